From an optimization exercise on the open Yosys and OpenROAD flow, aimed at small area; shortcuts taken in it are not production practice. RTL that was checked went through simulation tests only; none was proved equivalent to the original. Order is by start time. A run may have started before the one above it ended, and the first run may already hold edits. Not every run is shown, and edits may drop behaviour that the tests do not exercise. Only the layout flow was run in run 2; the RTL was not checked for function there. The clock port is modelled as an ideal driver; clocking choices that lean on that would not hold on a real chip. No activity file was given, so power comes from the tool's default toggle rates.

$ cat design.v
module matrix_datapath #(
  parameter int WIDTH_BIT = 1,
  parameter int INDEX_BIT = 3,
  parameter int INSTR_BIT = 8
) (
  input  logic                              CLK,
  input  logic                              RST,
  input  logic                              enable,
  input  logic [31:0]                       instruction,
  output logic                              pc_src,
  output logic [INSTR_BIT-1:0]              jump_addr,
  output logic                              done,
  input  logic [INDEX_BIT-1:0]              dbg_index,
  output logic [(32 << (2*WIDTH_BIT))-1:0]  dbg_data
);
  localparam int WIDTH = 1 << WIDTH_BIT;
  localparam int ELEMS = WIDTH * WIDTH;
  localparam int MW    = 32 * ELEMS;
  localparam int NREG  = 1 << INDEX_BIT;
  localparam int IMM_W = 29 - INDEX_BIT;
  localparam bit R0_ZERO = 1'b0;
  localparam logic [2:0] OP_LDE  = 3'b000;
  localparam logic [2:0] OP_ADD  = 3'b001;
  localparam logic [2:0] OP_SUB  = 3'b010;
  localparam logic [2:0] OP_MUL  = 3'b011;
  localparam logic [2:0] OP_TRN  = 3'b100;
  localparam logic [2:0] OP_LDI  = 3'b101;
  localparam logic [2:0] OP_JMP  = 3'b110;
  localparam logic [2:0] OP_HALT = 3'b111;
  logic [2:0]             op;
  logic [INDEX_BIT-1:0]   d_idx, a_idx, b_idx;
  logic [IMM_W-1:0]       imm;
  logic [2*WIDTH_BIT-1:0] lde_sel;
  assign op      = instruction[31:29];
  assign d_idx   = instruction[28 -: INDEX_BIT];
  assign a_idx   = instruction[28-INDEX_BIT -: INDEX_BIT];
  assign b_idx   = instruction[28-2*INDEX_BIT -: INDEX_BIT];
  assign imm     = instruction[IMM_W-1:0];
  assign lde_sel = instruction[16 +: 2*WIDTH_BIT];
  logic [NREG*MW-1:0] rf;
  logic [MW-1:0]      mat_a, mat_b, mat_d, result;
  logic [MW-1:0]      r_lde, r_add, r_sub, r_mul, r_trn, r_ldi;
  logic               wr_req, wr_en;
  assign mat_a    = (R0_ZERO && a_idx == '0)     ? '0 : rf[a_idx*MW +: MW];
  assign mat_b    = (R0_ZERO && b_idx == '0)     ? '0 : rf[b_idx*MW +: MW];
  assign mat_d    = (R0_ZERO && d_idx == '0)     ? '0 : rf[d_idx*MW +: MW];
  assign dbg_data = (R0_ZERO && dbg_index == '0) ? '0 : rf[dbg_index*MW +: MW];
  for (genvar e = 0; e < ELEMS; e++) begin : g_elem
    assign r_lde[32*e +: 32] = (lde_sel == e) ? {16'h0000, instruction[15:0]} : mat_d[32*e +: 32];
    assign r_add[32*e +: 32] = mat_a[32*e +: 32] + mat_b[32*e +: 32];
    assign r_sub[32*e +: 32] = mat_a[32*e +: 32] - mat_b[32*e +: 32];
    assign r_ldi[32*e +: 32] = {{(32-IMM_W){1'b0}}, imm};
  end
  for (genvar i = 0; i < WIDTH; i++) begin : g_row
    for (genvar j = 0; j < WIDTH; j++) begin : g_col
      logic [31:0] acc;
      always_comb begin
        acc = 32'h0;
        for (int k = 0; k < WIDTH; k++)
          acc = acc + mat_a[32*(i*WIDTH+k) +: 32] * mat_b[32*(k*WIDTH+j) +: 32];
      end
      assign r_mul[32*(i*WIDTH+j) +: 32] = acc;
      assign r_trn[32*(i*WIDTH+j) +: 32] = mat_a[32*(j*WIDTH+i) +: 32];
    end
  end
  always_comb begin
    result = mat_d;
    wr_req = 1'b1;
    case (op)
      OP_LDE:  result = r_lde;
      OP_ADD:  result = r_add;
      OP_SUB:  result = r_sub;
      OP_MUL:  result = r_mul;
      OP_TRN:  result = r_trn;
      OP_LDI:  result = r_ldi;
      default: wr_req = 1'b0;
    endcase
  end
  assign wr_en = enable && wr_req && !(R0_ZERO && d_idx == '0);
  for (genvar r = 0; r < NREG; r++) begin : g_reg
    always_ff @(posedge CLK or posedge RST) begin
      if (RST)
        rf[r*MW +: MW] <= '0;
      else if (wr_en && d_idx == r)
        rf[r*MW +: MW] <= result;
    end
  end
  assign pc_src    = (op == OP_JMP);
  assign done      = (op == OP_HALT);
  assign jump_addr = instruction[INSTR_BIT-1:0];
endmodule
$ cat config.mk
export PLATFORM = sky130hd
export DESIGN_NAME = matrix_datapath
export DESIGN_NICKNAME = matrix_datapath
export VERILOG_FILES = /design/flow/design.v
export SDC_FILE = /design/flow/constraint.sdc
export NUM_CORES = 8
export LEC_CHECK = 0
export CAP_MARGIN = 20
export CORE_MARGIN = 2
export CORE_UTILIZATION = 30
export PLACE_DENSITY = 0.5
export SLEW_MARGIN = 20
$ cat run.sh
#!/bin/bash
# synth_recipe.tcl (not shown) runs the flow's synth.tcl, then flattens the netlist and writes it again
# the make line also repeats each setting of config.mk as NAME=value (left out here)
make -C /OpenROAD-flow-scripts/flow DESIGN_CONFIG=/design/flow/config.mk WORK_HOME=/design/flow/orfs CLKGATE_MAP_FILE= SYNTH_SCRIPT=/design/flow/synth_recipe.tcl finish
$ cat constraint.sdc
create_clock -name core_clock -period 15.0 [get_ports {CLK}]
set_input_delay 3.0000 -clock core_clock [delete_from_list [all_inputs] [get_ports {CLK}]]
set_output_delay 3.0000 -clock core_clock [all_outputs]
set_load 0.01 [all_outputs]
==> impl_metrics.py, run 1 <==
metrics = {
    "synth": {
        "syn_area_um2": 207000,
        "synth_compound_area_share_pct": 5.37,
        "synthCells": 22000,
        "synth_mux_area_share_pct": 15.7,
        "yosys_warnings": 1,
        "synth_comb_area_leader": "adder cells",
        "syn_area_per_cell_um2": 9.41,
        "ys_seq_area_share_pct": 12.4,
        "synth_top_flop_cell": "dfrtp_1",
        "synthXorXnorAreaFrac_pct": 3.42,
        "synthSimpleGateAreaFrac_pct": 12.3,
        "synth_edf_count": 0,
        "ys_ff_latch": 1024,
        "synth_adder_area_share_pct": 40.7,
        "async_reset_ff_share_pct": 100,
        "synth.distinct_cells": 97,
    },
    "setup_path": {
        "critPathLaunchType": "primary input",
        "slowest_stage": "o31ai_2",
        "arrival_ps": 15210,
        "crit_type": "primary input to register",
        "slowest_delay_ps": 830,
        "cpMostUsedCell": "fa_1",
        "crit_path_max_fanout": 22,
        "end_kind": "register",
        "critPathRequiredTime_ps": 15650,
    },
    "grt": {
        "grt_antenna_before_repair": 123,
        "grt_pass1_vias": 176000,
        "grt_use_total_pct": 32.7,
        "overflow": 0,
        "grt_start_max_net_pins": 168,
        "grt_pass1_wl_um": 1550000,
    },
    "clock_network": {
        "cts_root_buf": "clkbuf_16",
        "cts_hold_buf": 0,
        "cts_sinks": 1024,
        "clk_pin_slew_ps": 70,
        "cts_max_path_buffers": 3,
        "post_cts.repair.setup_buffers": 0,
        "htreeDepth": 3,
        "clock_latency_ps": 800,
        "cts_resized": 0,
        "tritoncts.num_buffers": 99,
        "cts_tree": "done",
    },
    "final_layout": {
        "final_util_pct": 33.5,
        "syn_to_final_growth_pct": 11.3,
        "fin_nets": 26600,
        "largest_register_ffs": 1024,
        "regMostFlops": "rf",
        "drive_gt1_share_pct": 14.3,
        "top_regs": "rf: 1024 flops",
    },
    "route": {
        "drt_iter0_markers": 23500,
        "vias_per_cell": 5.59,
        "ant_nets": 0,
        "wl_um": 1150000,
        "avgRoutedWirePerCell_um": 36.7,
        "drt_pass1_iterations": 8,
        "vias": 175000,
        "remaining_drc_errors": 0,
    },
    "place": {
        "place_congestion": 1.04,
        "port_buffers": 175,
        "dp_hpwl_um": 905000,
    },
    "timing": {
        "slew-limit-headroom_pct": 14.8,
        "rsz0062_at_grt": "no",
        "hold_violations": 0,
        "post-route-period-util_pct": 97.0,
        "tightestPinTransition_ps": 1250,
        "min_period_ps": 14550,
        "max_freq_mhz": 68.7,
        "maxSlewViolCount": 0,
        "setup-violations-final": 0,
        "holdWs_ps": 548,
        "fin_skew_ps": 121,
    },
    "job": {
        "maxCapViolCount": 0,
    },
    "floorplan": {
        "ios": 176,
        "start_util_pct": 30.1,
        "core_um2": 686000,
        "die_w_um": 834,
        "rows": 304,
        "die_y_um": 834,
        "die_area_um2": 696000,
    },
    "min_path": {
        "min_path_type": "register to register",
    },
    "status": {
        "run_status": "finished clean",
    },
}
cells in the final DEF, fill, tap and decap left out, types with 34 or more instances in the layout:
cell / count
o21a_1: 59
a221oi_1: 55
nand2b_1: 75
buf_12: 181
a21o_1: 110
mux2i_4: 71
and2_1: 101
o21ai_0: 524
o21bai_1: 37
a31oi_1: 71
nand3_1: 69
clkbuf_16: 100
inv_1: 3874
o221ai_1: 34
mux2i_1: 437
nor2b_1: 49
fa_1: 3484
a21oi_1: 373
buf_4: 926
a22oi_1: 107
mux4_2: 872
nor3_1: 72
clkdlybuf4s50_1: 158
ha_1: 1150
xor2_1: 142
o22ai_1: 50
nor2_1: 2435
dfrtp_1: 1024
xnor2_1: 603
diode_2: 76
mux2_2: 667
nand2_1: 3359
area by class of cell:
| type | count | area [um2] |
|---|---|---|
| fillers | 71000 | 456000 |
| clock inverters | 41 | 666 |
| clock buffers | 138 | 2860 |
| inverters | 3922 | 14700 |
| diodes | 76 | 190 |
| multi-input cells | 15600 | 162000 |
| repair buffers | 1288 | 12400 |
| well taps | 9180 | 11500 |
| flip-flops and latches | 1024 | 25600 |
kinds of logic (layout without fill, tap and decap cells):
kind of cell               Yosys count  in the layout
and+or+nand+nor                   6399           6399
buffers and inverters             5318           5389
adders and majority gates         4634           4634
muxes                             2073           2073
AOI/OAI and AO/OA                 1733           1733
DFF                               1024           1024
xor gates and xnor gates           776            776
other                                0             76
metal layers:
layer | part of all wire, % | up-vias | track usage (%)
met4 | 7.3 | 56 | 18.7
li1 | - | 68900 | -
met5 | 0.032 | - | 0
met1 | 40 | 92500 | 43.7
met3 | 12 | 2243 | 9.95
met2 | 41 | 11200 | 46.9
per-stage QoR:
stage / instance area [um2] / instances / worst slack, ps / setup TNS [ps]
after floorplan: 207000 / 22000 / -2110 / -2164670
after global placement: 226000 / 31000 / -380 / -3150
after detailed placement: 226000 / 31000 / -4.33 / -4.33
after CTS: 230000 / 31200 / 794 / 0
after global routing: 230000 / 31200 / 291 / 0
final: 230000 / 31300 / 445 / 0
worst paths after layout:
check                      slack (ps)  depth (start not counted)       to       startpoint
setup / recovery                  450                         36  rf[573]  instruction[24]
hold / removal                    550                          2  rf[116]          rf[116]
setup reg to reg                 3270                         34  rf[573]          rf[545]
hold reg to reg                   550                          2  rf[116]          rf[116]
max in group asynchronous        9340                          5  rf[615]              RST
min in group asynchronous        2710                          2  rf[896]              RST
cells in the mapped netlist, types with 31 or more instances:
cell / n / area [um2]
a21o_1: 110 / 826
a21oi_1: 374 / 1870
a221o_1: 32 / 320
a221oi_1: 63 / 552
a22oi_1: 107 / 803
a31oi_1: 72 / 450
and2_1: 110 / 688
buf_1: 242 / 908
buf_2: 75 / 375
buf_4: 36 / 270
buf_6: 70 / 788
clkbuf_1: 962 / 3610
dfrtp_1: 1024 / 25600
fa_1: 3484 / 69700
ha_1: 1150 / 14400
inv_1: 3881 / 14600
mux2_2: 667 / 7510
mux2i_1: 519 / 5190
mux4_2: 873 / 19700
nand2_1: 3392 / 12700
nand2b_1: 75 / 469
nand3_1: 73 / 365
nand4_1: 31 / 194
nor2_1: 2451 / 9200
nor2b_1: 53 / 332
nor3_1: 78 / 390
o21a_1: 62 / 465
o21ai_0: 533 / 2670
o21bai_1: 37 / 278
o221ai_1: 39 / 342
o22ai_1: 50 / 313
xnor2_1: 610 / 5340
xor2_1: 147 / 1290
critical path: cells and delay by family:
family	cells	cell delay (ps)
buffers and inverters	9	1810
muxes	1	420
xor gates and xnor gates	1	180
adders and majority gates	11	5260
and+or+nand+nor	4	1390
AOI/OAI and AO/OA	10	3030
Power of run 1 is left out: the tool's default activity adds up to more than one toggle a clock period on the data nets, which glitch-free logic cannot reach.
==> run 2: changes to the inputs <==
==> design.v (replaced) <==
module matrix_datapath #(
  parameter int WIDTH_BIT = 1,
  parameter int INDEX_BIT = 3,
  parameter int INSTR_BIT = 8
) (
  input  logic                              CLK,
  input  logic                              RST,
  input  logic                              enable,
  input  logic [31:0]                       instruction,
  output logic                              pc_src,
  output logic [INSTR_BIT-1:0]              jump_addr,
  output logic                              done,
  input  logic [INDEX_BIT-1:0]              dbg_index,
  output logic [(32 << (2*WIDTH_BIT))-1:0]  dbg_data
);
  logic [2:0] op, d_idx, a_idx, b_idx;
  assign op    = instruction[31:29];
  assign d_idx = instruction[28:26];
  assign a_idx = instruction[25:23];
  assign b_idx = instruction[22:20];
  logic is_lde, is_add, is_sub, is_mul, is_trn, is_ldi, is_full;
  assign is_lde  = (op == 3'b000);
  assign is_add  = (op == 3'b001);
  assign is_sub  = (op == 3'b010);
  assign is_mul  = (op == 3'b011);
  assign is_trn  = (op == 3'b100);
  assign is_ldi  = (op == 3'b101);
  assign is_full = is_add | is_sub | is_mul | is_trn | is_ldi;
  logic mul_n, as_n, mas_n, trn_n;
  assign mul_n = ~is_mul;
  assign as_n  = ~(is_add | is_sub);
  assign mas_n = ~(is_add | is_sub | is_mul);
  assign trn_n = ~is_trn;
  logic [25:0] imm_n;
  for (genvar i = 0; i < 26; i++) begin : g_imm
    if (i < 16) begin : g_lo
      assign imm_n[i] = ~(instruction[i] & (is_lde | is_ldi));
    end else begin : g_hi
      assign imm_n[i] = ~(instruction[i] & is_ldi);
    end
  end
  logic [1023:0] rf;
  logic [31:0]   valid;        
  logic [127:0]  res;          
  for (genvar r = 0; r < 8; r++) begin : g_reg
    for (genvar e = 0; e < 4; e++) begin : g_el
      logic we;
      assign we = enable && d_idx == r && (is_full || (is_lde && instruction[17:16] == e));
      always_ff @(posedge CLK)
        if (we) rf[(4*r+e)*32 +: 32] <= res[32*e +: 32];
      always_ff @(posedge CLK or posedge RST)
        if (RST) valid[4*r+e] <= 1'b0;
        else if (we) valid[4*r+e] <= 1'b1;
    end
  end
  logic [127:0] ma_n, mb_n;
  for (genvar e = 0; e < 4; e++) begin : g_rd
    logic [7:0] sa, sb, sd;
    for (genvar r = 0; r < 8; r++) begin : g_sel
      assign sa[r] = valid[4*r+e] && a_idx == r;
      assign sb[r] = valid[4*r+e] && b_idx == r;
      assign sd[r] = valid[4*r+e] && dbg_index == r;
    end
    for (genvar i = 0; i < 32; i++) begin : g_bit
      logic [7:0] d;
      for (genvar r = 0; r < 8; r++) begin : g_d
        assign d[r] = rf[(4*r+e)*32 + i];
      end
      mdp_rd8n u_a (.d(d), .s(sa), .y_n(ma_n[32*e+i]));
      mdp_rd8n u_b (.d(d), .s(sb), .y_n(mb_n[32*e+i]));
      mdp_rd8  u_d (.d(d), .s(sd), .y(dbg_data[32*e+i]));
    end
  end
  logic [15:0] one_n [4], two_n [4], neg [4], neg_n [4];
  for (genvar e = 0; e < 4; e++) begin : g_benc
    for (genvar r = 0; r < 16; r++) begin : g_d
      mdp_benc u_enc (
        .b2n(mb_n[32*e+2*r+1]), .b1n(mb_n[32*e+2*r]),
        .b0n(r == 0 ? 1'b1 : mb_n[32*e+(r == 0 ? 0 : 2*r-1)]),
        .mul(is_mul), .mul_n(mul_n),
        .one_n(one_n[e][r]), .two_n(two_n[e][r]), .neg(neg[e][r]), .neg_n(neg_n[e][r]));
    end
  end
  logic [127:0] bx_n;    
  for (genvar i = 0; i < 128; i++) begin : g_bx
    mdp_xor2 u_bx (.a(mb_n[i]), .b(is_sub), .y(bx_n[i]));
  end
  for (genvar i = 0; i < 2; i++) begin : g_row
    for (genvar j = 0; j < 2; j++) begin : g_col
      localparam int E = 2*i + j;
      localparam int T = 2*j + i;       
      logic [31:0] s_n;
      mdp_mac u_mac (
        .a0_n(ma_n[32*(2*i) +: 32]), .a1_n(ma_n[32*(2*i+1) +: 32]),
        .one0_n(one_n[j]), .two0_n(two_n[j]), .neg0(neg[j]), .neg0_n(neg_n[j]),
        .one1_n(one_n[2+j]), .two1_n(two_n[2+j]), .neg1(neg[2+j]), .neg1_n(neg_n[2+j]),
        .addend_n(ma_n[32*E +: 32]), .bx_n(bx_n[32*E +: 32]), .as_n(as_n), .cin(is_sub),
        .s_n(s_n));
      for (genvar b = 0; b < 32; b++) begin : g_res
        if (b < 26) begin : g_imm
          logic t;
          mdp_o22a  u_t (.a1(s_n[b]), .a2(mas_n), .b1(ma_n[32*T+b]), .b2(trn_n), .x(t));
          mdp_nand2 u_r (.a(t), .b(imm_n[b]), .y(res[32*E+b]));
        end else begin : g_noimm
          mdp_o22ai u_r (.a1(s_n[b]), .a2(mas_n), .b1(ma_n[32*T+b]), .b2(trn_n), .y(res[32*E+b]));
        end
      end
    end
  end
  assign pc_src    = (op == 3'b110);
  assign done      = (op == 3'b111);
  assign jump_addr = instruction[INSTR_BIT-1:0];
endmodule
module mdp_mac (
  input  logic [31:0] a0_n, a1_n,
  input  logic [15:0] one0_n, two0_n, neg0, neg0_n,
  input  logic [15:0] one1_n, two1_n, neg1, neg1_n,
  input  logic [31:0] addend_n, bx_n,
  input  logic        as_n, cin,
  output logic [31:0] s_n
);
  logic [543:0] pp_n;
  for (genvar k = 0; k < 2; k++) begin : g_prod
    for (genvar r = 0; r < 16; r++) begin : g_row
      for (genvar kk = 0; kk < 32 - 2*r; kk++) begin : g_bit
        logic sel;
        if (kk == 0) begin : g_lsb
          mdp_nor2 u_sel (.a(k == 0 ? a0_n[0] : a1_n[0]), .b(k == 0 ? one0_n[r] : one1_n[r]), .y(sel));
        end else begin : g_mid
          mdp_o22ai u_sel (
            .a1(k == 0 ? a0_n[kk] : a1_n[kk]), .a2(k == 0 ? one0_n[r] : one1_n[r]),
            .b1(k == 0 ? a0_n[kk == 0 ? 0 : kk-1] : a1_n[kk == 0 ? 0 : kk-1]),
            .b2(k == 0 ? two0_n[r] : two1_n[r]), .y(sel));
        end
        mdp_xnor2 u_pp (.a(sel), .b(k == 0 ? neg0[r] : neg1[r]), .y(pp_n[k*272 + r*(33-r) + kk]));
      end
    end
  end
  logic s1, c2, s3, c4, s5, c6, s7, c8, s9, c10, s11, c12, s13, c14, s15, c16, s17, c18, s19, c20, s21, c22, s23, c24, s25, c26, s27, c28, s29, c30, s31, c32, s33, c34, s35, c36, s37, c38, s39, c40, s41, c42, s43, c44, s45, c46, s47, c48, s49, c50, s51, c52, s53, c54, s55, c56, s57, c58, s59, c60, s61, c62, s63, c64, s65, c66, s67, c68, s69, c70, s71, c72, s73, c74, s75, c76, s77, c78, s79, c80, s81, c82, s83, c84, s85, c86, s87, c88, s89, c90, s91, c92, s93, c94, s95, c96, s97, c98, s99, c100, s101, c102, s103, c104, s105, c106, s107, c108, s109, c110, s111, c112, s113, c114, s115, c116, s117, c118, s119, c120, s121, c122, s123, c124, s125, c126, s127, c128, s129, c130, s131, c132, s133, c134, s135, c136, s137, c138, s139, c140, s141, c142, s143, c144, s145, c146, s147, c148, s149, c150, s151, c152, s153, c154, s155, c156, s157, c158, s159, c160, s161, c162, s163, c164, s165, c166, s167, c168, s169, c170, s171, c172, s173, c174, s175, c176, s177, c178, s179, c180, s181, c182, s183, c184, s185, c186, s187, c188, s189, c190, s191, c192, s193, c194, s195, c196, s197, c198, s199, c200, s201, c202, s203, c204, s205, c206, s207, c208, s209, c210, s211, c212, s213, c214, s215, c216, s217, c218, s219, c220, s221, c222, s223, c224, s225, c226, s227, c228, s229, c230, s231, c232, s233, c234, s235, c236, s237, c238, s239, c240, s241, c242, s243, c244, s245, c246, s247, c248, s249, c250, s251, c252, s253, c254, s255, c256, s257, c258, s259, c260, s261, c262, s263, c264, s265, c266, s267, c268, s269, c270, s271, c272, s273, c274, s275, c276, s277, c278, s279, c280, s281, c282, s283, c284, s285, c286, s287, c288, s289, c290, s291, c292, s293, c294, s295, c296, s297, c298, s299, c300, s301, c302, s303, c304, s305, c306, s307, c308, s309, c310, s311, c312, s313, c314, s315, c316, s317, c318, s319, c320, s321, c322, s323, c324, s325, c326, s327, c328, s329, c330, s331, c332, s333, c334, s335, c336, s337, c338, s339, c340, s341, c342, s343, c344, s345, c346, s347, c348, s349, c350, s351, c352, s353, c354, s355, c356, s357, c358, s359, c360, s361, c362, s363, c364, s365, c366, s367, c368, s369, c370, s371, c372, s373, c374, s375, c376, s377, c378, s379, c380, s381, c382, s383, c384, s385, c386, s387, c388, s389, c390, s391, c392, s393, c394, s395, c396, s397, c398, s399, c400, s401, c402, s403, c404, s405, c406, s407, c408, s409, c410, s411, c412, s413, c414, s415, c416, s417, c418, s419, c420, s421, c422, s423, c424, s425, c426, s427, c428, s429, c430, s431, c432, s433, c434, s435, c436, s437, c438, s439, c440, s441, c442, s443, c444, s445, c446, s447, c448, s449, c450, s451, c452, s453, c454, s455, c456, s457, c458, s459, c460, s461, c462, s463, c464, s465, c466, s467, c468, s469, c470, s471, c472, s473, c474, s475, c476, s477, c478, s479, c480, s481, c482, s483, c484, s485, c486, s487, c488, s489, c490, s491, c492, s493, c494, s495, c496, s497, c498, s499, c500, s501, c502, s503, c504, s505, c506, s507, c508, s509, c510, s511, c512, s513, c514, s515, c516, s517, c518, s519, c520, s521, c522, s523, c524, s525, c526, s527, c528, s529, c530, s531, c532, s533, c534, s535, c536, s537, c538, s539, c540, s541, c542, s543, c544, s545, c546, s547, c548, s549, c550, s551, c552, s553, c554, s555, c556, s557, c558, s559, c560, s561, c562, s563, c564, s565, c566, s567, c568, s569, c570, s571, c572, s573, c574, s575, c576, s577, c578, s579, c580, s581, c582, s583, c584, s585, c586, s587, c588, s589, c590, s591, c592, s593, c594, s595, c596, s597, c598, s599, c600, s601, c602, s603, c604, s605, c606, s607, c608, s609, c610, s611, c612, s613, c614, s615, c616, s617, c618, s619, c620, s621, c622, s623, c624, s625, c626, s627, c628, s629, c630, s631, c632, s633, c634, s635, c636, s637, c638, s639, c640, s641, c642, s643, c644, s645, c646, s647, c648, s649, c650, s651, c652, s653, c654, s655, c656, s657, c658, s659, c660, s661, c662, s663, c664, s665, c666, s667, c668, s669, c670, s671, c672, s673, c674, s675, c676, s677, c678, s679, c680, s681, c682, s683, c684, s685, c686, s687, c688, s689, c690, s691, c692, s693, c694, s695, c696, s697, c698, s699, c700, s701, c702, s703, c704, s705, c706, s707, c708, s709, c710, s711, c712, s713, c714, s715, c716, s717, c718, s719, c720, s721, c722, s723, c724, s725, c726, s727, c728, s729, c730, s731, c732, s733, c734, s735, c736, s737, c738, s739, c740, s741, c742, s743, c744, s745, c746, s747, c748, s749, c750, s751, c752, s753, c754, s755, c756, s757, c758, s759, c760, s761, c762, s763, c764, s765, c766, s767, c768, s769, c770, s771, c772, s773, c774, s775, c776, s777, c778, s779, c780, s781, c782, s783, c784, s785, c786, s787, c788, s789, c790, s791, c792, s793, c794, s795, c796, s797, c798, s799, c800, s801, c802, s803, c804, s805, c806, s807, c808, s809, c810, s811, c812, s813, c814, s815, c816, s817, c818, s819, c820, s821, c822, s823, c824, s825, c826, s827, c828, s829, c830, s831, c832, s833, c834, s835, c836, s837, c838, s839, c840, s841, c842, s843, c844, s845, c846, s847, c848, s849, c850, s851, c852, s853, c854, s855, c856, s857, c858, s859, c860, s861, c862, s863, c864, s865, c866, s867, c868, s869, c870, s871, c872, s873, c874, s875, c876, s877, c878, s879, c880, s881, c882, s883, c884, s885, c886, s887, c888, s889, c890, s891, c892, s893, c894, s895, c896, s897, c898, s899, c900, s901, c902, s903, c904, s905, c906, s907, c908, s909, c910, s911, c912, s913, c914, s915, c916, s917, c918, s919, c920, s921, c922, s923, c924, s925, c926, s927, c928, s929, c930, s931, c932, s933, c934, s935, c936, s937, c938, s939, c940, s941, c942, s943, c944, s945, c946, s947, c948, s949, c950, s951, c952, s953, c954, s955, c956, s957, c958, s959, c960, s961, c962, x963, x964, x965, x966, x967, x968, x969, x970, x971, x972, x973, x974, x975, x976, x977, x978, x979, x980, x981, x982, x983, x984, x985, x986, x987, x988, x989, x990, x991, x992, x993, x994, x995, x996, x997, x998, x999, x1000, x1001, x1002, x1003, x1004, x1005, x1006, x1007, x1008, x1009, x1010, x1011, x1012, x1013, x1014, x1015, x1016, x1017, x1018, x1019, x1020, x1021, x1022, x1023, x1024;
  mdp_fa u_s1 (.a(neg0_n[0]), .b(neg1_n[0]), .c(pp_n[0]), .s(s1), .co(c2));
  mdp_ha u_s3 (.a(pp_n[1]), .b(pp_n[273]), .s(s3), .co(c4));
  mdp_fa u_s5 (.a(neg0_n[1]), .b(neg1_n[1]), .c(pp_n[2]), .s(s5), .co(c6));
  mdp_fa u_s7 (.a(pp_n[32]), .b(pp_n[274]), .c(pp_n[304]), .s(s7), .co(c8));
  mdp_fa u_s9 (.a(c4), .b(s5), .c(s7), .s(s9), .co(c10));
  mdp_fa u_s11 (.a(pp_n[3]), .b(pp_n[33]), .c(pp_n[275]), .s(s11), .co(c12));
  mdp_fa u_s13 (.a(pp_n[305]), .b(c6), .c(c8), .s(s13), .co(c14));
  mdp_fa u_s15 (.a(s11), .b(c10), .c(s13), .s(s15), .co(c16));
  mdp_fa u_s17 (.a(neg0_n[2]), .b(neg1_n[2]), .c(pp_n[4]), .s(s17), .co(c18));
  mdp_fa u_s19 (.a(pp_n[34]), .b(pp_n[62]), .c(pp_n[276]), .s(s19), .co(c20));
  mdp_fa u_s21 (.a(pp_n[306]), .b(pp_n[334]), .c(c12), .s(s21), .co(c22));
  mdp_fa u_s23 (.a(s17), .b(s19), .c(c14), .s(s23), .co(c24));
  mdp_fa u_s25 (.a(s21), .b(c16), .c(s23), .s(s25), .co(c26));
  mdp_fa u_s27 (.a(pp_n[5]), .b(pp_n[35]), .c(pp_n[63]), .s(s27), .co(c28));
  mdp_fa u_s29 (.a(pp_n[277]), .b(pp_n[307]), .c(pp_n[335]), .s(s29), .co(c30));
  mdp_fa u_s31 (.a(c18), .b(c20), .c(s27), .s(s31), .co(c32));
  mdp_fa u_s33 (.a(s29), .b(c22), .c(s31), .s(s33), .co(c34));
  mdp_ha u_s35 (.a(c24), .b(s33), .s(s35), .co(c36));
  mdp_fa u_s37 (.a(neg0_n[3]), .b(neg1_n[3]), .c(pp_n[6]), .s(s37), .co(c38));
  mdp_fa u_s39 (.a(pp_n[36]), .b(pp_n[64]), .c(pp_n[90]), .s(s39), .co(c40));
  mdp_fa u_s41 (.a(pp_n[278]), .b(pp_n[308]), .c(pp_n[336]), .s(s41), .co(c42));
  mdp_fa u_s43 (.a(pp_n[362]), .b(c28), .c(c30), .s(s43), .co(c44));
  mdp_fa u_s45 (.a(s37), .b(s39), .c(s41), .s(s45), .co(c46));
  mdp_fa u_s47 (.a(c32), .b(s43), .c(s45), .s(s47), .co(c48));
  mdp_fa u_s49 (.a(c34), .b(s47), .c(c36), .s(s49), .co(c50));
  mdp_fa u_s51 (.a(pp_n[7]), .b(pp_n[37]), .c(pp_n[65]), .s(s51), .co(c52));
  mdp_fa u_s53 (.a(pp_n[91]), .b(pp_n[279]), .c(pp_n[309]), .s(s53), .co(c54));
  mdp_fa u_s55 (.a(pp_n[337]), .b(pp_n[363]), .c(c38), .s(s55), .co(c56));
  mdp_fa u_s57 (.a(c40), .b(c42), .c(s51), .s(s57), .co(c58));
  mdp_fa u_s59 (.a(s53), .b(c44), .c(c46), .s(s59), .co(c60));
  mdp_fa u_s61 (.a(s55), .b(s57), .c(c48), .s(s61), .co(c62));
  mdp_fa u_s63 (.a(s59), .b(s61), .c(c50), .s(s63), .co(c64));
  mdp_fa u_s65 (.a(neg0_n[4]), .b(neg1_n[4]), .c(pp_n[8]), .s(s65), .co(c66));
  mdp_fa u_s67 (.a(pp_n[38]), .b(pp_n[66]), .c(pp_n[92]), .s(s67), .co(c68));
  mdp_fa u_s69 (.a(pp_n[116]), .b(pp_n[280]), .c(pp_n[310]), .s(s69), .co(c70));
  mdp_fa u_s71 (.a(pp_n[338]), .b(pp_n[364]), .c(pp_n[388]), .s(s71), .co(c72));
  mdp_fa u_s73 (.a(c52), .b(c54), .c(s65), .s(s73), .co(c74));
  mdp_fa u_s75 (.a(s67), .b(s69), .c(s71), .s(s75), .co(c76));
  mdp_fa u_s77 (.a(c56), .b(c58), .c(s73), .s(s77), .co(c78));
  mdp_fa u_s79 (.a(s75), .b(c60), .c(s77), .s(s79), .co(c80));
  mdp_ha u_s81 (.a(c62), .b(s79), .s(s81), .co(c82));
  mdp_fa u_s83 (.a(pp_n[9]), .b(pp_n[39]), .c(pp_n[67]), .s(s83), .co(c84));
  mdp_fa u_s85 (.a(pp_n[93]), .b(pp_n[117]), .c(pp_n[281]), .s(s85), .co(c86));
  mdp_fa u_s87 (.a(pp_n[311]), .b(pp_n[339]), .c(pp_n[365]), .s(s87), .co(c88));
  mdp_fa u_s89 (.a(pp_n[389]), .b(c66), .c(c68), .s(s89), .co(c90));
  mdp_fa u_s91 (.a(c70), .b(c72), .c(s83), .s(s91), .co(c92));
  mdp_fa u_s93 (.a(s85), .b(s87), .c(c74), .s(s93), .co(c94));
  mdp_fa u_s95 (.a(c76), .b(s89), .c(s91), .s(s95), .co(c96));
  mdp_fa u_s97 (.a(c78), .b(s93), .c(s95), .s(s97), .co(c98));
  mdp_fa u_s99 (.a(c80), .b(s97), .c(c82), .s(s99), .co(c100));
  mdp_fa u_s101 (.a(neg0_n[5]), .b(neg1_n[5]), .c(pp_n[10]), .s(s101), .co(c102));
  mdp_fa u_s103 (.a(pp_n[40]), .b(pp_n[68]), .c(pp_n[94]), .s(s103), .co(c104));
  mdp_fa u_s105 (.a(pp_n[118]), .b(pp_n[140]), .c(pp_n[282]), .s(s105), .co(c106));
  mdp_fa u_s107 (.a(pp_n[312]), .b(pp_n[340]), .c(pp_n[366]), .s(s107), .co(c108));
  mdp_fa u_s109 (.a(pp_n[390]), .b(pp_n[412]), .c(c84), .s(s109), .co(c110));
  mdp_fa u_s111 (.a(c86), .b(c88), .c(s101), .s(s111), .co(c112));
  mdp_fa u_s113 (.a(s103), .b(s105), .c(s107), .s(s113), .co(c114));
  mdp_fa u_s115 (.a(c90), .b(c92), .c(s109), .s(s115), .co(c116));
  mdp_fa u_s117 (.a(s111), .b(s113), .c(c94), .s(s117), .co(c118));
  mdp_fa u_s119 (.a(c96), .b(s115), .c(s117), .s(s119), .co(c120));
  mdp_ha u_s121 (.a(c98), .b(s119), .s(s121), .co(c122));
  mdp_fa u_s123 (.a(pp_n[11]), .b(pp_n[41]), .c(pp_n[69]), .s(s123), .co(c124));
  mdp_fa u_s125 (.a(pp_n[95]), .b(pp_n[119]), .c(pp_n[141]), .s(s125), .co(c126));
  mdp_fa u_s127 (.a(pp_n[283]), .b(pp_n[313]), .c(pp_n[341]), .s(s127), .co(c128));
  mdp_fa u_s129 (.a(pp_n[367]), .b(pp_n[391]), .c(pp_n[413]), .s(s129), .co(c130));
  mdp_fa u_s131 (.a(c102), .b(c104), .c(c106), .s(s131), .co(c132));
  mdp_fa u_s133 (.a(c108), .b(s123), .c(s125), .s(s133), .co(c134));
  mdp_fa u_s135 (.a(s127), .b(s129), .c(c110), .s(s135), .co(c136));
  mdp_fa u_s137 (.a(c112), .b(c114), .c(s131), .s(s137), .co(c138));
  mdp_fa u_s139 (.a(s133), .b(c116), .c(s135), .s(s139), .co(c140));
  mdp_fa u_s141 (.a(s137), .b(c118), .c(s139), .s(s141), .co(c142));
  mdp_fa u_s143 (.a(c120), .b(s141), .c(c122), .s(s143), .co(c144));
  mdp_fa u_s145 (.a(neg0_n[6]), .b(neg1_n[6]), .c(pp_n[12]), .s(s145), .co(c146));
  mdp_fa u_s147 (.a(pp_n[42]), .b(pp_n[70]), .c(pp_n[96]), .s(s147), .co(c148));
  mdp_fa u_s149 (.a(pp_n[120]), .b(pp_n[142]), .c(pp_n[162]), .s(s149), .co(c150));
  mdp_fa u_s151 (.a(pp_n[284]), .b(pp_n[314]), .c(pp_n[342]), .s(s151), .co(c152));
  mdp_fa u_s153 (.a(pp_n[368]), .b(pp_n[392]), .c(pp_n[414]), .s(s153), .co(c154));
  mdp_fa u_s155 (.a(pp_n[434]), .b(c124), .c(c126), .s(s155), .co(c156));
  mdp_fa u_s157 (.a(c128), .b(c130), .c(s145), .s(s157), .co(c158));
  mdp_fa u_s159 (.a(s147), .b(s149), .c(s151), .s(s159), .co(c160));
  mdp_fa u_s161 (.a(s153), .b(c132), .c(c134), .s(s161), .co(c162));
  mdp_fa u_s163 (.a(s155), .b(s157), .c(s159), .s(s163), .co(c164));
  mdp_fa u_s165 (.a(c136), .b(c138), .c(s161), .s(s165), .co(c166));
  mdp_fa u_s167 (.a(s163), .b(c140), .c(s165), .s(s167), .co(c168));
  mdp_ha u_s169 (.a(c142), .b(s167), .s(s169), .co(c170));
  mdp_fa u_s171 (.a(pp_n[13]), .b(pp_n[43]), .c(pp_n[71]), .s(s171), .co(c172));
  mdp_fa u_s173 (.a(pp_n[97]), .b(pp_n[121]), .c(pp_n[143]), .s(s173), .co(c174));
  mdp_fa u_s175 (.a(pp_n[163]), .b(pp_n[285]), .c(pp_n[315]), .s(s175), .co(c176));
  mdp_fa u_s177 (.a(pp_n[343]), .b(pp_n[369]), .c(pp_n[393]), .s(s177), .co(c178));
  mdp_fa u_s179 (.a(pp_n[415]), .b(pp_n[435]), .c(c146), .s(s179), .co(c180));
  mdp_fa u_s181 (.a(c148), .b(c150), .c(c152), .s(s181), .co(c182));
  mdp_fa u_s183 (.a(c154), .b(s171), .c(s173), .s(s183), .co(c184));
  mdp_fa u_s185 (.a(s175), .b(s177), .c(c156), .s(s185), .co(c186));
  mdp_fa u_s187 (.a(c158), .b(c160), .c(s179), .s(s187), .co(c188));
  mdp_fa u_s189 (.a(s181), .b(s183), .c(c162), .s(s189), .co(c190));
  mdp_fa u_s191 (.a(s185), .b(c164), .c(s187), .s(s191), .co(c192));
  mdp_fa u_s193 (.a(c166), .b(s189), .c(s191), .s(s193), .co(c194));
  mdp_fa u_s195 (.a(c168), .b(s193), .c(c170), .s(s195), .co(c196));
  mdp_fa u_s197 (.a(neg0_n[7]), .b(neg1_n[7]), .c(pp_n[14]), .s(s197), .co(c198));
  mdp_fa u_s199 (.a(pp_n[44]), .b(pp_n[72]), .c(pp_n[98]), .s(s199), .co(c200));
  mdp_fa u_s201 (.a(pp_n[122]), .b(pp_n[144]), .c(pp_n[164]), .s(s201), .co(c202));
  mdp_fa u_s203 (.a(pp_n[182]), .b(pp_n[286]), .c(pp_n[316]), .s(s203), .co(c204));
  mdp_fa u_s205 (.a(pp_n[344]), .b(pp_n[370]), .c(pp_n[394]), .s(s205), .co(c206));
  mdp_fa u_s207 (.a(pp_n[416]), .b(pp_n[436]), .c(pp_n[454]), .s(s207), .co(c208));
  mdp_fa u_s209 (.a(c172), .b(c174), .c(c176), .s(s209), .co(c210));
  mdp_fa u_s211 (.a(c178), .b(s197), .c(s199), .s(s211), .co(c212));
  mdp_fa u_s213 (.a(s201), .b(s203), .c(s205), .s(s213), .co(c214));
  mdp_fa u_s215 (.a(s207), .b(c180), .c(c182), .s(s215), .co(c216));
  mdp_fa u_s217 (.a(c184), .b(s209), .c(s211), .s(s217), .co(c218));
  mdp_fa u_s219 (.a(s213), .b(c186), .c(c188), .s(s219), .co(c220));
  mdp_fa u_s221 (.a(s215), .b(s217), .c(c190), .s(s221), .co(c222));
  mdp_fa u_s223 (.a(c192), .b(s219), .c(s221), .s(s223), .co(c224));
  mdp_ha u_s225 (.a(c194), .b(s223), .s(s225), .co(c226));
  mdp_fa u_s227 (.a(pp_n[15]), .b(pp_n[45]), .c(pp_n[73]), .s(s227), .co(c228));
  mdp_fa u_s229 (.a(pp_n[99]), .b(pp_n[123]), .c(pp_n[145]), .s(s229), .co(c230));
  mdp_fa u_s231 (.a(pp_n[165]), .b(pp_n[183]), .c(pp_n[287]), .s(s231), .co(c232));
  mdp_fa u_s233 (.a(pp_n[317]), .b(pp_n[345]), .c(pp_n[371]), .s(s233), .co(c234));
  mdp_fa u_s235 (.a(pp_n[395]), .b(pp_n[417]), .c(pp_n[437]), .s(s235), .co(c236));
  mdp_fa u_s237 (.a(pp_n[455]), .b(c198), .c(c200), .s(s237), .co(c238));
  mdp_fa u_s239 (.a(c202), .b(c204), .c(c206), .s(s239), .co(c240));
  mdp_fa u_s241 (.a(c208), .b(s227), .c(s229), .s(s241), .co(c242));
  mdp_fa u_s243 (.a(s231), .b(s233), .c(s235), .s(s243), .co(c244));
  mdp_fa u_s245 (.a(c210), .b(c212), .c(c214), .s(s245), .co(c246));
  mdp_fa u_s247 (.a(s237), .b(s239), .c(s241), .s(s247), .co(c248));
  mdp_fa u_s249 (.a(s243), .b(c216), .c(c218), .s(s249), .co(c250));
  mdp_fa u_s251 (.a(s245), .b(s247), .c(c220), .s(s251), .co(c252));
  mdp_fa u_s253 (.a(s249), .b(c222), .c(s251), .s(s253), .co(c254));
  mdp_fa u_s255 (.a(c224), .b(s253), .c(c226), .s(s255), .co(c256));
  mdp_fa u_s257 (.a(neg0_n[8]), .b(neg1_n[8]), .c(pp_n[16]), .s(s257), .co(c258));
  mdp_fa u_s259 (.a(pp_n[46]), .b(pp_n[74]), .c(pp_n[100]), .s(s259), .co(c260));
  mdp_fa u_s261 (.a(pp_n[124]), .b(pp_n[146]), .c(pp_n[166]), .s(s261), .co(c262));
  mdp_fa u_s263 (.a(pp_n[184]), .b(pp_n[200]), .c(pp_n[288]), .s(s263), .co(c264));
  mdp_fa u_s265 (.a(pp_n[318]), .b(pp_n[346]), .c(pp_n[372]), .s(s265), .co(c266));
  mdp_fa u_s267 (.a(pp_n[396]), .b(pp_n[418]), .c(pp_n[438]), .s(s267), .co(c268));
  mdp_fa u_s269 (.a(pp_n[456]), .b(pp_n[472]), .c(c228), .s(s269), .co(c270));
  mdp_fa u_s271 (.a(c230), .b(c232), .c(c234), .s(s271), .co(c272));
  mdp_fa u_s273 (.a(c236), .b(s257), .c(s259), .s(s273), .co(c274));
  mdp_fa u_s275 (.a(s261), .b(s263), .c(s265), .s(s275), .co(c276));
  mdp_fa u_s277 (.a(s267), .b(c238), .c(c240), .s(s277), .co(c278));
  mdp_fa u_s279 (.a(c242), .b(c244), .c(s269), .s(s279), .co(c280));
  mdp_fa u_s281 (.a(s271), .b(s273), .c(s275), .s(s281), .co(c282));
  mdp_fa u_s283 (.a(c246), .b(s277), .c(c248), .s(s283), .co(c284));
  mdp_fa u_s285 (.a(s279), .b(s281), .c(c250), .s(s285), .co(c286));
  mdp_fa u_s287 (.a(s283), .b(c252), .c(s285), .s(s287), .co(c288));
  mdp_ha u_s289 (.a(c254), .b(s287), .s(s289), .co(c290));
  mdp_fa u_s291 (.a(pp_n[17]), .b(pp_n[47]), .c(pp_n[75]), .s(s291), .co(c292));
  mdp_fa u_s293 (.a(pp_n[101]), .b(pp_n[125]), .c(pp_n[147]), .s(s293), .co(c294));
  mdp_fa u_s295 (.a(pp_n[167]), .b(pp_n[185]), .c(pp_n[201]), .s(s295), .co(c296));
  mdp_fa u_s297 (.a(pp_n[289]), .b(pp_n[319]), .c(pp_n[347]), .s(s297), .co(c298));
  mdp_fa u_s299 (.a(pp_n[373]), .b(pp_n[397]), .c(pp_n[419]), .s(s299), .co(c300));
  mdp_fa u_s301 (.a(pp_n[439]), .b(pp_n[457]), .c(pp_n[473]), .s(s301), .co(c302));
  mdp_fa u_s303 (.a(c258), .b(c260), .c(c262), .s(s303), .co(c304));
  mdp_fa u_s305 (.a(c264), .b(c266), .c(c268), .s(s305), .co(c306));
  mdp_fa u_s307 (.a(s291), .b(s293), .c(s295), .s(s307), .co(c308));
  mdp_fa u_s309 (.a(s297), .b(s299), .c(s301), .s(s309), .co(c310));
  mdp_fa u_s311 (.a(c270), .b(c272), .c(c274), .s(s311), .co(c312));
  mdp_fa u_s313 (.a(c276), .b(s303), .c(s305), .s(s313), .co(c314));
  mdp_fa u_s315 (.a(s307), .b(s309), .c(c278), .s(s315), .co(c316));
  mdp_fa u_s317 (.a(c280), .b(c282), .c(s311), .s(s317), .co(c318));
  mdp_fa u_s319 (.a(s313), .b(s315), .c(c284), .s(s319), .co(c320));
  mdp_fa u_s321 (.a(s317), .b(c286), .c(s319), .s(s321), .co(c322));
  mdp_fa u_s323 (.a(c288), .b(s321), .c(c290), .s(s323), .co(c324));
  mdp_fa u_s325 (.a(neg0_n[9]), .b(neg1_n[9]), .c(pp_n[18]), .s(s325), .co(c326));
  mdp_fa u_s327 (.a(pp_n[48]), .b(pp_n[76]), .c(pp_n[102]), .s(s327), .co(c328));
  mdp_fa u_s329 (.a(pp_n[126]), .b(pp_n[148]), .c(pp_n[168]), .s(s329), .co(c330));
  mdp_fa u_s331 (.a(pp_n[186]), .b(pp_n[202]), .c(pp_n[216]), .s(s331), .co(c332));
  mdp_fa u_s333 (.a(pp_n[290]), .b(pp_n[320]), .c(pp_n[348]), .s(s333), .co(c334));
  mdp_fa u_s335 (.a(pp_n[374]), .b(pp_n[398]), .c(pp_n[420]), .s(s335), .co(c336));
  mdp_fa u_s337 (.a(pp_n[440]), .b(pp_n[458]), .c(pp_n[474]), .s(s337), .co(c338));
  mdp_fa u_s339 (.a(pp_n[488]), .b(c292), .c(c294), .s(s339), .co(c340));
  mdp_fa u_s341 (.a(c296), .b(c298), .c(c300), .s(s341), .co(c342));
  mdp_fa u_s343 (.a(c302), .b(s325), .c(s327), .s(s343), .co(c344));
  mdp_fa u_s345 (.a(s329), .b(s331), .c(s333), .s(s345), .co(c346));
  mdp_fa u_s347 (.a(s335), .b(s337), .c(c304), .s(s347), .co(c348));
  mdp_fa u_s349 (.a(c306), .b(c308), .c(c310), .s(s349), .co(c350));
  mdp_fa u_s351 (.a(s339), .b(s341), .c(s343), .s(s351), .co(c352));
  mdp_fa u_s353 (.a(s345), .b(c312), .c(c314), .s(s353), .co(c354));
  mdp_fa u_s355 (.a(s347), .b(s349), .c(s351), .s(s355), .co(c356));
  mdp_fa u_s357 (.a(c316), .b(c318), .c(s353), .s(s357), .co(c358));
  mdp_fa u_s359 (.a(s355), .b(c320), .c(s357), .s(s359), .co(c360));
  mdp_ha u_s361 (.a(c322), .b(s359), .s(s361), .co(c362));
  mdp_fa u_s363 (.a(pp_n[19]), .b(pp_n[49]), .c(pp_n[77]), .s(s363), .co(c364));
  mdp_fa u_s365 (.a(pp_n[103]), .b(pp_n[127]), .c(pp_n[149]), .s(s365), .co(c366));
  mdp_fa u_s367 (.a(pp_n[169]), .b(pp_n[187]), .c(pp_n[203]), .s(s367), .co(c368));
  mdp_fa u_s369 (.a(pp_n[217]), .b(pp_n[291]), .c(pp_n[321]), .s(s369), .co(c370));
  mdp_fa u_s371 (.a(pp_n[349]), .b(pp_n[375]), .c(pp_n[399]), .s(s371), .co(c372));
  mdp_fa u_s373 (.a(pp_n[421]), .b(pp_n[441]), .c(pp_n[459]), .s(s373), .co(c374));
  mdp_fa u_s375 (.a(pp_n[475]), .b(pp_n[489]), .c(c326), .s(s375), .co(c376));
  mdp_fa u_s377 (.a(c328), .b(c330), .c(c332), .s(s377), .co(c378));
  mdp_fa u_s379 (.a(c334), .b(c336), .c(c338), .s(s379), .co(c380));
  mdp_fa u_s381 (.a(s363), .b(s365), .c(s367), .s(s381), .co(c382));
  mdp_fa u_s383 (.a(s369), .b(s371), .c(s373), .s(s383), .co(c384));
  mdp_fa u_s385 (.a(c340), .b(c342), .c(c344), .s(s385), .co(c386));
  mdp_fa u_s387 (.a(c346), .b(s375), .c(s377), .s(s387), .co(c388));
  mdp_fa u_s389 (.a(s379), .b(s381), .c(s383), .s(s389), .co(c390));
  mdp_fa u_s391 (.a(c348), .b(c350), .c(c352), .s(s391), .co(c392));
  mdp_fa u_s393 (.a(s385), .b(s387), .c(s389), .s(s393), .co(c394));
  mdp_fa u_s395 (.a(c354), .b(c356), .c(s391), .s(s395), .co(c396));
  mdp_fa u_s397 (.a(s393), .b(c358), .c(s395), .s(s397), .co(c398));
  mdp_fa u_s399 (.a(c360), .b(s397), .c(c362), .s(s399), .co(c400));
  mdp_fa u_s401 (.a(neg0_n[10]), .b(neg1_n[10]), .c(pp_n[20]), .s(s401), .co(c402));
  mdp_fa u_s403 (.a(pp_n[50]), .b(pp_n[78]), .c(pp_n[104]), .s(s403), .co(c404));
  mdp_fa u_s405 (.a(pp_n[128]), .b(pp_n[150]), .c(pp_n[170]), .s(s405), .co(c406));
  mdp_fa u_s407 (.a(pp_n[188]), .b(pp_n[204]), .c(pp_n[218]), .s(s407), .co(c408));
  mdp_fa u_s409 (.a(pp_n[230]), .b(pp_n[292]), .c(pp_n[322]), .s(s409), .co(c410));
  mdp_fa u_s411 (.a(pp_n[350]), .b(pp_n[376]), .c(pp_n[400]), .s(s411), .co(c412));
  mdp_fa u_s413 (.a(pp_n[422]), .b(pp_n[442]), .c(pp_n[460]), .s(s413), .co(c414));
  mdp_fa u_s415 (.a(pp_n[476]), .b(pp_n[490]), .c(pp_n[502]), .s(s415), .co(c416));
  mdp_fa u_s417 (.a(c364), .b(c366), .c(c368), .s(s417), .co(c418));
  mdp_fa u_s419 (.a(c370), .b(c372), .c(c374), .s(s419), .co(c420));
  mdp_fa u_s421 (.a(s401), .b(s403), .c(s405), .s(s421), .co(c422));
  mdp_fa u_s423 (.a(s407), .b(s409), .c(s411), .s(s423), .co(c424));
  mdp_fa u_s425 (.a(s413), .b(s415), .c(c376), .s(s425), .co(c426));
  mdp_fa u_s427 (.a(c378), .b(c380), .c(c382), .s(s427), .co(c428));
  mdp_fa u_s429 (.a(c384), .b(s417), .c(s419), .s(s429), .co(c430));
  mdp_fa u_s431 (.a(s421), .b(s423), .c(c386), .s(s431), .co(c432));
  mdp_fa u_s433 (.a(c388), .b(s425), .c(c390), .s(s433), .co(c434));
  mdp_fa u_s435 (.a(s427), .b(s429), .c(c392), .s(s435), .co(c436));
  mdp_fa u_s437 (.a(s431), .b(c394), .c(s433), .s(s437), .co(c438));
  mdp_fa u_s439 (.a(c396), .b(s435), .c(s437), .s(s439), .co(c440));
  mdp_ha u_s441 (.a(c398), .b(s439), .s(s441), .co(c442));
  mdp_fa u_s443 (.a(pp_n[21]), .b(pp_n[51]), .c(pp_n[79]), .s(s443), .co(c444));
  mdp_fa u_s445 (.a(pp_n[105]), .b(pp_n[129]), .c(pp_n[151]), .s(s445), .co(c446));
  mdp_fa u_s447 (.a(pp_n[171]), .b(pp_n[189]), .c(pp_n[205]), .s(s447), .co(c448));
  mdp_fa u_s449 (.a(pp_n[219]), .b(pp_n[231]), .c(pp_n[293]), .s(s449), .co(c450));
  mdp_fa u_s451 (.a(pp_n[323]), .b(pp_n[351]), .c(pp_n[377]), .s(s451), .co(c452));
  mdp_fa u_s453 (.a(pp_n[401]), .b(pp_n[423]), .c(pp_n[443]), .s(s453), .co(c454));
  mdp_fa u_s455 (.a(pp_n[461]), .b(pp_n[477]), .c(pp_n[491]), .s(s455), .co(c456));
  mdp_fa u_s457 (.a(pp_n[503]), .b(c402), .c(c404), .s(s457), .co(c458));
  mdp_fa u_s459 (.a(c406), .b(c408), .c(c410), .s(s459), .co(c460));
  mdp_fa u_s461 (.a(c412), .b(c414), .c(c416), .s(s461), .co(c462));
  mdp_fa u_s463 (.a(s443), .b(s445), .c(s447), .s(s463), .co(c464));
  mdp_fa u_s465 (.a(s449), .b(s451), .c(s453), .s(s465), .co(c466));
  mdp_fa u_s467 (.a(s455), .b(c418), .c(c420), .s(s467), .co(c468));
  mdp_fa u_s469 (.a(c422), .b(c424), .c(s457), .s(s469), .co(c470));
  mdp_fa u_s471 (.a(s459), .b(s461), .c(s463), .s(s471), .co(c472));
  mdp_fa u_s473 (.a(s465), .b(c426), .c(c428), .s(s473), .co(c474));
  mdp_fa u_s475 (.a(c430), .b(s467), .c(s469), .s(s475), .co(c476));
  mdp_fa u_s477 (.a(s471), .b(c432), .c(c434), .s(s477), .co(c478));
  mdp_fa u_s479 (.a(s473), .b(s475), .c(c436), .s(s479), .co(c480));
  mdp_fa u_s481 (.a(c438), .b(s477), .c(s479), .s(s481), .co(c482));
  mdp_fa u_s483 (.a(c440), .b(c442), .c(s481), .s(s483), .co(c484));
  mdp_fa u_s485 (.a(neg0_n[11]), .b(neg1_n[11]), .c(pp_n[22]), .s(s485), .co(c486));
  mdp_fa u_s487 (.a(pp_n[52]), .b(pp_n[80]), .c(pp_n[106]), .s(s487), .co(c488));
  mdp_fa u_s489 (.a(pp_n[130]), .b(pp_n[152]), .c(pp_n[172]), .s(s489), .co(c490));
  mdp_fa u_s491 (.a(pp_n[190]), .b(pp_n[206]), .c(pp_n[220]), .s(s491), .co(c492));
  mdp_fa u_s493 (.a(pp_n[232]), .b(pp_n[242]), .c(pp_n[294]), .s(s493), .co(c494));
  mdp_fa u_s495 (.a(pp_n[324]), .b(pp_n[352]), .c(pp_n[378]), .s(s495), .co(c496));
  mdp_fa u_s497 (.a(pp_n[402]), .b(pp_n[424]), .c(pp_n[444]), .s(s497), .co(c498));
  mdp_fa u_s499 (.a(pp_n[462]), .b(pp_n[478]), .c(pp_n[492]), .s(s499), .co(c500));
  mdp_fa u_s501 (.a(pp_n[504]), .b(pp_n[514]), .c(c444), .s(s501), .co(c502));
  mdp_fa u_s503 (.a(c446), .b(c448), .c(c450), .s(s503), .co(c504));
  mdp_fa u_s505 (.a(c452), .b(c454), .c(c456), .s(s505), .co(c506));
  mdp_fa u_s507 (.a(s485), .b(s487), .c(s489), .s(s507), .co(c508));
  mdp_fa u_s509 (.a(s491), .b(s493), .c(s495), .s(s509), .co(c510));
  mdp_fa u_s511 (.a(s497), .b(s499), .c(c458), .s(s511), .co(c512));
  mdp_fa u_s513 (.a(c460), .b(c462), .c(c464), .s(s513), .co(c514));
  mdp_fa u_s515 (.a(c466), .b(s501), .c(s503), .s(s515), .co(c516));
  mdp_fa u_s517 (.a(s505), .b(s507), .c(s509), .s(s517), .co(c518));
  mdp_fa u_s519 (.a(c468), .b(c470), .c(s511), .s(s519), .co(c520));
  mdp_fa u_s521 (.a(c472), .b(s513), .c(s515), .s(s521), .co(c522));
  mdp_fa u_s523 (.a(s517), .b(c474), .c(c476), .s(s523), .co(c524));
  mdp_fa u_s525 (.a(s519), .b(s521), .c(c478), .s(s525), .co(c526));
  mdp_fa u_s527 (.a(s523), .b(c480), .c(s525), .s(s527), .co(c528));
  mdp_ha u_s529 (.a(c482), .b(s527), .s(s529), .co(c530));
  mdp_fa u_s531 (.a(pp_n[23]), .b(pp_n[53]), .c(pp_n[81]), .s(s531), .co(c532));
  mdp_fa u_s533 (.a(pp_n[107]), .b(pp_n[131]), .c(pp_n[153]), .s(s533), .co(c534));
  mdp_fa u_s535 (.a(pp_n[173]), .b(pp_n[191]), .c(pp_n[207]), .s(s535), .co(c536));
  mdp_fa u_s537 (.a(pp_n[221]), .b(pp_n[233]), .c(pp_n[243]), .s(s537), .co(c538));
  mdp_fa u_s539 (.a(pp_n[295]), .b(pp_n[325]), .c(pp_n[353]), .s(s539), .co(c540));
  mdp_fa u_s541 (.a(pp_n[379]), .b(pp_n[403]), .c(pp_n[425]), .s(s541), .co(c542));
  mdp_fa u_s543 (.a(pp_n[445]), .b(pp_n[463]), .c(pp_n[479]), .s(s543), .co(c544));
  mdp_fa u_s545 (.a(pp_n[493]), .b(pp_n[505]), .c(pp_n[515]), .s(s545), .co(c546));
  mdp_fa u_s547 (.a(c486), .b(c488), .c(c490), .s(s547), .co(c548));
  mdp_fa u_s549 (.a(c492), .b(c494), .c(c496), .s(s549), .co(c550));
  mdp_fa u_s551 (.a(c498), .b(c500), .c(s531), .s(s551), .co(c552));
  mdp_fa u_s553 (.a(s533), .b(s535), .c(s537), .s(s553), .co(c554));
  mdp_fa u_s555 (.a(s539), .b(s541), .c(s543), .s(s555), .co(c556));
  mdp_fa u_s557 (.a(s545), .b(c502), .c(c504), .s(s557), .co(c558));
  mdp_fa u_s559 (.a(c506), .b(c508), .c(c510), .s(s559), .co(c560));
  mdp_fa u_s561 (.a(s547), .b(s549), .c(s551), .s(s561), .co(c562));
  mdp_fa u_s563 (.a(s553), .b(s555), .c(c512), .s(s563), .co(c564));
  mdp_fa u_s565 (.a(c514), .b(c516), .c(s557), .s(s565), .co(c566));
  mdp_fa u_s567 (.a(c518), .b(s559), .c(s561), .s(s567), .co(c568));
  mdp_fa u_s569 (.a(c520), .b(s563), .c(c522), .s(s569), .co(c570));
  mdp_fa u_s571 (.a(s565), .b(s567), .c(c524), .s(s571), .co(c572));
  mdp_fa u_s573 (.a(s569), .b(c526), .c(s571), .s(s573), .co(c574));
  mdp_fa u_s575 (.a(c528), .b(s573), .c(c530), .s(s575), .co(c576));
  mdp_fa u_s577 (.a(neg0_n[12]), .b(neg1_n[12]), .c(pp_n[24]), .s(s577), .co(c578));
  mdp_fa u_s579 (.a(pp_n[54]), .b(pp_n[82]), .c(pp_n[108]), .s(s579), .co(c580));
  mdp_fa u_s581 (.a(pp_n[132]), .b(pp_n[154]), .c(pp_n[174]), .s(s581), .co(c582));
  mdp_fa u_s583 (.a(pp_n[192]), .b(pp_n[208]), .c(pp_n[222]), .s(s583), .co(c584));
  mdp_fa u_s585 (.a(pp_n[234]), .b(pp_n[244]), .c(pp_n[252]), .s(s585), .co(c586));
  mdp_fa u_s587 (.a(pp_n[296]), .b(pp_n[326]), .c(pp_n[354]), .s(s587), .co(c588));
  mdp_fa u_s589 (.a(pp_n[380]), .b(pp_n[404]), .c(pp_n[426]), .s(s589), .co(c590));
  mdp_fa u_s591 (.a(pp_n[446]), .b(pp_n[464]), .c(pp_n[480]), .s(s591), .co(c592));
  mdp_fa u_s593 (.a(pp_n[494]), .b(pp_n[506]), .c(pp_n[516]), .s(s593), .co(c594));
  mdp_fa u_s595 (.a(pp_n[524]), .b(c532), .c(c534), .s(s595), .co(c596));
  mdp_fa u_s597 (.a(c536), .b(c538), .c(c540), .s(s597), .co(c598));
  mdp_fa u_s599 (.a(c542), .b(c544), .c(c546), .s(s599), .co(c600));
  mdp_fa u_s601 (.a(s577), .b(s579), .c(s581), .s(s601), .co(c602));
  mdp_fa u_s603 (.a(s583), .b(s585), .c(s587), .s(s603), .co(c604));
  mdp_fa u_s605 (.a(s589), .b(s591), .c(s593), .s(s605), .co(c606));
  mdp_fa u_s607 (.a(c548), .b(c550), .c(c552), .s(s607), .co(c608));
  mdp_fa u_s609 (.a(c554), .b(c556), .c(s595), .s(s609), .co(c610));
  mdp_fa u_s611 (.a(s597), .b(s599), .c(s601), .s(s611), .co(c612));
  mdp_fa u_s613 (.a(s603), .b(s605), .c(c558), .s(s613), .co(c614));
  mdp_fa u_s615 (.a(c560), .b(c562), .c(s607), .s(s615), .co(c616));
  mdp_fa u_s617 (.a(s609), .b(s611), .c(c564), .s(s617), .co(c618));
  mdp_fa u_s619 (.a(c566), .b(s613), .c(c568), .s(s619), .co(c620));
  mdp_fa u_s621 (.a(s615), .b(s617), .c(c570), .s(s621), .co(c622));
  mdp_fa u_s623 (.a(s619), .b(c572), .c(s621), .s(s623), .co(c624));
  mdp_ha u_s625 (.a(c574), .b(s623), .s(s625), .co(c626));
  mdp_fa u_s627 (.a(pp_n[25]), .b(pp_n[55]), .c(pp_n[83]), .s(s627), .co(c628));
  mdp_fa u_s629 (.a(pp_n[109]), .b(pp_n[133]), .c(pp_n[155]), .s(s629), .co(c630));
  mdp_fa u_s631 (.a(pp_n[175]), .b(pp_n[193]), .c(pp_n[209]), .s(s631), .co(c632));
  mdp_fa u_s633 (.a(pp_n[223]), .b(pp_n[235]), .c(pp_n[245]), .s(s633), .co(c634));
  mdp_fa u_s635 (.a(pp_n[253]), .b(pp_n[297]), .c(pp_n[327]), .s(s635), .co(c636));
  mdp_fa u_s637 (.a(pp_n[355]), .b(pp_n[381]), .c(pp_n[405]), .s(s637), .co(c638));
  mdp_fa u_s639 (.a(pp_n[427]), .b(pp_n[447]), .c(pp_n[465]), .s(s639), .co(c640));
  mdp_fa u_s641 (.a(pp_n[481]), .b(pp_n[495]), .c(pp_n[507]), .s(s641), .co(c642));
  mdp_fa u_s643 (.a(pp_n[517]), .b(pp_n[525]), .c(c578), .s(s643), .co(c644));
  mdp_fa u_s645 (.a(c580), .b(c582), .c(c584), .s(s645), .co(c646));
  mdp_fa u_s647 (.a(c586), .b(c588), .c(c590), .s(s647), .co(c648));
  mdp_fa u_s649 (.a(c592), .b(c594), .c(s627), .s(s649), .co(c650));
  mdp_fa u_s651 (.a(s629), .b(s631), .c(s633), .s(s651), .co(c652));
  mdp_fa u_s653 (.a(s635), .b(s637), .c(s639), .s(s653), .co(c654));
  mdp_fa u_s655 (.a(s641), .b(c596), .c(c598), .s(s655), .co(c656));
  mdp_fa u_s657 (.a(c600), .b(c602), .c(c604), .s(s657), .co(c658));
  mdp_fa u_s659 (.a(c606), .b(s643), .c(s645), .s(s659), .co(c660));
  mdp_fa u_s661 (.a(s647), .b(s649), .c(s651), .s(s661), .co(c662));
  mdp_fa u_s663 (.a(s653), .b(c608), .c(c610), .s(s663), .co(c664));
  mdp_fa u_s665 (.a(s655), .b(c612), .c(s657), .s(s665), .co(c666));
  mdp_fa u_s667 (.a(s659), .b(s661), .c(c614), .s(s667), .co(c668));
  mdp_fa u_s669 (.a(c616), .b(s663), .c(s665), .s(s669), .co(c670));
  mdp_fa u_s671 (.a(c618), .b(s667), .c(c620), .s(s671), .co(c672));
  mdp_fa u_s673 (.a(s669), .b(c622), .c(s671), .s(s673), .co(c674));
  mdp_fa u_s675 (.a(c624), .b(s673), .c(c626), .s(s675), .co(c676));
  mdp_fa u_s677 (.a(neg0_n[13]), .b(neg1_n[13]), .c(pp_n[26]), .s(s677), .co(c678));
  mdp_fa u_s679 (.a(pp_n[56]), .b(pp_n[84]), .c(pp_n[110]), .s(s679), .co(c680));
  mdp_fa u_s681 (.a(pp_n[134]), .b(pp_n[156]), .c(pp_n[176]), .s(s681), .co(c682));
  mdp_fa u_s683 (.a(pp_n[194]), .b(pp_n[210]), .c(pp_n[224]), .s(s683), .co(c684));
  mdp_fa u_s685 (.a(pp_n[236]), .b(pp_n[246]), .c(pp_n[254]), .s(s685), .co(c686));
  mdp_fa u_s687 (.a(pp_n[260]), .b(pp_n[298]), .c(pp_n[328]), .s(s687), .co(c688));
  mdp_fa u_s689 (.a(pp_n[356]), .b(pp_n[382]), .c(pp_n[406]), .s(s689), .co(c690));
  mdp_fa u_s691 (.a(pp_n[428]), .b(pp_n[448]), .c(pp_n[466]), .s(s691), .co(c692));
  mdp_fa u_s693 (.a(pp_n[482]), .b(pp_n[496]), .c(pp_n[508]), .s(s693), .co(c694));
  mdp_fa u_s695 (.a(pp_n[518]), .b(pp_n[526]), .c(pp_n[532]), .s(s695), .co(c696));
  mdp_fa u_s697 (.a(c628), .b(c630), .c(c632), .s(s697), .co(c698));
  mdp_fa u_s699 (.a(c634), .b(c636), .c(c638), .s(s699), .co(c700));
  mdp_fa u_s701 (.a(c640), .b(c642), .c(s677), .s(s701), .co(c702));
  mdp_fa u_s703 (.a(s679), .b(s681), .c(s683), .s(s703), .co(c704));
  mdp_fa u_s705 (.a(s685), .b(s687), .c(s689), .s(s705), .co(c706));
  mdp_fa u_s707 (.a(s691), .b(s693), .c(s695), .s(s707), .co(c708));
  mdp_fa u_s709 (.a(c644), .b(c646), .c(c648), .s(s709), .co(c710));
  mdp_fa u_s711 (.a(c650), .b(c652), .c(c654), .s(s711), .co(c712));
  mdp_fa u_s713 (.a(s697), .b(s699), .c(s701), .s(s713), .co(c714));
  mdp_fa u_s715 (.a(s703), .b(s705), .c(s707), .s(s715), .co(c716));
  mdp_fa u_s717 (.a(c656), .b(c658), .c(c660), .s(s717), .co(c718));
  mdp_fa u_s719 (.a(s709), .b(c662), .c(s711), .s(s719), .co(c720));
  mdp_fa u_s721 (.a(s713), .b(s715), .c(c664), .s(s721), .co(c722));
  mdp_fa u_s723 (.a(c666), .b(s717), .c(s719), .s(s723), .co(c724));
  mdp_fa u_s725 (.a(c668), .b(s721), .c(c670), .s(s725), .co(c726));
  mdp_fa u_s727 (.a(s723), .b(c672), .c(s725), .s(s727), .co(c728));
  mdp_ha u_s729 (.a(c674), .b(s727), .s(s729), .co(c730));
  mdp_fa u_s731 (.a(pp_n[27]), .b(pp_n[57]), .c(pp_n[85]), .s(s731), .co(c732));
  mdp_fa u_s733 (.a(pp_n[111]), .b(pp_n[135]), .c(pp_n[157]), .s(s733), .co(c734));
  mdp_fa u_s735 (.a(pp_n[177]), .b(pp_n[195]), .c(pp_n[211]), .s(s735), .co(c736));
  mdp_fa u_s737 (.a(pp_n[225]), .b(pp_n[237]), .c(pp_n[247]), .s(s737), .co(c738));
  mdp_fa u_s739 (.a(pp_n[255]), .b(pp_n[261]), .c(pp_n[299]), .s(s739), .co(c740));
  mdp_fa u_s741 (.a(pp_n[329]), .b(pp_n[357]), .c(pp_n[383]), .s(s741), .co(c742));
  mdp_fa u_s743 (.a(pp_n[407]), .b(pp_n[429]), .c(pp_n[449]), .s(s743), .co(c744));
  mdp_fa u_s745 (.a(pp_n[467]), .b(pp_n[483]), .c(pp_n[497]), .s(s745), .co(c746));
  mdp_fa u_s747 (.a(pp_n[509]), .b(pp_n[519]), .c(pp_n[527]), .s(s747), .co(c748));
  mdp_fa u_s749 (.a(pp_n[533]), .b(c678), .c(c680), .s(s749), .co(c750));
  mdp_fa u_s751 (.a(c682), .b(c684), .c(c686), .s(s751), .co(c752));
  mdp_fa u_s753 (.a(c688), .b(c690), .c(c692), .s(s753), .co(c754));
  mdp_fa u_s755 (.a(c694), .b(c696), .c(s731), .s(s755), .co(c756));
  mdp_fa u_s757 (.a(s733), .b(s735), .c(s737), .s(s757), .co(c758));
  mdp_fa u_s759 (.a(s739), .b(s741), .c(s743), .s(s759), .co(c760));
  mdp_fa u_s761 (.a(s745), .b(s747), .c(c698), .s(s761), .co(c762));
  mdp_fa u_s763 (.a(c700), .b(c702), .c(c704), .s(s763), .co(c764));
  mdp_fa u_s765 (.a(c706), .b(c708), .c(s749), .s(s765), .co(c766));
  mdp_fa u_s767 (.a(s751), .b(s753), .c(s755), .s(s767), .co(c768));
  mdp_fa u_s769 (.a(s757), .b(s759), .c(c710), .s(s769), .co(c770));
  mdp_fa u_s771 (.a(c712), .b(s761), .c(c714), .s(s771), .co(c772));
  mdp_fa u_s773 (.a(c716), .b(s763), .c(s765), .s(s773), .co(c774));
  mdp_fa u_s775 (.a(s767), .b(c718), .c(s769), .s(s775), .co(c776));
  mdp_fa u_s777 (.a(c720), .b(s771), .c(s773), .s(s777), .co(c778));
  mdp_fa u_s779 (.a(c722), .b(s775), .c(c724), .s(s779), .co(c780));
  mdp_fa u_s781 (.a(s777), .b(c726), .c(s779), .s(s781), .co(c782));
  mdp_fa u_s783 (.a(c728), .b(s781), .c(c730), .s(s783), .co(c784));
  mdp_fa u_s785 (.a(neg0_n[14]), .b(neg1_n[14]), .c(pp_n[28]), .s(s785), .co(c786));
  mdp_fa u_s787 (.a(pp_n[58]), .b(pp_n[86]), .c(pp_n[112]), .s(s787), .co(c788));
  mdp_fa u_s789 (.a(pp_n[136]), .b(pp_n[158]), .c(pp_n[178]), .s(s789), .co(c790));
  mdp_fa u_s791 (.a(pp_n[196]), .b(pp_n[212]), .c(pp_n[226]), .s(s791), .co(c792));
  mdp_fa u_s793 (.a(pp_n[238]), .b(pp_n[248]), .c(pp_n[256]), .s(s793), .co(c794));
  mdp_fa u_s795 (.a(pp_n[262]), .b(pp_n[266]), .c(pp_n[300]), .s(s795), .co(c796));
  mdp_fa u_s797 (.a(pp_n[330]), .b(pp_n[358]), .c(pp_n[384]), .s(s797), .co(c798));
  mdp_fa u_s799 (.a(pp_n[408]), .b(pp_n[430]), .c(pp_n[450]), .s(s799), .co(c800));
  mdp_fa u_s801 (.a(pp_n[468]), .b(pp_n[484]), .c(pp_n[498]), .s(s801), .co(c802));
  mdp_fa u_s803 (.a(pp_n[510]), .b(pp_n[520]), .c(pp_n[528]), .s(s803), .co(c804));
  mdp_fa u_s805 (.a(pp_n[534]), .b(pp_n[538]), .c(c732), .s(s805), .co(c806));
  mdp_fa u_s807 (.a(c734), .b(c736), .c(c738), .s(s807), .co(c808));
  mdp_fa u_s809 (.a(c740), .b(c742), .c(c744), .s(s809), .co(c810));
  mdp_fa u_s811 (.a(c746), .b(c748), .c(s785), .s(s811), .co(c812));
  mdp_fa u_s813 (.a(s787), .b(s789), .c(s791), .s(s813), .co(c814));
  mdp_fa u_s815 (.a(s793), .b(s795), .c(s797), .s(s815), .co(c816));
  mdp_fa u_s817 (.a(s799), .b(s801), .c(s803), .s(s817), .co(c818));
  mdp_fa u_s819 (.a(c750), .b(c752), .c(c754), .s(s819), .co(c820));
  mdp_fa u_s821 (.a(c756), .b(c758), .c(c760), .s(s821), .co(c822));
  mdp_fa u_s823 (.a(s805), .b(s807), .c(s809), .s(s823), .co(c824));
  mdp_fa u_s825 (.a(s811), .b(s813), .c(s815), .s(s825), .co(c826));
  mdp_fa u_s827 (.a(s817), .b(c762), .c(c764), .s(s827), .co(c828));
  mdp_fa u_s829 (.a(c766), .b(s819), .c(c768), .s(s829), .co(c830));
  mdp_fa u_s831 (.a(s821), .b(s823), .c(s825), .s(s831), .co(c832));
  mdp_fa u_s833 (.a(c770), .b(c772), .c(c774), .s(s833), .co(c834));
  mdp_fa u_s835 (.a(s827), .b(s829), .c(s831), .s(s835), .co(c836));
  mdp_fa u_s837 (.a(c776), .b(c778), .c(s833), .s(s837), .co(c838));
  mdp_fa u_s839 (.a(s835), .b(c780), .c(s837), .s(s839), .co(c840));
  mdp_ha u_s841 (.a(c782), .b(s839), .s(s841), .co(c842));
  mdp_fa u_s843 (.a(pp_n[29]), .b(pp_n[59]), .c(pp_n[87]), .s(s843), .co(c844));
  mdp_fa u_s845 (.a(pp_n[113]), .b(pp_n[137]), .c(pp_n[159]), .s(s845), .co(c846));
  mdp_fa u_s847 (.a(pp_n[179]), .b(pp_n[197]), .c(pp_n[213]), .s(s847), .co(c848));
  mdp_fa u_s849 (.a(pp_n[227]), .b(pp_n[239]), .c(pp_n[249]), .s(s849), .co(c850));
  mdp_fa u_s851 (.a(pp_n[257]), .b(pp_n[263]), .c(pp_n[267]), .s(s851), .co(c852));
  mdp_fa u_s853 (.a(pp_n[301]), .b(pp_n[331]), .c(pp_n[359]), .s(s853), .co(c854));
  mdp_fa u_s855 (.a(pp_n[385]), .b(pp_n[409]), .c(pp_n[431]), .s(s855), .co(c856));
  mdp_fa u_s857 (.a(pp_n[451]), .b(pp_n[469]), .c(pp_n[485]), .s(s857), .co(c858));
  mdp_fa u_s859 (.a(pp_n[499]), .b(pp_n[511]), .c(pp_n[521]), .s(s859), .co(c860));
  mdp_fa u_s861 (.a(pp_n[529]), .b(pp_n[535]), .c(pp_n[539]), .s(s861), .co(c862));
  mdp_fa u_s863 (.a(c786), .b(c788), .c(c790), .s(s863), .co(c864));
  mdp_fa u_s865 (.a(c792), .b(c794), .c(c796), .s(s865), .co(c866));
  mdp_fa u_s867 (.a(c798), .b(c800), .c(c802), .s(s867), .co(c868));
  mdp_fa u_s869 (.a(c804), .b(s843), .c(s845), .s(s869), .co(c870));
  mdp_fa u_s871 (.a(s847), .b(s849), .c(s851), .s(s871), .co(c872));
  mdp_fa u_s873 (.a(s853), .b(s855), .c(s857), .s(s873), .co(c874));
  mdp_fa u_s875 (.a(s859), .b(s861), .c(c806), .s(s875), .co(c876));
  mdp_fa u_s877 (.a(c808), .b(c810), .c(c812), .s(s877), .co(c878));
  mdp_fa u_s879 (.a(c814), .b(c816), .c(c818), .s(s879), .co(c880));
  mdp_fa u_s881 (.a(s863), .b(s865), .c(s867), .s(s881), .co(c882));
  mdp_fa u_s883 (.a(s869), .b(s871), .c(s873), .s(s883), .co(c884));
  mdp_fa u_s885 (.a(c820), .b(c822), .c(c824), .s(s885), .co(c886));
  mdp_fa u_s887 (.a(s875), .b(c826), .c(s877), .s(s887), .co(c888));
  mdp_fa u_s889 (.a(s879), .b(s881), .c(s883), .s(s889), .co(c890));
  mdp_fa u_s891 (.a(c828), .b(c830), .c(s885), .s(s891), .co(c892));
  mdp_fa u_s893 (.a(c832), .b(s887), .c(s889), .s(s893), .co(c894));
  mdp_fa u_s895 (.a(c834), .b(s891), .c(c836), .s(s895), .co(c896));
  mdp_fa u_s897 (.a(s893), .b(c838), .c(s895), .s(s897), .co(c898));
  mdp_fa u_s899 (.a(c840), .b(s897), .c(c842), .s(s899), .co(c900));
  mdp_fa u_s901 (.a(neg0_n[15]), .b(neg1_n[15]), .c(pp_n[30]), .s(s901), .co(c902));
  mdp_fa u_s903 (.a(pp_n[60]), .b(pp_n[88]), .c(pp_n[114]), .s(s903), .co(c904));
  mdp_fa u_s905 (.a(pp_n[138]), .b(pp_n[160]), .c(pp_n[180]), .s(s905), .co(c906));
  mdp_fa u_s907 (.a(pp_n[198]), .b(pp_n[214]), .c(pp_n[228]), .s(s907), .co(c908));
  mdp_fa u_s909 (.a(pp_n[240]), .b(pp_n[250]), .c(pp_n[258]), .s(s909), .co(c910));
  mdp_fa u_s911 (.a(pp_n[264]), .b(pp_n[268]), .c(pp_n[270]), .s(s911), .co(c912));
  mdp_fa u_s913 (.a(pp_n[302]), .b(pp_n[332]), .c(pp_n[360]), .s(s913), .co(c914));
  mdp_fa u_s915 (.a(pp_n[386]), .b(pp_n[410]), .c(pp_n[432]), .s(s915), .co(c916));
  mdp_fa u_s917 (.a(pp_n[452]), .b(pp_n[470]), .c(pp_n[486]), .s(s917), .co(c918));
  mdp_fa u_s919 (.a(pp_n[500]), .b(pp_n[512]), .c(pp_n[522]), .s(s919), .co(c920));
  mdp_fa u_s921 (.a(pp_n[530]), .b(pp_n[536]), .c(pp_n[540]), .s(s921), .co(c922));
  mdp_fa u_s923 (.a(pp_n[542]), .b(c844), .c(c846), .s(s923), .co(c924));
  mdp_fa u_s925 (.a(c848), .b(c850), .c(c852), .s(s925), .co(c926));
  mdp_fa u_s927 (.a(c854), .b(c856), .c(c858), .s(s927), .co(c928));
  mdp_fa u_s929 (.a(c860), .b(c862), .c(s901), .s(s929), .co(c930));
  mdp_fa u_s931 (.a(s903), .b(s905), .c(s907), .s(s931), .co(c932));
  mdp_fa u_s933 (.a(s909), .b(s911), .c(s913), .s(s933), .co(c934));
  mdp_fa u_s935 (.a(s915), .b(s917), .c(s919), .s(s935), .co(c936));
  mdp_fa u_s937 (.a(s921), .b(c864), .c(c866), .s(s937), .co(c938));
  mdp_fa u_s939 (.a(c868), .b(c870), .c(c872), .s(s939), .co(c940));
  mdp_fa u_s941 (.a(c874), .b(s923), .c(s925), .s(s941), .co(c942));
  mdp_fa u_s943 (.a(s927), .b(s929), .c(s931), .s(s943), .co(c944));
  mdp_fa u_s945 (.a(s933), .b(s935), .c(c876), .s(s945), .co(c946));
  mdp_fa u_s947 (.a(c878), .b(c880), .c(c882), .s(s947), .co(c948));
  mdp_fa u_s949 (.a(s937), .b(c884), .c(s939), .s(s949), .co(c950));
  mdp_fa u_s951 (.a(s941), .b(s943), .c(c886), .s(s951), .co(c952));
  mdp_fa u_s953 (.a(s945), .b(c888), .c(s947), .s(s953), .co(c954));
  mdp_fa u_s955 (.a(c890), .b(s949), .c(c892), .s(s955), .co(c956));
  mdp_fa u_s957 (.a(s951), .b(s953), .c(c894), .s(s957), .co(c958));
  mdp_fa u_s959 (.a(s955), .b(c896), .c(s957), .s(s959), .co(c960));
  mdp_ha u_s961 (.a(c898), .b(s959), .s(s961), .co(c962));
  mdp_xor2 u_x963 (.a(pp_n[31]), .b(pp_n[61]), .y(x963));
  mdp_xor2 u_x964 (.a(pp_n[89]), .b(pp_n[115]), .y(x964));
  mdp_xor2 u_x965 (.a(pp_n[139]), .b(pp_n[161]), .y(x965));
  mdp_xor2 u_x966 (.a(pp_n[181]), .b(pp_n[199]), .y(x966));
  mdp_xor2 u_x967 (.a(pp_n[215]), .b(pp_n[229]), .y(x967));
  mdp_xor2 u_x968 (.a(pp_n[241]), .b(pp_n[251]), .y(x968));
  mdp_xor2 u_x969 (.a(pp_n[259]), .b(pp_n[265]), .y(x969));
  mdp_xor2 u_x970 (.a(pp_n[269]), .b(pp_n[271]), .y(x970));
  mdp_xor2 u_x971 (.a(pp_n[303]), .b(pp_n[333]), .y(x971));
  mdp_xor2 u_x972 (.a(pp_n[361]), .b(pp_n[387]), .y(x972));
  mdp_xor2 u_x973 (.a(pp_n[411]), .b(pp_n[433]), .y(x973));
  mdp_xor2 u_x974 (.a(pp_n[453]), .b(pp_n[471]), .y(x974));
  mdp_xor2 u_x975 (.a(pp_n[487]), .b(pp_n[501]), .y(x975));
  mdp_xor2 u_x976 (.a(pp_n[513]), .b(pp_n[523]), .y(x976));
  mdp_xor2 u_x977 (.a(pp_n[531]), .b(pp_n[537]), .y(x977));
  mdp_xor2 u_x978 (.a(pp_n[541]), .b(pp_n[543]), .y(x978));
  mdp_xor2 u_x979 (.a(x963), .b(x964), .y(x979));
  mdp_xor2 u_x980 (.a(x965), .b(x966), .y(x980));
  mdp_xor2 u_x981 (.a(x967), .b(x968), .y(x981));
  mdp_xor2 u_x982 (.a(x969), .b(x970), .y(x982));
  mdp_xor2 u_x983 (.a(x971), .b(x972), .y(x983));
  mdp_xor2 u_x984 (.a(x973), .b(x974), .y(x984));
  mdp_xor2 u_x985 (.a(x975), .b(x976), .y(x985));
  mdp_xor2 u_x986 (.a(x977), .b(x978), .y(x986));
  mdp_xor2 u_x987 (.a(x979), .b(x980), .y(x987));
  mdp_xor2 u_x988 (.a(x981), .b(x982), .y(x988));
  mdp_xor2 u_x989 (.a(x983), .b(x984), .y(x989));
  mdp_xor2 u_x990 (.a(x985), .b(x986), .y(x990));
  mdp_xor2 u_x991 (.a(c902), .b(c904), .y(x991));
  mdp_xor2 u_x992 (.a(c906), .b(c908), .y(x992));
  mdp_xor2 u_x993 (.a(c910), .b(c912), .y(x993));
  mdp_xor2 u_x994 (.a(c914), .b(c916), .y(x994));
  mdp_xor2 u_x995 (.a(c918), .b(c920), .y(x995));
  mdp_xor2 u_x996 (.a(c922), .b(x987), .y(x996));
  mdp_xor2 u_x997 (.a(x988), .b(x989), .y(x997));
  mdp_xor2 u_x998 (.a(x990), .b(x991), .y(x998));
  mdp_xor2 u_x999 (.a(x992), .b(x993), .y(x999));
  mdp_xor2 u_x1000 (.a(x994), .b(x995), .y(x1000));
  mdp_xor2 u_x1001 (.a(x996), .b(x997), .y(x1001));
  mdp_xor2 u_x1002 (.a(x998), .b(x999), .y(x1002));
  mdp_xor2 u_x1003 (.a(x1000), .b(c924), .y(x1003));
  mdp_xor2 u_x1004 (.a(c926), .b(c928), .y(x1004));
  mdp_xor2 u_x1005 (.a(c930), .b(c932), .y(x1005));
  mdp_xor2 u_x1006 (.a(c934), .b(c936), .y(x1006));
  mdp_xor2 u_x1007 (.a(x1001), .b(x1002), .y(x1007));
  mdp_xor2 u_x1008 (.a(x1003), .b(x1004), .y(x1008));
  mdp_xor2 u_x1009 (.a(x1005), .b(x1006), .y(x1009));
  mdp_xor2 u_x1010 (.a(x1007), .b(x1008), .y(x1010));
  mdp_xor2 u_x1011 (.a(c938), .b(x1009), .y(x1011));
  mdp_xor2 u_x1012 (.a(c940), .b(c942), .y(x1012));
  mdp_xor2 u_x1013 (.a(c944), .b(x1010), .y(x1013));
  mdp_xor2 u_x1014 (.a(x1011), .b(x1012), .y(x1014));
  mdp_xor2 u_x1015 (.a(x1013), .b(c946), .y(x1015));
  mdp_xor2 u_x1016 (.a(x1014), .b(c948), .y(x1016));
  mdp_xor2 u_x1017 (.a(c950), .b(x1015), .y(x1017));
  mdp_xor2 u_x1018 (.a(x1016), .b(x1017), .y(x1018));
  mdp_xor2 u_x1019 (.a(c952), .b(c954), .y(x1019));
  mdp_xor2 u_x1020 (.a(x1018), .b(x1019), .y(x1020));
  mdp_xor2 u_x1021 (.a(x1020), .b(c956), .y(x1021));
  mdp_xor2 u_x1022 (.a(c958), .b(x1021), .y(x1022));
  mdp_xor2 u_x1023 (.a(x1022), .b(c960), .y(x1023));
  mdp_xor2 u_x1024 (.a(x1023), .b(c962), .y(x1024));
  logic [31:0] r0_n, r1_n, x, y;
  assign r0_n = {x1024, s961, s899, s841, s783, s729, s675, s625, s575, s529, s483, s441, s399, s361, s323, s289, s255, c196, s195, s169, s143, c100, s99, s81, s63, s49, c26, s25, s15, s9, s3, pp_n[272]};
  assign r1_n = {1'b1, c900, 1'b1, c784, 1'b1, c676, 1'b1, c576, 1'b1, c484, 1'b1, c400, 1'b1, c324, 1'b1, c256, 1'b1, s225, 1'b1, c144, 1'b1, s121, 1'b1, c64, 1'b1, 1'b1, s35, 1'b1, 1'b1, 1'b1, c2, s1};
  for (genvar b = 0; b < 32; b++) begin : g_op
    mdp_o21ai u_x (.a1(addend_n[b]), .a2(as_n), .b1(r0_n[b]), .y(x[b]));
    mdp_o21ai u_y (.a1(bx_n[b]),     .a2(as_n), .b1(r1_n[b]), .y(y[b]));
  end
  mdp_cpa u_cpa (.x(x), .y(y), .cin(cin), .s_n(s_n));
endmodule
module mdp_cpa (input logic [31:0] x, input logic [31:0] y, input logic cin, output logic [31:0] s_n);
  logic p1, g2, p3, g4, p5, g6, p7, g8, p9, g10, p11, g12, p13, g14, p15, g16, p17, g18, p19, g20, p21, g22, p23, g24, p25, g26, p27, g28, p29, g30, p31, g32, p33, g34, p35, g36, p37, g38, p39, g40, p41, g42, p43, g44, p45, g46, p47, g48, p49, g50, p51, g52, p53, g54, p55, g56, p57, g58, p59, g60, p61, g62, p63, g64, g65, g66, g67, q68, g69, q70, g71, q72, g73, q74, g75, q76, g77, q78, g79, q80, g81, q82, g83, q84, g85, q86, g87, q88, g89, q90, g91, q92, g93, q94, g95, g96, q97, g98, q99, g100, q101, g102, q103, g104, q105, g106, q107, g108, g109, q110, g111, q112, g113, g114, g115, g116, g117, g118, g119, g120, g121, g122, g123, g124, g125, g126, g127, g128, g129, g130, g131, g132, g133, g134, g135, g136, g137, g138, g139;
  mdp_ha u_p1 (.a(x[0]), .b(y[0]), .s(p1), .co(g2));
  mdp_ha u_p3 (.a(x[1]), .b(y[1]), .s(p3), .co(g4));
  mdp_ha u_p5 (.a(x[2]), .b(y[2]), .s(p5), .co(g6));
  mdp_ha u_p7 (.a(x[3]), .b(y[3]), .s(p7), .co(g8));
  mdp_ha u_p9 (.a(x[4]), .b(y[4]), .s(p9), .co(g10));
  mdp_ha u_p11 (.a(x[5]), .b(y[5]), .s(p11), .co(g12));
  mdp_ha u_p13 (.a(x[6]), .b(y[6]), .s(p13), .co(g14));
  mdp_ha u_p15 (.a(x[7]), .b(y[7]), .s(p15), .co(g16));
  mdp_ha u_p17 (.a(x[8]), .b(y[8]), .s(p17), .co(g18));
  mdp_ha u_p19 (.a(x[9]), .b(y[9]), .s(p19), .co(g20));
  mdp_ha u_p21 (.a(x[10]), .b(y[10]), .s(p21), .co(g22));
  mdp_ha u_p23 (.a(x[11]), .b(y[11]), .s(p23), .co(g24));
  mdp_ha u_p25 (.a(x[12]), .b(y[12]), .s(p25), .co(g26));
  mdp_ha u_p27 (.a(x[13]), .b(y[13]), .s(p27), .co(g28));
  mdp_ha u_p29 (.a(x[14]), .b(y[14]), .s(p29), .co(g30));
  mdp_ha u_p31 (.a(x[15]), .b(y[15]), .s(p31), .co(g32));
  mdp_ha u_p33 (.a(x[16]), .b(y[16]), .s(p33), .co(g34));
  mdp_ha u_p35 (.a(x[17]), .b(y[17]), .s(p35), .co(g36));
  mdp_ha u_p37 (.a(x[18]), .b(y[18]), .s(p37), .co(g38));
  mdp_ha u_p39 (.a(x[19]), .b(y[19]), .s(p39), .co(g40));
  mdp_ha u_p41 (.a(x[20]), .b(y[20]), .s(p41), .co(g42));
  mdp_ha u_p43 (.a(x[21]), .b(y[21]), .s(p43), .co(g44));
  mdp_ha u_p45 (.a(x[22]), .b(y[22]), .s(p45), .co(g46));
  mdp_ha u_p47 (.a(x[23]), .b(y[23]), .s(p47), .co(g48));
  mdp_ha u_p49 (.a(x[24]), .b(y[24]), .s(p49), .co(g50));
  mdp_ha u_p51 (.a(x[25]), .b(y[25]), .s(p51), .co(g52));
  mdp_ha u_p53 (.a(x[26]), .b(y[26]), .s(p53), .co(g54));
  mdp_ha u_p55 (.a(x[27]), .b(y[27]), .s(p55), .co(g56));
  mdp_ha u_p57 (.a(x[28]), .b(y[28]), .s(p57), .co(g58));
  mdp_ha u_p59 (.a(x[29]), .b(y[29]), .s(p59), .co(g60));
  mdp_ha u_p61 (.a(x[30]), .b(y[30]), .s(p61), .co(g62));
  mdp_ha u_p63 (.a(x[31]), .b(y[31]), .s(p63), .co(g64));
  mdp_a21o u_g65 (.a1(p1), .a2(cin), .b1(g2), .x(g65));
  mdp_a21o u_g66 (.a1(p3), .a2(g65), .b1(g4), .x(g66));
  mdp_a21o u_g67 (.a1(p7), .a2(g6), .b1(g8), .x(g67));
  mdp_and2 u_q68 (.a(p7), .b(p5), .x(q68));
  mdp_a21o u_g69 (.a1(p11), .a2(g10), .b1(g12), .x(g69));
  mdp_and2 u_q70 (.a(p11), .b(p9), .x(q70));
  mdp_a21o u_g71 (.a1(p15), .a2(g14), .b1(g16), .x(g71));
  mdp_and2 u_q72 (.a(p15), .b(p13), .x(q72));
  mdp_a21o u_g73 (.a1(p19), .a2(g18), .b1(g20), .x(g73));
  mdp_and2 u_q74 (.a(p19), .b(p17), .x(q74));
  mdp_a21o u_g75 (.a1(p23), .a2(g22), .b1(g24), .x(g75));
  mdp_and2 u_q76 (.a(p23), .b(p21), .x(q76));
  mdp_a21o u_g77 (.a1(p27), .a2(g26), .b1(g28), .x(g77));
  mdp_and2 u_q78 (.a(p27), .b(p25), .x(q78));
  mdp_a21o u_g79 (.a1(p31), .a2(g30), .b1(g32), .x(g79));
  mdp_and2 u_q80 (.a(p31), .b(p29), .x(q80));
  mdp_a21o u_g81 (.a1(p35), .a2(g34), .b1(g36), .x(g81));
  mdp_and2 u_q82 (.a(p35), .b(p33), .x(q82));
  mdp_a21o u_g83 (.a1(p39), .a2(g38), .b1(g40), .x(g83));
  mdp_and2 u_q84 (.a(p39), .b(p37), .x(q84));
  mdp_a21o u_g85 (.a1(p43), .a2(g42), .b1(g44), .x(g85));
  mdp_and2 u_q86 (.a(p43), .b(p41), .x(q86));
  mdp_a21o u_g87 (.a1(p47), .a2(g46), .b1(g48), .x(g87));
  mdp_and2 u_q88 (.a(p47), .b(p45), .x(q88));
  mdp_a21o u_g89 (.a1(p51), .a2(g50), .b1(g52), .x(g89));
  mdp_and2 u_q90 (.a(p51), .b(p49), .x(q90));
  mdp_a21o u_g91 (.a1(p55), .a2(g54), .b1(g56), .x(g91));
  mdp_and2 u_q92 (.a(p55), .b(p53), .x(q92));
  mdp_a21o u_g93 (.a1(p59), .a2(g58), .b1(g60), .x(g93));
  mdp_and2 u_q94 (.a(p59), .b(p57), .x(q94));
  mdp_a21o u_g95 (.a1(q68), .a2(g66), .b1(g67), .x(g95));
  mdp_a21o u_g96 (.a1(q72), .a2(g69), .b1(g71), .x(g96));
  mdp_and2 u_q97 (.a(q72), .b(q70), .x(q97));
  mdp_a21o u_g98 (.a1(q76), .a2(g73), .b1(g75), .x(g98));
  mdp_and2 u_q99 (.a(q76), .b(q74), .x(q99));
  mdp_a21o u_g100 (.a1(q80), .a2(g77), .b1(g79), .x(g100));
  mdp_and2 u_q101 (.a(q80), .b(q78), .x(q101));
  mdp_a21o u_g102 (.a1(q84), .a2(g81), .b1(g83), .x(g102));
  mdp_and2 u_q103 (.a(q84), .b(q82), .x(q103));
  mdp_a21o u_g104 (.a1(q88), .a2(g85), .b1(g87), .x(g104));
  mdp_and2 u_q105 (.a(q88), .b(q86), .x(q105));
  mdp_a21o u_g106 (.a1(q92), .a2(g89), .b1(g91), .x(g106));
  mdp_and2 u_q107 (.a(q92), .b(q90), .x(q107));
  mdp_a21o u_g108 (.a1(q97), .a2(g95), .b1(g96), .x(g108));
  mdp_a21o u_g109 (.a1(q101), .a2(g98), .b1(g100), .x(g109));
  mdp_and2 u_q110 (.a(q101), .b(q99), .x(q110));
  mdp_a21o u_g111 (.a1(q105), .a2(g102), .b1(g104), .x(g111));
  mdp_and2 u_q112 (.a(q105), .b(q103), .x(q112));
  mdp_a21o u_g113 (.a1(q110), .a2(g108), .b1(g109), .x(g113));
  mdp_a21o u_g114 (.a1(q112), .a2(g113), .b1(g111), .x(g114));
  mdp_a21o u_g115 (.a1(q99), .a2(g108), .b1(g98), .x(g115));
  mdp_a21o u_g116 (.a1(q103), .a2(g113), .b1(g102), .x(g116));
  mdp_a21o u_g117 (.a1(q107), .a2(g114), .b1(g106), .x(g117));
  mdp_a21o u_g118 (.a1(q70), .a2(g95), .b1(g69), .x(g118));
  mdp_a21o u_g119 (.a1(q74), .a2(g108), .b1(g73), .x(g119));
  mdp_a21o u_g120 (.a1(q78), .a2(g115), .b1(g77), .x(g120));
  mdp_a21o u_g121 (.a1(q82), .a2(g113), .b1(g81), .x(g121));
  mdp_a21o u_g122 (.a1(q86), .a2(g116), .b1(g85), .x(g122));
  mdp_a21o u_g123 (.a1(q90), .a2(g114), .b1(g89), .x(g123));
  mdp_a21o u_g124 (.a1(q94), .a2(g117), .b1(g93), .x(g124));
  mdp_a21o u_g125 (.a1(p5), .a2(g66), .b1(g6), .x(g125));
  mdp_a21o u_g126 (.a1(p9), .a2(g95), .b1(g10), .x(g126));
  mdp_a21o u_g127 (.a1(p13), .a2(g118), .b1(g14), .x(g127));
  mdp_a21o u_g128 (.a1(p17), .a2(g108), .b1(g18), .x(g128));
  mdp_a21o u_g129 (.a1(p21), .a2(g119), .b1(g22), .x(g129));
  mdp_a21o u_g130 (.a1(p25), .a2(g115), .b1(g26), .x(g130));
  mdp_a21o u_g131 (.a1(p29), .a2(g120), .b1(g30), .x(g131));
  mdp_a21o u_g132 (.a1(p33), .a2(g113), .b1(g34), .x(g132));
  mdp_a21o u_g133 (.a1(p37), .a2(g121), .b1(g38), .x(g133));
  mdp_a21o u_g134 (.a1(p41), .a2(g116), .b1(g42), .x(g134));
  mdp_a21o u_g135 (.a1(p45), .a2(g122), .b1(g46), .x(g135));
  mdp_a21o u_g136 (.a1(p49), .a2(g114), .b1(g50), .x(g136));
  mdp_a21o u_g137 (.a1(p53), .a2(g123), .b1(g54), .x(g137));
  mdp_a21o u_g138 (.a1(p57), .a2(g117), .b1(g58), .x(g138));
  mdp_a21o u_g139 (.a1(p61), .a2(g124), .b1(g62), .x(g139));
  mdp_xnor2 u_sn0 (.a(p1), .b(cin), .y(s_n[0]));
  mdp_xnor2 u_sn1 (.a(p3), .b(g65), .y(s_n[1]));
  mdp_xnor2 u_sn2 (.a(p5), .b(g66), .y(s_n[2]));
  mdp_xnor2 u_sn3 (.a(p7), .b(g125), .y(s_n[3]));
  mdp_xnor2 u_sn4 (.a(p9), .b(g95), .y(s_n[4]));
  mdp_xnor2 u_sn5 (.a(p11), .b(g126), .y(s_n[5]));
  mdp_xnor2 u_sn6 (.a(p13), .b(g118), .y(s_n[6]));
  mdp_xnor2 u_sn7 (.a(p15), .b(g127), .y(s_n[7]));
  mdp_xnor2 u_sn8 (.a(p17), .b(g108), .y(s_n[8]));
  mdp_xnor2 u_sn9 (.a(p19), .b(g128), .y(s_n[9]));
  mdp_xnor2 u_sn10 (.a(p21), .b(g119), .y(s_n[10]));
  mdp_xnor2 u_sn11 (.a(p23), .b(g129), .y(s_n[11]));
  mdp_xnor2 u_sn12 (.a(p25), .b(g115), .y(s_n[12]));
  mdp_xnor2 u_sn13 (.a(p27), .b(g130), .y(s_n[13]));
  mdp_xnor2 u_sn14 (.a(p29), .b(g120), .y(s_n[14]));
  mdp_xnor2 u_sn15 (.a(p31), .b(g131), .y(s_n[15]));
  mdp_xnor2 u_sn16 (.a(p33), .b(g113), .y(s_n[16]));
  mdp_xnor2 u_sn17 (.a(p35), .b(g132), .y(s_n[17]));
  mdp_xnor2 u_sn18 (.a(p37), .b(g121), .y(s_n[18]));
  mdp_xnor2 u_sn19 (.a(p39), .b(g133), .y(s_n[19]));
  mdp_xnor2 u_sn20 (.a(p41), .b(g116), .y(s_n[20]));
  mdp_xnor2 u_sn21 (.a(p43), .b(g134), .y(s_n[21]));
  mdp_xnor2 u_sn22 (.a(p45), .b(g122), .y(s_n[22]));
  mdp_xnor2 u_sn23 (.a(p47), .b(g135), .y(s_n[23]));
  mdp_xnor2 u_sn24 (.a(p49), .b(g114), .y(s_n[24]));
  mdp_xnor2 u_sn25 (.a(p51), .b(g136), .y(s_n[25]));
  mdp_xnor2 u_sn26 (.a(p53), .b(g123), .y(s_n[26]));
  mdp_xnor2 u_sn27 (.a(p55), .b(g137), .y(s_n[27]));
  mdp_xnor2 u_sn28 (.a(p57), .b(g117), .y(s_n[28]));
  mdp_xnor2 u_sn29 (.a(p59), .b(g138), .y(s_n[29]));
  mdp_xnor2 u_sn30 (.a(p61), .b(g124), .y(s_n[30]));
  mdp_xnor2 u_sn31 (.a(p63), .b(g139), .y(s_n[31]));
endmodule
module mdp_benc (input logic b2n, input logic b1n, input logic b0n, input logic mul, input logic mul_n,
                 output logic one_n, output logic two_n, output logic neg, output logic neg_n);
  assign one_n = ~((b1n ^ b0n) & mul);
  assign two_n = ~((b1n ~^ b0n) & (b2n ^ b1n) & mul);
  assign neg   = ~(b2n | mul_n);
  assign neg_n = b2n | mul_n;
endmodule
module mdp_rd8 (input logic [7:0] d, input logic [7:0] s, output logic y);
  logic t0, t1, t2, t3;
  mdp_a222oi u0 (.a1(d[0]), .a2(s[0]), .b1(d[1]), .b2(s[1]), .c1(d[2]), .c2(s[2]), .y(t0));
  mdp_a222oi u1 (.a1(d[3]), .a2(s[3]), .b1(d[4]), .b2(s[4]), .c1(d[5]), .c2(s[5]), .y(t1));
  mdp_nand2  u2 (.a(d[6]), .b(s[6]), .y(t2));
  mdp_nand2  u3 (.a(d[7]), .b(s[7]), .y(t3));
  mdp_nand4  u4 (.a(t0), .b(t1), .c(t2), .d(t3), .y(y));
endmodule
module mdp_rd8n (input logic [7:0] d, input logic [7:0] s, output logic y_n);
  logic t0, t1, t2, t3;
  mdp_a222oi u0 (.a1(d[0]), .a2(s[0]), .b1(d[1]), .b2(s[1]), .c1(d[2]), .c2(s[2]), .y(t0));
  mdp_a222oi u1 (.a1(d[3]), .a2(s[3]), .b1(d[4]), .b2(s[4]), .c1(d[5]), .c2(s[5]), .y(t1));
  mdp_nand2  u2 (.a(d[6]), .b(s[6]), .y(t2));
  mdp_nand2  u3 (.a(d[7]), .b(s[7]), .y(t3));
  mdp_and4   u4 (.a(t0), .b(t1), .c(t2), .d(t3), .x(y_n));
endmodule
module mdp_fa (input logic a, input logic b, input logic c, output logic s, output logic co);
  assign s  = a ^ b ^ c;
  assign co = (a & b) | (a & c) | (b & c);
endmodule
module mdp_ha (input logic a, input logic b, output logic s, output logic co);
  assign s  = a ^ b;
  assign co = a & b;
endmodule
module mdp_xor2 (input logic a, input logic b, output logic y);
  assign y = a ^ b;
endmodule
module mdp_xnor2 (input logic a, input logic b, output logic y);
  assign y = ~(a ^ b);
endmodule
module mdp_inv (input logic a, output logic y);
  assign y = ~a;
endmodule
module mdp_nand2 (input logic a, input logic b, output logic y);
  assign y = ~(a & b);
endmodule
module mdp_nor2 (input logic a, input logic b, output logic y);
  assign y = ~(a | b);
endmodule
module mdp_nand4 (input logic a, input logic b, input logic c, input logic d, output logic y);
  assign y = ~(a & b & c & d);
endmodule
module mdp_and2 (input logic a, input logic b, output logic x);
  assign x = a & b;
endmodule
module mdp_and4 (input logic a, input logic b, input logic c, input logic d, output logic x);
  assign x = a & b & c & d;
endmodule
module mdp_a21o (input logic a1, input logic a2, input logic b1, output logic x);
  assign x = (a1 & a2) | b1;
endmodule
module mdp_o21ai (input logic a1, input logic a2, input logic b1, output logic y);
  assign y = ~((a1 | a2) & b1);
endmodule
module mdp_o22ai (input logic a1, input logic a2, input logic b1, input logic b2, output logic y);
  assign y = ~((a1 | a2) & (b1 | b2));
endmodule
module mdp_o22a (input logic a1, input logic a2, input logic b1, input logic b2, output logic x);
  assign x = (a1 | a2) & (b1 | b2);
endmodule
module mdp_a222oi (input logic a1, input logic a2, input logic b1, input logic b2,
                   input logic c1, input logic c2, output logic y);
  assign y = ~((a1 & a2) | (b1 & b2) | (c1 & c2));
endmodule
--- a/config.mk
+++ b/config.mk
@@ -7,6 +7,7 @@
 export LEC_CHECK = 0
 export CAP_MARGIN = 20
 export CORE_MARGIN = 2
-export CORE_UTILIZATION = 30
-export PLACE_DENSITY = 0.5
+export CORE_UTILIZATION = 50
+export PLACE_DENSITY = 0.6
 export SLEW_MARGIN = 20
+export SYNTH_HIERARCHICAL = 1
==> run 2 against run 1 <==
Compared with the run above: still clean on timing, DRC and antenna; final area decreased by 35%; area after synthesis shrank 37%; highest routed layer unchanged; flip-flop and latch count grew 32.
==> impl_metrics.py, run 2 <==
metrics = {
    "status": {
        "run_status": "finished clean",
    },
    "power_and_ir_drop": {
        "p_total_uw": 39800,
        "sequentialPowerShare_pct": 19.0,
        "ir_worst_vdd_uv": 652,
        "power-per-cell-area_nw_per_um2": 267,
        "swShare_pct": 48.9,
        "switchingPower_uw": 19500,
        "p_comb_share_pct": 74.1,
        "leakagePower_uw": 0.0376,
        "intPower_uw": 20300,
        "pwr-share-clk_pct": 6.9,
    },
    "final_layout": {
        "final_cells": 16300,
        "fillCellCount": 22000,
        "drive_gt1_share_pct": 10.2,
        "regMostFlops": "rf",
        "largest_register_ffs": 1024,
        "layout_commonest_cell": "xnor2_1",
        "fin_nets": 14700,
        "syn_to_final_growth_pct": 13.9,
        "top_regs": "rf: 1024 flops, valid: 32 flops",
        "final_cell_mix": "2304 x xnor2_1, 2072 x o22ai_1, 1868 x fa_1",
    },
    "route": {
        "m1WireLength_um": 236000,
        "drt_pass1_iterations": 17,
        "wl_met3_um": 118000,
        "ant_nets": 0,
        "wl_um": 727000,
        "remaining_drc_errors": 0,
        "vias_per_cell": 7.90,
        "avgRoutedWirePerCell_um": 44.6,
        "vias": 129000,
        "top_layer_used": "met5",
        "wl_met2_um": 288000,
        "drt_iter0_markers": 28400,
    },
    "timing": {
        "setup-violations-final": 0,
        "fin_skew_ps": 45.0,
        "worst_slack_ps": 938,
        "post-route-period-util_pct": 93.7,
        "max_freq_mhz": 71.1,
        "rsz0062_at_grt": "no",
        "finalSetupTns_ps": 0,
        "holdWs_ps": 503,
        "tightestPinTransition_ps": 1390,
        "hold_violations": 0,
        "maxSlewViolCount": 0,
        "slew-limit-headroom_pct": 7.45,
        "min_period_ps": 14060,
    },
    "synth": {
        "synth_comb_area_leader": "adder cells",
        "synth_top_flop_cell": "edfxtp_1",
        "synthCells": 11400,
        "ys_seq_area_share_pct": 24.1,
        "yosys-top-cells-count": "2304 x xnor2_1, 2072 x o22ai_1, 1868 x fa_1",
        "synth_edf_count": 1024,
        "synth_top_area_share_pct": 28.6,
        "ys_ff_latch": 1056,
        "syn_area_per_cell_um2": 11.5,
        "synth_area_leaders": "fa_1 29%, edfxtp_1 23%, xnor2_1 15%",
        "yosys_warnings": 11,
        "syn_area_um2": 131000,
        "synth.largest_area_cell": "fa_1",
        "synthSimpleGateAreaFrac_pct": 7.74,
        "synthXorXnorAreaFrac_pct": 18.4,
        "synth_compound_area_share_pct": 19.2,
        "async_reset_ff_share_pct": 3.03,
        "synth_adder_area_share_pct": 30.3,
        "synth.distinct_cells": 40,
        "synth_mux_area_share_pct": 0,
        "synth.most_common_cell": "xnor2_1",
    },
    "floorplan": {
        "die_w_um": 516,
        "core_um2": 260000,
        "ios": 176,
        "rows": 187,
        "die_area_um2": 266000,
        "start_util_pct": 50.4,
        "die_y_um": 516,
    },
    "clock_network": {
        "htreeDepth": 3,
        "clock_latency_ps": 910,
        "cts_max_path_buffers": 4,
        "cts_root_buf": "clkbuf_16",
        "cts_sinks": 1056,
        "tritoncts.num_buffers": 115,
        "clk_pin_slew_ps": 60,
        "cts_hold_buf": 0,
        "post_cts.repair.setup_buffers": 0,
        "cts_resized": 0,
        "cts_tree": "done",
    },
    "setup_path": {
        "end_kind": "register",
        "critPathRequiredTime_ps": 15610,
        "slowest_delay_ps": 1010,
        "slowest_stage": "or2_1",
        "crit_path_max_fanout": 16,
        "critPathLaunchType": "primary input",
        "crit_type": "primary input to register",
        "cpMostUsedCell": "fa_1",
        "cp_top_family": "adder cells",
        "critPathBufInv": 2,
        "arrival_ps": 14670,
    },
    "grt": {
        "grt_use_total_pct": 53.8,
        "grt_pass1_wl_um": 996000,
        "grt_start_max_net_pins": 77,
        "grt_antenna_before_repair": 79,
        "grt_pass1_vias": 125000,
        "overflow": 0,
    },
    "job": {
        "maxCapViolCount": 0,
    },
    "place": {
        "dp_hpwl_um": 523000,
        "port_buffers": 175,
        "pre_cts_ws_ps": 582,
        "placed_cells": 16000,
        "place_congestion": 1.15,
    },
    "min_path": {
        "min_path_type": "register to register",
    },
}
-- run 2: cell type report --
cell class                      count  area, um2  share of cell area, %
Clock inverter                     66        534                  0.358
Tap cell                         3496       4370                   2.93
Antenna cell                      102        255                  0.171
Multi-Input combinational cell  10300     100000                   67.2
Clock buffer                      135       3000                   2.01
Sequential cell                  1056      31600                   21.2
Timing Repair Buffer             1046       8980                   6.02
Inverter                           68        284                  0.190
-- run 2: routing by layer --
metal,GRT usage (%),vias up
li1,-,47100
met1,64.1,63300
met2,73.0,14300
met3,23.5,3963
met4,48.2,62
met5,1.35,-
-- run 2: path summary, 6_finish.rpt --
kind	endpoint	from	cells past startpoint	slack, ps
max in group asynchronous	valid[27]	RST	3	11930
worst min-delay path	valid[29]	valid[29]	1	500
worst max-delay path	rf[191]	instruction[22]	28	940
worst min register to register	valid[29]	valid[29]	1	500
min in group asynchronous	valid[13]	RST	3	2520
worst max register to register	rf[191]	valid[1]	27	3940
-- run 2: per-module statistics from Yosys, one instance, submodules excluded, excerpt --
| module | cell area [um2] | cells | flip-flops and latches | copies in the design |
|---|---|---|---|---|
| mdp_and4 | 8.76 | 1 | 0 | 256 |
| mdp_and2 | 6.26 | 1 | 0 | 88 |
| mdp_xnor2 | 8.76 | 1 | 0 | 2304 |
| mdp_mac | 3.75 | 1 | 0 | 4 |
| mdp_xor2 | 8.76 | 1 | 0 | 376 |
| mdp_ha | 12.5 | 1 | 0 | 184 |
| matrix_datapath | 33200 | 1332 | 1056 | 1 |
-- run 2: metrics by stage --
stage	area (um2)	util, %
2_1_floorplan	131000	-
3_3_place_gp	145000	55.9
3_5_place_dp	145000	55.9
4_1_cts	149000	57.3
5_1_grt	149000	57.3
6_report	149000	57.4
-- run 2: worst reg2reg max path, delay by kind of cell (launching register included) --
| kind | cells | cell delay [ps] |
|---|---|---|
| adders and majority gates | 9 | 4080 |
| and+or+nand+nor | 6 | 2520 |
| AOI/OAI and AO/OA | 7 | 1870 |
| buffers and inverters | 3 | 1450 |
| xor gates and xnor gates | 2 | 420 |
| DFF | 1 | 400 |
-- run 2: kinds of logic after synthesis --
logic type / after synthesis
other: 5
AOI/OAI and AO/OA: 3515
buffers and inverters: 93
adders and majority gates: 2052
xor gates and xnor gates: 2746
and+or+nand+nor: 1933
DFF: 1056
-- run 2: power groups by stage --
stage / registers [uW] / logic (uW) / clock network (uW)
CTS: 7530 / 28300 / 2740
finish: 7560 / 29500 / 2740
detailed placement: 7590 / 28100 / 0
global placement: 7530 / 27700 / 0
floorplan: 7470 / 18800 / 0
global route: 7620 / 31100 / 2860
==> run 3: changes to the inputs <==
--- a/design.v
+++ b/design.v
@@ -26,11 +26,13 @@
   assign is_trn  = (op == 3'b100);
   assign is_ldi  = (op == 3'b101);
   assign is_full = is_add | is_sub | is_mul | is_trn | is_ldi;
-  logic mul_n, as_n, mas_n, trn_n;
+  logic mul_n, as_n, ast_n, mas_n, mast_n, trn_n;
   assign mul_n = ~is_mul;
   assign as_n  = ~(is_add | is_sub);
   assign mas_n = ~(is_add | is_sub | is_mul);
   assign trn_n = ~is_trn;
+  assign ast_n  = ~(is_add | is_sub | is_trn);
+  assign mast_n = ~(is_add | is_sub | is_mul | is_trn);
   logic [25:0] imm_n;
   for (genvar i = 0; i < 26; i++) begin : g_imm
     if (i < 16) begin : g_lo
@@ -74,11 +76,16 @@
   logic [15:0] one_n [4], two_n [4], neg [4], neg_n [4];
   for (genvar e = 0; e < 4; e++) begin : g_benc
     for (genvar r = 0; r < 16; r++) begin : g_d
-      mdp_benc u_enc (
-        .b2n(mb_n[32*e+2*r+1]), .b1n(mb_n[32*e+2*r]),
-        .b0n(r == 0 ? 1'b1 : mb_n[32*e+(r == 0 ? 0 : 2*r-1)]),
-        .mul(is_mul), .mul_n(mul_n),
-        .one_n(one_n[e][r]), .two_n(two_n[e][r]), .neg(neg[e][r]), .neg_n(neg_n[e][r]));
+      if (r == 0) begin : g_r0
+        mdp_benc0 u_enc (
+          .b2n(mb_n[32*e+1]), .b1n(mb_n[32*e]), .mul(is_mul), .mul_n(mul_n),
+          .one_n(one_n[e][r]), .two_n(two_n[e][r]), .neg(neg[e][r]), .neg_n(neg_n[e][r]));
+      end else begin : g_rn
+        mdp_benc u_enc (
+          .b2n(mb_n[32*e+2*r+1]), .b1n(mb_n[32*e+2*r]), .b0n(mb_n[32*e+(r == 0 ? 0 : 2*r-1)]),
+          .mul(is_mul), .mul_n(mul_n),
+          .one_n(one_n[e][r]), .two_n(two_n[e][r]), .neg(neg[e][r]), .neg_n(neg_n[e][r]));
+      end
     end
   end
   logic [127:0] bx_n;    
@@ -94,15 +101,26 @@
         .a0_n(ma_n[32*(2*i) +: 32]), .a1_n(ma_n[32*(2*i+1) +: 32]),
         .one0_n(one_n[j]), .two0_n(two_n[j]), .neg0(neg[j]), .neg0_n(neg_n[j]),
         .one1_n(one_n[2+j]), .two1_n(two_n[2+j]), .neg1(neg[2+j]), .neg1_n(neg_n[2+j]),
-        .addend_n(ma_n[32*E +: 32]), .bx_n(bx_n[32*E +: 32]), .as_n(as_n), .cin(is_sub),
+        .addend_n(ma_n[32*E +: 32]), .bx_n(bx_n[32*E +: 32]),
+        .ax_n(T == E ? ast_n : as_n), .by_n(as_n), .cin(is_sub),
         .s_n(s_n));
-      for (genvar b = 0; b < 32; b++) begin : g_res
-        if (b < 26) begin : g_imm
-          logic t;
-          mdp_o22a  u_t (.a1(s_n[b]), .a2(mas_n), .b1(ma_n[32*T+b]), .b2(trn_n), .x(t));
-          mdp_nand2 u_r (.a(t), .b(imm_n[b]), .y(res[32*E+b]));
-        end else begin : g_noimm
-          mdp_o22ai u_r (.a1(s_n[b]), .a2(mas_n), .b1(ma_n[32*T+b]), .b2(trn_n), .y(res[32*E+b]));
+      if (T == E) begin : g_diag
+        for (genvar b = 0; b < 32; b++) begin : g_res
+          if (b < 26) begin : g_imm
+            mdp_o21ai u_r (.a1(s_n[b]), .a2(mast_n), .b1(imm_n[b]), .y(res[32*E+b]));
+          end else begin : g_noimm
+            mdp_nor2  u_r (.a(s_n[b]), .b(mast_n), .y(res[32*E+b]));
+          end
+        end
+      end else begin : g_off
+        for (genvar b = 0; b < 32; b++) begin : g_res
+          if (b < 26) begin : g_imm
+            logic t;
+            mdp_o22a  u_t (.a1(s_n[b]), .a2(mas_n), .b1(ma_n[32*T+b]), .b2(trn_n), .x(t));
+            mdp_nand2 u_r (.a(t), .b(imm_n[b]), .y(res[32*E+b]));
+          end else begin : g_noimm
+            mdp_o22ai u_r (.a1(s_n[b]), .a2(mas_n), .b1(ma_n[32*T+b]), .b2(trn_n), .y(res[32*E+b]));
+          end
         end
       end
     end
@@ -116,7 +134,7 @@
   input  logic [15:0] one0_n, two0_n, neg0, neg0_n,
   input  logic [15:0] one1_n, two1_n, neg1, neg1_n,
   input  logic [31:0] addend_n, bx_n,
-  input  logic        as_n, cin,
+  input  logic        ax_n, by_n, cin,
   output logic [31:0] s_n
 );
   logic [543:0] pp_n;
@@ -138,7 +156,7 @@
   end
   logic s1, c2, s3, c4, s5, c6, s7, c8, s9, c10, s11, c12, s13, c14, s15, c16, s17, c18, s19, c20, s21, c22, s23, c24, s25, c26, s27, c28, s29, c30, s31, c32, s33, c34, s35, c36, s37, c38, s39, c40, s41, c42, s43, c44, s45, c46, s47, c48, s49, c50, s51, c52, s53, c54, s55, c56, s57, c58, s59, c60, s61, c62, s63, c64, s65, c66, s67, c68, s69, c70, s71, c72, s73, c74, s75, c76, s77, c78, s79, c80, s81, c82, s83, c84, s85, c86, s87, c88, s89, c90, s91, c92, s93, c94, s95, c96, s97, c98, s99, c100, s101, c102, s103, c104, s105, c106, s107, c108, s109, c110, s111, c112, s113, c114, s115, c116, s117, c118, s119, c120, s121, c122, s123, c124, s125, c126, s127, c128, s129, c130, s131, c132, s133, c134, s135, c136, s137, c138, s139, c140, s141, c142, s143, c144, s145, c146, s147, c148, s149, c150, s151, c152, s153, c154, s155, c156, s157, c158, s159, c160, s161, c162, s163, c164, s165, c166, s167, c168, s169, c170, s171, c172, s173, c174, s175, c176, s177, c178, s179, c180, s181, c182, s183, c184, s185, c186, s187, c188, s189, c190, s191, c192, s193, c194, s195, c196, s197, c198, s199, c200, s201, c202, s203, c204, s205, c206, s207, c208, s209, c210, s211, c212, s213, c214, s215, c216, s217, c218, s219, c220, s221, c222, s223, c224, s225, c226, s227, c228, s229, c230, s231, c232, s233, c234, s235, c236, s237, c238, s239, c240, s241, c242, s243, c244, s245, c246, s247, c248, s249, c250, s251, c252, s253, c254, s255, c256, s257, c258, s259, c260, s261, c262, s263, c264, s265, c266, s267, c268, s269, c270, s271, c272, s273, c274, s275, c276, s277, c278, s279, c280, s281, c282, s283, c284, s285, c286, s287, c288, s289, c290, s291, c292, s293, c294, s295, c296, s297, c298, s299, c300, s301, c302, s303, c304, s305, c306, s307, c308, s309, c310, s311, c312, s313, c314, s315, c316, s317, c318, s319, c320, s321, c322, s323, c324, s325, c326, s327, c328, s329, c330, s331, c332, s333, c334, s335, c336, s337, c338, s339, c340, s341, c342, s343, c344, s345, c346, s347, c348, s349, c350, s351, c352, s353, c354, s355, c356, s357, c358, s359, c360, s361, c362, s363, c364, s365, c366, s367, c368, s369, c370, s371, c372, s373, c374, s375, c376, s377, c378, s379, c380, s381, c382, s383, c384, s385, c386, s387, c388, s389, c390, s391, c392, s393, c394, s395, c396, s397, c398, s399, c400, s401, c402, s403, c404, s405, c406, s407, c408, s409, c410, s411, c412, s413, c414, s415, c416, s417, c418, s419, c420, s421, c422, s423, c424, s425, c426, s427, c428, s429, c430, s431, c432, s433, c434, s435, c436, s437, c438, s439, c440, s441, c442, s443, c444, s445, c446, s447, c448, s449, c450, s451, c452, s453, c454, s455, c456, s457, c458, s459, c460, s461, c462, s463, c464, s465, c466, s467, c468, s469, c470, s471, c472, s473, c474, s475, c476, s477, c478, s479, c480, s481, c482, s483, c484, s485, c486, s487, c488, s489, c490, s491, c492, s493, c494, s495, c496, s497, c498, s499, c500, s501, c502, s503, c504, s505, c506, s507, c508, s509, c510, s511, c512, s513, c514, s515, c516, s517, c518, s519, c520, s521, c522, s523, c524, s525, c526, s527, c528, s529, c530, s531, c532, s533, c534, s535, c536, s537, c538, s539, c540, s541, c542, s543, c544, s545, c546, s547, c548, s549, c550, s551, c552, s553, c554, s555, c556, s557, c558, s559, c560, s561, c562, s563, c564, s565, c566, s567, c568, s569, c570, s571, c572, s573, c574, s575, c576, s577, c578, s579, c580, s581, c582, s583, c584, s585, c586, s587, c588, s589, c590, s591, c592, s593, c594, s595, c596, s597, c598, s599, c600, s601, c602, s603, c604, s605, c606, s607, c608, s609, c610, s611, c612, s613, c614, s615, c616, s617, c618, s619, c620, s621, c622, s623, c624, s625, c626, s627, c628, s629, c630, s631, c632, s633, c634, s635, c636, s637, c638, s639, c640, s641, c642, s643, c644, s645, c646, s647, c648, s649, c650, s651, c652, s653, c654, s655, c656, s657, c658, s659, c660, s661, c662, s663, c664, s665, c666, s667, c668, s669, c670, s671, c672, s673, c674, s675, c676, s677, c678, s679, c680, s681, c682, s683, c684, s685, c686, s687, c688, s689, c690, s691, c692, s693, c694, s695, c696, s697, c698, s699, c700, s701, c702, s703, c704, s705, c706, s707, c708, s709, c710, s711, c712, s713, c714, s715, c716, s717, c718, s719, c720, s721, c722, s723, c724, s725, c726, s727, c728, s729, c730, s731, c732, s733, c734, s735, c736, s737, c738, s739, c740, s741, c742, s743, c744, s745, c746, s747, c748, s749, c750, s751, c752, s753, c754, s755, c756, s757, c758, s759, c760, s761, c762, s763, c764, s765, c766, s767, c768, s769, c770, s771, c772, s773, c774, s775, c776, s777, c778, s779, c780, s781, c782, s783, c784, s785, c786, s787, c788, s789, c790, s791, c792, s793, c794, s795, c796, s797, c798, s799, c800, s801, c802, s803, c804, s805, c806, s807, c808, s809, c810, s811, c812, s813, c814, s815, c816, s817, c818, s819, c820, s821, c822, s823, c824, s825, c826, s827, c828, s829, c830, s831, c832, s833, c834, s835, c836, s837, c838, s839, c840, s841, c842, s843, c844, s845, c846, s847, c848, s849, c850, s851, c852, s853, c854, s855, c856, s857, c858, s859, c860, s861, c862, s863, c864, s865, c866, s867, c868, s869, c870, s871, c872, s873, c874, s875, c876, s877, c878, s879, c880, s881, c882, s883, c884, s885, c886, s887, c888, s889, c890, s891, c892, s893, c894, s895, c896, s897, c898, s899, c900, s901, c902, s903, c904, s905, c906, s907, c908, s909, c910, s911, c912, s913, c914, s915, c916, s917, c918, s919, c920, s921, c922, s923, c924, s925, c926, s927, c928, s929, c930, s931, c932, s933, c934, s935, c936, s937, c938, s939, c940, s941, c942, s943, c944, s945, c946, s947, c948, s949, c950, s951, c952, s953, c954, s955, c956, s957, c958, s959, c960, s961, c962, x963, x964, x965, x966, x967, x968, x969, x970, x971, x972, x973, x974, x975, x976, x977, x978, x979, x980, x981, x982, x983, x984, x985, x986, x987, x988, x989, x990, x991, x992, x993, x994, x995, x996, x997, x998, x999, x1000, x1001, x1002, x1003, x1004, x1005, x1006, x1007, x1008, x1009, x1010, x1011, x1012, x1013, x1014, x1015, x1016, x1017, x1018, x1019, x1020, x1021, x1022, x1023, x1024;
   mdp_fa u_s1 (.a(neg0_n[0]), .b(neg1_n[0]), .c(pp_n[0]), .s(s1), .co(c2));
-  mdp_ha u_s3 (.a(pp_n[1]), .b(pp_n[273]), .s(s3), .co(c4));
+  mdp_iha u_s3 (.a_n(pp_n[1]), .b_n(pp_n[273]), .s_n(s3), .co_n(c4));
   mdp_fa u_s5 (.a(neg0_n[1]), .b(neg1_n[1]), .c(pp_n[2]), .s(s5), .co(c6));
   mdp_fa u_s7 (.a(pp_n[32]), .b(pp_n[274]), .c(pp_n[304]), .s(s7), .co(c8));
   mdp_fa u_s9 (.a(c4), .b(s5), .c(s7), .s(s9), .co(c10));
@@ -154,7 +172,7 @@
   mdp_fa u_s29 (.a(pp_n[277]), .b(pp_n[307]), .c(pp_n[335]), .s(s29), .co(c30));
   mdp_fa u_s31 (.a(c18), .b(c20), .c(s27), .s(s31), .co(c32));
   mdp_fa u_s33 (.a(s29), .b(c22), .c(s31), .s(s33), .co(c34));
-  mdp_ha u_s35 (.a(c24), .b(s33), .s(s35), .co(c36));
+  mdp_iha u_s35 (.a_n(c24), .b_n(s33), .s_n(s35), .co_n(c36));
   mdp_fa u_s37 (.a(neg0_n[3]), .b(neg1_n[3]), .c(pp_n[6]), .s(s37), .co(c38));
   mdp_fa u_s39 (.a(pp_n[36]), .b(pp_n[64]), .c(pp_n[90]), .s(s39), .co(c40));
   mdp_fa u_s41 (.a(pp_n[278]), .b(pp_n[308]), .c(pp_n[336]), .s(s41), .co(c42));
@@ -177,7 +195,7 @@
   mdp_fa u_s75 (.a(s67), .b(s69), .c(s71), .s(s75), .co(c76));
   mdp_fa u_s77 (.a(c56), .b(c58), .c(s73), .s(s77), .co(c78));
   mdp_fa u_s79 (.a(s75), .b(c60), .c(s77), .s(s79), .co(c80));
-  mdp_ha u_s81 (.a(c62), .b(s79), .s(s81), .co(c82));
+  mdp_iha u_s81 (.a_n(c62), .b_n(s79), .s_n(s81), .co_n(c82));
   mdp_fa u_s83 (.a(pp_n[9]), .b(pp_n[39]), .c(pp_n[67]), .s(s83), .co(c84));
   mdp_fa u_s85 (.a(pp_n[93]), .b(pp_n[117]), .c(pp_n[281]), .s(s85), .co(c86));
   mdp_fa u_s87 (.a(pp_n[311]), .b(pp_n[339]), .c(pp_n[365]), .s(s87), .co(c88));
@@ -197,7 +215,7 @@
   mdp_fa u_s115 (.a(c90), .b(c92), .c(s109), .s(s115), .co(c116));
   mdp_fa u_s117 (.a(s111), .b(s113), .c(c94), .s(s117), .co(c118));
   mdp_fa u_s119 (.a(c96), .b(s115), .c(s117), .s(s119), .co(c120));
-  mdp_ha u_s121 (.a(c98), .b(s119), .s(s121), .co(c122));
+  mdp_iha u_s121 (.a_n(c98), .b_n(s119), .s_n(s121), .co_n(c122));
   mdp_fa u_s123 (.a(pp_n[11]), .b(pp_n[41]), .c(pp_n[69]), .s(s123), .co(c124));
   mdp_fa u_s125 (.a(pp_n[95]), .b(pp_n[119]), .c(pp_n[141]), .s(s125), .co(c126));
   mdp_fa u_s127 (.a(pp_n[283]), .b(pp_n[313]), .c(pp_n[341]), .s(s127), .co(c128));
@@ -221,7 +239,7 @@
   mdp_fa u_s163 (.a(s155), .b(s157), .c(s159), .s(s163), .co(c164));
   mdp_fa u_s165 (.a(c136), .b(c138), .c(s161), .s(s165), .co(c166));
   mdp_fa u_s167 (.a(s163), .b(c140), .c(s165), .s(s167), .co(c168));
-  mdp_ha u_s169 (.a(c142), .b(s167), .s(s169), .co(c170));
+  mdp_iha u_s169 (.a_n(c142), .b_n(s167), .s_n(s169), .co_n(c170));
   mdp_fa u_s171 (.a(pp_n[13]), .b(pp_n[43]), .c(pp_n[71]), .s(s171), .co(c172));
   mdp_fa u_s173 (.a(pp_n[97]), .b(pp_n[121]), .c(pp_n[143]), .s(s173), .co(c174));
   mdp_fa u_s175 (.a(pp_n[163]), .b(pp_n[285]), .c(pp_n[315]), .s(s175), .co(c176));
@@ -249,7 +267,7 @@
   mdp_fa u_s219 (.a(s213), .b(c186), .c(c188), .s(s219), .co(c220));
   mdp_fa u_s221 (.a(s215), .b(s217), .c(c190), .s(s221), .co(c222));
   mdp_fa u_s223 (.a(c192), .b(s219), .c(s221), .s(s223), .co(c224));
-  mdp_ha u_s225 (.a(c194), .b(s223), .s(s225), .co(c226));
+  mdp_iha u_s225 (.a_n(c194), .b_n(s223), .s_n(s225), .co_n(c226));
   mdp_fa u_s227 (.a(pp_n[15]), .b(pp_n[45]), .c(pp_n[73]), .s(s227), .co(c228));
   mdp_fa u_s229 (.a(pp_n[99]), .b(pp_n[123]), .c(pp_n[145]), .s(s229), .co(c230));
   mdp_fa u_s231 (.a(pp_n[165]), .b(pp_n[183]), .c(pp_n[287]), .s(s231), .co(c232));
@@ -281,7 +299,7 @@
   mdp_fa u_s283 (.a(c246), .b(s277), .c(c248), .s(s283), .co(c284));
   mdp_fa u_s285 (.a(s279), .b(s281), .c(c250), .s(s285), .co(c286));
   mdp_fa u_s287 (.a(s283), .b(c252), .c(s285), .s(s287), .co(c288));
-  mdp_ha u_s289 (.a(c254), .b(s287), .s(s289), .co(c290));
+  mdp_iha u_s289 (.a_n(c254), .b_n(s287), .s_n(s289), .co_n(c290));
   mdp_fa u_s291 (.a(pp_n[17]), .b(pp_n[47]), .c(pp_n[75]), .s(s291), .co(c292));
   mdp_fa u_s293 (.a(pp_n[101]), .b(pp_n[125]), .c(pp_n[147]), .s(s293), .co(c294));
   mdp_fa u_s295 (.a(pp_n[167]), .b(pp_n[185]), .c(pp_n[201]), .s(s295), .co(c296));
@@ -317,7 +335,7 @@
   mdp_fa u_s355 (.a(s347), .b(s349), .c(s351), .s(s355), .co(c356));
   mdp_fa u_s357 (.a(c316), .b(c318), .c(s353), .s(s357), .co(c358));
   mdp_fa u_s359 (.a(s355), .b(c320), .c(s357), .s(s359), .co(c360));
-  mdp_ha u_s361 (.a(c322), .b(s359), .s(s361), .co(c362));
+  mdp_iha u_s361 (.a_n(c322), .b_n(s359), .s_n(s361), .co_n(c362));
   mdp_fa u_s363 (.a(pp_n[19]), .b(pp_n[49]), .c(pp_n[77]), .s(s363), .co(c364));
   mdp_fa u_s365 (.a(pp_n[103]), .b(pp_n[127]), .c(pp_n[149]), .s(s365), .co(c366));
   mdp_fa u_s367 (.a(pp_n[169]), .b(pp_n[187]), .c(pp_n[203]), .s(s367), .co(c368));
@@ -357,7 +375,7 @@
   mdp_fa u_s435 (.a(s427), .b(s429), .c(c392), .s(s435), .co(c436));
   mdp_fa u_s437 (.a(s431), .b(c394), .c(s433), .s(s437), .co(c438));
   mdp_fa u_s439 (.a(c396), .b(s435), .c(s437), .s(s439), .co(c440));
-  mdp_ha u_s441 (.a(c398), .b(s439), .s(s441), .co(c442));
+  mdp_iha u_s441 (.a_n(c398), .b_n(s439), .s_n(s441), .co_n(c442));
   mdp_fa u_s443 (.a(pp_n[21]), .b(pp_n[51]), .c(pp_n[79]), .s(s443), .co(c444));
   mdp_fa u_s445 (.a(pp_n[105]), .b(pp_n[129]), .c(pp_n[151]), .s(s445), .co(c446));
   mdp_fa u_s447 (.a(pp_n[171]), .b(pp_n[189]), .c(pp_n[205]), .s(s447), .co(c448));
@@ -401,7 +419,7 @@
   mdp_fa u_s523 (.a(s517), .b(c474), .c(c476), .s(s523), .co(c524));
   mdp_fa u_s525 (.a(s519), .b(s521), .c(c478), .s(s525), .co(c526));
   mdp_fa u_s527 (.a(s523), .b(c480), .c(s525), .s(s527), .co(c528));
-  mdp_ha u_s529 (.a(c482), .b(s527), .s(s529), .co(c530));
+  mdp_iha u_s529 (.a_n(c482), .b_n(s527), .s_n(s529), .co_n(c530));
   mdp_fa u_s531 (.a(pp_n[23]), .b(pp_n[53]), .c(pp_n[81]), .s(s531), .co(c532));
   mdp_fa u_s533 (.a(pp_n[107]), .b(pp_n[131]), .c(pp_n[153]), .s(s533), .co(c534));
   mdp_fa u_s535 (.a(pp_n[173]), .b(pp_n[191]), .c(pp_n[207]), .s(s535), .co(c536));
@@ -449,7 +467,7 @@
   mdp_fa u_s619 (.a(c566), .b(s613), .c(c568), .s(s619), .co(c620));
   mdp_fa u_s621 (.a(s615), .b(s617), .c(c570), .s(s621), .co(c622));
   mdp_fa u_s623 (.a(s619), .b(c572), .c(s621), .s(s623), .co(c624));
-  mdp_ha u_s625 (.a(c574), .b(s623), .s(s625), .co(c626));
+  mdp_iha u_s625 (.a_n(c574), .b_n(s623), .s_n(s625), .co_n(c626));
   mdp_fa u_s627 (.a(pp_n[25]), .b(pp_n[55]), .c(pp_n[83]), .s(s627), .co(c628));
   mdp_fa u_s629 (.a(pp_n[109]), .b(pp_n[133]), .c(pp_n[155]), .s(s629), .co(c630));
   mdp_fa u_s631 (.a(pp_n[175]), .b(pp_n[193]), .c(pp_n[209]), .s(s631), .co(c632));
@@ -501,7 +519,7 @@
   mdp_fa u_s723 (.a(c666), .b(s717), .c(s719), .s(s723), .co(c724));
   mdp_fa u_s725 (.a(c668), .b(s721), .c(c670), .s(s725), .co(c726));
   mdp_fa u_s727 (.a(s723), .b(c672), .c(s725), .s(s727), .co(c728));
-  mdp_ha u_s729 (.a(c674), .b(s727), .s(s729), .co(c730));
+  mdp_iha u_s729 (.a_n(c674), .b_n(s727), .s_n(s729), .co_n(c730));
   mdp_fa u_s731 (.a(pp_n[27]), .b(pp_n[57]), .c(pp_n[85]), .s(s731), .co(c732));
   mdp_fa u_s733 (.a(pp_n[111]), .b(pp_n[135]), .c(pp_n[157]), .s(s733), .co(c734));
   mdp_fa u_s735 (.a(pp_n[177]), .b(pp_n[195]), .c(pp_n[211]), .s(s735), .co(c736));
@@ -557,7 +575,7 @@
   mdp_fa u_s835 (.a(s827), .b(s829), .c(s831), .s(s835), .co(c836));
   mdp_fa u_s837 (.a(c776), .b(c778), .c(s833), .s(s837), .co(c838));
   mdp_fa u_s839 (.a(s835), .b(c780), .c(s837), .s(s839), .co(c840));
-  mdp_ha u_s841 (.a(c782), .b(s839), .s(s841), .co(c842));
+  mdp_iha u_s841 (.a_n(c782), .b_n(s839), .s_n(s841), .co_n(c842));
   mdp_fa u_s843 (.a(pp_n[29]), .b(pp_n[59]), .c(pp_n[87]), .s(s843), .co(c844));
   mdp_fa u_s845 (.a(pp_n[113]), .b(pp_n[137]), .c(pp_n[159]), .s(s845), .co(c846));
   mdp_fa u_s847 (.a(pp_n[179]), .b(pp_n[197]), .c(pp_n[213]), .s(s847), .co(c848));
@@ -617,7 +635,7 @@
   mdp_fa u_s955 (.a(c890), .b(s949), .c(c892), .s(s955), .co(c956));
   mdp_fa u_s957 (.a(s951), .b(s953), .c(c894), .s(s957), .co(c958));
   mdp_fa u_s959 (.a(s955), .b(c896), .c(s957), .s(s959), .co(c960));
-  mdp_ha u_s961 (.a(c898), .b(s959), .s(s961), .co(c962));
+  mdp_iha u_s961 (.a_n(c898), .b_n(s959), .s_n(s961), .co_n(c962));
   mdp_xor2 u_x963 (.a(pp_n[31]), .b(pp_n[61]), .y(x963));
   mdp_xor2 u_x964 (.a(pp_n[89]), .b(pp_n[115]), .y(x964));
   mdp_xor2 u_x965 (.a(pp_n[139]), .b(pp_n[161]), .y(x965));
@@ -680,13 +698,71 @@
   mdp_xor2 u_x1022 (.a(c958), .b(x1021), .y(x1022));
   mdp_xor2 u_x1023 (.a(x1022), .b(c960), .y(x1023));
   mdp_xor2 u_x1024 (.a(x1023), .b(c962), .y(x1024));
-  logic [31:0] r0_n, r1_n, x, y;
-  assign r0_n = {x1024, s961, s899, s841, s783, s729, s675, s625, s575, s529, s483, s441, s399, s361, s323, s289, s255, c196, s195, s169, s143, c100, s99, s81, s63, s49, c26, s25, s15, s9, s3, pp_n[272]};
-  assign r1_n = {1'b1, c900, 1'b1, c784, 1'b1, c676, 1'b1, c576, 1'b1, c484, 1'b1, c400, 1'b1, c324, 1'b1, c256, 1'b1, s225, 1'b1, c144, 1'b1, s121, 1'b1, c64, 1'b1, 1'b1, s35, 1'b1, 1'b1, 1'b1, c2, s1};
-  for (genvar b = 0; b < 32; b++) begin : g_op
-    mdp_o21ai u_x (.a1(addend_n[b]), .a2(as_n), .b1(r0_n[b]), .y(x[b]));
-    mdp_o21ai u_y (.a1(bx_n[b]),     .a2(as_n), .b1(r1_n[b]), .y(y[b]));
-  end
+  logic [31:0] x, y;
+  mdp_o21ai u_x0 (.a1(addend_n[0]), .a2(ax_n), .b1(pp_n[272]), .y(x[0]));
+  mdp_o21ai u_y0 (.a1(bx_n[0]), .a2(by_n), .b1(s1), .y(y[0]));
+  mdp_o21ai u_x1 (.a1(addend_n[1]), .a2(ax_n), .b1(s3), .y(x[1]));
+  mdp_o21ai u_y1 (.a1(bx_n[1]), .a2(by_n), .b1(c2), .y(y[1]));
+  mdp_o21ai u_x2 (.a1(addend_n[2]), .a2(ax_n), .b1(s9), .y(x[2]));
+  mdp_nor2  u_y2 (.a(bx_n[2]), .b(by_n), .y(y[2]));
+  mdp_o21ai u_x3 (.a1(addend_n[3]), .a2(ax_n), .b1(s15), .y(x[3]));
+  mdp_nor2  u_y3 (.a(bx_n[3]), .b(by_n), .y(y[3]));
+  mdp_o21ai u_x4 (.a1(addend_n[4]), .a2(ax_n), .b1(s25), .y(x[4]));
+  mdp_nor2  u_y4 (.a(bx_n[4]), .b(by_n), .y(y[4]));
+  mdp_o21ai u_x5 (.a1(addend_n[5]), .a2(ax_n), .b1(c26), .y(x[5]));
+  mdp_o21ai u_y5 (.a1(bx_n[5]), .a2(by_n), .b1(s35), .y(y[5]));
+  mdp_o21ai u_x6 (.a1(addend_n[6]), .a2(ax_n), .b1(s49), .y(x[6]));
+  mdp_nor2  u_y6 (.a(bx_n[6]), .b(by_n), .y(y[6]));
+  mdp_o21ai u_x7 (.a1(addend_n[7]), .a2(ax_n), .b1(s63), .y(x[7]));
+  mdp_nor2  u_y7 (.a(bx_n[7]), .b(by_n), .y(y[7]));
+  mdp_o21ai u_x8 (.a1(addend_n[8]), .a2(ax_n), .b1(s81), .y(x[8]));
+  mdp_o21ai u_y8 (.a1(bx_n[8]), .a2(by_n), .b1(c64), .y(y[8]));
+  mdp_o21ai u_x9 (.a1(addend_n[9]), .a2(ax_n), .b1(s99), .y(x[9]));
+  mdp_nor2  u_y9 (.a(bx_n[9]), .b(by_n), .y(y[9]));
+  mdp_o21ai u_x10 (.a1(addend_n[10]), .a2(ax_n), .b1(c100), .y(x[10]));
+  mdp_o21ai u_y10 (.a1(bx_n[10]), .a2(by_n), .b1(s121), .y(y[10]));
+  mdp_o21ai u_x11 (.a1(addend_n[11]), .a2(ax_n), .b1(s143), .y(x[11]));
+  mdp_nor2  u_y11 (.a(bx_n[11]), .b(by_n), .y(y[11]));
+  mdp_o21ai u_x12 (.a1(addend_n[12]), .a2(ax_n), .b1(s169), .y(x[12]));
+  mdp_o21ai u_y12 (.a1(bx_n[12]), .a2(by_n), .b1(c144), .y(y[12]));
+  mdp_o21ai u_x13 (.a1(addend_n[13]), .a2(ax_n), .b1(s195), .y(x[13]));
+  mdp_nor2  u_y13 (.a(bx_n[13]), .b(by_n), .y(y[13]));
+  mdp_o21ai u_x14 (.a1(addend_n[14]), .a2(ax_n), .b1(c196), .y(x[14]));
+  mdp_o21ai u_y14 (.a1(bx_n[14]), .a2(by_n), .b1(s225), .y(y[14]));
+  mdp_o21ai u_x15 (.a1(addend_n[15]), .a2(ax_n), .b1(s255), .y(x[15]));
+  mdp_nor2  u_y15 (.a(bx_n[15]), .b(by_n), .y(y[15]));
+  mdp_o21ai u_x16 (.a1(addend_n[16]), .a2(ax_n), .b1(s289), .y(x[16]));
+  mdp_o21ai u_y16 (.a1(bx_n[16]), .a2(by_n), .b1(c256), .y(y[16]));
+  mdp_o21ai u_x17 (.a1(addend_n[17]), .a2(ax_n), .b1(s323), .y(x[17]));
+  mdp_nor2  u_y17 (.a(bx_n[17]), .b(by_n), .y(y[17]));
+  mdp_o21ai u_x18 (.a1(addend_n[18]), .a2(ax_n), .b1(s361), .y(x[18]));
+  mdp_o21ai u_y18 (.a1(bx_n[18]), .a2(by_n), .b1(c324), .y(y[18]));
+  mdp_o21ai u_x19 (.a1(addend_n[19]), .a2(ax_n), .b1(s399), .y(x[19]));
+  mdp_nor2  u_y19 (.a(bx_n[19]), .b(by_n), .y(y[19]));
+  mdp_o21ai u_x20 (.a1(addend_n[20]), .a2(ax_n), .b1(s441), .y(x[20]));
+  mdp_o21ai u_y20 (.a1(bx_n[20]), .a2(by_n), .b1(c400), .y(y[20]));
+  mdp_o21ai u_x21 (.a1(addend_n[21]), .a2(ax_n), .b1(s483), .y(x[21]));
+  mdp_nor2  u_y21 (.a(bx_n[21]), .b(by_n), .y(y[21]));
+  mdp_o21ai u_x22 (.a1(addend_n[22]), .a2(ax_n), .b1(s529), .y(x[22]));
+  mdp_o21ai u_y22 (.a1(bx_n[22]), .a2(by_n), .b1(c484), .y(y[22]));
+  mdp_o21ai u_x23 (.a1(addend_n[23]), .a2(ax_n), .b1(s575), .y(x[23]));
+  mdp_nor2  u_y23 (.a(bx_n[23]), .b(by_n), .y(y[23]));
+  mdp_o21ai u_x24 (.a1(addend_n[24]), .a2(ax_n), .b1(s625), .y(x[24]));
+  mdp_o21ai u_y24 (.a1(bx_n[24]), .a2(by_n), .b1(c576), .y(y[24]));
+  mdp_o21ai u_x25 (.a1(addend_n[25]), .a2(ax_n), .b1(s675), .y(x[25]));
+  mdp_nor2  u_y25 (.a(bx_n[25]), .b(by_n), .y(y[25]));
+  mdp_o21ai u_x26 (.a1(addend_n[26]), .a2(ax_n), .b1(s729), .y(x[26]));
+  mdp_o21ai u_y26 (.a1(bx_n[26]), .a2(by_n), .b1(c676), .y(y[26]));
+  mdp_o21ai u_x27 (.a1(addend_n[27]), .a2(ax_n), .b1(s783), .y(x[27]));
+  mdp_nor2  u_y27 (.a(bx_n[27]), .b(by_n), .y(y[27]));
+  mdp_o21ai u_x28 (.a1(addend_n[28]), .a2(ax_n), .b1(s841), .y(x[28]));
+  mdp_o21ai u_y28 (.a1(bx_n[28]), .a2(by_n), .b1(c784), .y(y[28]));
+  mdp_o21ai u_x29 (.a1(addend_n[29]), .a2(ax_n), .b1(s899), .y(x[29]));
+  mdp_nor2  u_y29 (.a(bx_n[29]), .b(by_n), .y(y[29]));
+  mdp_o21ai u_x30 (.a1(addend_n[30]), .a2(ax_n), .b1(s961), .y(x[30]));
+  mdp_o21ai u_y30 (.a1(bx_n[30]), .a2(by_n), .b1(c900), .y(y[30]));
+  mdp_o21ai u_x31 (.a1(addend_n[31]), .a2(ax_n), .b1(x1024), .y(x[31]));
+  mdp_nor2  u_y31 (.a(bx_n[31]), .b(by_n), .y(y[31]));
   mdp_cpa u_cpa (.x(x), .y(y), .cin(cin), .s_n(s_n));
 endmodule
 module mdp_cpa (input logic [31:0] x, input logic [31:0] y, input logic cin, output logic [31:0] s_n);
@@ -722,7 +798,7 @@
   mdp_ha u_p57 (.a(x[28]), .b(y[28]), .s(p57), .co(g58));
   mdp_ha u_p59 (.a(x[29]), .b(y[29]), .s(p59), .co(g60));
   mdp_ha u_p61 (.a(x[30]), .b(y[30]), .s(p61), .co(g62));
-  mdp_ha u_p63 (.a(x[31]), .b(y[31]), .s(p63), .co(g64));
+  mdp_xor2 u_p63 (.a(x[31]), .b(y[31]), .y(p63));
   mdp_a21o u_g65 (.a1(p1), .a2(cin), .b1(g2), .x(g65));
   mdp_a21o u_g66 (.a1(p3), .a2(g65), .b1(g4), .x(g66));
   mdp_a21o u_g67 (.a1(p7), .a2(g6), .b1(g8), .x(g67));
@@ -833,8 +909,18 @@
 endmodule
 module mdp_benc (input logic b2n, input logic b1n, input logic b0n, input logic mul, input logic mul_n,
                  output logic one_n, output logic two_n, output logic neg, output logic neg_n);
-  assign one_n = ~((b1n ^ b0n) & mul);
-  assign two_n = ~((b1n ~^ b0n) & (b2n ^ b1n) & mul);
+  logic x, y;
+  mdp_xor2   u_x  (.a(b1n), .b(b0n), .y(x));                   
+  mdp_xor2   u_y  (.a(b2n), .b(b1n), .y(y));
+  mdp_nand2  u_o  (.a(x), .b(mul), .y(one_n));
+  mdp_nand3b u_t  (.a_n(x), .b(y), .c(mul), .y(two_n));         
+  mdp_nor2   u_n  (.a(b2n), .b(mul_n), .y(neg));
+  mdp_inv    u_nn (.a(neg), .y(neg_n));
+endmodule
+module mdp_benc0 (input logic b2n, input logic b1n, input logic mul, input logic mul_n,
+                  output logic one_n, output logic two_n, output logic neg, output logic neg_n);
+  assign one_n = ~(~b1n & mul);
+  assign two_n = ~(~b2n & b1n & mul);
   assign neg   = ~(b2n | mul_n);
   assign neg_n = b2n | mul_n;
 endmodule
@@ -862,6 +948,13 @@
   assign s  = a ^ b;
   assign co = a & b;
 endmodule
+module mdp_iha (input logic a_n, input logic b_n, output logic s_n, output logic co_n);
+  mdp_xnor2 u_s (.a(a_n), .b(b_n), .y(s_n));
+  mdp_or2   u_c (.a(a_n), .b(b_n), .x(co_n));
+endmodule
+module mdp_or2 (input logic a, input logic b, output logic x);
+  assign x = a | b;
+endmodule
 module mdp_xor2 (input logic a, input logic b, output logic y);
   assign y = a ^ b;
 endmodule
@@ -877,6 +970,9 @@
 module mdp_nor2 (input logic a, input logic b, output logic y);
   assign y = ~(a | b);
 endmodule
+module mdp_nand3b (input logic a_n, input logic b, input logic c, output logic y);
+  assign y = ~(~a_n & b & c);
+endmodule
 module mdp_nand4 (input logic a, input logic b, input logic c, input logic d, output logic y);
   assign y = ~(a & b & c & d);
 endmodule
==> flow/run.sh (new file) <==
#!/bin/bash
# Layout flow: the standard ORFS flow (standard.sh) with a few extra ORFS settings.
#  - every port still gets a buffer, a buf_1 instead of a clkdlybuf4s50_1;
#  - placement and timing repair insert only small buffers (flow/small_buffers.tcl);
#  - clock tree built from clkbuf_8, in clusters of up to 16 flip-flops, without dummy loads;
#  - after global routing, non-critical gates are downsized (RECOVER_POWER).
# The full make output goes to flow_make.log; ORFS keeps each step's log under orfs/logs.
set -euo pipefail
HOOK=$PWD/flow/small_buffers.tcl
bash standard.sh \
  "BUFFER_PORTS_ARGS=-buffer_cell sky130_fd_sc_hd__buf_1" \
  "CTS_ARGS=-sink_clustering_enable -repair_clock_nets -dont_use_dummy_load -buf_list sky130_fd_sc_hd__clkbuf_8 -sink_clustering_size 16 -sink_clustering_max_diameter 70" \
  "RECOVER_POWER=100" \
  "PRE_GLOBAL_PLACE_TCL=$HOOK" "PRE_RESIZE_TCL=$HOOK" "PRE_CTS_TCL=$HOOK" \
  "PRE_GLOBAL_ROUTE_TCL=$HOOK" "PRE_DETAIL_PLACE_TCL=$HOOK" "PRE_FLOORPLAN_TCL=$HOOK" \
  "PRE_REPAIR_TIMING_POST_PLACE_TCL=$HOOK" \
  finish > flow_make.log 2>&1
==> flow/small_buffers.tcl (new file) <==
# Sourced before placement, resizing, CTS and routing steps: buffer insertion and
# repair use only the small buffers (buf_1, buf_2); gates may still be upsized.
set_dont_use {sky130_fd_sc_hd__buf_4 sky130_fd_sc_hd__buf_6 sky130_fd_sc_hd__buf_8
  sky130_fd_sc_hd__buf_12 sky130_fd_sc_hd__buf_16 sky130_fd_sc_hd__bufbuf_8
  sky130_fd_sc_hd__bufbuf_16 sky130_fd_sc_hd__bufinv_8 sky130_fd_sc_hd__bufinv_16}
==> standard.sh (new file) <==
#!/bin/bash
# synth_recipe.tcl (not shown) runs the flow's synth.tcl, then flattens the netlist and writes it again
# the make line also repeats each setting of config.mk as NAME=value (left out here)
make -C /OpenROAD-flow-scripts/flow DESIGN_CONFIG=/design/flow/config.mk WORK_HOME=/design/flow/orfs CLKGATE_MAP_FILE= SYNTH_SCRIPT=/design/flow/synth_recipe.tcl "${@:-finish}"
--- a/config.mk
+++ b/config.mk
@@ -6,8 +6,10 @@
 export NUM_CORES = 8
 export LEC_CHECK = 0
 export CAP_MARGIN = 20
+export CELL_PAD_IN_SITES_DETAIL_PLACEMENT = 1
+export CELL_PAD_IN_SITES_GLOBAL_PLACEMENT = 1
 export CORE_MARGIN = 2
-export CORE_UTILIZATION = 50
-export PLACE_DENSITY = 0.6
+export CORE_UTILIZATION = 35
+export PLACE_DENSITY = 0.5
 export SLEW_MARGIN = 20
 export SYNTH_HIERARCHICAL = 1
removed: run.sh
==> run 3 against run 2 <==
Compared with the run above: the layout now fails its checks (capacitance limit, slew limit, setup timing); core utilization shrank 18 points; non-clock buffer count grew 445; largest cell class unchanged; critical endpoint is now rf[695]; routed wire length grew 22%.
==> impl_metrics.py, run 3 <==
metrics = {
    "status": {
        "run_status": "failed layout checks",
        "violations": "capacitance limit, slew limit, setup timing",
    },
    "power_and_ir_drop": {
        "swShare_pct": 59.5,
        "intPower_uw": 14500,
        "power-per-cell-area_nw_per_um2": 248,
        "pwr-share-clk_pct": 4.1,
        "ir_worst_vdd_uv": 411,
        "leakagePower_uw": 0.0342,
        "p_total_uw": 35800,
        "p_comb_share_pct": 78.8,
        "switchingPower_uw": 21300,
        "sequentialPowerShare_pct": 17.1,
    },
    "final_layout": {
        "final_cell_mix": "2359 x xnor2_1, 2059 x o22ai_1, 1839 x fa_1",
        "drive_gt1_share_pct": 8.34,
        "largest_register_ffs": 1024,
        "syn_to_final_growth_pct": 11.4,
        "final_cells": 18000,
        "final_util_pct": 39.2,
        "top_regs": "rf: 1024 flops, valid: 32 flops",
        "fin_nets": 14900,
        "layout_commonest_cell": "xnor2_1",
        "regMostFlops": "rf",
    },
    "synth": {
        "synth.most_common_cell": "xnor2_1",
        "synth_edf_count": 1024,
        "ys_seq_area_share_pct": 24.3,
        "yosys-top-cells-count": "2360 x xnor2_1, 2060 x o22ai_1, 1868 x fa_1",
        "synth_area_leaders": "fa_1 29%, edfxtp_1 24%, xnor2_1 16%",
        "synth.largest_area_cell": "fa_1",
        "syn_area_um2": 130000,
        "ys_ff_latch": 1056,
        "async_reset_ff_share_pct": 3.03,
        "synth_top_flop_cell": "edfxtp_1",
        "synth_top_area_share_pct": 28.8,
        "synth.distinct_cells": 38,
        "yosys_warnings": 11,
        "syn_area_per_cell_um2": 11.5,
        "synthCells": 11300,
    },
    "floorplan": {
        "die_y_um": 614,
        "start_util_pct": 35.2,
        "rows": 223,
        "ios": 176,
        "die_w_um": 614,
        "core_um2": 369000,
        "die_area_um2": 376000,
    },
    "timing": {
        "maxSlewViolCount": 1000,
        "tightestPinTransition_ps": 3200,
        "holdWs_ps": 527,
        "worst_slack_ps": -87.1,
        "finalSetupTns_ps": -464,
        "setup-violations-final": 15,
        "max_freq_mhz": 66.3,
        "slew-limit-headroom_pct": -114,
        "rsz0062_at_grt": "no",
        "hold_violations": 0,
        "fin_skew_ps": 193,
        "post-route-period-util_pct": 101,
        "min_period_ps": 15090,
    },
    "route": {
        "avgRoutedWirePerCell_um": 49.2,
        "ant_nets": 0,
        "remaining_drc_errors": 0,
        "drt_iter0_markers": 23300,
        "wl_um": 884000,
        "vias": 127000,
        "vias_per_cell": 7.07,
        "drt_pass1_iterations": 15,
    },
    "place": {
        "dp_hpwl_um": 697000,
        "place_congestion": 1.07,
        "port_buffers": 175,
        "placed_cells": 17700,
    },
    "clock_network": {
        "clock_latency_ps": 880,
        "post_cts.repair.setup_buffers": 0,
        "tritoncts.num_buffers": 82,
        "cts_tree": "done",
        "cts_resized": 0,
        "cts_sinks": 1056,
        "clk_pin_slew_ps": 100,
        "cts_hold_buf": 0,
    },
    "setup_path": {
        "critPathRequiredTime_ps": 15380,
        "end_kind": "register",
        "cpMostUsedCell": "fa_1",
        "slowest_delay_ps": 1870,
        "arrival_ps": 15470,
        "crit_type": "primary input to register",
        "critPathLaunchType": "primary input",
        "slowest_stage": "nor2_1",
        "crit_path_max_fanout": 12,
    },
    "grt": {
        "grt_pass1_wl_um": 1170000,
        "grt_antenna_before_repair": 96,
        "grt_start_max_net_pins": 47,
        "grt_pass1_vias": 126000,
        "grt_use_total_pct": 46.0,
        "overflow": 0,
    },
    "job": {
        "maxCapViolCount": 55,
    },
    "min_path": {
        "min_path_type": "register to register",
    },
}
run 3: critical path: cells and delay by family:
| family | cells | cell delay [ps] |
|---|---|---|
| AO/OA/AOI/OAI | 8 | 1600 |
| XOR/XNOR | 2 | 980 |
| adder cells (fa/ha/maj) | 8 | 3730 |
| buffers and inverters | 4 | 1830 |
| AND/OR/NAND/NOR | 8 | 4240 |
run 3: metal layers:
| metal | GRT usage [%] | share of wire, % | vias up |
|---|---|---|---|
| met3 | 17.6 | 14 | 1882 |
| met4 | 28.1 | 7.3 | 44 |
| met5 | 0 | 0.038 | - |
| li1 | - | - | 47300 |
| met1 | 61.1 | 39 | 67400 |
| met2 | 62.6 | 40 | 10200 |
run 3: final timing paths:
kind	depth (start not counted)	end	from	slack (ps)
setup / recovery	30	rf[695]	instruction[20]	-90
max in group asynchronous	3	valid[26]	RST	11060
hold / removal	1	valid[19]	valid[19]	530
setup reg to reg	28	rf[439]	valid[5]	2590
min in group asynchronous	3	valid[28]	RST	2800
hold reg to reg	1	valid[19]	valid[19]	530
run 3: logic make-up after synthesis:
logic type               after synthesis  share of synthesized area, %
AO/OA/AOI/OAI                       3374                          18.6
XOR/XNOR                            2863                          19.3
adder cells (fa/ha/maj)             1992                          30.0
AND/OR/NAND/NOR                     1958                          7.61
flip-flops                          1056                          24.3
buffers and inverters                 89                         0.306
run 3: per-module statistics from Yosys (local to each module, per instance), excerpt:
module,copies in the design,flops+latches,area [um2],cells
mdp_xnor2,2360,0,8.76,1
mdp_nand3b,60,0,7.51,1
mdp_o22a,52,0,8.76,1
mdp_benc0,4,0,23.8,4
mdp_and2,88,0,6.26,1
mdp_nand4,128,0,6.26,1
mdp_and4,256,0,8.76,1
mdp_o22ai,2060,0,6.26,1
matrix_datapath,1,1056,33200,1336
mdp_nand2,880,0,3.75,1
mdp_nor2,268,0,3.75,1
run 3: power by group through the flow:
| stage | Combinational [uW] | Clock [uW] | Sequential (uW) |
|---|---|---|---|
| 2_1_floorplan | 13000 | 0 | 6050 |
| 3_3_place_gp | 26500 | 0 | 6120 |
| 3_5_place_dp | 26500 | 0 | 6150 |
| 4_1_cts | 26800 | 1510 | 6080 |
| 5_1_grt | 28800 | 1580 | 6160 |
| 6_report | 28200 | 1490 | 6120 |
run 3: final cells by class:
| cell class | instances | area [um2] |
|---|---|---|
| Fill cell | 40700 | 225000 |
| Multi-Input combinational cell | 10200 | 98900 |
| Sequential cell | 1056 | 31600 |
| Timing Repair Buffer | 1491 | 6540 |
| Tap cell | 4950 | 6190 |
| Clock buffer | 82 | 1130 |
| Antenna cell | 121 | 303 |
| Inverter | 64 | 245 |
run 3: per-stage QoR:
stage / cell area [um2] / setup slack [ps]
floorplan: 130000 / -191
finish: 145000 / -87.1
detailed placement: 144000 / 85.7
global route: 145000 / 136
global placement: 144000 / 30.1
CTS: 145000 / 901
==> run 4: changes to the inputs <==
==> run.sh (new file) <==
#!/bin/bash
# synth_recipe.tcl (not shown) runs the flow's synth.tcl, then flattens the netlist and writes it again
# the make line also repeats each setting of config.mk as NAME=value (left out here)
make -C /OpenROAD-flow-scripts/flow DESIGN_CONFIG=/design/flow/config.mk WORK_HOME=/design/flow/orfs CLKGATE_MAP_FILE= SYNTH_SCRIPT=/design/flow/synth_recipe.tcl finish
removed: flow/run.sh
removed: flow/small_buffers.tcl
removed: standard.sh
==> run 4 against run 3 <==
Compared with the run above: the run now finishes clean; flip-flop and latch count stayed put; sequential power about the same; final area up 4.7%; clock skew fell by 61 ps; synthesized cell count did not move; register-to-register slack better by 1100 ps; critical endpoint is now rf[63]; global-route usage shrank 0.58 points; cell count down 1.7%; non-clock buffer count shrank 361; core utilization up 1.9 points; sequential share of layout area shrank 0.98 points.
==> impl_metrics.py, run 4 <==
metrics = {
    "setup_path": {
        "cp-startpoint": "instruction[22]",
        "critical_path.endpoint": "rf[63]",
        "ff2ff_setup_slack_ps": 3710,
        "end_kind": "register",
        "crit_type": "primary input to register",
        "arrival_ps": 14580,
        "critPathLaunchType": "primary input",
        "reg2reg_depth": 29,
        "r2r_end": "rf[63]",
        "slowest_stage": "nand3b_1",
        "critPathRequiredTime_ps": 15450,
        "rr_startpoint": "valid[17]",
        "cpMostUsedCell": "fa_1",
        "slowest_delay_ps": 990,
        "crit_path_max_fanout": 12,
    },
    "timing": {
        "maxSlewViolCount": 0,
        "min_period_ps": 14130,
        "slew-limit-headroom_pct": 13.3,
        "post-route-period-util_pct": 94.2,
        "setup-violations-final": 0,
        "max_freq_mhz": 70.8,
        "fin_skew_ps": 133,
        "finalSetupTns_ps": 0,
        "hold_violations": 0,
        "tightestPinTransition_ps": 1300,
        "rsz0062_at_grt": "no",
    },
    "clock_network": {
        "cts_hold_buf": 0,
        "cts_tree": "done",
        "cts_max_path_buffers": 3,
        "cts_sinks": 1056,
        "cts_root_buf": "clkbuf_16",
        "clock_latency_ps": 840,
        "clk_pin_slew_ps": 70,
        "htreeDepth": 3,
        "post_cts.repair.setup_buffers": 0,
        "tritoncts.num_buffers": 109,
        "cts_resized": 0,
    },
    "route": {
        "m1WireLength_um": 329000,
        "top_layer_used": "met5",
        "vias": 126000,
        "avgRoutedWirePerCell_um": 49.4,
        "wl_um": 871000,
        "drt_pass1_iterations": 12,
        "wl_met3_um": 123000,
        "remaining_drc_errors": 0,
        "vias_per_cell": 7.12,
        "wl_met2_um": 349000,
        "drt_iter0_markers": 22700,
        "ant_nets": 0,
    },
    "power_and_ir_drop": {
        "switchingPower_uw": 21400,
        "sequentialPowerShare_pct": 16.1,
        "p_total_uw": 37900,
        "ir_worst_vdd_uv": 722,
        "p_comb_share_pct": 76.1,
        "power-per-cell-area_nw_per_um2": 250,
        "leakagePower_uw": 0.0377,
        "intPower_uw": 16500,
        "pwr-share-clk_pct": 7.8,
        "swShare_pct": 56.5,
    },
    "synth": {
        "syn_area_um2": 130000,
        "ys_seq_area_share_pct": 24.3,
        "synth_adder_area_share_pct": 30.0,
        "synthSimpleGateAreaFrac_pct": 7.61,
        "yosys_warnings": 11,
        "synth.distinct_cells": 38,
        "yosys-top-cells-count": "2360 x xnor2_1, 2060 x o22ai_1, 1868 x fa_1",
        "synth_comb_area_leader": "adder cells",
        "synth_top_flop_cell": "edfxtp_1",
        "async_reset_ff_share_pct": 3.03,
        "synth.largest_area_cell": "fa_1",
        "synthXorXnorAreaFrac_pct": 19.3,
        "synthCells": 11300,
        "syn_area_per_cell_um2": 11.5,
        "synth.most_common_cell": "xnor2_1",
        "synth_compound_area_share_pct": 18.6,
        "ys_ff_latch": 1056,
        "synth_area_leaders": "fa_1 29%, edfxtp_1 24%, xnor2_1 16%",
        "synth_edf_count": 1024,
        "synth_top_area_share_pct": 28.8,
        "synth_mux_area_share_pct": 0,
    },
    "floorplan": {
        "rows": 223,
        "ios": 176,
        "die_w_um": 614,
        "start_util_pct": 35.2,
        "core_um2": 369000,
        "die_y_um": 614,
        "die_area_um2": 376000,
    },
    "final_layout": {
        "largest_register_ffs": 1024,
        "fin_nets": 14600,
        "final_cell_mix": "2356 x xnor2_1, 2058 x o22ai_1, 1836 x fa_1",
        "design_area_um2": 152000,
        "top_regs": "rf: 1024 flops, valid: 32 flops",
        "fillCellCount": 39700,
        "regMostFlops": "rf",
        "layout_commonest_cell": "xnor2_1",
        "syn_to_final_growth_pct": 16.6,
        "drive_gt1_share_pct": 11.2,
    },
    "job": {
        "maxCapViolCount": 0,
    },
    "place": {
        "port_buffers": 175,
        "dp_hpwl_um": 645000,
        "dpl-instance-area_um2": 148000,
        "place_congestion": 1.03,
    },
    "grt": {
        "overflow": 0,
        "grt_start_max_net_pins": 103,
        "grt_pass1_vias": 128000,
        "grt_use_total_pct": 45.4,
        "grt_pass1_wl_um": 1160000,
        "grt_antenna_before_repair": 84,
    },
    "min_path": {
        "min_path_type": "register to register",
    },
    "status": {
        "run_status": "finished clean",
    },
}
run 4: cell count changes in the layout (fill, tap and decap cells not counted), sizes merged:
cell,before,now
clkdlybuf4s50,0,175
clkinv,0,54
clkbuf,177,127
buf,1396,955
diode,121,43
inv,64,66
bufinv,0,19
clkinvlp,0,5
run 4: metrics by stage:
step	utilization, %	hold WS [ps]	setup WS [ps]	cells
6_report	41.1	514	873	17600
5_1_grt	41.0	541	757	17600
4_1_cts	41.0	520	1310	17600
3_5_place_dp	40.0	502	587	17400
3_3_place_gp	40.0	485	652	17400
2_1_floorplan	-	463	-191	11300
run 4: Yosys stat by module, one instance, submodules excluded, excerpt:
module,cells,area [um2]
mdp_or2,1,6.26
mdp_nand3b,1,7.51
mdp_a21o,1,7.51
mdp_fa,1,20.0
mdp_and2,1,6.26
mdp_ha,1,12.5
mdp_nand2,1,3.75
mdp_o21ai,1,5.00
mdp_nor2,1,3.75
mdp_and4,1,8.76
matrix_datapath,1336,33200
mdp_a222oi,1,10.0
mdp_benc0,4,23.8
mdp_nand4,1,6.26
mdp_o22a,1,8.76
mdp_xnor2,1,8.76
run 4: logic make-up (layout without fill, tap and decap cells):
family / after synthesis / count (layout)
AOI/OAI and AO/OA: 3374 / 3374
xor gates and xnor gates: 2863 / 2863
adders and majority gates: 1992 / 1992
buffers and inverters: 89 / 1401
DFF: 1056 / 1056
other: 0 / 43
and+or+nand+nor: 1958 / 1958
run 4: area by class of cell:
type	count	area (um2)	area share [%]
multi-input combinational	10200	99200	65.4
antenna	43	108	0.0709
timing repair buffer	1130	10600	6.96
tap	4950	6190	4.08
clock buffer	127	2800	1.84
inverter	64	245	0.162
sequential	1056	31600	20.8
clock inverter	80	1050	0.690
run 4: worst max-delay path, delay by kind of cell:
| kind | cells | cell delay [ps] |
|---|---|---|
| xor gates and xnor gates | 3 | 630 |
| buffers and inverters | 2 | 900 |
| AOI/OAI and AO/OA | 8 | 2050 |
| and+or+nand+nor | 9 | 3570 |
| adders and majority gates | 9 | 4400 |
run 4: worst min-delay path by stage:
stage | slack [ps] | cells after the start | endpoint | from
after floorplan | 460 | 1 | valid[0] | valid[0]
after global placement | 480 | 1 | valid[12] | valid[12]
after detailed placement | 500 | 1 | valid[14] | valid[14]
after CTS | 520 | 1 | valid[14] | valid[14]
after global routing | 540 | 1 | valid[4] | valid[4]
final | 510 | 1 | valid[12] | valid[12]
run 4: power by group through the flow:
| stage | clock network, uW | logic, uW | registers, uW |
|---|---|---|---|
| after floorplan | 0 | 13000 | 6050 |
| after global placement | 0 | 26900 | 6120 |
| after detailed placement | 0 | 27100 | 6150 |
| after CTS | 2990 | 27400 | 6090 |
| after global routing | 3090 | 29400 | 6150 |
| final | 2960 | 28800 | 6110 |
run 4: routing by layer:
layer / up-vias / global-route usage [%]
met5: - / 0.478
met4: 66 / 29.9
met3: 2206 / 17.6
met2: 10200 / 62.5
met1: 66500 / 58.7
li1: 46600 / -
==> run 5: changes to the inputs <==
--- a/design.v
+++ b/design.v
@@ -33,36 +33,43 @@
   assign trn_n = ~is_trn;
   assign ast_n  = ~(is_add | is_sub | is_trn);
   assign mast_n = ~(is_add | is_sub | is_mul | is_trn);
-  logic [25:0] imm_n;
-  for (genvar i = 0; i < 26; i++) begin : g_imm
-    if (i < 16) begin : g_lo
-      assign imm_n[i] = ~(instruction[i] & (is_lde | is_ldi));
-    end else begin : g_hi
-      assign imm_n[i] = ~(instruction[i] & is_ldi);
+  logic [25:0] imm_n [4];
+  for (genvar e = 0; e < 4; e++) begin : g_imm
+    logic ld_e;
+    assign ld_e = is_ldi | (is_lde && instruction[17:16] == e);
+    for (genvar i = 0; i < 26; i++) begin : g_bit
+      if (i < 16) begin : g_lo
+        assign imm_n[e][i] = ~(instruction[i] & ld_e);
+      end else begin : g_hi
+        assign imm_n[e][i] = ~(instruction[i] & is_ldi);
+      end
     end
   end
   logic [1023:0] rf;
-  logic [31:0]   valid;        
+  logic [7:0]    valid;
   logic [127:0]  res;          
   for (genvar r = 0; r < 8; r++) begin : g_reg
+    logic wr;
+    assign wr = enable && d_idx == r && (is_full || is_lde);
     for (genvar e = 0; e < 4; e++) begin : g_el
       logic we;
-      assign we = enable && d_idx == r && (is_full || (is_lde && instruction[17:16] == e));
+      assign we = enable && d_idx == r &&
+                  (is_full || (is_lde && (instruction[17:16] == e || !valid[r])));
       always_ff @(posedge CLK)
         if (we) rf[(4*r+e)*32 +: 32] <= res[32*e +: 32];
-      always_ff @(posedge CLK or posedge RST)
-        if (RST) valid[4*r+e] <= 1'b0;
-        else if (we) valid[4*r+e] <= 1'b1;
     end
+    always_ff @(posedge CLK or posedge RST)
+      if (RST) valid[r] <= 1'b0;
+      else if (wr) valid[r] <= 1'b1;
   end
   logic [127:0] ma_n, mb_n;
+  logic [7:0] sa, sb, sd;
+  for (genvar r = 0; r < 8; r++) begin : g_sel
+    assign sa[r] = valid[r] && a_idx == r;
+    assign sb[r] = valid[r] && b_idx == r;
+    assign sd[r] = valid[r] && dbg_index == r;
+  end
   for (genvar e = 0; e < 4; e++) begin : g_rd
-    logic [7:0] sa, sb, sd;
-    for (genvar r = 0; r < 8; r++) begin : g_sel
-      assign sa[r] = valid[4*r+e] && a_idx == r;
-      assign sb[r] = valid[4*r+e] && b_idx == r;
-      assign sd[r] = valid[4*r+e] && dbg_index == r;
-    end
     for (genvar i = 0; i < 32; i++) begin : g_bit
       logic [7:0] d;
       for (genvar r = 0; r < 8; r++) begin : g_d
@@ -107,7 +114,7 @@
       if (T == E) begin : g_diag
         for (genvar b = 0; b < 32; b++) begin : g_res
           if (b < 26) begin : g_imm
-            mdp_o21ai u_r (.a1(s_n[b]), .a2(mast_n), .b1(imm_n[b]), .y(res[32*E+b]));
+            mdp_o21ai u_r (.a1(s_n[b]), .a2(mast_n), .b1(imm_n[E][b]), .y(res[32*E+b]));
           end else begin : g_noimm
             mdp_nor2  u_r (.a(s_n[b]), .b(mast_n), .y(res[32*E+b]));
           end
@@ -117,7 +124,7 @@
           if (b < 26) begin : g_imm
             logic t;
             mdp_o22a  u_t (.a1(s_n[b]), .a2(mas_n), .b1(ma_n[32*T+b]), .b2(trn_n), .x(t));
-            mdp_nand2 u_r (.a(t), .b(imm_n[b]), .y(res[32*E+b]));
+            mdp_nand2 u_r (.a(t), .b(imm_n[E][b]), .y(res[32*E+b]));
           end else begin : g_noimm
             mdp_o22ai u_r (.a1(s_n[b]), .a2(mas_n), .b1(ma_n[32*T+b]), .b2(trn_n), .y(res[32*E+b]));
           end
==> flow/run.sh (new file) <==
#!/bin/bash
# Layout flow: the standard ORFS flow (standard.sh) with a few extra ORFS settings.
#  - every port still gets a buffer, a buf_1 instead of a clkdlybuf4s50_1;
#  - placement and timing repair insert only small buffers (flow/small_buffers.tcl);
#  - clock tree built from clkbuf_8, in clusters of up to 16 flip-flops, without dummy loads.
# The full make output goes to flow_make.log; ORFS keeps each step's log under orfs/logs.
set -euo pipefail
HOOK=$PWD/flow/small_buffers.tcl
bash standard.sh \
  "BUFFER_PORTS_ARGS=-buffer_cell sky130_fd_sc_hd__buf_1" \
  "CTS_ARGS=-sink_clustering_enable -repair_clock_nets -dont_use_dummy_load -buf_list sky130_fd_sc_hd__clkbuf_8 -sink_clustering_size 16 -sink_clustering_max_diameter 70" \
  "PRE_GLOBAL_PLACE_TCL=$HOOK" "PRE_RESIZE_TCL=$HOOK" "PRE_CTS_TCL=$HOOK" \
  "PRE_GLOBAL_ROUTE_TCL=$HOOK" "PRE_DETAIL_PLACE_TCL=$HOOK" "PRE_FLOORPLAN_TCL=$HOOK" \
  "PRE_REPAIR_TIMING_POST_PLACE_TCL=$HOOK" \
  finish > flow_make.log 2>&1
==> flow/small_buffers.tcl (new file) <==
# Sourced before placement, resizing, CTS and routing steps: buffer insertion and
# repair use only the small buffers (buf_1, buf_2); gates may still be upsized.
set_dont_use {sky130_fd_sc_hd__buf_4 sky130_fd_sc_hd__buf_6 sky130_fd_sc_hd__buf_8
  sky130_fd_sc_hd__buf_12 sky130_fd_sc_hd__buf_16 sky130_fd_sc_hd__bufbuf_8
  sky130_fd_sc_hd__bufbuf_16 sky130_fd_sc_hd__bufinv_8 sky130_fd_sc_hd__bufinv_16}
==> standard.sh (new file) <==
#!/bin/bash
# synth_recipe.tcl (not shown) runs the flow's synth.tcl, then flattens the netlist and writes it again
# the make line also repeats each setting of config.mk as NAME=value (left out here)
make -C /OpenROAD-flow-scripts/flow DESIGN_CONFIG=/design/flow/config.mk WORK_HOME=/design/flow/orfs CLKGATE_MAP_FILE= SYNTH_SCRIPT=/design/flow/synth_recipe.tcl "${@:-finish}"
--- a/config.mk
+++ b/config.mk
@@ -11,5 +11,6 @@
 export CORE_MARGIN = 2
 export CORE_UTILIZATION = 35
 export PLACE_DENSITY = 0.5
+export SETUP_SLACK_MARGIN = 0.3
 export SLEW_MARGIN = 20
 export SYNTH_HIERARCHICAL = 1
removed: run.sh
==> run 5 against run 4 <==
Compared with the run above: highest routed layer unchanged; fmax fell by 4.0%; synthesized cell count fell by 0.69%; sequential power rose by 2%; global-route usage rose by 1.0 points; first-iteration DRC count rose by 5.5%; largest cell class unchanged; register-to-register slack got worse by 1500 ps; via count rose by 1.8%; routed wire length rose by 2.1%; flip-flop and latch count fell by 24.
==> impl_metrics.py, run 5 <==
metrics = {
    "floorplan": {
        "core_um2": 369000,
        "start_util_pct": 35.1,
        "rows": 223,
        "die_area_um2": 375000,
        "die_y_um": 612,
        "die_w_um": 612,
        "ios": 176,
    },
    "place": {
        "port_buffers": 175,
        "dp_hpwl_um": 695000,
        "place_congestion": 1.07,
        "placed_cells": 17800,
    },
    "power_and_ir_drop": {
        "p_total_uw": 36600,
        "sequentialPowerShare_pct": 17.0,
        "p_comb_share_pct": 79.2,
        "switchingPower_uw": 21400,
        "leakagePower_uw": 0.0349,
        "intPower_uw": 15200,
        "swShare_pct": 58.5,
        "power-per-cell-area_nw_per_um2": 251,
        "ir_worst_vdd_uv": 489,
        "pwr-share-clk_pct": 3.9,
    },
    "timing": {
        "maxSlewViolCount": 0,
        "post-route-period-util_pct": 98.2,
        "slew-limit-headroom_pct": 11.2,
        "tightestPinTransition_ps": 1330,
        "max_freq_mhz": 67.9,
        "fin_skew_ps": 103,
        "min_period_ps": 14720,
        "rsz0062_at_grt": "no",
        "finalSetupTns_ps": 0,
        "hold_violations": 0,
        "setup-violations-final": 0,
    },
    "setup_path": {
        "critical_path.endpoint": "rf[989]",
        "critPathBufInv": 7,
        "end_kind": "register",
        "arrival_ps": 15340,
        "cpMostUsedCell": "fa_1",
        "crit_cells": 32,
        "r2r_end": "rf[989]",
        "cp_top_family": "adder cells",
        "rr_startpoint": "valid[2]",
        "reg2reg_depth": 31,
        "critPathRequiredTime_ps": 15620,
        "ff2ff_setup_slack_ps": 2260,
        "crit_path_max_fanout": 11,
        "slowest_delay_ps": 960,
        "cp-startpoint": "instruction[20]",
        "crit_type": "primary input to register",
        "critPathLaunchType": "primary input",
        "slowest_stage": "fa_1",
    },
    "status": {
        "run_status": "finished clean",
    },
    "synth": {
        "synth.most_common_cell": "xnor2_1",
        "ys_seq_area_share_pct": 23.9,
        "syn_area_um2": 129000,
        "synth_top_area_share_pct": 28.9,
        "yosys_warnings": 13,
        "async_reset_ff_share_pct": 0.775,
        "syn_area_per_cell_um2": 11.5,
        "synth.largest_area_cell": "fa_1",
        "synth_edf_count": 1024,
        "synth.distinct_cells": 49,
        "ys_ff_latch": 1032,
        "synth_top_flop_cell": "edfxtp_1",
        "synth_area_leaders": "fa_1 29%, edfxtp_1 24%, xnor2_1 16%",
        "yosys-top-cells-count": "2360 x xnor2_1, 2060 x o22ai_1, 1868 x fa_1",
        "synthCells": 11300,
    },
    "route": {
        "ant_nets": 0,
        "avgRoutedWirePerCell_um": 49.3,
        "top_layer_used": "met5",
        "wl_met3_um": 133000,
        "wl_met2_um": 351000,
        "wl_um": 888000,
        "remaining_drc_errors": 0,
        "m1WireLength_um": 349000,
        "drt_iter0_markers": 24000,
        "drt_pass1_iterations": 11,
        "vias_per_cell": 7.10,
        "vias": 128000,
    },
    "grt": {
        "grt_start_max_net_pins": 52,
        "grt_use_total_pct": 46.4,
        "grt_pass1_vias": 128000,
        "grt_antenna_before_repair": 110,
        "grt_pass1_wl_um": 1180000,
        "overflow": 0,
    },
    "clock_network": {
        "cts_hold_buf": 0,
        "tritoncts.num_buffers": 75,
        "clk_pin_slew_ps": 120,
        "post_cts.repair.setup_buffers": 0,
        "clock_latency_ps": 800,
        "cts_tree": "done",
        "cts_sinks": 1032,
    },
    "final_layout": {
        "largest_register_ffs": 1024,
        "layout_commonest_cell": "xnor2_1",
        "drive_gt1_share_pct": 10.3,
        "top_regs": "rf: 1024 flops, valid: 8 flops",
        "regMostFlops": "rf",
        "final_cells": 18000,
        "final_cell_mix": "2358 x xnor2_1, 2058 x o22ai_1, 1837 x fa_1",
        "fin_nets": 15000,
        "final_util_pct": 39.5,
        "syn_to_final_growth_pct": 12.6,
    },
    "job": {
        "maxCapViolCount": 0,
    },
    "min_path": {
        "hold_depth": 1,
        "min_path_type": "register to register",
    },
}
-- run 5: layer usage --
layer / global-route usage (%) / up-vias
li1: - / 47500
met1: 62.3 / 67600
met2: 63.1 / 10700
met3: 19.6 / 1938
met4: 23.8 / 58
met5: 0.452 / -
-- run 5: how the worst min path moves through the flow --
stage                to  slack [ps]     start
2_1_floorplan  valid[7]         550  valid[7]
3_5_place_dp   valid[1]         860  valid[1]
6_report       valid[1]         880  valid[1]
4_1_cts        valid[1]         880  valid[1]
3_3_place_gp   valid[1]         860  valid[1]
5_1_grt        valid[5]         910  valid[5]
-- run 5: logic make-up (layout without fill, tap and decap cells) --
| group | Yosys count | in the layout | synth area share (%) |
|---|---|---|---|
| XOR/XNOR | 2862 | 2862 | 19.4 |
| AO/OA/AOI/OAI | 3439 | 3439 | 19.0 |
| buffers and inverters | 98 | 1820 | 0.374 |
| adder cells (fa/ha/maj) | 1992 | 1992 | 30.1 |
| flip-flops | 1032 | 1032 | 23.9 |
| other | 0 | 89 | 0 |
| AND/OR/NAND/NOR | 1830 | 1830 | 7.25 |
| multiplexers | 1 | 1 | 0.00774 |
-- run 5: repair_timing --
action	CTS	global route
gates resized for setup	0	1
hold endpoints to repair	0	0
endpoints found under the setup margin	0	8
-- run 5: final cells by class --
type	count	area (um2)
well taps	4950	6190
multi-input cells	10100	99500
clock buffers	75	1030
fillers	40400	223000
inverters	61	229
repair buffers	1684	7540
flip-flops and latches	1032	30900
diodes	89	223
-- run 5: per-stage QoR --
stage	hold slack, ps	cell area, um2	setup WS (ps)
floorplan	549	130000	-255
global placement	859	144000	282
detailed placement	856	144000	193
CTS	876	145000	962
global route	908	146000	402
finish	881	146000	277
-- run 5: worst reg2reg max path, delay by kind of cell, from the launching register on --
kind / cells / cell delay, ps
and+or+nand+nor: 6 / 2250
buffers and inverters: 6 / 2120
xor gates and xnor gates: 3 / 1430
DFF: 1 / 710
adders and majority gates: 7 / 3990
AOI/OAI and AO/OA: 9 / 2070
-- run 5: power by group through the flow --
stage                     Clock, uW  Combinational (uW)  Sequential (uW)
after floorplan                   0               14000             6180
after global placement            0               26700             6240
after detailed placement          0               26800             6270
after CTS                      1450               27100             6200
after global routing           1510               29700             6270
final                          1420               29000             6220
-- run 5: modules after synthesis (local to each module, per instance), excerpt --
| module | times used | flops+latches |
|---|---|---|
| matrix_datapath | 1 | 1032 |
| mdp_a222oi | 768 | 0 |
| mdp_and2 | 88 | 0 |
| mdp_and4 | 256 | 0 |
| mdp_benc0 | 4 | 0 |
| mdp_fa | 1868 | 0 |
| mdp_ha | 124 | 0 |
| mdp_nand2 | 880 | 0 |
| mdp_nand3b | 60 | 0 |
| mdp_nor2 | 268 | 0 |
| mdp_o21ai | 240 | 0 |
| mdp_o22a | 52 | 0 |
| mdp_o22ai | 2060 | 0 |
| mdp_or2 | 56 | 0 |
| mdp_xnor2 | 2360 | 0 |
| mdp_xor2 | 500 | 0 |
==> run 6: changes to the inputs <==
--- a/flow/run.sh
+++ b/flow/run.sh
@@ -1,7 +1,7 @@
 #!/bin/bash
 # Layout flow: the standard ORFS flow (standard.sh) with a few extra ORFS settings.
 #  - every port still gets a buffer, a buf_1 instead of a clkdlybuf4s50_1;
-#  - placement and timing repair insert only small buffers (flow/small_buffers.tcl);
+#  - placement and timing repair insert only buffers up to buf_4 (flow/small_buffers.tcl);
 #  - clock tree built from clkbuf_8, in clusters of up to 16 flip-flops, without dummy loads.
 # The full make output goes to flow_make.log; ORFS keeps each step's log under orfs/logs.
 set -euo pipefail
==> flow/small_buffers.tcl (replaced) <==
# Sourced before placement, resizing, CTS and routing steps: buffer insertion and
# repair use only buffers up to buf_4; gates may still be upsized.
set_dont_use {sky130_fd_sc_hd__buf_6 sky130_fd_sc_hd__buf_8
  sky130_fd_sc_hd__buf_12 sky130_fd_sc_hd__buf_16 sky130_fd_sc_hd__bufbuf_8
  sky130_fd_sc_hd__bufbuf_16 sky130_fd_sc_hd__bufinv_8 sky130_fd_sc_hd__bufinv_16}
==> run 6 against run 5 <==
Compared with the run above: still clean on timing, DRC and antenna; first-iteration DRC count fell by 3.1%; combinational power barely moved; final area shrank 0.31%; area after synthesis unchanged.
==> impl_metrics.py, run 6 <==
metrics = {
    "synth": {
        "yosys_warnings": 13,
        "ys_seq_area_share_pct": 23.9,
        "async_reset_ff_share_pct": 0.775,
        "synth.distinct_cells": 49,
        "synth.largest_area_cell": "fa_1",
        "synth_top_area_share_pct": 28.9,
        "syn_area_um2": 129000,
        "yosys-top-cells-count": "2360 x xnor2_1, 2060 x o22ai_1, 1868 x fa_1",
        "synth_edf_count": 1024,
        "synth_top_flop_cell": "edfxtp_1",
        "synth_area_leaders": "fa_1 29%, edfxtp_1 24%, xnor2_1 16%",
        "syn_area_per_cell_um2": 11.5,
        "synthCells": 11300,
        "synth.most_common_cell": "xnor2_1",
        "ys_ff_latch": 1032,
    },
    "clock_network": {
        "clock_latency_ps": 810,
        "cts_hold_buf": 0,
        "clk_pin_slew_ps": 120,
        "cts_tree": "done",
        "tritoncts.num_buffers": 76,
        "cts_resized": 0,
        "post_cts.repair.setup_buffers": 0,
        "cts_sinks": 1032,
    },
    "timing": {
        "maxSlewViolCount": 0,
        "tightestPinTransition_ps": 1350,
        "holdWs_ps": 872,
        "hold_violations": 0,
        "fin_skew_ps": 135,
        "post-route-period-util_pct": 93.0,
        "worst_slack_ps": 1050,
        "max_freq_mhz": 71.7,
        "setup-violations-final": 0,
        "slew-limit-headroom_pct": 9.72,
        "finalSetupTns_ps": 0,
        "min_period_ps": 13950,
        "rsz0062_at_grt": "no",
    },
    "route": {
        "drt_pass1_iterations": 13,
        "drt_iter0_markers": 23200,
        "ant_nets": 0,
        "avgRoutedWirePerCell_um": 49.6,
        "vias_per_cell": 7.14,
        "remaining_drc_errors": 0,
        "wl_um": 874000,
        "vias": 126000,
    },
    "place": {
        "port_buffers": 175,
        "place_congestion": 1.07,
        "dp_hpwl_um": 660000,
        "pre_cts_ws_ps": 775,
    },
    "floorplan": {
        "die_y_um": 612,
        "rows": 223,
        "core_um2": 369000,
        "die_area_um2": 375000,
        "die_w_um": 612,
        "start_util_pct": 35.1,
        "ios": 176,
    },
    "power_and_ir_drop": {
        "p_total_uw": 36400,
        "leakagePower_uw": 0.0345,
        "ir_worst_vdd_uv": 494,
        "power-per-cell-area_nw_per_um2": 251,
    },
    "final_layout": {
        "fillCellCount": 40200,
        "fin_nets": 14700,
        "layout_commonest_cell": "xnor2_1",
        "largest_register_ffs": 1024,
        "syn_to_final_growth_pct": 12.2,
        "final_util_pct": 39.4,
        "final_cell_mix": "2358 x xnor2_1, 2058 x o22ai_1, 1837 x fa_1",
        "regMostFlops": "rf",
        "drive_gt1_share_pct": 9.67,
        "top_regs": "rf: 1024 flops, valid: 8 flops",
    },
    "setup_path": {
        "arrival_ps": 14300,
        "ff2ff_setup_slack_ps": 2980,
        "crit_path_max_fanout": 38,
        "critPathRequiredTime_ps": 15350,
        "critPathLaunchType": "primary input",
        "crit_type": "primary input to register",
        "end_kind": "register",
    },
    "status": {
        "run_status": "finished clean",
    },
    "grt": {
        "grt_pass1_wl_um": 1160000,
        "grt_start_max_net_pins": 65,
        "overflow": 0,
        "grt_pass1_vias": 126000,
        "grt_antenna_before_repair": 90,
        "grt_use_total_pct": 45.6,
    },
    "min_path": {
        "min_path_type": "register to register",
    },
    "job": {
        "maxCapViolCount": 0,
    },
}
-- run 6: cell count changes in the layout (fill, tap and decap cells not counted), moves of 2 or more --
cell / delta
buf_4: +436
nand2_1: +3
buf_1: -230
clkbuf_4: -5
buf_2: -542
and4_2: +3
nor2b_1: +2
diode_2: -47
nand2_2: -3
and4_4: -2
nor2b_2: -2
-- run 6: per-layer routing --
layer / track usage [%] / up-vias / wire, um
met4: 24.3 / 62 / 56600
met5: 0.620 / - / 713
li1: - / 46800 / -
met3: 19.5 / 1949 / 133000
met2: 61.6 / 10600 / 342000
met1: 60.9 / 66500 / 341000
-- run 6: layout make-up --
class | count | area (um2) | share of cell area [%]
Inverter | 61 | 229 | 0.158
Sequential cell | 1032 | 30900 | 21.3
Clock buffer | 76 | 1050 | 0.720
Tap cell | 4950 | 6190 | 4.26
Antenna cell | 42 | 105 | 0.0724
Timing Repair Buffer | 1343 | 7210 | 4.97
Multi-Input combinational cell | 10100 | 99500 | 68.5
-- run 6: through the flow --
stage,cells,area (um2)
floorplan,11300,130000
global placement,17500,144000
detailed placement,17500,144000
CTS,17600,145000
global route,17600,145000
finish,17600,145000
-- run 6: logic make-up (layout without fill, tap and decap cells) --
| family | after synthesis | count (layout) | share of synthesized area (%) |
|---|---|---|---|
| AO/OA/AOI/OAI | 3439 | 3439 | 19.0 |
| XOR/XNOR | 2862 | 2862 | 19.4 |
| adder cells (fa/ha/maj) | 1992 | 1992 | 30.1 |
| AND/OR/NAND/NOR | 1830 | 1830 | 7.25 |
| flip-flops | 1032 | 1032 | 23.9 |
| buffers and inverters | 98 | 1480 | 0.374 |
| multiplexers | 1 | 1 | 0.00774 |
| other | 0 | 42 | 0 |
-- run 6: modules after synthesis (local to each module, per instance), a selection --
module | area, um2 | flops+latches | copies in the design | cells
matrix_datapath | 32600 | 1032 | 1 | 1258
mdp_a222oi | 10.0 | 0 | 768 | 1
mdp_and2 | 6.26 | 0 | 88 | 1
mdp_benc0 | 23.8 | 0 | 4 | 4
mdp_fa | 20.0 | 0 | 1868 | 1
mdp_ha | 12.5 | 0 | 124 | 1
mdp_nand2 | 3.75 | 0 | 880 | 1
mdp_nand3b | 7.51 | 0 | 60 | 1
mdp_nand4 | 6.26 | 0 | 128 | 1
mdp_o22ai | 6.26 | 0 | 2060 | 1
mdp_or2 | 6.26 | 0 | 56 | 1
mdp_xnor2 | 8.76 | 0 | 2360 | 1
mdp_xor2 | 8.76 | 0 | 500 | 1
-- run 6: final timing paths --
path	start	cells past startpoint	end
setup / recovery	instruction[21]	28	rf[889]
hold / removal	valid[4]	1	valid[4]
setup reg to reg	valid[0]	27	rf[889]
hold reg to reg	valid[4]	1	valid[4]
max in group asynchronous	RST	2	valid[7]
min in group asynchronous	RST	2	valid[1]
-- run 6: critical path, cell delays in order --
cell	delay, ps
buf_1	490
and4b_4	970
buf_4	520
a222oi_1	180
and4_1	370
xor2_1	430
nand2_2	380
buf_4	370
buf_2	200
o22ai_1	200
xnor2_1	200
fa_1	570
fa_1	520
fa_1	550
fa_1	580
fa_1	450
fa_1	520
or2_1	260
fa_1	780
o21ai_1	280
ha_1	390
and2_1	190
a21o_1	200
a21o_1	160
a21o_1	230
a21o_1	190
xnor2_1	650
o21ai_1	400
-- run 6: where the power goes --
| part | total (uW) | switching, uW | internal, uW |
|---|---|---|---|
| Combinational | 28800 | 19900 | 8920 |
| Sequential | 6210 | 314 | 5900 |
| Clock | 1400 | 948 | 456 |
| Total | 36400 | 21200 | 15300 |
==> run 7: changes to the inputs <==
--- a/design.v
+++ b/design.v
@@ -48,13 +48,17 @@
   logic [1023:0] rf;
   logic [7:0]    valid;
   logic [127:0]  res;          
+  logic [3:0] fs;
+  for (genvar e = 0; e < 4; e++) begin : g_fs
+    assign fs[e] = is_full || instruction[17:16] == e;
+  end
   for (genvar r = 0; r < 8; r++) begin : g_reg
-    logic wr;
+    logic wr, nv;
     assign wr = enable && d_idx == r && (is_full || is_lde);
+    assign nv = ~valid[r];
     for (genvar e = 0; e < 4; e++) begin : g_el
       logic we;
-      assign we = enable && d_idx == r &&
-                  (is_full || (is_lde && (instruction[17:16] == e || !valid[r])));
+      mdp_o21a u_we (.a1(fs[e]), .a2(nv), .b1(wr), .x(we));
       always_ff @(posedge CLK)
         if (we) rf[(4*r+e)*32 +: 32] <= res[32*e +: 32];
     end
@@ -995,6 +999,9 @@
 module mdp_o21ai (input logic a1, input logic a2, input logic b1, output logic y);
   assign y = ~((a1 | a2) & b1);
 endmodule
+module mdp_o21a (input logic a1, input logic a2, input logic b1, output logic x);
+  assign x = (a1 | a2) & b1;
+endmodule
 module mdp_o22ai (input logic a1, input logic a2, input logic b1, input logic b2, output logic y);
   assign y = ~((a1 | a2) & (b1 | b2));
 endmodule
--- a/config.mk
+++ b/config.mk
@@ -10,7 +10,7 @@
 export CELL_PAD_IN_SITES_GLOBAL_PLACEMENT = 1
 export CORE_MARGIN = 2
 export CORE_UTILIZATION = 35
-export PLACE_DENSITY = 0.5
+export PLACE_DENSITY = 0.55
 export SETUP_SLACK_MARGIN = 0.3
 export SLEW_MARGIN = 20
 export SYNTH_HIERARCHICAL = 1
==> run 7 against run 6 <==
Compared with the run above: fmax down 2.2%; routed wire length increased by 1.8%; clock-buffer cell count is 1 lower; register-to-register slack better by 200 ps; largest cell class unchanged; flip-flop and latch count did not move; die area is essentially flat; critical path depth is 3 higher; critical path type unchanged; hold slack worse by 180 ps.
==> impl_metrics.py, run 7 <==
metrics = {
    "setup_path": {
        "arrival_ps": 14680,
        "crit_path_max_fanout": 15,
        "cpMostUsedCell": "fa_1",
        "critPathLaunchType": "primary input",
        "crit_type": "primary input to register",
        "slowest_stage": "fa_1",
        "critPathRequiredTime_ps": 15420,
        "slowest_delay_ps": 920,
        "end_kind": "register",
        "ff2ff_setup_slack_ps": 3180,
        "reg2reg_depth": 30,
    },
    "grt": {
        "grt_use_total_pct": 46.4,
        "overflow": 0,
        "grt_start_max_net_pins": 65,
        "grt_pass1_vias": 128000,
        "grt_antenna_before_repair": 90,
        "grt_pass1_wl_um": 1180000,
    },
    "synth": {
        "syn_area_per_cell_um2": 11.5,
        "yosys-top-cells-count": "2360 x xnor2_1, 2064 x o22ai_1, 1868 x fa_1",
        "synthCells": 11300,
        "synth_top_area_share_pct": 28.9,
        "syn_area_um2": 129000,
        "ys_ff_latch": 1032,
        "synth.largest_area_cell": "fa_1",
        "async_reset_ff_share_pct": 0.775,
        "yosys_warnings": 13,
        "synth_edf_count": 1024,
        "synth.distinct_cells": 46,
        "ys_seq_area_share_pct": 23.9,
        "synth.most_common_cell": "xnor2_1",
        "synth_top_flop_cell": "edfxtp_1",
        "synth_area_leaders": "fa_1 29%, edfxtp_1 24%, xnor2_1 16%",
    },
    "route": {
        "drt_pass1_iterations": 14,
        "wl_um": 889000,
        "wl_met3_um": 144000,
        "m1WireLength_um": 334000,
        "ant_nets": 0,
        "avgRoutedWirePerCell_um": 50.6,
        "remaining_drc_errors": 0,
        "drt_iter0_markers": 25800,
        "top_layer_used": "met5",
        "wl_met2_um": 345000,
        "vias_per_cell": 7.34,
        "vias": 129000,
    },
    "timing": {
        "tightestPinTransition_ps": 1370,
        "setup-violations-final": 0,
        "finalSetupTns_ps": 0,
        "slew-limit-headroom_pct": 8.67,
        "holdWs_ps": 688,
        "min_period_ps": 14260,
        "fin_skew_ps": 86.4,
        "rsz0062_at_grt": "no",
        "maxSlewViolCount": 0,
        "hold_violations": 0,
        "post-route-period-util_pct": 95.1,
        "max_freq_mhz": 70.1,
    },
    "clock_network": {
        "tritoncts.num_buffers": 75,
        "post_cts.repair.setup_buffers": 0,
        "cts_hold_buf": 0,
        "cts_sinks": 1032,
        "clock_latency_ps": 810,
        "cts_resized": 0,
        "clk_pin_slew_ps": 120,
        "cts_tree": "done",
    },
    "status": {
        "run_status": "finished clean",
    },
    "place": {
        "dp_hpwl_um": 670000,
        "dpl-instance-area_um2": 144000,
        "placed_cells": 17400,
        "place_congestion": 1.08,
        "port_buffers": 175,
    },
    "floorplan": {
        "die_y_um": 612,
        "start_util_pct": 35.1,
        "ios": 176,
        "rows": 223,
        "die_area_um2": 374000,
        "die_w_um": 612,
        "core_um2": 368000,
    },
    "final_layout": {
        "design_area_um2": 145000,
        "final_cell_mix": "2360 x xnor2_1, 2062 x o22ai_1, 1812 x fa_1",
        "regMostFlops": "rf",
        "top_regs": "rf: 1024 flops, valid: 8 flops",
        "final_cells": 17600,
        "largest_register_ffs": 1024,
        "fin_nets": 14700,
        "layout_commonest_cell": "xnor2_1",
        "syn_to_final_growth_pct": 12.0,
        "drive_gt1_share_pct": 10.1,
    },
    "job": {
        "maxCapViolCount": 0,
    },
    "min_path": {
        "min_path_type": "register to register",
        "hold_depth": 2,
    },
}
run 7: worst paths after layout:
kind	start	end
max in group asynchronous	RST	valid[3]
worst max-delay path	instruction[20]	rf[604]
worst max register to register	valid[3]	rf[604]
worst min-delay path	valid[7]	valid[7]
worst min register to register	valid[7]	valid[7]
min in group asynchronous	RST	valid[4]
run 7: through the flow:
stage	setup slack, ps	utilization (%)
after floorplan	-468	-
after global placement	666	39.0
after detailed placement	558	39.0
after CTS	1380	39.3
after global routing	743	39.3
final	742	39.3
run 7: layout make-up:
class                   count  area, um2
fillers                 40300     223000
multi-input cells       10100      99100
flip-flops and latches   1032      30900
repair buffers           1358       7320
well taps                4837       6050
clock buffers              75       1030
inverters                  72        270
diodes                     72        180
run 7: critical path, delay by kind of cell:
family,cells,cell delay (ps)
adders and majority gates,8,4260
xor gates and xnor gates,3,670
buffers and inverters,5,1930
AOI/OAI and AO/OA,7,1880
and+or+nand+nor,8,2850
run 7: metal layers:
layer / GRT usage (%) / vias to the layer above
met5: 0.452 / -
li1: - / 46800
met3: 21.1 / 2532
met1: 60.7 / 67600
met2: 61.8 / 12000
met4: 28.2 / 78
run 7: cells by family after synthesis:
| group | synth area share, % |
|---|---|
| AO/OA/AOI/OAI | 18.9 |
| multiplexers | 0.00774 |
| flip-flops | 23.9 |
| XOR/XNOR | 19.4 |
| buffers and inverters | 0.367 |
| AND/OR/NAND/NOR | 7.24 |
| adder cells (fa/ha/maj) | 30.1 |
run 7: Yosys stat by module, one instance, submodules excluded, excerpt:
module | area [um2] | flip-flops and latches | times used | cells inside
mdp_o22a | 8.76 | 0 | 52 | 1
mdp_a21o | 7.51 | 0 | 212 | 1
mdp_or2 | 6.26 | 0 | 56 | 1
mdp_o22ai | 6.26 | 0 | 2060 | 1
mdp_nor2 | 3.75 | 0 | 268 | 1
mdp_nand2 | 3.75 | 0 | 880 | 1
Power of run 7 is not shown: the default activity estimate is doubtful for this run.
==> run 8: changes to the inputs <==
--- a/design.v
+++ b/design.v
@@ -46,32 +46,22 @@
     end
   end
   logic [1023:0] rf;
-  logic [7:0]    valid;
   logic [127:0]  res;          
-  logic [3:0] fs;
-  for (genvar e = 0; e < 4; e++) begin : g_fs
-    assign fs[e] = is_full || instruction[17:16] == e;
-  end
   for (genvar r = 0; r < 8; r++) begin : g_reg
-    logic wr, nv;
-    assign wr = enable && d_idx == r && (is_full || is_lde);
-    assign nv = ~valid[r];
     for (genvar e = 0; e < 4; e++) begin : g_el
       logic we;
-      mdp_o21a u_we (.a1(fs[e]), .a2(nv), .b1(wr), .x(we));
-      always_ff @(posedge CLK)
-        if (we) rf[(4*r+e)*32 +: 32] <= res[32*e +: 32];
+      assign we = enable && d_idx == r && (is_full || (is_lde && instruction[17:16] == e));
+      always_ff @(posedge CLK or posedge RST)
+        if (RST) rf[(4*r+e)*32 +: 32] <= '0;
+        else if (we) rf[(4*r+e)*32 +: 32] <= res[32*e +: 32];
     end
-    always_ff @(posedge CLK or posedge RST)
-      if (RST) valid[r] <= 1'b0;
-      else if (wr) valid[r] <= 1'b1;
   end
   logic [127:0] ma_n, mb_n;
   logic [7:0] sa, sb, sd;
   for (genvar r = 0; r < 8; r++) begin : g_sel
-    assign sa[r] = valid[r] && a_idx == r;
-    assign sb[r] = valid[r] && b_idx == r;
-    assign sd[r] = valid[r] && dbg_index == r;
+    assign sa[r] = a_idx == r;
+    assign sb[r] = b_idx == r;
+    assign sd[r] = dbg_index == r;
   end
   for (genvar e = 0; e < 4; e++) begin : g_rd
     for (genvar i = 0; i < 32; i++) begin : g_bit
@@ -999,9 +989,6 @@
 module mdp_o21ai (input logic a1, input logic a2, input logic b1, output logic y);
   assign y = ~((a1 | a2) & b1);
 endmodule
-module mdp_o21a (input logic a1, input logic a2, input logic b1, output logic x);
-  assign x = (a1 | a2) & b1;
-endmodule
 module mdp_o22ai (input logic a1, input logic a2, input logic b1, input logic b2, output logic y);
   assign y = ~((a1 | a2) & (b1 | b2));
 endmodule
==> flow/run.sh (replaced) <==
#!/bin/bash
# Layout flow: the standard ORFS flow (standard.sh) with a few extra ORFS settings.
#  - every port still gets a buffer, a buf_1 instead of a clkdlybuf4s50_1;
#  - placement and timing repair insert only buffers up to buf_4 (flow/small_buffers.tcl);
#  - clock tree built from clkbuf_8, in clusters of up to 12 flip-flops, without dummy loads.
# The full make output goes to flow_make.log; ORFS keeps each step's log under orfs/logs.
set -euo pipefail
HOOK=$PWD/flow/small_buffers.tcl
bash standard.sh \
  "BUFFER_PORTS_ARGS=-buffer_cell sky130_fd_sc_hd__buf_1" \
  "CTS_ARGS=-sink_clustering_enable -repair_clock_nets -dont_use_dummy_load -buf_list sky130_fd_sc_hd__clkbuf_8 -sink_clustering_size 12 -sink_clustering_max_diameter 70" \
  "PRE_GLOBAL_PLACE_TCL=$HOOK" "PRE_RESIZE_TCL=$HOOK" "PRE_CTS_TCL=$HOOK" \
  "PRE_GLOBAL_ROUTE_TCL=$HOOK" "PRE_DETAIL_PLACE_TCL=$HOOK" "PRE_FLOORPLAN_TCL=$HOOK" \
  "PRE_REPAIR_TIMING_POST_PLACE_TCL=$HOOK" \
  finish > flow_make.log 2>&1
--- a/config.mk
+++ b/config.mk
@@ -10,7 +10,7 @@
 export CELL_PAD_IN_SITES_GLOBAL_PLACEMENT = 1
 export CORE_MARGIN = 2
 export CORE_UTILIZATION = 35
-export PLACE_DENSITY = 0.55
+export PLACE_DENSITY = 0.5
 export SETUP_SLACK_MARGIN = 0.3
 export SLEW_MARGIN = 20
 export SYNTH_HIERARCHICAL = 1
==> run 8 against run 7 <==
Compared with the run above: highest routed layer unchanged; cell count up 8.1%; die area up 4.9%; sequential share of layout area down 4.5 points; largest cell class unchanged; register-to-register slack better by 390 ps; hold slack worse by 130 ps; core utilization about the same.
==> impl_metrics.py, run 8 <==
metrics = {
    "route": {
        "vias_per_cell": 7.12,
        "avgRoutedWirePerCell_um": 48.7,
        "drt_iter0_markers": 23800,
        "ant_nets": 0,
        "wl_um": 925000,
        "drt_pass1_iterations": 14,
        "remaining_drc_errors": 0,
        "vias": 135000,
    },
    "setup_path": {
        "critPathRequiredTime_ps": 15690,
        "critPathBufInv": 4,
        "slowest_stage": "nand3b_1",
        "crit_type": "primary input to register",
        "cpMostUsedCell": "fa_1",
        "critPathLaunchType": "primary input",
        "cp_top_family": "adder cells",
        "slowest_delay_ps": 980,
        "end_kind": "register",
        "crit_path_max_fanout": 15,
        "arrival_ps": 15300,
    },
    "synth": {
        "async_reset_ff_share_pct": 100,
        "synth.distinct_cells": 48,
        "synth_edf_count": 0,
        "ys_seq_area_share_pct": 18.9,
        "synthCells": 12300,
        "yosys_warnings": 13,
        "synth.most_common_cell": "xnor2_1",
        "synthXorXnorAreaFrac_pct": 18.5,
        "synth_top_area_share_pct": 27.5,
        "synth_comb_area_leader": "adder cells",
        "ys_ff_latch": 1024,
        "synth_top_flop_cell": "dfrtp_1",
        "synthSimpleGateAreaFrac_pct": 7.00,
        "synth_area_leaders": "fa_1 28%, dfrtp_1 19%, xnor2_1 15%",
        "synth_mux_area_share_pct": 8.49,
        "synth_adder_area_share_pct": 28.7,
        "synth_compound_area_share_pct": 17.8,
        "syn_area_um2": 136000,
        "synth.largest_area_cell": "fa_1",
        "syn_area_per_cell_um2": 11.0,
        "yosys-top-cells-count": "2360 x xnor2_1, 2060 x o22ai_1, 1868 x fa_1",
    },
    "timing": {
        "hold_violations": 0,
        "slew-limit-headroom_pct": 11.8,
        "max_freq_mhz": 68.5,
        "rsz0062_at_grt": "no",
        "setup-violations-final": 0,
        "maxSlewViolCount": 0,
        "min_period_ps": 14600,
        "holdWs_ps": 557,
        "worst_slack_ps": 397,
        "post-route-period-util_pct": 97.4,
        "fin_skew_ps": 93.4,
        "tightestPinTransition_ps": 1320,
    },
    "floorplan": {
        "rows": 228,
        "core_um2": 386000,
        "ios": 176,
        "die_area_um2": 393000,
        "die_y_um": 627,
        "start_util_pct": 35.2,
        "die_w_um": 627,
    },
    "final_layout": {
        "drive_gt1_share_pct": 16.4,
        "syn_to_final_growth_pct": 11.9,
        "largest_register_ffs": 1024,
        "top_regs": "rf: 1024 flops",
        "layout_commonest_cell": "xnor2_1",
        "fin_nets": 15800,
        "regMostFlops": "rf",
        "final_cell_mix": "2360 x xnor2_1, 2060 x o22ai_1, 1868 x fa_1",
        "fillCellCount": 42500,
        "final_cells": 19000,
        "design_area_um2": 152000,
    },
    "clock_network": {
        "tritoncts.num_buffers": 95,
        "cts_sinks": 1024,
        "cts_hold_buf": 0,
        "cts_resized": 0,
        "clk_pin_slew_ps": 90,
        "post_cts.repair.setup_buffers": 0,
        "cts_tree": "done",
        "clock_latency_ps": 840,
    },
    "grt": {
        "grt_pass1_vias": 136000,
        "grt_use_total_pct": 46.1,
        "overflow": 0,
        "grt_start_max_net_pins": 75,
        "grt_pass1_wl_um": 1230000,
        "grt_antenna_before_repair": 122,
    },
    "place": {
        "place_congestion": 1.10,
        "placed_cells": 18800,
        "dp_hpwl_um": 701000,
        "port_buffers": 175,
        "dpl-instance-area_um2": 150000,
        "pre_cts_ws_ps": 261,
    },
    "job": {
        "maxCapViolCount": 0,
    },
    "min_path": {
        "min_path_type": "register to register",
    },
    "power_and_ir_drop": {
        "leakagePower_uw": 0.0411,
        "power-per-cell-area_nw_per_um2": 222,
        "ir_worst_vdd_uv": 341,
    },
    "status": {
        "run_status": "finished clean",
    },
}
run 8: kinds of logic after synthesis:
logic type      Yosys count
simple gates           1889
buf+inv                 184
flops                  1024
xor+xnor               2861
compound gates         3367
fa+ha+maj              1992
mux                    1024
run 8: path summary, 6_finish.rpt:
kind / start / to / slack, ps / cells after the start
worst max-delay path: instruction[22] / rf[415] / 400 / 31
worst min-delay path: rf[430] / rf[430] / 560 / 1
worst max register to register: rf[71] / rf[415] / 3570 / 28
worst min register to register: rf[430] / rf[430] / 560 / 1
max in group asynchronous: RST / rf[26] / 9390 / 5
min in group asynchronous: RST / rf[110] / 2370 / 2
run 8: report_power, final:
group	switching [uW]	internal (uW)	leakage, uW
combinational	18900	8310	0.0268
clock	1020	563	0.000684
sequential	1140	3790	0.0136
total	21100	12700	0.0411
run 8: cell type report:
class | count | area (um2) | share of cell area, %
Antenna cell | 88 | 220 | 0.145
Sequential cell | 1024 | 25600 | 16.9
Timing Repair Buffer | 1428 | 7760 | 5.11
Multi-Input combinational cell | 11100 | 110000 | 72.6
Inverter | 62 | 240 | 0.158
Clock buffer | 95 | 1310 | 0.860
Tap cell | 5175 | 6470 | 4.26
run 8: modules after synthesis (local to each module, per instance), excerpt:
module	cells	copies in the design	flip-flops and latches
mdp_or2	1	56	0
mdp_benc0	4	4	0
mdp_ha	1	124	0
mdp_nor2	1	268	0
mdp_o21ai	1	240	0
mdp_and2	1	88	0
run 8: metrics by stage:
step	power, uW	setup TNS (ps)	utilization (%)
after CTS	32200	0	39.3
after floorplan	17200	-2164670	-
after global placement	30100	0	39.0
after global routing	34700	0	39.3
after detailed placement	30400	0	39.0
final	33700	0	39.4
run 8: worst reg2reg max path: cells and delay by family (launching register included):
family          cells  cell delay, ps
buf+inv             2             660
fa+ha+maj           9            4580
mux                 1             270
xor+xnor            3            1510
compound gates      7            1830
flops               1             420
simple gates        6            2090
run 8: per-layer routing:
layer  routed length [um]  part of all wire, %  global-route usage [%]  vias to the layer above
li1                     -                    -                       -                    50000
met1               366000                   40                    60.9                    72000
met2               368000                   40                    63.3                    10900
met3               132000                   14                    19.2                     2325
met4                58500                  6.3                    24.8                       56
met5                  652                0.070                   0.667                        -
==> run 9: changes to the inputs <==
--- a/design.v
+++ b/design.v
@@ -46,22 +46,32 @@
     end
   end
   logic [1023:0] rf;
+  logic [7:0]    valid;
   logic [127:0]  res;          
+  logic [3:0] fs;
+  for (genvar e = 0; e < 4; e++) begin : g_fs
+    assign fs[e] = is_full || instruction[17:16] == e;
+  end
   for (genvar r = 0; r < 8; r++) begin : g_reg
+    logic wr, nv;
+    assign wr = enable && d_idx == r && (is_full || is_lde);
+    assign nv = ~valid[r];
     for (genvar e = 0; e < 4; e++) begin : g_el
       logic we;
-      assign we = enable && d_idx == r && (is_full || (is_lde && instruction[17:16] == e));
-      always_ff @(posedge CLK or posedge RST)
-        if (RST) rf[(4*r+e)*32 +: 32] <= '0;
-        else if (we) rf[(4*r+e)*32 +: 32] <= res[32*e +: 32];
+      mdp_o21a u_we (.a1(fs[e]), .a2(nv), .b1(wr), .x(we));
+      always_ff @(posedge CLK)
+        if (we) rf[(4*r+e)*32 +: 32] <= res[32*e +: 32];
     end
+    always_ff @(posedge CLK or posedge RST)
+      if (RST) valid[r] <= 1'b0;
+      else if (wr) valid[r] <= 1'b1;
   end
   logic [127:0] ma_n, mb_n;
   logic [7:0] sa, sb, sd;
   for (genvar r = 0; r < 8; r++) begin : g_sel
-    assign sa[r] = a_idx == r;
-    assign sb[r] = b_idx == r;
-    assign sd[r] = dbg_index == r;
+    assign sa[r] = valid[r] && a_idx == r;
+    assign sb[r] = valid[r] && b_idx == r;
+    assign sd[r] = valid[r] && dbg_index == r;
   end
   for (genvar e = 0; e < 4; e++) begin : g_rd
     for (genvar i = 0; i < 32; i++) begin : g_bit
@@ -989,6 +999,9 @@
 module mdp_o21ai (input logic a1, input logic a2, input logic b1, output logic y);
   assign y = ~((a1 | a2) & b1);
 endmodule
+module mdp_o21a (input logic a1, input logic a2, input logic b1, output logic x);
+  assign x = (a1 | a2) & b1;
+endmodule
 module mdp_o22ai (input logic a1, input logic a2, input logic b1, input logic b2, output logic y);
   assign y = ~((a1 | a2) & (b1 | b2));
 endmodule
==> flow/run.sh (replaced) <==
#!/bin/bash
# Layout flow: the standard ORFS flow (standard.sh) with a few extra ORFS settings.
#  - every port still gets a buffer, a buf_1 instead of a clkdlybuf4s50_1;
#  - placement and timing repair insert only buffers up to buf_4 (flow/small_buffers.tcl);
#  - clock tree built from clkbuf_8, in clusters of up to 16 flip-flops, without dummy loads.
# The full make output goes to flow_make.log; ORFS keeps each step's log under orfs/logs.
set -euo pipefail
HOOK=$PWD/flow/small_buffers.tcl
bash standard.sh \
  "BUFFER_PORTS_ARGS=-buffer_cell sky130_fd_sc_hd__buf_1" \
  "CTS_ARGS=-sink_clustering_enable -repair_clock_nets -dont_use_dummy_load -buf_list sky130_fd_sc_hd__clkbuf_8 -sink_clustering_size 16 -sink_clustering_max_diameter 70" \
  "PRE_GLOBAL_PLACE_TCL=$HOOK" "PRE_RESIZE_TCL=$HOOK" "PRE_CTS_TCL=$HOOK" \
  "PRE_GLOBAL_ROUTE_TCL=$HOOK" "PRE_DETAIL_PLACE_TCL=$HOOK" "PRE_FLOORPLAN_TCL=$HOOK" \
  "PRE_REPAIR_TIMING_POST_PLACE_TCL=$HOOK" \
  finish > flow_make.log 2>&1
--- a/config.mk
+++ b/config.mk
@@ -9,8 +9,8 @@
 export CELL_PAD_IN_SITES_DETAIL_PLACEMENT = 1
 export CELL_PAD_IN_SITES_GLOBAL_PLACEMENT = 1
 export CORE_MARGIN = 2
-export CORE_UTILIZATION = 35
-export PLACE_DENSITY = 0.5
+export CORE_UTILIZATION = 40
+export PLACE_DENSITY = 0.55
 export SETUP_SLACK_MARGIN = 0.3
 export SLEW_MARGIN = 20
 export SYNTH_HIERARCHICAL = 1
==> run 9 against run 8 <==
Compared with the run above: still clean; sequential share of layout area is 4.6 points higher; global-route usage is 6.1 points higher; routed wire length is 5.6% lower; fmax is 2.5% higher; flip-flop and latch count is 8 higher; largest cell class unchanged.
==> impl_metrics.py, run 9 <==
metrics = {
    "route": {
        "wl_met3_um": 156000,
        "drt_pass1_iterations": 15,
        "ant_nets": 0,
        "top_layer_used": "met5",
        "wl_um": 873000,
        "m1WireLength_um": 314000,
        "remaining_drc_errors": 0,
        "avgRoutedWirePerCell_um": 51.3,
        "wl_met2_um": 335000,
        "vias_per_cell": 7.67,
        "drt_iter0_markers": 26300,
        "vias": 131000,
    },
    "setup_path": {
        "r2r_end": "rf[61]",
        "rr_startpoint": "valid[2]",
        "crit_path_max_fanout": 37,
        "slowest_delay_ps": 1100,
        "critPathLaunchType": "primary input",
        "arrival_ps": 14810,
        "ff2ff_setup_slack_ps": 2970,
        "end_kind": "register",
        "reg2reg_depth": 30,
        "cpMostUsedCell": "fa_1",
        "slowest_stage": "and4b_4",
        "critPathRequiredTime_ps": 15560,
        "crit_type": "primary input to register",
    },
    "synth": {
        "synth_mux_area_share_pct": 0.00774,
        "ys_ff_latch": 1032,
        "ys_seq_area_share_pct": 23.9,
        "synth_top_area_share_pct": 28.9,
        "synthCells": 11300,
        "synth_comb_area_leader": "adder cells",
        "synth.most_common_cell": "xnor2_1",
        "synth.distinct_cells": 46,
        "synthSimpleGateAreaFrac_pct": 7.24,
        "synth.largest_area_cell": "fa_1",
        "async_reset_ff_share_pct": 0.775,
        "yosys-top-cells-count": "2360 x xnor2_1, 2064 x o22ai_1, 1868 x fa_1",
        "synth_top_flop_cell": "edfxtp_1",
        "syn_area_per_cell_um2": 11.5,
        "synth_edf_count": 1024,
        "synth_compound_area_share_pct": 18.9,
        "synth_adder_area_share_pct": 30.1,
        "yosys_warnings": 13,
        "synth_area_leaders": "fa_1 29%, edfxtp_1 24%, xnor2_1 16%",
        "syn_area_um2": 129000,
        "synthXorXnorAreaFrac_pct": 19.4,
    },
    "timing": {
        "tightestPinTransition_ps": 1340,
        "min_period_ps": 14250,
        "hold_violations": 0,
        "post-route-period-util_pct": 95.0,
        "max_freq_mhz": 70.2,
        "slew-limit-headroom_pct": 10.4,
        "holdWs_ps": 698,
        "fin_skew_ps": 66.8,
        "rsz0062_at_grt": "no",
        "setup-violations-final": 0,
        "maxSlewViolCount": 0,
    },
    "floorplan": {
        "ios": 176,
        "die_y_um": 573,
        "die_area_um2": 328000,
        "die_w_um": 573,
        "rows": 208,
        "core_um2": 321000,
        "start_util_pct": 40.2,
    },
    "final_layout": {
        "ff_latch_area_um2": 30900,
        "syn_to_final_growth_pct": 11.3,
        "design_area_um2": 144000,
        "multiInputGateArea_um2": 99100,
        "fillCellCount": 34700,
        "top_regs": "rf: 1024 flops, valid: 8 flops",
        "largest_register_ffs": 1024,
        "final_cell_mix": "2358 x xnor2_1, 2062 x o22ai_1, 1812 x fa_1",
        "layout_commonest_cell": "xnor2_1",
        "regMostFlops": "rf",
        "drive_gt1_share_pct": 9.50,
        "fin_nets": 14600,
    },
    "min_path": {
        "holdPathEnd": "valid[5]",
        "hp-start": "valid[5]",
        "min_path_type": "register to register",
        "hold_depth": 2,
    },
    "place": {
        "port_buffers": 175,
        "place_congestion": 1.07,
        "dp_hpwl_um": 648000,
        "dpl-instance-area_um2": 142000,
    },
    "clock_network": {
        "cts_resized": 0,
        "tritoncts.num_buffers": 74,
        "cts_tree": "done",
        "clock_latency_ps": 820,
        "clk_pin_slew_ps": 110,
        "cts_sinks": 1032,
        "cts_hold_buf": 0,
        "post_cts.repair.setup_buffers": 0,
    },
    "status": {
        "run_status": "finished clean",
    },
    "grt": {
        "grt_use_total_pct": 52.2,
        "overflow": 0,
        "grt_antenna_before_repair": 109,
        "grt_start_max_net_pins": 69,
        "grt_pass1_vias": 128000,
        "grt_pass1_wl_um": 1160000,
    },
    "job": {
        "maxCapViolCount": 0,
    },
}
run 9: cell count changes after synthesis, moves of 12 or more:
cell / previous run / this run
o21ai_0: 1 / 24
o21a_1: 0 / 32
o21ai_1: 240 / 278
mux2_1: 56 / 0
nor2b_1: 2 / 17
a211oi_2: 12 / 0
nand2_1: 959 / 902
mux2_2: 968 / 0
edfxtp_1: 0 / 1024
buf_2: 96 / 4
dfrtp_1: 1024 / 8
run 9: layer usage:
metal	track usage, %	up-vias
li1	-	46700
met1	65.1	67800
met2	67.8	13000
met3	29.3	2941
met4	34.1	61
met5	3.57	-
run 9: how the worst max path moves through the flow:
stage | from | endpoint | slack [ps] | cells past startpoint
finish | instruction[22] | rf[61] | 750 | 30
global placement | instruction[21] | rf[95] | 680 | 31
global route | instruction[20] | rf[415] | 810 | 32
floorplan | instruction[22] | rf[191] | -470 | 26
detailed placement | instruction[20] | rf[31] | 640 | 32
CTS | instruction[22] | rf[61] | 1490 | 30
run 9: stage by stage:
stage | setup TNS (ps) | worst slack (ps) | cells | util (%)
2_1_floorplan | -20860 | -468 | 11300 | -
3_3_place_gp | 0 | 676 | 16800 | 44.3
3_5_place_dp | 0 | 635 | 16800 | 44.3
4_1_cts | 0 | 1490 | 16900 | 44.6
5_1_grt | 0 | 810 | 16900 | 44.7
6_report | 0 | 752 | 17000 | 44.8
run 9: layout make-up:
cell class / count / area share (%)
Inverter: 72 / 0.188
Sequential cell: 1032 / 21.5
Antenna cell: 120 / 0.209
Tap cell: 4305 / 3.74
Multi-Input combinational cell: 10100 / 68.9
Clock buffer: 74 / 0.708
Timing Repair Buffer: 1281 / 4.75
run 9: modules after synthesis, one instance, submodules excluded, excerpt:
| module | copies in the design | cells | flip-flops and latches |
|---|---|---|---|
| mdp_a21o | 212 | 1 | 0 |
| mdp_and2 | 88 | 1 | 0 |
| mdp_nand4 | 128 | 1 | 0 |
| mdp_o22a | 52 | 1 | 0 |
| matrix_datapath | 1 | 1242 | 1032 |
| mdp_ha | 124 | 1 | 0 |
| mdp_o21ai | 240 | 1 | 0 |
| mdp_o21a | 32 | 1 | 0 |
| mdp_xor2 | 500 | 1 | 0 |
| mdp_a222oi | 768 | 1 | 0 |
| mdp_nor2 | 268 | 1 | 0 |
| mdp_or2 | 56 | 1 | 0 |
| mdp_xnor2 | 2360 | 1 | 0 |
| mdp_inv | 60 | 1 | 0 |
run 9: cells by family (layout without fill, tap and decap cells):
group	after synthesis	in the layout
xor+xnor	2862	2862
mux	1	1
buf+inv	102	1427
simple gates	1840	1840
fa+ha+maj	1992	1992
flops	1032	1032
compound gates	3441	3441
other cells	0	120
run 9: worst max-delay path, delay by kind of cell:
family                   cells  cell delay (ps)
adder cells (fa/ha/maj)      8             4400
AND/OR/NAND/NOR              5             2810
buffers and inverters        5             2150
AO/OA/AOI/OAI                9             1860
XOR/XNOR                     3              510
Power of run 9 is not shown: the default activity estimate is doubtful for this run.

static timing again, ports no longer ideal:
Ports are ideal in the flow. The routed layouts listed here were re-timed in OpenROAD.
Step 1 assumes that a clkbuf_16 drives the clock port and a buf_2 every other input.
Step 2 times the ports against the registers' clock, not the clock port: input delays grow and output delays shrink by t, the midpoint of the rising clock arrivals with the driver on.
Three values: ideal ports, drivers, drivers and shift; two values: the first two.
| run | t, ns | slack for setup (ns) | worst setup path after step 2 |
|---|---|---|---|
| run 1 | 0.819 | 0.445 / 0.465 / -0.353 | input to register |
| run 2 | 1.002 | 0.938 / 1.012 / 0.009 | input to register |
| run 3 | 0.871 | -0.087 / -0.020 / -0.892 | input to register |
| run 4 | 0.864 | 0.873 / 0.940 / 0.076 | input to register |
| run 5 | 0.820 | 0.277 / 0.303 / -0.517 | input to register |
| run 6 | 0.824 | 1.050 / 1.085 / 0.261 | input to register |
| run 7 | 0.852 | 0.742 / 0.800 / -0.052 | input to register |
| run 8 | 0.872 | 0.397 / 0.429 / -0.443 | input to register |
| run 9 | 0.863 | 0.752 / 0.790 / -0.073 | input to register |
With both steps, setup timing fails in 5 of these runs, where it was met with ideal ports. For run 2, which loses most, drivers alone change the setup slack by +0.074 ns; drivers and shift together by -0.929 ns.
